From an optimization exercise on the open Yosys and OpenROAD flow, aimed at small area, a short achievable clock period and few clock cycles per item; shortcuts taken in it are not production practice.
Where RTL was checked, it was by simulation tests only, not by an equivalence proof against the original.
Order is by start time. A run may have started before the one above it ended, and the first run may already hold edits.
The series may have gaps, and a smaller design here may also do less where the tests do not look.
Function not checked in runs 5, 6, 10 and 14 to 16: the RTL went through the layout flow alone.

File: config.mk
export PLATFORM = sky130hd
export DESIGN_NAME = rsa_modexp
export DESIGN_NICKNAME = rsa_modexp
export VERILOG_FILES = /design/flow/design.v
export SDC_FILE = /design/flow/constraint.sdc
export NUM_CORES = 4
export LEC_CHECK = 0
export CAP_MARGIN = 20
export CORE_MARGIN = 2
export CORE_UTILIZATION = 40
export SLEW_MARGIN = 20
File: constraint.sdc
create_clock -name core_clock -period 8.0 [get_ports {clk}]
set_input_delay 1.6000 -clock core_clock [delete_from_list [all_inputs] [get_ports {clk}]]
set_output_delay 1.6000 -clock core_clock [all_outputs]
set_load 0.01 [all_outputs]
File: design.v
package rsa_pkg;
    typedef logic [64-1:0] rsa_word_t;
    typedef struct packed {
        logic      mode;
        rsa_word_t msg;
        rsa_word_t exp;
        rsa_word_t modulus;
    } rsa_req_t;
    typedef struct packed {
        rsa_word_t x;
        rsa_word_t y;
    } mont_op_t;
endpackage
`timescale 1ns/1ps
module r2_mod_n (
    input  logic               clk,
    input  logic               rst_n,
    input  logic               r2_start,
    input  rsa_pkg::rsa_word_t modulus,
    output rsa_pkg::rsa_word_t r2,
    output logic               r2_done
);
    logic [64:0]       acc;
    logic [8-1:0] cnt;
    logic [64+1:0]     dbl;
    logic [64+1:0]     diff;
    assign dbl  = {acc, 1'b0};
    assign diff = dbl - {2'b00, modulus};
    always_ff @(posedge clk) begin
        if (!rst_n) begin
            cnt     <= '0;
            r2_done <= 1'b0;
        end else begin
            r2_done <= 1'b0;
            if (r2_start) begin
                cnt <= 8'((2 * 64));
            end else if (cnt != '0) begin
                cnt     <= cnt - 1'b1;
                r2_done <= (cnt == 8'(1));
            end
        end
    end
    always_ff @(posedge clk) begin
        if (r2_start) begin
            acc <= (64+1)'(1);
        end else if (cnt != '0) begin
            acc <= diff[64+1] ? dbl[64:0] : diff[64:0];
        end
    end
    assign r2 = acc[64-1:0];
endmodule
`timescale 1ns/1ps
module mont_mul (
    input  logic               clk,
    input  logic               rst_n,
    input  logic               mul_start,
    input  rsa_pkg::mont_op_t  mul_op,
    input  rsa_pkg::rsa_word_t modulus,
    output rsa_pkg::rsa_word_t prod,
    output logic               mul_done
);
    localparam logic [8-1:0] total_cycles = 8'(64 + 1);
    rsa_pkg::rsa_word_t    x_q;
    rsa_pkg::rsa_word_t    y_q;
    logic [64:0]       acc;
    logic [8-1:0] cnt;
    logic [64+1:0]     sum_y;
    logic [64+1:0]     sum_n;
    logic [64+1:0]     diff;
    always_comb begin
        sum_y = {1'b0, acc} + (x_q[0] ? {2'b00, y_q} : '0);
        sum_n = sum_y + (sum_y[0] ? {2'b00, modulus} : '0);
    end
    assign diff = {1'b0, acc} - {2'b00, modulus};
    always_ff @(posedge clk) begin
        if (!rst_n) begin
            cnt      <= '0;
            mul_done <= 1'b0;
        end else begin
            mul_done <= 1'b0;
            if (mul_start) begin
                cnt <= total_cycles;
            end else if (cnt != '0) begin
                cnt      <= cnt - 1'b1;
                mul_done <= (cnt == 8'(1));
            end
        end
    end
    always_ff @(posedge clk) begin
        if (mul_start) begin
            x_q <= mul_op.x;
            y_q <= mul_op.y;
            acc <= '0;
        end else if (cnt > 8'(1)) begin
            acc <= sum_n[64+1:1];
            x_q <= x_q >> 1;
        end else if (cnt == 8'(1) && !diff[64+1]) begin
            acc <= diff[64:0];
        end
    end
    assign prod = acc[64-1:0];
endmodule
`timescale 1ns/1ps
module exp_ctrl (
    input  logic               clk,
    input  logic               rst_n,
    input  logic               start,
    input  rsa_pkg::rsa_req_t  req,
    output rsa_pkg::rsa_word_t modulus,
    output logic               r2_start,
    input  rsa_pkg::rsa_word_t r2,
    input  logic               r2_done,
    output logic               mul_start,
    output rsa_pkg::mont_op_t  mul_op,
    input  rsa_pkg::rsa_word_t prod,
    input  logic               mul_done,
    output rsa_pkg::rsa_word_t result,
    output logic               busy,
    output logic               done
);
    typedef enum logic [2:0] {
        s_idle,
        s_r2_wait,
        s_conv_in,
        s_bit_test,
        s_mul_wait,
        s_sqr_wait,
        s_conv_out,
        s_finish
    } state_t;
    localparam rsa_pkg::rsa_word_t word_one = rsa_pkg::rsa_word_t'(1);
    state_t                state;
    logic                  conv_sel;
    logic [8-1:0] bit_cnt;
    logic                  last_bit;
    logic                  mode_q;
    rsa_pkg::rsa_word_t    msg_q;
    rsa_pkg::rsa_word_t    exp_q;
    rsa_pkg::rsa_word_t    mod_q;
    rsa_pkg::rsa_word_t    r2_q;
    rsa_pkg::rsa_word_t    c_q;
    rsa_pkg::rsa_word_t    p_q;
    assign last_bit = (bit_cnt == 8'(64));
    always_ff @(posedge clk) begin
        if (!rst_n) begin
            state     <= s_idle;
            r2_start  <= 1'b0;
            mul_start <= 1'b0;
            conv_sel  <= 1'b0;
            bit_cnt   <= '0;
            result    <= '0;
        end else begin
            r2_start  <= 1'b0;
            mul_start <= 1'b0;
            case (state)
                s_idle: begin
                    if (start) begin
                        state    <= s_r2_wait;
                        r2_start <= 1'b1;
                        conv_sel <= 1'b0;
                        bit_cnt  <= '0;
                    end
                end
                s_r2_wait: begin
                    if (r2_done) begin
                        state     <= s_conv_in;
                        mul_start <= 1'b1;
                    end
                end
                s_conv_in: begin
                    if (mul_done) begin
                        if (mode_q) begin
                            state     <= s_conv_out;
                            mul_start <= 1'b1;
                        end else if (!conv_sel) begin
                            conv_sel  <= 1'b1;
                            mul_start <= 1'b1;
                        end else begin
                            state <= s_bit_test;
                        end
                    end
                end
                s_bit_test: begin
                    mul_start <= 1'b1;
                    if (last_bit) begin
                        state <= s_conv_out;
                    end else if (exp_q[0]) begin
                        state <= s_mul_wait;
                    end else begin
                        state <= s_sqr_wait;
                    end
                end
                s_mul_wait: begin
                    if (mul_done) begin
                        state     <= s_sqr_wait;
                        mul_start <= 1'b1;
                    end
                end
                s_sqr_wait: begin
                    if (mul_done) begin
                        state   <= s_bit_test;
                        bit_cnt <= bit_cnt + 1'b1;
                    end
                end
                s_conv_out: begin
                    if (mul_done) begin
                        state  <= s_finish;
                        result <= prod;
                    end
                end
                default: state <= s_idle;
            endcase
        end
    end
    always_ff @(posedge clk) begin
        case (state)
            s_idle: begin
                if (start) begin
                    mode_q <= req.mode;
                    msg_q  <= req.msg;
                    exp_q  <= req.exp;
                    mod_q  <= req.modulus;
                end
            end
            s_r2_wait: begin
                if (r2_done) begin
                    r2_q   <= r2;
                    mul_op <= {msg_q, r2};
                end
            end
            s_conv_in: begin
                if (mul_done && !conv_sel) begin
                    p_q <= prod;
                    if (mode_q) begin
                        mul_op <= {prod, exp_q};
                    end else begin
                        mul_op <= {word_one, r2_q};
                    end
                end else if (mul_done) begin
                    c_q <= prod;
                end
            end
            s_bit_test: begin
                if (last_bit) begin
                    mul_op <= {c_q, word_one};
                end else if (exp_q[0]) begin
                    mul_op <= {c_q, p_q};
                end else begin
                    mul_op <= {p_q, p_q};
                end
            end
            s_mul_wait: begin
                if (mul_done) begin
                    c_q    <= prod;
                    mul_op <= {p_q, p_q};
                end
            end
            s_sqr_wait: begin
                if (mul_done) begin
                    p_q   <= prod;
                    exp_q <= exp_q >> 1;
                end
            end
            default: ;
        endcase
    end
    assign modulus = mod_q;
    assign busy    = (state != s_idle);
    assign done    = (state == s_finish);
endmodule
`timescale 1ns/1ps
module rsa_top (
    input  logic               clk,
    input  logic               rst_n,
    input  logic               start,
    input  rsa_pkg::rsa_req_t  req,
    output rsa_pkg::rsa_word_t result,
    output logic               busy,
    output logic               done
);
    rsa_pkg::rsa_word_t modulus;
    rsa_pkg::rsa_word_t r2;
    rsa_pkg::rsa_word_t prod;
    rsa_pkg::mont_op_t  mul_op;
    logic               r2_start;
    logic               r2_done;
    logic               mul_start;
    logic               mul_done;
    exp_ctrl u_ctrl (
        .clk       (clk),
        .rst_n     (rst_n),
        .start     (start),
        .req       (req),
        .modulus   (modulus),
        .r2_start  (r2_start),
        .r2        (r2),
        .r2_done   (r2_done),
        .mul_start (mul_start),
        .mul_op    (mul_op),
        .prod      (prod),
        .mul_done  (mul_done),
        .result    (result),
        .busy      (busy),
        .done      (done)
    );
    r2_mod_n u_r2 (
        .clk      (clk),
        .rst_n    (rst_n),
        .r2_start (r2_start),
        .modulus  (modulus),
        .r2       (r2),
        .r2_done  (r2_done)
    );
    mont_mul u_mul (
        .clk       (clk),
        .rst_n     (rst_n),
        .mul_start (mul_start),
        .mul_op    (mul_op),
        .modulus   (modulus),
        .prod      (prod),
        .mul_done  (mul_done)
    );
endmodule
`timescale 1ns/1ps
module rsa_modexp (
    input  logic        clk,
    input  logic        rst_n,
    input  logic        start,
    input  logic        mode,
    input  logic [63:0] msg,
    input  logic [63:0] exp,
    input  logic [63:0] modulus,
    output logic [63:0] result,
    output logic        busy,
    output logic        done
);
    rsa_pkg::rsa_req_t req;
    assign req.mode    = mode;
    assign req.msg     = msg;
    assign req.exp     = exp;
    assign req.modulus = modulus;
    rsa_top u_top (
        .clk    (clk),
        .rst_n  (rst_n),
        .start  (start),
        .req    (req),
        .result (result),
        .busy   (busy),
        .done   (done)
    );
endmodule
File: run.sh
#!/bin/bash
# synth_recipe.tcl (not shown) runs the flow's synth.tcl, then flattens the netlist and writes it again
# the make line also repeats each setting of config.mk as NAME=value (left out here)
make -C /OpenROAD-flow-scripts/flow DESIGN_CONFIG=/design/flow/config.mk WORK_HOME=/design/flow/orfs CLKGATE_MAP_FILE= SYNTH_SCRIPT=/design/flow/synth_recipe.tcl finish
==> run notes, run 1 <==
max FFs per register=128; final max-slew violation count=0; initial core utilization=40.3%; 1st-pass router iterations=6; die area=0.125 sq mm; Max Freq=138 MHz; hold_buf cts=0; Worst path slowest cell=a2111oi_0; row count=128; syn avg cell area=9.96 sq um; most frequent cells after synthesis=edfxtp_1, nand2_1, a21oi_1; synth warn=3; crit path time final=7.23 ns; Finished Core Util=46.4%; CP startpoint kind=flip-flop; clock sink total=867; # diodes=0; Slew HR=20.7%; Syn Inst Count=4928; biggest area consumer among synthesized cells=edfxtp_1; RePlAce Congestion=0.981; Adder-Cell Fraction of Synth Area=6.82%; H-tree Lvls=3; clock-pin slew on the worst setup and hold paths=0.06 ns; die extent in y=354 microns; vias=39300; postcts setup bufs=0; Synth Flop Type=edfxtp_1; Iter 0 DRT Violations=3921; Total Routing Usage GR=25.4%; port bufs=261; ANT nets after route=0; FF+latch count, synth=867; max-cap check violation count=0; simple-gate share of the synthesized area=14.8%; drt via density=5.80; cts repair resizes=0; Mapped Nets=5389; Finish-stage setup viols=0; chip width=354 microns; CP Cell Sequence=buf_4, nand2_1, fa_1, nand2b_1, a21oi_1, o21ai_0, a2111oi_0, nor2_1, a21o_1, o31ai_1, xor2_1, ha_1, and3_1, a221oi_1, o21bai_1, nor2_1, o31a_1, a21oi_1, a41oi_1, o21ai_1, a31oi_1, o311ai_0, xnor2_1, o22ai_1; share of layout cells above drive strength 1=7.91%; IO Count=262; status=timing/DRC/antenna clean; post-route cell area=0.0565 sq mm; first-pass GRT wire length=243000 microns; Synth top area share=39.2%; most frequent cell after synthesis=edfxtp_1; RSZ-0062 raised after global routing=false; Inserted Clock Buffers=95; largest family of logic cells by synthesized area=compound AO/OA/AOI/OAI gates; Area Overhead vs Synth=15.1%; Synth cell types=106; Core Box Area=0.122 sq mm; number of flops mapped to enable cells by yosys=641; biggest regs=u_top.u_ctrl.mul_op: 128 flops, u_top.u_mul.acc: 65 flops, u_top.u_r2.acc: 65 flops; setup TNS=0 ns; slowest stage delay, CP=0.79 ns; Max Root-Sink Buffers=3; Hold Crit Class=flip-flop to flip-flop; Placed Area=0.0531 sq mm; initial antenna violation count=1; Layout Nets=5535; clock root buffer=clkbuf_16; DR WL/cell=24.1 microns; DP HPWL=118000 microns; critical path class=flip-flop to flip-flop; hold_ws=0.416 ns; vias in the first global route=37900; Worst EP required=8.54 ns; Post-Route WL=164000 microns; GRT overflow=0; Reg2Reg Depth=24; largest net degree at the start of global routing=74; sequential share of the synthesized area=48.5%; hold-critical path depth=0; post-route clock period utilization=90.4%; area share of xor/xnor cells in the synthesized design=4.57%; Post-synth ARST share=0%; Top reg by flops=u_top.u_ctrl.mul_op; clock skew=0.0319 ns; CP Capture Type=flip-flop; Fill cells=11500; peak fanout along the critical path=37; worst path arrival time=7.77 ns; proportion of synthesized area in mux cells=3.63%; synthesized area=0.0491 sq mm; Compound-Gate Fraction of Synth Area=18.3%; Tightest Pin Transition=1.18 ns; Post-route DRC=0; synth top area cells=edfxtp_1, dfxtp_1, ha_1, a21oi_1, nand2_1; clock network latency to the later pin of the worst-skew pair=0.70 ns; final hold vios=0; CTS tree=done
[per-stage QoR]
stage,worst slack [ns],std cells
CTS,0.851,6779
detailed placement,0.893,6600
global route,0.315,6781
floorplan,0.316,4928
finish,0.769,6781
global placement,1.08,6600
[layout make-up]
| cell class | instances | area [sq um] | area share (%) |
|---|---|---|---|
| flip-flops and latches | 867 | 23800 | 42.1 |
| well taps | 1625 | 2030 | 3.60 |
| repair buffers | 314 | 3060 | 5.41 |
| multi-input cells | 3659 | 23800 | 42.1 |
| clock buffers | 132 | 2690 | 4.77 |
| clock inverters | 47 | 588 | 1.04 |
| inverters | 137 | 520 | 0.922 |
[path summary, 6_finish.rpt]
kind	slack [ns]	startpoint	endpoint
worst max register to register	0.77	u_top.u_mul.x_q[0]	u_top.u_mul.acc[59]
worst max-delay path	0.77	u_top.u_mul.x_q[0]	u_top.u_mul.acc[59]
worst min register to register	0.42	u_top.u_ctrl.mul_op[54]	u_top.u_mul.y_q[54]
worst min-delay path	0.42	u_top.u_ctrl.mul_op[54]	u_top.u_mul.y_q[54]
[critical path: cells and delay by family, from the launching register on]
kind | cells | cell delay [ns]
compound gates | 14 | 4.24
xor+xnor | 2 | 0.31
fa+ha+maj | 2 | 0.91
buf+inv | 1 | 0.33
flops | 1 | 0.36
simple gates | 5 | 0.91
[cell families (layout without fill, tap and decap cells)]
group	count (synthesis)	in the layout
and+or+nand+nor	1607	1607
AOI/OAI and AO/OA	1369	1369
DFF	867	867
buffers and inverters	402	630
adders and majority gates	265	265
xor gates and xnor gates	256	256
muxes	162	162
[layout by cell type, fill, tap and decap left out, drive strengths merged, types with 103 or more instances in the layout]
master,synthesis,layout
a21o,159,159
a21oi,486,486
a221oi,106,106
and2,144,144
clkbuf,237,132
clkdlybuf4s50,1,261
dfxtp,226,226
edfxtp,641,641
ha,261,261
inv,136,140
mux2,127,127
nand2,636,636
nor2,466,466
o21ai,190,190
xnor2,153,153
xor2,103,103
[routing by layer]
metal / wire, microns / vias to the layer above / part of all wire [%] / GRT usage [%]
li1: - / 18500 / - / -
met1: 76700 / 19400 / 47 / 36.4
met2: 74100 / 1310 / 45 / 40.6
met3: 8890 / 213 / 5.4 / 3.13
met4: 4000 / 0 / 2.4 / 6.22
met5: 0 / - / 0 / 0
Testbench counts, summed over its fixed seeds: cycles 951,134, ops 192.
Power of run 1 is not shown: the default activity estimate is doubtful for this run.
==> run 2, diff against run 1 <==
==> design.v (replaced) <==
package rsa_pkg;
    typedef logic [64-1:0] rsa_word_t;
    typedef struct packed {
        logic      mode;
        rsa_word_t msg;
        rsa_word_t exp;
        rsa_word_t modulus;
    } rsa_req_t;
    typedef struct packed {
        rsa_word_t x;
        rsa_word_t y;
    } mont_op_t;
endpackage
`timescale 1ns/1ps
module rsa_modexp (
    input  logic        clk,
    input  logic        rst_n,
    input  logic        start,
    input  logic        mode,
    input  logic [63:0] msg,
    input  logic [63:0] exp,
    input  logic [63:0] modulus,
    output logic [63:0] result,
    output logic        busy,
    output logic        done
);
    localparam int L  = 2;                       
    localparam int T  = L * ((66 + L - 1) / L);  
    localparam int NC = T / L;                   
    localparam int W  = 66;                      
    typedef enum logic [2:0] {
        st_idle, st_r2, st_mul, st_cpa, st_final, st_done
    } state_t;
    typedef enum logic [2:0] {
        op_conv, op_sq, op_mul, op_fc, op_m1
    } op_t;
    state_t      state;
    op_t         op;
    logic        mode_q;
    logic [7:0]  cnt;
    logic [5:0]  k;         
    logic [63:0] e_q;       
    logic [63:0] n_q;       
    logic [64:0] c_q;       
    logic [64:0] m_q;       
    logic [64:0] x_q;       
    logic [W-1:0] s_q;      
    logic [W-1:0] k_q;      
    logic [64:0] y;
    always_comb begin
        if (op == op_mul || op == op_m1) y = m_q;
        else if (op == op_fc)            y = 65'd1;
        else                             y = c_q;
    end
    logic [L:0][W-1:0] s_a;
    logic [L:0][W-1:0] c_a;
    assign s_a[0] = s_q;
    assign c_a[0] = k_q;
    genvar j;
    generate
        for (j = 0; j < L; j++) begin : g_it
            logic [W-1:0] xy;
            logic [W-1:0] s1, c1;
            logic         q;
            logic [W:0]   a2, b2, d2, s2, c2;
            assign xy = x_q[j] ? {1'b0, y} : '0;
            assign s1 = s_a[j] ^ c_a[j] ^ xy;
            assign c1 = (s_a[j] & c_a[j]) | (s_a[j] & xy) | (c_a[j] & xy);
            assign q  = s1[0];
            assign a2 = {1'b0, s1};
            assign b2 = {c1, 1'b0};
            assign d2 = q ? {3'b000, n_q} : '0;
            assign s2 = a2 ^ b2 ^ d2;
            assign c2 = (a2 & b2) | (a2 & d2) | (b2 & d2);
            assign s_a[j+1] = s2[W:1];
            assign c_a[j+1] = c2[W-1:0];
        end
    endgenerate
    logic         cpa_mul;
    logic [W-1:0] add_a, add_b, add_s;
    logic         add_neg;
    logic [64:0]  wb;
    assign cpa_mul = (state == st_cpa);
    always_comb begin
        if (cpa_mul) begin
            add_a = s_q;
            add_b = k_q;
        end else begin
            add_a = (state == st_r2) ? {c_q, 1'b0} : {1'b0, c_q};
            add_b = ~{2'b00, n_q};
        end
    end
    assign add_s   = add_a + add_b + {{(W-1){1'b0}}, !cpa_mul};
    assign add_neg = add_s[W-1];
    assign wb      = (!cpa_mul && add_neg) ? add_a[64:0] : add_s[64:0];
    logic accept;
    assign accept = (state == st_idle) && start;
    always_ff @(posedge clk) begin
        if (!rst_n) begin
            state <= st_idle;
        end else begin
            case (state)
                st_idle:  if (start) state <= st_r2;
                st_r2:    if (cnt == 8'd0) state <= st_mul;
                st_mul:   if (cnt == 8'd0) state <= st_cpa;
                st_cpa: begin
                    if (op == op_fc || op == op_m1) state <= st_final;
                    else state <= st_mul;
                end
                st_final: state <= st_done;
                default:  state <= st_idle;
            endcase
            if (state == st_r2 && cnt == 8'd0 && !mode_q && !e_q[63])
                state <= st_final;    
        end
    end
    always_ff @(posedge clk) begin
        case (state)
            st_idle: begin
                mode_q <= mode;
                n_q    <= modulus;
                e_q    <= exp;
                m_q    <= {1'b0, exp};
                x_q    <= {1'b0, msg};
                k      <= 6'd63;
                op     <= op_conv;
                cnt    <= modulus[63] ? 8'(2 * T - 64) : 8'(2 * T - 1);
            end
            st_r2: begin
                cnt <= (cnt == 8'd0) ? 8'(NC - 1) : cnt - 8'd1;
                if (!e_q[63] && k != 6'd0) begin
                    e_q <= e_q << 1;
                    k   <= k - 6'd1;
                end
            end
            st_mul: begin
                cnt <= cnt - 8'd1;
                x_q <= x_q >> L;
            end
            st_cpa: begin
                cnt <= 8'(NC - 1);
                x_q <= wb;
                case (op)
                    op_conv: begin
                        if (mode_q) begin
                            op <= op_m1;
                        end else begin
                            m_q <= wb;
                            e_q <= e_q << 1;
                            op  <= (k == 6'd0) ? op_fc : op_sq;
                        end
                    end
                    op_sq: begin
                        if (e_q[63]) begin
                            op <= op_mul;
                        end else begin
                            e_q <= e_q << 1;
                            k   <= k - 6'd1;
                            op  <= (k == 6'd1) ? op_fc : op_sq;
                        end
                    end
                    op_mul: begin
                        e_q <= e_q << 1;
                        k   <= k - 6'd1;
                        op  <= (k == 6'd1) ? op_fc : op_sq;
                    end
                    default: ;
                endcase
            end
            default: ;
        endcase
    end
    always_ff @(posedge clk) begin
        if (accept) begin
            c_q <= modulus[63] ? {1'b0, 1'b1, 63'd0} : 65'd1;
        end else if (state == st_r2 && cnt == 8'd0 && !mode_q && !e_q[63]) begin
            c_q <= 65'd1;
        end else if (state == st_r2 || state == st_cpa || state == st_final) begin
            c_q <= wb;
        end
    end
    always_ff @(posedge clk) begin
        if (state == st_mul) begin
            s_q <= s_a[L];
            k_q <= c_a[L];
        end else begin
            s_q <= '0;
            k_q <= '0;
        end
    end
    assign result = c_q[63:0];
    assign busy   = (state != st_idle);
    assign done   = (state == st_done);
endmodule
==> run 2 against run 1 <==
  * Utilization shrank 0.21 points
  * Area after synthesis shrank 33%
  * Via count decreased by 37%
  * Hold slack gained 0.12 ns
  * Count of clock-buffer cells in the layout shrank 60
  * First-iteration DRC count shrank 54%
  * Register-to-register slack gained 0.76 ns
  * Synthesized cell count down 32%
  * Design area is 33% lower
  * Critical endpoint is now c_q[31]
==> run notes, run 2 <==
status=timing/DRC/antenna clean; Total Routing Usage GR=23.8%; max-cap check violation count=0; Iter 0 DRT Violations=1810; Hold Crit Class=flip-flop to flip-flop; DR WL/cell=22.4 microns; share of layout cells above drive strength 1=4.30%; first-pass GRT wire length=157000 microns; # diodes=0; drt via density=5.49; synthesized area=0.0331 sq mm; worst path arrival time=6.82 ns; final hold vios=0; clock root buffer=clkbuf_16; Max Freq=155 MHz; simple-gate share of the synthesized area=15.7%; Post-synth ARST share=0%; CTS tree=done; Adder-Cell Fraction of Synth Area=18.5%; Tightest Pin Transition=1.06 ns; Slew HR=29.5%; most frequent cells in the layout=nand2_1, edfxtp_1, inv_1; clock-pin slew on the worst setup and hold paths=0.07 ns; Post-route DRC=0; synth top area cells=edfxtp_1, fa_1, dfxtp_1, mux2i_1, nand2_1; row count=105; die area=0.0850 sq mm; Area Overhead vs Synth=14.4%; vias in the first global route=25300; proportion of synthesized area in mux cells=5.34%; biggest area consumer among synthesized cells=edfxtp_1; Finish-stage setup viols=0; FF+latch count, synth=476; cts repair resizes=0; biggest regs=k_q: 66 flops, s_q: 66 flops; die extent in y=292 microns; hold_buf cts=0; setup TNS=0 ns; CP startpoint kind=flip-flop; initial core utilization=40.4%; initial antenna violation count=2; peak fanout along the critical path=63; Core Box Area=0.0820 sq mm; clock skew=0.0180 ns; DP HPWL=72000 microns; largest family of logic cells by synthesized area=adder cells; CP Capture Type=flip-flop; most frequent cells after synthesis=nand2_1, edfxtp_1, inv_1; post-route clock period utilization=80.9%; port bufs=261; postcts setup bufs=0; critical path class=flip-flop to flip-flop; GRT overflow=0; RePlAce Congestion=0.907; Mapped Nets=3868; IO Count=262; clock sink total=476; Post-Route WL=102000 microns; commonest non-fill, non-tap cell in the layout=nand2_1; clock network latency to the later pin of the worst-skew pair=0.62 ns; vias=24900; Synth Flop Type=edfxtp_1; syn avg cell area=9.91 sq um; Max Root-Sink Buffers=3; Compound-Gate Fraction of Synth Area=12.2%; chip width=292 microns; Inserted Clock Buffers=56; Multi-input gate area=0.0178 sq mm; H-tree Lvls=2; Seq. cell area=0.0129 sq mm; number of flops mapped to enable cells by yosys=341; ANT nets after route=0; 1st-pass router iterations=5; most frequent cell after synthesis=nand2_1; crit path time final=6.47 ns; sequential share of the synthesized area=39.1%; synth warn=1; Worst EP required=8.35 ns; RSZ-0062 raised after global routing=false; Synth cell types=68; area share of xor/xnor cells in the synthesized design=1.88%; Layout Nets=3949; Syn Inst Count=3339; Synth top area share=31.0%; Fill cells=7832; largest net degree at the start of global routing=88; final max-slew violation count=0
run 2: cell count changes after synthesis, sizes merged, moves of 161 or more:
cell,before,now
fa,4,259
a21oi,486,200
ha,261,74
nand2,636,441
edfxtp,641,341
inv,136,297
nor2,466,189
run 2: through the flow:
stage | setup WS (ns) | instance area, sq um | utilization [%] | cells | hold slack (ns)
after CTS | 1.52 | 37900 | 46.2 | 4534 | 0.534
after global routing | 1.02 | 37900 | 46.2 | 4534 | 0.546
after floorplan | 1.18 | 33100 | - | 3339 | 0.512
final | 1.53 | 37900 | 46.2 | 4534 | 0.533
after detailed placement | 1.52 | 36100 | 44.1 | 4432 | 0.521
after global placement | 1.66 | 36100 | 44.1 | 4432 | 0.514
run 2: final timing paths:
| path | startpoint | end | slack (ns) | cells past startpoint |
|---|---|---|---|---|
| setup / recovery | state[2] | c_q[31] | 1.53 | 17 |
| hold / removal | e_q[58] | e_q[59] | 0.53 | 1 |
| setup reg to reg | state[2] | c_q[31] | 1.53 | 17 |
| hold reg to reg | e_q[58] | e_q[59] | 0.53 | 1 |
run 2: layout make-up:
cell class	instances	area share (%)
well taps	1070	3.54
inverters	297	2.95
clock buffers	72	4.00
flip-flops and latches	476	34.2
multi-input cells	2295	47.1
repair buffers	294	7.62
clock inverters	30	0.542
run 2: kinds of logic (layout without fill, tap and decap cells):
| kind of cell | Yosys count | in the layout |
|---|---|---|
| AOI/OAI and AO/OA | 633 | 633 |
| xor gates and xnor gates | 71 | 71 |
| adders and majority gates | 333 | 333 |
| muxes | 175 | 175 |
| and+or+nand+nor | 1083 | 1083 |
| buffers and inverters | 568 | 693 |
| DFF | 476 | 476 |
run 2: routing by layer:
metal / up-vias / share of wire, % / track usage [%] / routed length, microns
met5: - / 0.027 / 0 / 27
met4: 4 / 2.5 / 6.24 / 2560
met3: 156 / 5.9 / 3.65 / 6020
met2: 798 / 47 / 39.2 / 48300
met1: 12500 / 44 / 32.9 / 44900
li1: 11500 / - / - / -
run 2: worst max-delay path, stage by stage (launching register included):
cell	delay, ns
dfxtp_1	0.74
inv_1	0.44
nand2_4	0.72
buf_4	0.41
nand2_1	0.08
o21ai_0	0.11
ha_1	0.29
nand2_1	0.12
a2111oi_2	0.33
o21ai_1	0.15
a2111o_1	0.50
a31oi_1	0.28
nor3_1	0.11
o31a_1	0.33
mux2_4	0.78
buf_4	0.46
mux2i_1	0.23
nor2_1	0.06
Testbench counts for the RTL of run 2, summed over its fixed seeds: cycles 434,506, ops 192.
Power of run 2 is not shown: the default activity estimate is doubtful for this run.
==> run 3, diff against run 2 <==
--- a/config.mk
+++ b/config.mk
@@ -8,4 +8,5 @@
 export CAP_MARGIN = 20
 export CORE_MARGIN = 2
 export CORE_UTILIZATION = 40
+export SETUP_SLACK_MARGIN = 3
 export SLEW_MARGIN = 20
==> run 3 against run 2 <==
  * Hold slack got worse by 0.0052 ns
  * Largest cell class unchanged
  * Routed wire length increased by 2.9%
  * Sequential share of layout area is 0.63 points lower
  * Area after synthesis unchanged
  * Critical endpoint is now c_q[36]
==> run notes, run 3 <==
Placed Cells=4433; Layout Nets=3971; Syn Inst Count=3339; Fill cells=7756; Synth top area share=31.0%; Worst EP required=8.35 ns; Area Overhead vs Synth=16.6%; setup TNS=0 ns; Hold Crit Class=flip-flop to flip-flop; slowest stage delay, CP=0.53 ns; synth warn=1; Core Box Area=0.0820 sq mm; IO Count=262; Critical R2R Launch=state[2]; synthesized area=0.0331 sq mm; RSZ-0062 raised after global routing=true; post-route clock period utilization=60.1%; Worst path slowest cell=a2111o_1; clock root buffer=clkbuf_16; Reg2Reg Depth=17; Post-synth ARST share=0%; hold_buf cts=0; die area=0.0850 sq mm; Mapped Nets=3868; Total Routing Usage GR=24.5%; met3 Use GR=3.57%; CTS tree=done; met1 GRT Util=34.1%; Max Freq=208 MHz; Inserted Clock Buffers=56; FF+latch count, synth=476; number of flops mapped to enable cells by yosys=341; drt via density=5.53; H-tree Lvls=2; share of layout cells above drive strength 1=5.91%; final max-slew violation count=0; critical path class=flip-flop to flip-flop; DP HPWL=73200 microns; worst hold start=e_q[37]; 1st-pass router iterations=5; Max Root-Sink Buffers=3; Synth Flop Type=edfxtp_1; crit path time final=4.81 ns; DR WL/cell=23.0 microns; status=timing/DRC/antenna clean; initial antenna violation count=0; port bufs=261; grt met2 use=40.3%; Layout Cells excl Fill=4559; Post-Route WL=105000 microns; peak fanout along the critical path=35; GRT overflow=0; Finish-stage setup viols=0; die extent in y=292 microns; vias in the first global route=25500; sequential share of the synthesized area=39.1%; Post-route DRC=0; syn avg cell area=9.91 sq um; Iter 0 DRT Violations=2020; Slew HR=30.4%; most frequent cells after synthesis=nand2_1, edfxtp_1, inv_1; hold-critical path depth=1; ANT nets after route=0; RePlAce Congestion=0.883; clock network latency to the later pin of the worst-skew pair=0.62 ns; vias=25200; biggest area consumer among synthesized cells=edfxtp_1; Tightest Pin Transition=1.04 ns; CP startpoint kind=flip-flop; largest net degree at the start of global routing=85; worst path arrival time=5.15 ns; clock-pin slew on the worst setup and hold paths=0.06 ns; clock skew=0.0153 ns; most frequent cell after synthesis=nand2_1; gr busiest metal=met2; final hold vios=0; max-cap check violation count=0; synth top area cells=edfxtp_1, fa_1, dfxtp_1, mux2i_1, nand2_1; first-pass GRT wire length=161000 microns; clock sink total=476; initial core utilization=40.4%; FF-to-FF setup slack=3.19 ns; Synth cell types=68; CP Capture Type=flip-flop; biggest regs=k_q: 66 flops, s_q: 66 flops; CP Cell Sequence=nor2b_4, nand2_8, buf_12, nor2_1, a21oi_1, ha_2, o21ai_2, a2111oi_4, o21ai_2, a2111o_1, a31oi_2, nor3_1, o31a_1, mux2_4, buf_12, mux2i_1, nor2_1; Finished Core Util=47.1%; chip width=292 microns; R2R Path End=c_q[36]; row count=105; commonest non-fill, non-tap cell in the layout=nand2_1; worst hold endpoint=e_q[38]; most frequent cells in the layout=nand2_1, edfxtp_1, inv_1
run 3: cell types whose count changed in the layout (fill, tap and decap cells not counted), sizes merged:
cell | previous run | this run
diode | 0 | 1
nand2 | 441 | 444
clkbuf | 72 | 79
buf | 33 | 51
clkinv | 24 | 18
mux2 | 6 | 7
bufinv | 2 | 3
run 3: metrics by stage:
stage | hold slack [ns] | setup slack, ns | cell area (sq um)
global route | 0.553 | 2.93 | 38600
global placement | 0.516 | 1.41 | 36100
CTS | 0.533 | 3.03 | 38300
detailed placement | 0.519 | 1.32 | 36100
floorplan | 0.512 | 2.92 | 33100
finish | 0.528 | 3.19 | 38600
run 3: final cells by class:
cell class	instances	area, sq um	area share [%]
Clock buffer	79	1660	4.31
Timing Repair Buffer	312	3180	8.24
Tap cell	1070	1340	3.47
Multi-Input combinational cell	2299	18100	46.9
Clock inverter	25	211	0.548
Antenna cell	1	2.50	0.00649
Inverter	297	1120	2.91
Sequential cell	476	13000	33.6
run 3: what timing repair did:
| action | 4_1_cts | 5_1_grt |
|---|---|---|
| setup buffers | 12 | 4 |
| gates cloned | 2 | 2 |
| setup endpoints to repair | 288 | 153 |
| pin swaps | 2 | 4 |
| gates resized for setup | 29 | 36 |
run 3: worst max path at each step:
stage | from | to | slack (ns) | cells after the start
6_report | state[2] | c_q[36] | 3.19 | 17
4_1_cts | state[2] | c_q[0] | 3.03 | 17
3_3_place_gp | state[2] | x_q[59] | 1.41 | 15
3_5_place_dp | state[2] | x_q[59] | 1.32 | 15
2_1_floorplan | op[1] | s_q[53] | 2.92 | 17
5_1_grt | state[2] | c_q[56] | 2.93 | 16
run 3: cells by family (layout without fill, tap and decap cells):
group | count (synthesis) | in the layout | synth area share (%)
other | 0 | 1 | 0
adders and majority gates | 333 | 333 | 18.5
buffers and inverters | 568 | 713 | 7.27
DFF | 476 | 476 | 39.1
and+or+nand+nor | 1083 | 1086 | 15.7
xor gates and xnor gates | 71 | 71 | 1.88
muxes | 175 | 176 | 5.34
AOI/OAI and AO/OA | 633 | 633 | 12.2
run 3: worst max-delay path: cells and delay by family (launching register included):
kind | cells | cell delay (ns)
buffers and inverters | 2 | 0.46
adder cells (fa/ha/maj) | 1 | 0.32
AND/OR/NAND/NOR | 5 | 0.55
AO/OA/AOI/OAI | 7 | 2.09
multiplexers | 2 | 0.57
flip-flops | 1 | 0.48
run 3: routing by layer:
metal / vias to the layer above / wire length, microns / part of all wire [%]
met5: - / 0 / 0
met2: 904 / 49000 / 47
met4: 0 / 2610 / 2.5
met3: 149 / 6950 / 6.6
met1: 12600 / 46100 / 44
li1: 11500 / - / -
Power of run 3 is not shown: the default activity estimate is doubtful for this run.
==> run 4, diff against run 3 <==
--- a/config.mk
+++ b/config.mk
@@ -8,5 +8,5 @@
 export CAP_MARGIN = 20
 export CORE_MARGIN = 2
 export CORE_UTILIZATION = 40
-export SETUP_SLACK_MARGIN = 3
+export SETUP_SLACK_MARGIN = 5
 export SLEW_MARGIN = 20
==> run 4 against run 3 <==
  * Worst setup slack improved by 0.41 ns
  * Fmax up 9.3%
  * Sequential share of layout area decreased by 5.6 points
  * Utilization grew 9.5 points
  * Synthesized cell count unchanged
  * Die area stayed put
  * Highest routed layer is now met5
  * Register-to-register slack gained 0.41 ns
  * Sequential cell count unchanged
==> run notes, run 4 <==
peak fanout along the critical path=8; Area Overhead vs Synth=40.1%; RePlAce Congestion=0.898; R2R Path End=x_q[40]; GRT overflow=0; clock network latency to the later pin of the worst-skew pair=0.66 ns; number of flops mapped to enable cells by yosys=341; most frequent cells after synthesis=nand2_1, edfxtp_1, inv_1; syn avg cell area=9.91 sq um; Iter 0 DRT Violations=2854; 1st-pass router iterations=5; hold_buf cts=0; Inserted Clock Buffers=58; crit path time final=4.40 ns; commonest non-fill, non-tap cell in the layout=nand2_1; sequential share of the synthesized area=39.1%; first-pass GRT wire length=185000 microns; H-tree Lvls=2; Synth top area share=31.0%; Reg2Reg Depth=21; biggest area consumer among synthesized cells=edfxtp_1; setup TNS=0 ns; chip width=292 microns; worst hold start=e_q[54]; clock-pin slew on the worst setup and hold paths=0.07 ns; Fill cells=6774; Syn Inst Count=3339; share of layout cells above drive strength 1=28.8%; row count=105; Multi-input gate area=0.0216 sq mm; clock skew=0.0318 ns; Hold Crit Class=flip-flop to flip-flop; max-cap check violation count=0; most frequent cell after synthesis=nand2_1; most frequent cells in the layout=nand2_1, edfxtp_1, inv_1; DR WL/cell=26.0 microns; worst hold endpoint=e_q[55]; port bufs=261; FF+latch count, synth=476; synthesized area=0.0331 sq mm; vias in the first global route=28100; Worst EP required=8.50 ns; worst path arrival time=4.90 ns; Max Freq=227 MHz; CTS tree=done; synth warn=1; Total Routing Usage GR=29.1%; # diodes=0; Post-synth ARST share=0%; ANT nets after route=0; Layout Nets=4346; post-route clock period utilization=55.0%; clock root buffer=clkbuf_16; Critical R2R Launch=state[1]; hold_ws=0.532 ns; status=timing/DRC/antenna clean; die area=0.0850 sq mm; IO Count=262; vias=28400; FF-to-FF setup slack=3.60 ns; Synth cell types=68; synth top area cells=edfxtp_1, fa_1, dfxtp_1, mux2i_1, nand2_1; CP startpoint kind=flip-flop; Mapped Nets=3868; initial antenna violation count=1; RSZ-0062 raised after global routing=true; Max Root-Sink Buffers=3; Finish-stage setup viols=0; Seq. cell area=0.0130 sq mm; clock sink total=476; largest net degree at the start of global routing=91; drt via density=5.75; Tightest Pin Transition=1.18 ns; final max-slew violation count=0; Post-Route WL=129000 microns; Post-route DRC=0; critical path class=flip-flop to flip-flop; DP HPWL=72400 microns; initial core utilization=40.4%; Slew HR=20.6%; final hold vios=0; Core Box Area=0.0820 sq mm; die extent in y=292 microns; Synth Flop Type=edfxtp_1; hold-critical path depth=1; biggest regs=k_q: 66 flops, s_q: 66 flops; CP Capture Type=flip-flop
## run 4: cell counts after synthesis
Identical to the previous run, type by type.
## run 4: cell type report
cell class | count | share of cell area, %
clock buffers | 67 | 3.41
flip-flops and latches | 476 | 28.0
repair buffers | 667 | 15.8
clock inverters | 43 | 0.913
multi-input cells | 2317 | 46.5
well taps | 1070 | 2.89
inverters | 297 | 2.47
## run 4: how the worst max path moves through the flow
stage          startpoint  slack, ns      end
2_1_floorplan       op[1]       3.68  s_q[23]
3_3_place_gp     state[1]       1.77  c_q[26]
3_5_place_dp     state[1]       1.67  c_q[21]
4_1_cts          state[1]       3.67  c_q[56]
5_1_grt          state[1]       3.53  c_q[56]
6_report         state[1]       3.60  x_q[40]
## run 4: layer usage
metal / track usage (%) / vias up / part of all wire [%]
met4: 11.5 / 2 / 5.0
met1: 39.1 / 14000 / 39
met5: 0 / - / 0.0093
met3: 5.46 / 361 / 10
met2: 46.5 / 1632 / 46
li1: - / 12300 / -
## run 4: cell families (layout without fill, tap and decap cells)
kind of cell	after synthesis	in the layout	share of synthesized area, %
buffers and inverters	568	1074	7.27
XOR/XNOR	71	71	1.88
adder cells (fa/ha/maj)	333	333	18.5
AO/OA/AOI/OAI	633	633	12.2
AND/OR/NAND/NOR	1083	1100	15.7
multiplexers	175	180	5.34
flip-flops	476	476	39.1
## run 4: through the flow
step	cells	utilization (%)	setup slack, ns	area (sq um)
after global placement	4428	44.8	1.77	36700
final	4937	56.5	3.60	46300
after floorplan	3339	-	3.68	34300
after global routing	4937	56.5	3.53	46300
after detailed placement	4428	44.8	1.67	36700
after CTS	4874	54.7	3.67	44800
## run 4: what timing repair did
action,4_1_cts,5_1_grt
endpoints found under the setup margin,651,557
resized for setup,920,254
cloned,43,3
setup buffers,293,60
pin swaps,184,140
## run 4: worst max-delay path, stage by stage, from the launching register on
cell and delay, ns:
dfxtp_4 0.39, nor2b_4 0.17, buf_12 0.18, nand2_8 0.17
inv_6 0.12, a21boi_2 0.08, fa_2 0.37, fa_2 0.38
nand2b_4 0.17, a21oi_4 0.21, buf_6 0.13, buf_6 0.10
o2111ai_4 0.20, a21oi_4 0.27, a21boi_4 0.10, buf_6 0.14
buf_6 0.11, o21ai_4 0.17, a21o_1 0.20, xor2_2 0.29
mux2i_1 0.14, o21ai_1 0.14
Power of run 4 is not shown: the default activity estimate is doubtful for this run.
==> run 5, diff against run 4 <==
==> design.v (replaced) <==
package rsa_pkg;
    typedef logic [64-1:0] rsa_word_t;
    typedef struct packed {
        logic      mode;
        rsa_word_t msg;
        rsa_word_t exp;
        rsa_word_t modulus;
    } rsa_req_t;
    typedef struct packed {
        rsa_word_t x;
        rsa_word_t y;
    } mont_op_t;
endpackage
`timescale 1ns/1ps
module rsa_modexp (
    input  logic        clk,
    input  logic        rst_n,
    input  logic        start,
    input  logic        mode,
    input  logic [63:0] msg,
    input  logic [63:0] exp,
    input  logic [63:0] modulus,
    output logic [63:0] result,
    output logic        busy,
    output logic        done
);
    localparam int DPC = 2;                           
    localparam int D   = DPC * ((34 + DPC - 1) / DPC);  
    localparam int NC  = D / DPC;                     
    localparam int W   = 66;                          
    localparam int WA  = 67;                          
    localparam int XB  = 2 * DPC + 1;                 
    logic s_idle, s_init, s_r2, s_r2fix, s_mul, s_cpa, s_fix1, s_fsub, s_ffix, s_done;
    logic o_conv, o_sq, o_mul, o_fc, o_m1;
    logic        mode_q;
    logic [7:0]  cnt;
    logic [5:0]  k;         
    logic [63:0] e_q;       
    logic [63:0] n_q;       
    logic [65:0] n3_q;      
    logic [W-1:0] c_q;      
    logic [64:0] m_q;       
    logic [WA-1:0] s_q;     
    logic [WA-1:0] k_q;     
    logic          cl_q;    
    logic [DPC-1:0] oc_q, tc_q, om_q, tm_q, o1_q, t1_q, ng_q;
    logic [WA:0]  c_x;      
    logic [WA:0]  m_x;
    assign c_x = {c_q[W-1], c_q, 1'b0};
    assign m_x = {2'b00, m_q, 1'b0};
    logic [DPC-1:0][WA-1:0] p_a;
    genvar j, i;
    generate
        for (j = 0; j < DPC; j++) begin : g_row
            for (i = 0; i < WA; i++) begin : g_bit
                logic mag;
                if (i == 0) begin : g_b0
                    assign mag = (oc_q[j] & c_x[1]) | (om_q[j] & m_x[1]) | o1_q[j];
                end else if (i == 1) begin : g_b1
                    assign mag = (oc_q[j] & c_x[2]) | (tc_q[j] & c_x[1])
                               | (om_q[j] & m_x[2]) | (tm_q[j] & m_x[1]) | t1_q[j];
                end else begin : g_bn
                    assign mag = (oc_q[j] & c_x[i+1]) | (tc_q[j] & c_x[i])
                               | (om_q[j] & m_x[i+1]) | (tm_q[j] & m_x[i]);
                end
                assign p_a[j][i] = mag ^ ng_q[j] ^ (i == WA - 1);
            end
        end
    endgenerate
    logic [3:0] py_q;       
    logic [3:0] ni_q;       
    logic [3:0] vq, qq;
    assign vq = s_q[3:0] + k_q[3:0] + {3'b000, cl_q} + py_q;
    assign qq = 4'(vq * ni_q);
    localparam int WT = WA + 4;             
    logic [WT-1:0] r_s, r_c, r_p0, r_p1, r_q0, r_q1;
    logic [WT-1:0] l1_s, l1_c, l2_s, l2_c, l3_s, l3_c, l4_s, l4_c;
    logic [WT-1:0] l1_cs, l2_cs, l3_cs, l4_cs;
    function automatic logic [WT-1:0] qmul(input logic [1:0] q,
                                           input logic [63:0] n,
                                           input logic [65:0] n3);
        case (q)
            2'd1:    qmul = WT'(n);
            2'd2:    qmul = WT'({n, 1'b0});
            2'd3:    qmul = WT'(n3);
            default: qmul = '0;
        endcase
    endfunction
    assign r_s  = WT'(s_q);
    assign r_c  = WT'(k_q);
    assign r_p0 = WT'({1'b1, p_a[0]});
    assign r_p1 = WT'({1'b1, p_a[1], ng_q[1], ng_q[1]});
    assign r_q0 = qmul(qq[1:0], n_q, n3_q);
    assign r_q1 = WT'({qmul(qq[3:2], n_q, n3_q), 2'b00});
    assign l1_s  = r_s ^ r_c ^ r_p0;
    assign l1_c  = (r_s & r_c) | (r_s & r_p0) | (r_c & r_p0);
    assign l1_cs = {l1_c[WT-2:0], ng_q[0]};
    assign l2_s  = l1_s ^ l1_cs ^ r_p1;
    assign l2_c  = (l1_s & l1_cs) | (l1_s & r_p1) | (l1_cs & r_p1);
    assign l2_cs = {l2_c[WT-2:0], cl_q};
    assign l3_s  = l2_s ^ l2_cs ^ r_q0;
    assign l3_c  = (l2_s & l2_cs) | (l2_s & r_q0) | (l2_cs & r_q0);
    assign l3_cs = {l3_c[WT-2:0], ng_q[1]};
    assign l4_s  = l3_s ^ l3_cs ^ r_q1;
    assign l4_c  = (l3_s & l3_cs) | (l3_s & r_q1) | (l3_cs & r_q1);
    assign l4_cs = {l4_c[WT-2:0], 1'b0};
    logic [WA-1:0] s_nx, k_nx;
    logic          cl_nx;
    assign s_nx  = l4_s[WT-1:4];
    assign k_nx  = l4_cs[WT-1:4];
    assign cl_nx = |{l4_s[3:0], l4_cs[3:0]};
    logic         c_neg;
    logic         add_inv, add_use_n;
    logic [W-1:0] add_a, add_b, add_s;
    logic         add_ci;
    logic [W:0]   add_w;
    assign c_neg     = c_q[W-1];
    assign add_inv   = (s_r2 && !c_neg) || s_fsub;
    assign add_use_n = s_r2 || s_fsub || ((s_r2fix || s_fix1 || s_ffix) && c_neg);
    always_comb begin
        if (s_cpa) begin
            add_a  = s_q[W-1:0];
            add_b  = k_q[W-1:0];
            add_ci = cl_q;
        end else if (s_init) begin
            add_a  = {1'b0, n_q, 1'b0};
            add_b  = {2'b00, n_q};
            add_ci = 1'b0;
        end else begin
            add_a  = s_r2 ? {c_q[W-2:0], 1'b0} : c_q;
            add_b  = add_use_n ? ({2'b00, n_q} ^ {W{add_inv}}) : '0;
            add_ci = add_inv;
        end
    end
    assign add_w = {add_a, 1'b1} + {add_b, add_ci};
    assign add_s = add_w[W:1];
    logic exp0;       
    logic mul_last;
    logic load_d;     
    logic o_conv_n, o_sq_n, o_mul_n, o_fc_n, o_m1_n;
    logic [XB-1:0] xb_n;
    assign exp0     = !mode_q && !e_q[63];
    assign mul_last = (cnt == 8'(NC));
    always_comb begin
        o_conv_n = o_conv; o_sq_n = o_sq; o_mul_n = o_mul;
        o_fc_n   = o_fc;   o_m1_n = o_m1;
        if (s_cpa) begin
            o_conv_n = 1'b0;
            o_sq_n   = 1'b0;
            o_mul_n  = 1'b0;
            o_fc_n   = 1'b0;
            o_m1_n   = 1'b0;
            if (o_conv) begin
                if (mode_q)          o_m1_n  = 1'b1;
                else if (k == 6'd0)  o_fc_n  = 1'b1;
                else                 o_sq_n  = 1'b1;
            end else if (o_sq) begin
                if (e_q[63])         o_mul_n = 1'b1;
                else if (k == 6'd1)  o_fc_n  = 1'b1;
                else                 o_sq_n  = 1'b1;
            end else if (o_mul) begin
                if (k == 6'd1)       o_fc_n  = 1'b1;
                else                 o_sq_n  = 1'b1;
            end
        end
    end
    localparam int CPW = 2 * D + XB;
    logic [CPW-1:0] c_pad;
    assign c_pad  = {{(CPW-W-1){c_q[W-1]}}, c_q, 1'b0};
    assign load_d = s_r2fix || (s_cpa && (o_conv || o_sq || o_mul));
    always_comb begin
        if (load_d) xb_n = {add_s[XB-2:0], 1'b0};
        else        xb_n = c_pad[cnt[5:0] * (2 * DPC) +: XB];
    end
    logic [DPC-1:0] bd_one, bd_two, bd_neg;
    generate
        for (j = 0; j < DPC; j++) begin : g_bd
            assign bd_one[j] = xb_n[2*j+1] ^ xb_n[2*j];
            assign bd_two[j] = (xb_n[2*j+2] & !xb_n[2*j+1] & !xb_n[2*j])
                             | (!xb_n[2*j+2] & xb_n[2*j+1] & xb_n[2*j]);
            assign bd_neg[j] = xb_n[2*j+2];
        end
    endgenerate
    logic [3:0] y_lo_n, py_n, t0_n, m0_n;
    logic [1:0] t1_n, m1_n;
    always_comb begin
        if (o_sq_n)      y_lo_n = load_d ? add_s[3:0] : c_q[3:0];
        else if (o_fc_n) y_lo_n = 4'd1;
        else if (s_cpa && o_conv && mode_q) y_lo_n = e_q[3:0];
        else             y_lo_n = m_q[3:0];
        t0_n = ({4{bd_one[0]}} & y_lo_n) | ({4{bd_two[0]}} & {y_lo_n[2:0], 1'b0});
        t1_n = ({2{bd_one[1]}} & y_lo_n[1:0]) | ({2{bd_two[1]}} & {y_lo_n[0], 1'b0});
        m0_n = bd_neg[0] ? 4'(-t0_n) : t0_n;
        m1_n = bd_neg[1] ? 2'(-t1_n) : t1_n;
        py_n = m0_n + {m1_n, 2'b00};
    end
    always_ff @(posedge clk) begin
        if (!rst_n) begin
            s_idle  <= 1'b1;
            s_init  <= 1'b0;
            s_r2    <= 1'b0;
            s_r2fix <= 1'b0;
            s_mul   <= 1'b0;
            s_cpa   <= 1'b0;
            s_fix1  <= 1'b0;
            s_fsub  <= 1'b0;
            s_ffix  <= 1'b0;
            s_done  <= 1'b0;
            busy    <= 1'b0;
        end else begin
            s_idle  <= (s_idle && !start) || s_done;
            s_init  <= s_idle && start;
            s_r2    <= s_init || (s_r2 && cnt != 8'd0);
            s_r2fix <= s_r2 && cnt == 8'd0;
            s_mul   <= (s_r2fix && !exp0) || (s_mul && !mul_last)
                    || (s_cpa && (o_conv || o_sq || o_mul));
            s_cpa   <= s_mul && mul_last;
            s_fix1  <= s_cpa && (o_fc || o_m1);
            s_fsub  <= s_fix1;
            s_ffix  <= s_fsub;
            s_done  <= s_ffix || (s_r2fix && exp0);
            busy    <= (s_idle && start) || (busy && !s_done);
        end
    end
    assign done = s_done;
    always_ff @(posedge clk) begin
        if (s_idle) begin
            mode_q <= mode;
            n_q    <= modulus;
            e_q    <= exp;
            m_q    <= {1'b0, msg};
            k      <= 6'd63;
        end
        if (s_init) begin
            n3_q <= add_s;
            ni_q <= 4'(n_q[3:0] * n_q[3:0] * n_q[3:0] - 4'd2 * n_q[3:0]);
        end
        if (s_init) begin
            o_conv <= 1'b1;
            o_sq   <= 1'b0;
            o_mul  <= 1'b0;
            o_fc   <= 1'b0;
            o_m1   <= 1'b0;
        end else begin
            o_conv <= o_conv_n;
            o_sq   <= o_sq_n;
            o_mul  <= o_mul_n;
            o_fc   <= o_fc_n;
            o_m1   <= o_m1_n;
        end
        if (s_init)
            cnt <= n_q[63] ? 8'(2 * 2 * D - 64) : 8'(2 * 2 * D - 1);
        else if (s_r2 && cnt != 8'd0)
            cnt <= cnt - 8'd1;
        else if (s_r2fix || s_cpa)
            cnt <= 8'd1;
        else if (s_mul)
            cnt <= cnt + 8'd1;
        if (s_r2 && !mode_q && !e_q[63] && k != 6'd0) begin
            e_q <= e_q << 1;
            k   <= k - 6'd1;
        end
        if (s_cpa) begin
            if (o_conv && !mode_q) begin
                e_q <= e_q << 1;
            end else if ((o_sq && !e_q[63]) || o_mul) begin
                e_q <= e_q << 1;
                k   <= k - 6'd1;
            end
        end
        if (s_cpa && o_conv)
            m_q <= mode_q ? {1'b0, e_q} : add_s[64:0];
        if (s_mul || load_d) begin
            oc_q <= bd_one & {DPC{o_sq_n}};
            tc_q <= bd_two & {DPC{o_sq_n}};
            om_q <= bd_one & {DPC{o_conv_n | o_mul_n | o_m1_n}};
            tm_q <= bd_two & {DPC{o_conv_n | o_mul_n | o_m1_n}};
            o1_q <= bd_one & {DPC{o_fc_n}};
            t1_q <= bd_two & {DPC{o_fc_n}};
            ng_q <= bd_neg;
            py_q <= py_n;
        end
    end
    always_ff @(posedge clk) begin
        if (s_init || (s_r2fix && exp0))
            c_q <= (s_init && n_q[63]) ? {2'b00, 1'b1, 63'd0} : W'(1);
        else if (s_r2 || s_r2fix || s_cpa || s_fix1 || s_fsub || s_ffix)
            c_q <= add_s;
    end
    always_ff @(posedge clk) begin
        if (s_mul) begin
            s_q  <= s_nx;
            k_q  <= k_nx;
            cl_q <= cl_nx;
        end else begin
            s_q  <= {1'b1, 66'd0};
            k_q  <= '0;
            cl_q <= 1'b0;
        end
    end
    assign result = c_q[63:0];
endmodule
--- a/config.mk
+++ b/config.mk
@@ -8,5 +8,5 @@
 export CAP_MARGIN = 20
 export CORE_MARGIN = 2
 export CORE_UTILIZATION = 40
-export SETUP_SLACK_MARGIN = 5
+export SETUP_SLACK_MARGIN = 4.5
 export SLEW_MARGIN = 20
==> run 5 against run 4 <==
  * Still clean
  * Register-to-register slack got worse by 0.61 ns
  * Sequential cell count increased by 37
  * Count of clock-buffer cells in the layout is 19 higher
  * Largest cell class unchanged
==> run notes, run 5 <==
Critical R2R Launch=c_q[65]; H-tree Lvls=3; die area=0.104 sq mm; Core Box Area=0.101 sq mm; sequential share of the synthesized area=32.4%; synth top area cells=edfxtp_1, fa_1, dfxtp_1, nand2_1, xnor2_1; die extent in y=323 microns; CP Buf/Inv Count=10; hold-critical path depth=1; RSZ-0062 raised after global routing=true; Top delay family on crit path=compound AO/OA/AOI/OAI gates; CP startpoint=c_q[65]; final hold vios=0; final max-slew violation count=0; Multi-input gate area=0.0275 sq mm; critical path class=flip-flop to flip-flop; Synth cell types=89; most frequent cell after synthesis=nand2_1; RePlAce Congestion=0.925; Max Root-Sink Buffers=3; Max Freq=200 MHz; worst path arrival time=5.38 ns; CP Capture Type=flip-flop; first-pass GRT wire length=237000 microns; CP startpoint kind=flip-flop; IO Count=262; biggest area consumer among synthesized cells=edfxtp_1; max-cap check violation count=0; DP HPWL=104000 microns; initial core utilization=40.1%; vias in the first global route=36700; 1st-pass router iterations=16; CP Cell Sequence=buf_6, nor2b_4, nor2_4, buf_4, buf_4, o31ai_1, fa_2, nand3_2, a211oi_4, o21ai_2, buf_4, buf_6, buf_4, buf_6, buf_6, buf_6, buf_6, nand2_1, o21ai_1, nand2b_1, a21oi_2, o21bai_1, xnor2_2, nor2_1; DR WL/cell=26.4 microns; clock sink total=513; syn avg cell area=8.98 sq um; Inserted Clock Buffers=66; FF+latch count, synth=513; Finish-stage setup viols=0; Placed Cells=5850; clock skew=0.0378 ns; clock root buffer=clkbuf_16; number of flops mapped to enable cells by yosys=292; synthesized area=0.0407 sq mm; Layout Nets=5575; Reg2Reg Depth=24; Seq. cell area=0.0132 sq mm; CTS tree=done; Post-synth ARST share=0%; Synth top area share=21.5%; Hold Crit Class=flip-flop to flip-flop; Tightest Pin Transition=1.18 ns; most frequent cells after synthesis=nand2_1, inv_1, nor2_1; instance count on the critical path=24; commonest non-fill, non-tap cell in the layout=nand2_1; GRT overflow=0; drt via density=6.00; Mapped Nets=5096; Area Overhead vs Synth=33.8%; Synth Flop Type=edfxtp_1; crit path capture=c_q[15]; R2R Path End=c_q[15]; Worst EP required=8.37 ns; Iter 0 DRT Violations=4451; peak fanout along the critical path=3; ANT nets after route=0; vias=38600; clock network latency to the later pin of the worst-skew pair=0.67 ns; row count=117; Worst path slowest cell=o31ai_1; initial antenna violation count=6; Syn Inst Count=4537; synth warn=1; share of layout cells above drive strength 1=23.6%; most frequent cells in the layout=nand2_1, inv_1, nor2_1; setup TNS=0 ns; Layout Cells excl Fill=6439; largest net degree at the start of global routing=90; slowest stage delay, CP=0.75 ns; Slew HR=21.0%; post-route clock period utilization=62.6%; chip width=323 microns; most used cell, CP=buf_6; Post-route DRC=0; clock-pin slew on the worst setup and hold paths=0.06 ns; port bufs=261; Total Routing Usage GR=30.3%; FF-to-FF setup slack=2.99 ns; Post-Route WL=170000 microns; Fill cells=8719; biggest regs=k_q: 67 flops, s_q: 67 flops; status=timing/DRC/antenna clean; crit path time final=5.01 ns
==> run 5: changes by cell type after synthesis, moves of 58 or more <==
cell	change
and3_1	-118
and2_1	-97
o21ai_0	+175
a221oi_1	+127
nor2_1	+172
xnor2_1	+203
clkbuf_1	+83
dfxtp_1	+86
a22oi_1	+64
inv_1	+185
nand2_1	+157
nor2b_1	-58
mux2_2	+64
==> run 5: cells by family after synthesis <==
family                   after synthesis  share of synthesized area (%)
XOR/XNOR                             276                           5.97
AND/OR/NAND/NOR                     1161                           11.9
AO/OA/AOI/OAI                       1122                           18.3
multiplexers                         243                           6.67
adder cells (fa/ha/maj)              364                           16.2
buffers and inverters                858                           8.59
flip-flops                           513                           32.4
==> run 5: what timing repair did <==
action / CTS / global route
hold buffers: 0 / 0
hold endpoints to repair: 0 / 0
pin swaps: 208 / 224
resized for setup: 462 / 316
setup endpoints to repair: 501 / 418
cloned: 22 / 7
setup buffers: 311 / 125
==> run 5: stage by stage <==
step                      setup slack (ns)  instance area, sq um  utilization, %  hold slack, ns
after detailed placement              1.99                 44600            43.9           0.457
after global routing                  2.86                 54500            53.7           0.496
after CTS                             3.31                 52000            51.3           0.473
final                                 2.99                 54500            53.7           0.471
after global placement                2.05                 44600            43.9           0.454
after floorplan                       3.47                 41700               -           0.437
==> run 5: worst min-delay path by stage <==
stage | startpoint | to
6_report | k[5] | k[5]
5_1_grt | busy | busy
4_1_cts | k[5] | k[5]
3_5_place_dp | busy | busy
3_3_place_gp | k[5] | k[5]
2_1_floorplan | e_q[59] | e_q[60]
==> run 5: layout make-up <==
type	instances	share of cell area (%)
multi-input combinational	3168	50.4
sequential	513	24.2
timing repair buffer	779	14.8
inverter	488	3.38
clock buffer	86	3.32
tap	1368	3.14
clock inverter	36	0.677
antenna	1	0.00459
==> run 5: metal layers <==
| metal | routed length (microns) | part of all wire, % | GRT usage (%) | vias up |
|---|---|---|---|---|
| met4 | 11700 | 6.9 | 15.4 | 10 |
| met2 | 75200 | 44 | 48.2 | 2565 |
| met5 | 69 | 0.041 | 0 | - |
| li1 | - | - | - | 16500 |
| met3 | 18700 | 11 | 6.18 | 698 |
| met1 | 64100 | 38 | 39.1 | 18800 |
Power of run 5 is not shown: the default activity estimate is doubtful for this run.
==> run 6, diff against run 5 <==
--- a/design.v
+++ b/design.v
@@ -114,9 +114,9 @@
     logic [W-1:0] add_a, add_b, add_s;
     logic         add_ci;
     logic [W:0]   add_w;
-    assign c_neg     = c_q[W-1];
-    assign add_inv   = (s_r2 && !c_neg) || s_fsub;
-    assign add_use_n = s_r2 || s_fsub || ((s_r2fix || s_fix1 || s_ffix) && c_neg);
+    logic n_idle, n_init, n_r2, n_r2fix, n_mul, n_cpa, n_fix1, n_fsub, n_ffix, n_done;
+    logic c_neg_n;
+    assign c_neg = c_q[W-1];
     always_comb begin
         if (s_cpa) begin
             add_a  = s_q[W-1:0];
@@ -194,32 +194,49 @@
         m1_n = bd_neg[1] ? 2'(-t1_n) : t1_n;
         py_n = m0_n + {m1_n, 2'b00};
     end
+    assign n_idle  = (s_idle && !start) || s_done;
+    assign n_init  = s_idle && start;
+    assign n_r2    = s_init || (s_r2 && cnt != 8'd0);
+    assign n_r2fix = s_r2 && cnt == 8'd0;
+    assign n_mul   = (s_r2fix && !exp0) || (s_mul && !mul_last)
+                  || (s_cpa && (o_conv || o_sq || o_mul));
+    assign n_cpa   = s_mul && mul_last;
+    assign n_fix1  = s_cpa && (o_fc || o_m1);
+    assign n_fsub  = s_fix1;
+    assign n_ffix  = s_fsub;
+    assign n_done  = s_ffix || (s_r2fix && exp0);
+    assign c_neg_n = (s_init || (s_r2fix && exp0)) ? 1'b0 :
+                     (s_r2 || s_r2fix || s_cpa || s_fix1 || s_fsub || s_ffix) ? add_s[W-1] :
+                     c_neg;
     always_ff @(posedge clk) begin
         if (!rst_n) begin
-            s_idle  <= 1'b1;
-            s_init  <= 1'b0;
-            s_r2    <= 1'b0;
-            s_r2fix <= 1'b0;
-            s_mul   <= 1'b0;
-            s_cpa   <= 1'b0;
-            s_fix1  <= 1'b0;
-            s_fsub  <= 1'b0;
-            s_ffix  <= 1'b0;
-            s_done  <= 1'b0;
-            busy    <= 1'b0;
+            s_idle    <= 1'b1;
+            s_init    <= 1'b0;
+            s_r2      <= 1'b0;
+            s_r2fix   <= 1'b0;
+            s_mul     <= 1'b0;
+            s_cpa     <= 1'b0;
+            s_fix1    <= 1'b0;
+            s_fsub    <= 1'b0;
+            s_ffix    <= 1'b0;
+            s_done    <= 1'b0;
+            busy      <= 1'b0;
+            add_inv   <= 1'b0;
+            add_use_n <= 1'b0;
         end else begin
-            s_idle  <= (s_idle && !start) || s_done;
-            s_init  <= s_idle && start;
-            s_r2    <= s_init || (s_r2 && cnt != 8'd0);
-            s_r2fix <= s_r2 && cnt == 8'd0;
-            s_mul   <= (s_r2fix && !exp0) || (s_mul && !mul_last)
-                    || (s_cpa && (o_conv || o_sq || o_mul));
-            s_cpa   <= s_mul && mul_last;
-            s_fix1  <= s_cpa && (o_fc || o_m1);
-            s_fsub  <= s_fix1;
-            s_ffix  <= s_fsub;
-            s_done  <= s_ffix || (s_r2fix && exp0);
-            busy    <= (s_idle && start) || (busy && !s_done);
+            s_idle    <= n_idle;
+            s_init    <= n_init;
+            s_r2      <= n_r2;
+            s_r2fix   <= n_r2fix;
+            s_mul     <= n_mul;
+            s_cpa     <= n_cpa;
+            s_fix1    <= n_fix1;
+            s_fsub    <= n_fsub;
+            s_ffix    <= n_ffix;
+            s_done    <= n_done;
+            busy      <= n_init || (busy && !s_done);
+            add_inv   <= (n_r2 && !c_neg_n) || n_fsub;
+            add_use_n <= n_r2 || n_fsub || ((n_r2fix || n_fix1 || n_ffix) && c_neg_n);
         end
     end
     assign done = s_done;
--- a/config.mk
+++ b/config.mk
@@ -10,3 +10,4 @@
 export CORE_UTILIZATION = 40
 export SETUP_SLACK_MARGIN = 4.5
 export SLEW_MARGIN = 20
+export TNS_END_PERCENT = 10
==> run 6 against run 5 <==
  * Die area about the same
  * Cell count down 5.4%
  * Count of clock-buffer cells in the layout up 8
  * Register-to-register slack better by 0.33 ns
  * Utilization down 5.7 points
  * Design area down 11%
  * Worst setup slack better by 0.33 ns
  * Routed wire length down 10%
  * Fmax up 7.1%
  * Non-clock buffer count down 334
  * First-iteration DRC count down 10%
  * Sequential share of layout area up 3.0 points
  * Highest routed layer unchanged
==> run notes, run 6 <==
Inserted Clock Buffers=66; drt via density=5.78; Max Root-Sink Buffers=3; post-place setup slack=2.23 ns; Post-route DRC=0; instance count on the critical path=18; Worst path slowest cell=fa_1; FF+latch count, synth=515; GRT overflow=0; share of layout cells above drive strength 1=11.6%; Finished Core Util=48.1%; Core Box Area=0.101 sq mm; Tightest Pin Transition=1.10 ns; Synth top area share=21.5%; vias=35200; Hold Crit Class=flip-flop to flip-flop; Post-synth ARST share=0%; Total Routing Usage GR=28.8%; chip width=323 microns; slowest stage delay, CP=0.53 ns; hold_ws=0.461 ns; setup TNS=0 ns; initial core utilization=40.2%; row count=117; CP Capture Type=flip-flop; most frequent cells after synthesis=nand2_1, inv_1, nor2_1; most frequent cell after synthesis=nand2_1; final hold vios=0; biggest regs=k_q: 67 flops, s_q: 67 flops; commonest non-fill, non-tap cell in the layout=nand2_1; post-route clock period utilization=58.5%; max-cap check violation count=0; IO Count=262; Setup WS post-layout=3.32 ns; status=timing/DRC/antenna clean; grt met2 use=42.7%; first-pass GRT wire length=226000 microns; # diodes=0; die extent in y=323 microns; sequential share of the synthesized area=32.5%; Reg2Reg Depth=18; vias in the first global route=34500; final max-slew violation count=0; DR WL/cell=25.1 microns; 1st-pass router iterations=7; CTS tree=done; clock-pin slew on the worst setup and hold paths=0.07 ns; worst path arrival time=5.22 ns; Layout Nets=5226; RSZ-0062 raised after global routing=true; synth warn=1; port bufs=261; hold-critical path depth=1; peak fanout along the critical path=8; CP Cell Sequence=fa_1, ha_2, fa_1, and2_4, ha_4, ha_4, ha_4, xnor2_4, xnor2_2, xnor2_2, xor2_4, buf_6, buf_12, buf_16, mux2_2, a22oi_2, fa_1, nor2_1; Post-Route WL=153000 microns; met1 GRT Util=41.2%; clock skew=0.0320 ns; die area=0.104 sq mm; largest net degree at the start of global routing=105; clock root buffer=clkbuf_16; initial antenna violation count=8; most frequent cells in the layout=nand2_1, inv_1, nor2_1; H-tree Lvls=3; Worst EP required=8.54 ns; Area Overhead vs Synth=19.6%; clock network latency to the later pin of the worst-skew pair=0.64 ns; synth top area cells=edfxtp_1, fa_1, dfxtp_1, nand2_1, xnor2_1; critical path class=flip-flop to flip-flop; Syn Inst Count=4533; RePlAce Congestion=0.943; met3 Use GR=6.71%; CP Buf/Inv Count=3; clock sink total=515; hold_buf cts=0; number of flops mapped to enable cells by yosys=292; DP HPWL=103000 microns; Max Freq=214 MHz; Top delay family on crit path=adder cells; Synth Flop Type=edfxtp_1; gr busiest metal=met2; Iter 0 DRT Violations=4003; syn avg cell area=8.99 sq um; Slew HR=26.1%; Synth cell types=82; synthesized area=0.0408 sq mm; Finish-stage setup viols=0; crit path time final=4.68 ns; Mapped Nets=5090; biggest area consumer among synthesized cells=edfxtp_1; ANT nets after route=0; CP startpoint kind=flip-flop
-- run 6: cell count changes in the layout (fill, tap and decap cells not counted), sizes merged, moves of 9 or more --
cell | before | now
a21oi | 224 | 206
clkdlybuf4s50 | 242 | 261
nor3 | 31 | 15
dlymetal6s2s | 11 | 0
xor2 | 28 | 37
buf | 509 | 179
mux2i | 159 | 142
nand2b | 14 | 5
-- run 6: area by class of cell --
| class | count | area (sq um) |
|---|---|---|
| clock buffer | 94 | 1840 |
| clock inverter | 28 | 196 |
| fill | 9576 | 52700 |
| inverter | 483 | 1820 |
| multi-input combinational | 3158 | 25100 |
| sequential | 515 | 13300 |
| tap | 1368 | 1710 |
| timing repair buffer | 445 | 4820 |
-- run 6: per-layer routing --
| layer | vias to the layer above | wire length [microns] |
|---|---|---|
| met5 | - | 13 |
| met4 | 2 | 5220 |
| met3 | 264 | 16600 |
| met2 | 1823 | 65100 |
| met1 | 17400 | 65800 |
| li1 | 15800 | - |
-- run 6: timing repair --
action	in CTS	in global routing
resized for setup	235	13
cloned	14	1
endpoints found under the setup margin	462	387
pin swaps	99	38
setup buffers	115	4
-- run 6: logic make-up (layout without fill, tap and decap cells) --
group	after synthesis	in the layout	synth area share, %
flip-flops	515	515	32.5
XOR/XNOR	285	285	6.16
adder cells (fa/ha/maj)	362	362	16.1
AO/OA/AOI/OAI	1109	1110	18.2
AND/OR/NAND/NOR	1165	1166	11.9
buffers and inverters	862	1050	8.63
multiplexers	235	235	6.58
-- run 6: path summary, 6_finish.rpt --
kind,start,to,slack (ns)
hold / removal,s_fsub,s_ffix,0.46
setup reg to reg,k_q[0],s_q[43],3.32
setup / recovery,k_q[0],s_q[43],3.32
hold reg to reg,s_fsub,s_ffix,0.46
-- run 6: through the flow --
| step | area [sq um] | cells |
|---|---|---|
| 2_1_floorplan | 41000 | 4533 |
| 3_3_place_gp | 44000 | 5833 |
| 3_5_place_dp | 44000 | 5833 |
| 4_1_cts | 48600 | 6084 |
| 5_1_grt | 48800 | 6091 |
| 6_report | 48800 | 6091 |
Power of run 6 is not shown: the default activity estimate is doubtful for this run.
==> run 7, diff against run 6 <==
--- a/design.v
+++ b/design.v
@@ -30,6 +30,7 @@
     localparam int W   = 66;                          
     localparam int WA  = 67;                          
     localparam int XB  = 2 * DPC + 1;                 
+    logic s_r2f;      
     logic s_idle, s_init, s_r2, s_r2fix, s_mul, s_cpa, s_fix1, s_fsub, s_ffix, s_done;
     logic o_conv, o_sq, o_mul, o_fc, o_m1;
     logic        mode_q;
@@ -127,7 +128,7 @@
             add_b  = {2'b00, n_q};
             add_ci = 1'b0;
         end else begin
-            add_a  = s_r2 ? {c_q[W-2:0], 1'b0} : c_q;
+            add_a  = (s_r2 && !(s_r2f && dr)) ? {c_q[W-2:0], 1'b0} : c_q;
             add_b  = add_use_n ? ({2'b00, n_q} ^ {W{add_inv}}) : '0;
             add_ci = add_inv;
         end
@@ -135,6 +136,10 @@
     assign add_w = {add_a, 1'b1} + {add_b, add_ci};
     assign add_s = add_w[W:1];
     logic exp0;       
+    logic dr;         
+    logic cv_done;    
+    assign dr      = n_q[63];
+    assign cv_done = (s_cpa && o_conv) || (s_r2fix && dr);
     logic mul_last;
     logic load_d;     
     logic o_conv_n, o_sq_n, o_mul_n, o_fc_n, o_m1_n;
@@ -144,13 +149,13 @@
     always_comb begin
         o_conv_n = o_conv; o_sq_n = o_sq; o_mul_n = o_mul;
         o_fc_n   = o_fc;   o_m1_n = o_m1;
-        if (s_cpa) begin
+        if (s_cpa || (s_r2fix && dr)) begin
             o_conv_n = 1'b0;
             o_sq_n   = 1'b0;
             o_mul_n  = 1'b0;
             o_fc_n   = 1'b0;
             o_m1_n   = 1'b0;
-            if (o_conv) begin
+            if (cv_done) begin
                 if (mode_q)          o_m1_n  = 1'b1;
                 else if (k == 6'd0)  o_fc_n  = 1'b1;
                 else                 o_sq_n  = 1'b1;
@@ -186,7 +191,7 @@
     always_comb begin
         if (o_sq_n)      y_lo_n = load_d ? add_s[3:0] : c_q[3:0];
         else if (o_fc_n) y_lo_n = 4'd1;
-        else if (s_cpa && o_conv && mode_q) y_lo_n = e_q[3:0];
+        else if (cv_done && mode_q) y_lo_n = e_q[3:0];
         else             y_lo_n = m_q[3:0];
         t0_n = ({4{bd_one[0]}} & y_lo_n) | ({4{bd_two[0]}} & {y_lo_n[2:0], 1'b0});
         t1_n = ({2{bd_one[1]}} & y_lo_n[1:0]) | ({2{bd_two[1]}} & {y_lo_n[0], 1'b0});
@@ -213,6 +218,7 @@
             s_idle    <= 1'b1;
             s_init    <= 1'b0;
             s_r2      <= 1'b0;
+            s_r2f     <= 1'b0;
             s_r2fix   <= 1'b0;
             s_mul     <= 1'b0;
             s_cpa     <= 1'b0;
@@ -227,6 +233,7 @@
             s_idle    <= n_idle;
             s_init    <= n_init;
             s_r2      <= n_r2;
+            s_r2f     <= s_init;
             s_r2fix   <= n_r2fix;
             s_mul     <= n_mul;
             s_cpa     <= n_cpa;
@@ -266,7 +273,7 @@
             o_m1   <= o_m1_n;
         end
         if (s_init)
-            cnt <= n_q[63] ? 8'(2 * 2 * D - 64) : 8'(2 * 2 * D - 1);
+            cnt <= dr ? 8'(2 * D) : 8'(2 * 2 * D - 1);
         else if (s_r2 && cnt != 8'd0)
             cnt <= cnt - 8'd1;
         else if (s_r2fix || s_cpa)
@@ -277,15 +284,17 @@
             e_q <= e_q << 1;
             k   <= k - 6'd1;
         end
+        if (cv_done && !mode_q) begin
+            e_q <= e_q << 1;
+        end
         if (s_cpa) begin
-            if (o_conv && !mode_q) begin
-                e_q <= e_q << 1;
+            if (o_conv) begin
             end else if ((o_sq && !e_q[63]) || o_mul) begin
                 e_q <= e_q << 1;
                 k   <= k - 6'd1;
             end
         end
-        if (s_cpa && o_conv)
+        if (cv_done)
             m_q <= mode_q ? {1'b0, e_q} : add_s[64:0];
         if (s_mul || load_d) begin
             oc_q <= bd_one & {DPC{o_sq_n}};
@@ -300,7 +309,7 @@
     end
     always_ff @(posedge clk) begin
         if (s_init || (s_r2fix && exp0))
-            c_q <= (s_init && n_q[63]) ? {2'b00, 1'b1, 63'd0} : W'(1);
+            c_q <= (s_init && dr) ? {1'b0, m_q} : W'(1);
         else if (s_r2 || s_r2fix || s_cpa || s_fix1 || s_fsub || s_ffix)
             c_q <= add_s;
     end
==> run 7 against run 6 <==
  * Fmax decreased by 5.4%
  * Die area increased by 1.1%
  * Area after synthesis increased by 1.1%
  * Largest cell class unchanged
  * Routed wire length increased by 1.1%
  * Utilization increased by 0.10 points
  * Synthesized cell count unchanged
  * Cell count decreased by 0.33%
  * Design area increased by 0.79%
  * Critical path depth unchanged
  * Still clean on timing, DRC and antenna
==> run notes, run 7 <==
largest net degree at the start of global routing=143; clock root buffer=clkbuf_16; most frequent cells in the layout=nand2_1, inv_1, o21ai_0; CTS tree=done; Post-route DRC=0; synth top area cells=edfxtp_1, fa_1, dfxtp_1, nand2_1, xnor2_1; number of flops mapped to enable cells by yosys=292; Layout Nets=5206; Post-Route WL=154000 microns; # diodes=0; grt met2 use=47.2%; commonest non-fill, non-tap cell in the layout=nand2_1; Setup WS post-layout=3.05 ns; 1st-pass router iterations=6; DR WL/cell=25.4 microns; Core Box Area=0.102 sq mm; Synth top area share=21.3%; vias in the first global route=35100; RePlAce Congestion=0.953; Critical R2R Launch=py_q[0]; setup TNS=0 ns; clock sink total=516; worst hold start=busy; peak fanout along the critical path=8; post-route cell area=0.0491 sq mm; first-pass GRT wire length=228000 microns; worst path arrival time=5.51 ns; CP startpoint kind=flip-flop; Iter 0 DRT Violations=3351; met1 GRT Util=35.9%; Syn Inst Count=4533; clock-pin slew on the worst setup and hold paths=0.06 ns; status=timing/DRC/antenna clean; RSZ-0062 raised after global routing=true; post-place setup slack=2.28 ns; port bufs=261; syn avg cell area=9.09 sq um; Post-synth ARST share=0%; Synth cell types=84; max-cap check violation count=0; CP Capture Type=flip-flop; DP HPWL=103000 microns; share of layout cells above drive strength 1=12.0%; GRT overflow=0; Synth Flop Type=edfxtp_1; die area=0.106 sq mm; IO Count=262; synth warn=1; biggest area consumer among synthesized cells=edfxtp_1; Hold Crit Class=flip-flop to flip-flop; chip width=325 microns; Placed Area=0.0448 sq mm; initial antenna violation count=1; Max Freq=202 MHz; Mapped Nets=5090; most frequent cell after synthesis=nand2_1; synthesized area=0.0412 sq mm; ANT nets after route=0; vias=35600; most frequent cells after synthesis=nand2_1, inv_1, o21ai_0; initial core utilization=40.4%; clock skew=0.0317 ns; critical path class=flip-flop to flip-flop; Area Overhead vs Synth=19.2%; Max Root-Sink Buffers=3; Finish-stage setup viols=0; met3 Use GR=5.60%; sequential share of the synthesized area=32.2%; Total Routing Usage GR=28.4%; H-tree Lvls=3; Worst EP required=8.57 ns; Slew HR=26.3%; CP startpoint=py_q[0]; post-route clock period utilization=61.8%; Finished Core Util=48.2%; FF+latch count, synth=516; drt via density=5.86; biggest regs=k_q: 67 flops, s_q: 67 flops; row count=117; final hold vios=0; final max-slew violation count=0; crit path time final=4.95 ns; clock network latency to the later pin of the worst-skew pair=0.66 ns; gr busiest metal=met2; Fill cells=9727; die extent in y=325 microns; Inserted Clock Buffers=67; Tightest Pin Transition=1.10 ns
-- run 7: cell type report --
class	instances	area (sq um)	area share (%)
Clock inverter	28	269	0.547
Tap cell	1368	1710	3.48
Timing Repair Buffer	423	4460	9.08
Inverter	437	1650	3.35
Clock buffer	95	1960	3.98
Multi-Input combinational cell	3204	25800	52.6
Sequential cell	516	13300	27.0
-- run 7: worst max-delay path, stage by stage (launching register included) --
cell and delay, ns:
edfxtp_1 0.39, fa_1 0.50, ha_2 0.18, fa_1 0.44
and2_1 0.16, ha_1 0.28, ha_1 0.31, ha_2 0.20
xnor2_2 0.15, xnor2_2 0.15, xnor2_2 0.27, xor2_4 0.24
buf_12 0.18, buf_16 0.15, buf_12 0.14, mux2_2 0.34
a22oi_1 0.19, fa_1 0.46, nor2_1 0.12
-- run 7: per-stage QoR --
step                      hold WS (ns)  cells
after floorplan                  0.438   4533
after global placement           0.453   5834
after detailed placement         0.450   5834
after CTS                        0.476   6023
after global routing             0.498   6071
final                            0.465   6071
-- run 7: logic make-up (layout without fill, tap and decap cells) --
group,Yosys count,in the layout,share of synthesized area (%)
simple gates,1150,1152,11.7
xor+xnor,283,283,6.03
compound gates,1123,1124,18.5
flops,516,516,32.2
buf+inv,816,983,8.09
fa+ha+maj,362,362,15.9
mux,283,283,7.56
-- run 7: path summary, 6_finish.rpt --
check	slack [ns]	end	cells after the start
worst min register to register	0.46	busy	1
worst min-delay path	0.46	busy	1
worst max-delay path	3.05	s_q[42]	18
worst max register to register	3.05	s_q[42]	18
-- run 7: what timing repair did --
item                                   in CTS  in global routing
setup buffers                              51                 46
gates cloned                               15                  2
pin swaps                                  94                 88
setup endpoints to repair                 411                410
endpoints found under the hold margin       0                  0
resized for setup                         108                105
hold buffers                                0                  0
-- run 7: per-layer routing --
metal	routed length [microns]	share of wire [%]
met5	13	0.0084
met1	61600	40
met2	72300	47
met4	7620	4.9
met3	12700	8.2
Testbench counts for the RTL of run 7, summed over its fixed seeds: cycles 233,850, ops 192.
Power of run 7 is not shown: the default activity estimate is doubtful for this run.
==> run 8, diff against run 7 <==
--- a/design.v
+++ b/design.v
@@ -71,28 +71,36 @@
     logic [3:0] py_q;       
     logic [3:0] ni_q;       
     logic [3:0] vq, qq;
-    assign vq = s_q[3:0] + k_q[3:0] + {3'b000, cl_q} + py_q;
-    assign qq = 4'(vq * ni_q);
+    logic [3:0] v_s, v_c;
+    assign v_s = s_q[3:0] ^ k_q[3:0] ^ py_q;
+    assign v_c = (s_q[3:0] & k_q[3:0]) | (s_q[3:0] & py_q) | (k_q[3:0] & py_q);
+    assign vq  = v_s + {v_c[2:0], cl_q};
+    logic q_b2a, q_b2b, q_c1, q_c2;
+    assign q_c1  = vq[1] & ni_q[1] & vq[0];
+    assign q_b2a = ni_q[1] & vq[1];
+    assign q_b2b = ni_q[2] & vq[0];
+    assign q_c2  = (vq[2] & q_b2a) ^ (vq[2] & q_b2b) ^ (vq[2] & q_c1)
+                 ^ (q_b2a & q_b2b) ^ (q_b2a & q_c1) ^ (q_b2b & q_c1);
+    assign qq[0] = vq[0];
+    assign qq[1] = vq[1] ^ (ni_q[1] & vq[0]);
+    assign qq[2] = vq[2] ^ q_b2a ^ q_b2b ^ q_c1;
+    assign qq[3] = vq[3] ^ (ni_q[1] & vq[2]) ^ (ni_q[2] & vq[1]) ^ (ni_q[3] & vq[0]) ^ q_c2;
     localparam int WT = WA + 4;             
     logic [WT-1:0] r_s, r_c, r_p0, r_p1, r_q0, r_q1;
     logic [WT-1:0] l1_s, l1_c, l2_s, l2_c, l3_s, l3_c, l4_s, l4_c;
     logic [WT-1:0] l1_cs, l2_cs, l3_cs, l4_cs;
-    function automatic logic [WT-1:0] qmul(input logic [1:0] q,
-                                           input logic [63:0] n,
-                                           input logic [65:0] n3);
-        case (q)
-            2'd1:    qmul = WT'(n);
-            2'd2:    qmul = WT'({n, 1'b0});
-            2'd3:    qmul = WT'(n3);
-            default: qmul = '0;
-        endcase
-    endfunction
     assign r_s  = WT'(s_q);
     assign r_c  = WT'(k_q);
     assign r_p0 = WT'({1'b1, p_a[0]});
     assign r_p1 = WT'({1'b1, p_a[1], ng_q[1], ng_q[1]});
-    assign r_q0 = qmul(qq[1:0], n_q, n3_q);
-    assign r_q1 = WT'({qmul(qq[3:2], n_q, n3_q), 2'b00});
+    logic [1:0] q1h, q2h, q3h;    
+    assign q1h = {qq[3:2] == 2'd1, qq[1:0] == 2'd1};
+    assign q2h = {qq[3:2] == 2'd2, qq[1:0] == 2'd2};
+    assign q3h = {qq[3:2] == 2'd3, qq[1:0] == 2'd3};
+    assign r_q0 = WT'(({66{q1h[0]}} & {2'b00, n_q}) | ({66{q2h[0]}} & {1'b0, n_q, 1'b0})
+                    | ({66{q3h[0]}} & n3_q));
+    assign r_q1 = WT'({({66{q1h[1]}} & {2'b00, n_q}) | ({66{q2h[1]}} & {1'b0, n_q, 1'b0})
+                    | ({66{q3h[1]}} & n3_q), 2'b00});
     assign l1_s  = r_s ^ r_c ^ r_p0;
     assign l1_c  = (r_s & r_c) | (r_s & r_p0) | (r_c & r_p0);
     assign l1_cs = {l1_c[WT-2:0], ng_q[0]};
@@ -118,21 +126,12 @@
     logic n_idle, n_init, n_r2, n_r2fix, n_mul, n_cpa, n_fix1, n_fsub, n_ffix, n_done;
     logic c_neg_n;
     assign c_neg = c_q[W-1];
-    always_comb begin
-        if (s_cpa) begin
-            add_a  = s_q[W-1:0];
-            add_b  = k_q[W-1:0];
-            add_ci = cl_q;
-        end else if (s_init) begin
-            add_a  = {1'b0, n_q, 1'b0};
-            add_b  = {2'b00, n_q};
-            add_ci = 1'b0;
-        end else begin
-            add_a  = (s_r2 && !(s_r2f && dr)) ? {c_q[W-2:0], 1'b0} : c_q;
-            add_b  = add_use_n ? ({2'b00, n_q} ^ {W{add_inv}}) : '0;
-            add_ci = add_inv;
-        end
-    end
+    logic sa_s, sa_n2, sa_c2, sa_c, sb_k, sb_n, sb_nn;
+    assign add_a  = ({W{sa_s}}  & s_q[W-1:0]) | ({W{sa_n2}} & {1'b0, n_q, 1'b0})
+                  | ({W{sa_c2}} & {c_q[W-2:0], 1'b0}) | ({W{sa_c}} & c_q);
+    assign add_b  = ({W{sb_k}}  & k_q[W-1:0]) | ({W{sb_n}} & {2'b00, n_q})
+                  | ({W{sb_nn}} & ~{2'b00, n_q});
+    assign add_ci = (sa_s & cl_q) | add_inv;
     assign add_w = {add_a, 1'b1} + {add_b, add_ci};
     assign add_s = add_w[W:1];
     logic exp0;       
@@ -229,6 +228,13 @@
             busy      <= 1'b0;
             add_inv   <= 1'b0;
             add_use_n <= 1'b0;
+            sa_s      <= 1'b0;
+            sa_n2     <= 1'b0;
+            sa_c2     <= 1'b0;
+            sa_c      <= 1'b1;
+            sb_k      <= 1'b0;
+            sb_n      <= 1'b0;
+            sb_nn     <= 1'b0;
         end else begin
             s_idle    <= n_idle;
             s_init    <= n_init;
@@ -244,6 +250,14 @@
             busy      <= n_init || (busy && !s_done);
             add_inv   <= (n_r2 && !c_neg_n) || n_fsub;
             add_use_n <= n_r2 || n_fsub || ((n_r2fix || n_fix1 || n_ffix) && c_neg_n);
+            sa_s      <= n_cpa;
+            sa_n2     <= n_init;
+            sa_c2     <= n_r2 && !(s_init && dr);
+            sa_c      <= !n_cpa && !n_init && !(n_r2 && !(s_init && dr));
+            sb_k      <= n_cpa;
+            sb_n      <= n_init || (!((n_r2 && !c_neg_n) || n_fsub)
+                                    && (n_r2 || n_fsub || ((n_r2fix || n_fix1 || n_ffix) && c_neg_n)));
+            sb_nn     <= ((n_r2 && !c_neg_n) || n_fsub);
         end
     end
     assign done = s_done;
==> run 8 against run 7 <==
  * Critical path type unchanged
  * Global-route usage up 0.71 points
  * Highest routed layer unchanged
  * Worst setup slack gained 0.56 ns
  * Register-to-register slack improved by 0.56 ns
  * Non-clock buffer count grew 3
==> run notes, run 8 <==
Synth top area share=21.7%; Post-synth ARST share=0%; initial core utilization=40.3%; area share of xor/xnor cells in the synthesized design=4.59%; proportion of synthesized area in mux cells=7.22%; number of flops mapped to enable cells by yosys=291; Compound-Gate Fraction of Synth Area=21.5%; Iter 0 DRT Violations=3476; Finish-stage setup viols=0; slowest stage delay, CP=0.52 ns; Hold Crit Class=flip-flop to flip-flop; Core Box Area=0.100 sq mm; DP HPWL=105000 microns; crit path time final=4.38 ns; hold-critical path depth=1; syn avg cell area=9.86 sq um; FF+latch count, synth=516; Critical R2R Launch=py_q[0]; sequential share of the synthesized area=32.8%; IO Count=262; final hold vios=0; ANT nets after route=0; post-route clock period utilization=54.8%; grt met2 use=47.4%; DR WL/cell=28.7 microns; gr busiest metal=met2; Reg2Reg Depth=17; die extent in y=322 microns; status=timing/DRC/antenna clean; simple-gate share of the synthesized area=10.5%; clock root buffer=clkbuf_16; synthesized area=0.0403 sq mm; die area=0.103 sq mm; Syn Inst Count=4092; clock skew=0.0441 ns; clock sink total=516; worst path arrival time=4.89 ns; port bufs=261; worst hold endpoint=k[5]; Max Root-Sink Buffers=3; share of layout cells above drive strength 1=11.5%; CP Capture Type=flip-flop; largest net degree at the start of global routing=86; RSZ-0062 raised after global routing=true; Mapped Nets=4645; CP Cell Sequence=fa_1, ha_2, fa_2, buf_12, and2_4, ha_4, xnor2_4, xnor2_2, xnor2_2, buf_6, xor2_4, nor2b_4, buf_12, clkbuf_16, o2bb2ai_1, fa_1, and2_1; Placed Cells=5330; peak fanout along the critical path=8; Synth Flop Type=edfxtp_1; CTS tree=done; R2R Path End=s_q[54]; critical path class=flip-flop to flip-flop; Synth cell types=89; row count=116; worst hold start=k[5]; synth warn=1; RePlAce Congestion=0.911; most frequent cell after synthesis=inv_1; met1 GRT Util=37.7%; biggest regs=k_q: 67 flops, s_q: 67 flops; Total Routing Usage GR=29.1%; Fill cells=9223; vias=34500; most frequent cells after synthesis=inv_1, nand2_1, edfxtp_1; CP startpoint kind=flip-flop; vias in the first global route=34400; GRT overflow=0; clock network latency to the later pin of the worst-skew pair=0.65 ns; Layout Nets=4768; first-pass GRT wire length=227000 microns; biggest area consumer among synthesized cells=edfxtp_1; largest family of logic cells by synthesized area=compound AO/OA/AOI/OAI gates; final max-slew violation count=0; 1st-pass router iterations=6; chip width=322 microns; Worst path slowest cell=fa_2; commonest non-fill, non-tap cell in the layout=inv_1; initial antenna violation count=5; Slew HR=19.5%; Area Overhead vs Synth=20.2%; Post-route DRC=0; FF-to-FF setup slack=3.62 ns; Inserted Clock Buffers=67; Max Freq=228 MHz; Worst EP required=8.51 ns; Tightest Pin Transition=1.21 ns; H-tree Lvls=3; most frequent cells in the layout=inv_1, nand2_1, edfxtp_1; Adder-Cell Fraction of Synth Area=16.1%; max-cap check violation count=0; setup TNS=0 ns; Layout Cells excl Fill=5566; clock-pin slew on the worst setup and hold paths=0.07 ns; met3 Use GR=5.90%; Post-Route WL=160000 microns; drt via density=6.20; synth top area cells=edfxtp_1, fa_1, dfxtp_1, mux2i_1, a22o_1
## run 8: cell types whose count changed in the layout (fill, tap and decap cells not counted), sizes merged, moves of 38 or more
cell,change
a21oi,-38
a221o,+60
a22oi,+63
a31oi,+68
and2,+119
inv,-117
mux2,-65
mux2i,+42
nand2,-329
nor2,-108
nor2b,+66
o21ai,-187
o2bb2ai,+64
xnor2,-73
## run 8: layout make-up
| class | count | area (sq um) | area share (%) |
|---|---|---|---|
| multi-input combinational | 2881 | 25600 | 52.7 |
| sequential | 516 | 13300 | 27.4 |
| timing repair buffer | 426 | 4570 | 9.44 |
| clock buffer | 91 | 1930 | 3.99 |
| tap | 1298 | 1620 | 3.35 |
| inverter | 323 | 1230 | 2.53 |
| clock inverter | 30 | 278 | 0.573 |
| antenna | 1 | 2.50 | 0.00516 |
## run 8: worst max-delay path by stage
stage | from | endpoint | slack, ns | depth (start not counted)
2_1_floorplan | s_init | c_q[65] | 4.16 | 14
4_1_cts | py_q[0] | cl_q | 3.66 | 17
5_1_grt | py_q[0] | s_q[26] | 3.51 | 17
3_3_place_gp | py_q[0] | s_q[47] | 1.76 | 15
3_5_place_dp | py_q[0] | s_q[40] | 1.72 | 15
6_report | py_q[0] | s_q[54] | 3.62 | 17
## run 8: logic make-up after synthesis
group                    Yosys count
AO/OA/AOI/OAI                   1161
XOR/XNOR                         210
adder cells (fa/ha/maj)          358
buffers and inverters            697
flip-flops                       516
multiplexers                     265
AND/OR/NAND/NOR                  885
## run 8: routing by layer
metal | vias up | wire [microns] | part of all wire [%]
li1 | 15000 | - | -
met1 | 17100 | 62500 | 39
met2 | 1897 | 73600 | 46
met3 | 450 | 15600 | 9.8
met4 | 6 | 7880 | 4.9
met5 | - | 43 | 0.027
## run 8: repair_timing
item,4_1_cts,5_1_grt
gates resized for setup,68,183
pin swaps,10,49
cloned,6,13
hold buffers,0,0
endpoints found under the setup margin,344,389
setup buffers,28,67
## run 8: worst max-delay path: cells and delay by family (launching register included)
family	cells	cell delay, ns
AO/OA/AOI/OAI	1	0.15
XOR/XNOR	4	0.66
adder cells (fa/ha/maj)	5	1.80
buffers and inverters	4	0.72
flip-flops	1	0.39
AND/OR/NAND/NOR	3	0.50
## run 8: per-stage QoR
stage | hold slack [ns] | worst slack (ns) | instance area, sq um | utilization [%]
finish | 0.475 | 3.62 | 48500 | 48.5
global route | 0.510 | 3.51 | 48500 | 48.5
CTS | 0.471 | 3.66 | 46600 | 46.6
detailed placement | 0.461 | 1.72 | 43700 | 43.7
global placement | 0.450 | 1.76 | 43700 | 43.7
floorplan | 0.438 | 4.16 | 40800 | -
Testbench counts for the RTL of run 8, summed over its fixed seeds: cycles 233,850, ops 192.
Power of run 8 is not shown: the default activity estimate is doubtful for this run.
==> run 9, diff against run 8 <==
--- a/config.mk
+++ b/config.mk
@@ -8,6 +8,6 @@
 export CAP_MARGIN = 20
 export CORE_MARGIN = 2
 export CORE_UTILIZATION = 40
-export SETUP_SLACK_MARGIN = 4.5
+export SETUP_SLACK_MARGIN = 5
 export SLEW_MARGIN = 20
-export TNS_END_PERCENT = 10
+export TNS_END_PERCENT = 5
==> run 9 against run 8 <==
  * Non-clock buffer count fell by 26
  * Sequential cell count stayed put
  * Via count increased by 0.57%
  * Sequential share of layout area increased by 0.26 points
  * Clock skew fell by 0.011 ns
  * Register-to-register slack about the same
  * First-iteration DRC count rose by 4.4%
  * Worst setup slack improved by 0.0077 ns
  * Utilization fell by 0.46 points
  * Fmax increased by 0.18%
  * Area after synthesis is the same
==> run notes, run 9 <==
status=timing/DRC/antenna clean; CP Cell Sequence=fa_1, ha_2, fa_2, buf_6, and2_4, ha_4, xnor2_4, xnor2_2, xnor2_2, buf_6, xor2_4, nor2b_4, buf_8, buf_12, buf_16, o2bb2ai_4, fa_1, and2_1; CTS tree=done; Area Overhead vs Synth=19.0%; DP HPWL=103000 microns; Mapped Nets=4645; Core Box Area=0.100 sq mm; H-tree Lvls=3; GRT overflow=0; Max Freq=229 MHz; clock skew=0.0334 ns; die area=0.103 sq mm; CP Capture Type=flip-flop; worst path arrival time=4.91 ns; most frequent cells after synthesis=inv_1, nand2_1, edfxtp_1; Worst EP required=8.53 ns; post-route clock period utilization=54.7%; CP startpoint kind=flip-flop; setup TNS=0 ns; final hold vios=0; Iter 0 DRT Violations=3628; hold_buf cts=0; post-route cell area=0.0480 sq mm; synth top area cells=edfxtp_1, fa_1, dfxtp_1, mux2i_1, a22o_1; biggest regs=k_q: 67 flops, s_q: 67 flops; port bufs=261; Slew HR=22.2%; ANT nets after route=0; Post-route DRC=0; DR WL/cell=28.9 microns; RePlAce Congestion=0.915; clock sink total=516; row count=116; Tightest Pin Transition=1.17 ns; die extent in y=322 microns; syn avg cell area=9.86 sq um; Setup WS post-layout=3.63 ns; Hold Crit Class=flip-flop to flip-flop; initial antenna violation count=1; CP Buf/Inv Count=5; most frequent cell after synthesis=inv_1; clock network latency to the later pin of the worst-skew pair=0.65 ns; commonest non-fill, non-tap cell in the layout=inv_1; Placed Area=0.0437 sq mm; FF+latch count, synth=516; critical path class=flip-flop to flip-flop; biggest area consumer among synthesized cells=edfxtp_1; IO Count=262; Finish-stage setup viols=0; Synth Flop Type=edfxtp_1; vias=34700; share of layout cells above drive strength 1=10.4%; clock root buffer=clkbuf_16; chip width=322 microns; Post-Route WL=160000 microns; first-pass GRT wire length=230000 microns; Layout Nets=4743; Worst path slowest cell=fa_1; Post-synth ARST share=0%; 1st-pass router iterations=6; sequential share of the synthesized area=32.8%; Top delay family on crit path=adder cells; initial core utilization=40.3%; slowest stage delay, CP=0.54 ns; Synth top area share=21.7%; max-cap check violation count=0; Synth cell types=89; Total Routing Usage GR=29.7%; most frequent cells in the layout=inv_1, nand2_1, edfxtp_1; peak fanout along the critical path=5; synth warn=1; crit path time final=4.37 ns; Max Root-Sink Buffers=3; post-place setup slack=1.69 ns; largest net degree at the start of global routing=148; drt via density=6.26; synthesized area=0.0403 sq mm; final max-slew violation count=0; Syn Inst Count=4092; clock-pin slew on the worst setup and hold paths=0.06 ns; number of flops mapped to enable cells by yosys=291; RSZ-0062 raised after global routing=true; vias in the first global route=34400; Inserted Clock Buffers=68
[run 9: changes by cell type in the layout (fill, tap and decap cells not counted), sizes merged]
cell	previous run	this run
diode	1	2
clkbuf	103	96
clkinvlp	2	5
inv	323	328
buf	151	131
clkinv	23	17
[run 9: per-stage QoR]
step | cells | hold slack [ns] | util [%]
3_3_place_gp | 5329 | 0.454 | 43.7
4_1_cts | 5513 | 0.482 | 47.1
5_1_grt | 5541 | 0.499 | 48.0
6_report | 5542 | 0.478 | 48.0
3_5_place_dp | 5329 | 0.472 | 43.7
2_1_floorplan | 4092 | 0.438 | -
[run 9: worst paths after layout]
| check | startpoint | to | slack [ns] | cells past startpoint |
|---|---|---|---|---|
| hold / removal | k[5] | k[5] | 0.48 | 1 |
| setup / recovery | k_q[0] | s_q[23] | 3.63 | 18 |
| hold reg to reg | k[5] | k[5] | 0.48 | 1 |
| setup reg to reg | k_q[0] | s_q[23] | 3.63 | 18 |
[run 9: area by class of cell]
| type | count | area [sq um] |
|---|---|---|
| well taps | 1298 | 1620 |
| clock buffers | 90 | 1890 |
| diodes | 2 | 5.00 |
| repair buffers | 400 | 4480 |
| inverters | 323 | 1230 |
| multi-input cells | 2881 | 25200 |
| clock inverters | 32 | 323 |
| flip-flops and latches | 516 | 13300 |
| fillers | 9223 | 52000 |
[run 9: logic make-up after synthesis]
logic type	share of synthesized area (%)
AOI/OAI and AO/OA	21.5
xor gates and xnor gates	4.59
adders and majority gates	16.1
buffers and inverters	7.17
DFF	32.8
muxes	7.22
and+or+nand+nor	10.5
[run 9: metal layers]
layer / wire length, microns / up-vias / GRT usage, %
met3: 15100 / 438 / 6.36
met4: 8160 / 0 / 13.2
met1: 62900 / 17300 / 37.8
met2: 73900 / 1933 / 48.5
met5: 0 / - / 0
li1: - / 15000 / -
[run 9: worst register-to-register path, cell delays in order, from the launching register on]
cell and delay, ns:
dfxtp_2 0.34, fa_1 0.54, ha_2 0.19, fa_2 0.50, buf_6 0.15, and2_4 0.14, ha_4 0.17, xnor2_4 0.13
xnor2_2 0.16, xnor2_2 0.20, buf_6 0.15, xor2_4 0.20, nor2b_4 0.25, buf_8 0.17, buf_12 0.13, buf_16 0.16
o2bb2ai_4 0.13, fa_1 0.40, and2_1 0.16
[run 9: repair_timing]
action                                  CTS  global route
pin swaps                                13            30
cloned                                   12             8
gates resized for setup                  86            90
setup buffers                            50            19
endpoints found under the setup margin  462           505
Power of run 9 is not shown: the default activity estimate is doubtful for this run.
==> run 10, diff against run 9 <==
--- a/design.v
+++ b/design.v
@@ -71,20 +71,152 @@
     logic [3:0] py_q;       
     logic [3:0] ni_q;       
     logic [3:0] vq, qq;
-    logic [3:0] v_s, v_c;
-    assign v_s = s_q[3:0] ^ k_q[3:0] ^ py_q;
-    assign v_c = (s_q[3:0] & k_q[3:0]) | (s_q[3:0] & py_q) | (k_q[3:0] & py_q);
-    assign vq  = v_s + {v_c[2:0], cl_q};
-    logic q_b2a, q_b2b, q_c1, q_c2;
-    assign q_c1  = vq[1] & ni_q[1] & vq[0];
-    assign q_b2a = ni_q[1] & vq[1];
-    assign q_b2b = ni_q[2] & vq[0];
-    assign q_c2  = (vq[2] & q_b2a) ^ (vq[2] & q_b2b) ^ (vq[2] & q_c1)
-                 ^ (q_b2a & q_b2b) ^ (q_b2a & q_c1) ^ (q_b2b & q_c1);
-    assign qq[0] = vq[0];
-    assign qq[1] = vq[1] ^ (ni_q[1] & vq[0]);
-    assign qq[2] = vq[2] ^ q_b2a ^ q_b2b ^ q_c1;
-    assign qq[3] = vq[3] ^ (ni_q[1] & vq[2]) ^ (ni_q[2] & vq[1]) ^ (ni_q[3] & vq[0]) ^ q_c2;
+    logic [3:0] v_s, v_c, v_a, v_b, v_g, v_p;
+    logic [3:0] v_cy;
+    assign v_s  = s_q[3:0] ^ k_q[3:0] ^ py_q;
+    assign v_c  = (s_q[3:0] & k_q[3:0]) | (s_q[3:0] & py_q) | (k_q[3:0] & py_q);
+    assign v_a  = v_s;
+    assign v_b  = {v_c[2:0], cl_q};
+    assign v_g  = v_a & v_b;
+    assign v_p  = v_a ^ v_b;
+    assign v_cy = {v_g[2] | (v_p[2] & v_g[1]) | (v_p[2] & v_p[1] & v_g[0]),
+                   v_g[1] | (v_p[1] & v_g[0]),
+                   v_g[0],
+                   1'b0};
+    assign vq   = v_p ^ v_cy;
+    always_comb begin
+        case ({ni_q[3:1], vq})
+            7'd0: qq = 4'd0;
+            7'd1: qq = 4'd1;
+            7'd2: qq = 4'd2;
+            7'd3: qq = 4'd3;
+            7'd4: qq = 4'd4;
+            7'd5: qq = 4'd5;
+            7'd6: qq = 4'd6;
+            7'd7: qq = 4'd7;
+            7'd8: qq = 4'd8;
+            7'd9: qq = 4'd9;
+            7'd10: qq = 4'd10;
+            7'd11: qq = 4'd11;
+            7'd12: qq = 4'd12;
+            7'd13: qq = 4'd13;
+            7'd14: qq = 4'd14;
+            7'd15: qq = 4'd15;
+            7'd16: qq = 4'd0;
+            7'd17: qq = 4'd3;
+            7'd18: qq = 4'd6;
+            7'd19: qq = 4'd9;
+            7'd20: qq = 4'd12;
+            7'd21: qq = 4'd15;
+            7'd22: qq = 4'd2;
+            7'd23: qq = 4'd5;
+            7'd24: qq = 4'd8;
+            7'd25: qq = 4'd11;
+            7'd26: qq = 4'd14;
+            7'd27: qq = 4'd1;
+            7'd28: qq = 4'd4;
+            7'd29: qq = 4'd7;
+            7'd30: qq = 4'd10;
+            7'd31: qq = 4'd13;
+            7'd32: qq = 4'd0;
+            7'd33: qq = 4'd5;
+            7'd34: qq = 4'd10;
+            7'd35: qq = 4'd15;
+            7'd36: qq = 4'd4;
+            7'd37: qq = 4'd9;
+            7'd38: qq = 4'd14;
+            7'd39: qq = 4'd3;
+            7'd40: qq = 4'd8;
+            7'd41: qq = 4'd13;
+            7'd42: qq = 4'd2;
+            7'd43: qq = 4'd7;
+            7'd44: qq = 4'd12;
+            7'd45: qq = 4'd1;
+            7'd46: qq = 4'd6;
+            7'd47: qq = 4'd11;
+            7'd48: qq = 4'd0;
+            7'd49: qq = 4'd7;
+            7'd50: qq = 4'd14;
+            7'd51: qq = 4'd5;
+            7'd52: qq = 4'd12;
+            7'd53: qq = 4'd3;
+            7'd54: qq = 4'd10;
+            7'd55: qq = 4'd1;
+            7'd56: qq = 4'd8;
+            7'd57: qq = 4'd15;
+            7'd58: qq = 4'd6;
+            7'd59: qq = 4'd13;
+            7'd60: qq = 4'd4;
+            7'd61: qq = 4'd11;
+            7'd62: qq = 4'd2;
+            7'd63: qq = 4'd9;
+            7'd64: qq = 4'd0;
+            7'd65: qq = 4'd9;
+            7'd66: qq = 4'd2;
+            7'd67: qq = 4'd11;
+            7'd68: qq = 4'd4;
+            7'd69: qq = 4'd13;
+            7'd70: qq = 4'd6;
+            7'd71: qq = 4'd15;
+            7'd72: qq = 4'd8;
+            7'd73: qq = 4'd1;
+            7'd74: qq = 4'd10;
+            7'd75: qq = 4'd3;
+            7'd76: qq = 4'd12;
+            7'd77: qq = 4'd5;
+            7'd78: qq = 4'd14;
+            7'd79: qq = 4'd7;
+            7'd80: qq = 4'd0;
+            7'd81: qq = 4'd11;
+            7'd82: qq = 4'd6;
+            7'd83: qq = 4'd1;
+            7'd84: qq = 4'd12;
+            7'd85: qq = 4'd7;
+            7'd86: qq = 4'd2;
+            7'd87: qq = 4'd13;
+            7'd88: qq = 4'd8;
+            7'd89: qq = 4'd3;
+            7'd90: qq = 4'd14;
+            7'd91: qq = 4'd9;
+            7'd92: qq = 4'd4;
+            7'd93: qq = 4'd15;
+            7'd94: qq = 4'd10;
+            7'd95: qq = 4'd5;
+            7'd96: qq = 4'd0;
+            7'd97: qq = 4'd13;
+            7'd98: qq = 4'd10;
+            7'd99: qq = 4'd7;
+            7'd100: qq = 4'd4;
+            7'd101: qq = 4'd1;
+            7'd102: qq = 4'd14;
+            7'd103: qq = 4'd11;
+            7'd104: qq = 4'd8;
+            7'd105: qq = 4'd5;
+            7'd106: qq = 4'd2;
+            7'd107: qq = 4'd15;
+            7'd108: qq = 4'd12;
+            7'd109: qq = 4'd9;
+            7'd110: qq = 4'd6;
+            7'd111: qq = 4'd3;
+            7'd112: qq = 4'd0;
+            7'd113: qq = 4'd15;
+            7'd114: qq = 4'd14;
+            7'd115: qq = 4'd13;
+            7'd116: qq = 4'd12;
+            7'd117: qq = 4'd11;
+            7'd118: qq = 4'd10;
+            7'd119: qq = 4'd9;
+            7'd120: qq = 4'd8;
+            7'd121: qq = 4'd7;
+            7'd122: qq = 4'd6;
+            7'd123: qq = 4'd5;
+            7'd124: qq = 4'd4;
+            7'd125: qq = 4'd3;
+            7'd126: qq = 4'd2;
+            7'd127: qq = 4'd1;
+            default: qq = 4'd0;
+        endcase
+    end
     localparam int WT = WA + 4;             
     logic [WT-1:0] r_s, r_c, r_p0, r_p1, r_q0, r_q1;
     logic [WT-1:0] l1_s, l1_c, l2_s, l2_c, l3_s, l3_c, l4_s, l4_c;
@@ -93,14 +225,13 @@
     assign r_c  = WT'(k_q);
     assign r_p0 = WT'({1'b1, p_a[0]});
     assign r_p1 = WT'({1'b1, p_a[1], ng_q[1], ng_q[1]});
-    logic [1:0] q1h, q2h, q3h;    
-    assign q1h = {qq[3:2] == 2'd1, qq[1:0] == 2'd1};
-    assign q2h = {qq[3:2] == 2'd2, qq[1:0] == 2'd2};
-    assign q3h = {qq[3:2] == 2'd3, qq[1:0] == 2'd3};
-    assign r_q0 = WT'(({66{q1h[0]}} & {2'b00, n_q}) | ({66{q2h[0]}} & {1'b0, n_q, 1'b0})
-                    | ({66{q3h[0]}} & n3_q));
-    assign r_q1 = WT'({({66{q1h[1]}} & {2'b00, n_q}) | ({66{q2h[1]}} & {1'b0, n_q, 1'b0})
-                    | ({66{q3h[1]}} & n3_q), 2'b00});
+    logic [65:0] qa0, qb0, qa1, qb1;
+    assign qa0  = qq[0] ? {2'b00, n_q} : '0;           
+    assign qb0  = qq[0] ? n3_q : {1'b0, n_q, 1'b0};    
+    assign qa1  = qq[2] ? {2'b00, n_q} : '0;
+    assign qb1  = qq[2] ? n3_q : {1'b0, n_q, 1'b0};
+    assign r_q0 = WT'(qq[1] ? qb0 : qa0);
+    assign r_q1 = WT'({(qq[3] ? qb1 : qa1), 2'b00});
     assign l1_s  = r_s ^ r_c ^ r_p0;
     assign l1_c  = (r_s & r_c) | (r_s & r_p0) | (r_c & r_p0);
     assign l1_cs = {l1_c[WT-2:0], ng_q[0]};
--- a/config.mk
+++ b/config.mk
@@ -7,7 +7,7 @@
 export LEC_CHECK = 0
 export CAP_MARGIN = 20
 export CORE_MARGIN = 2
-export CORE_UTILIZATION = 40
-export SETUP_SLACK_MARGIN = 5
+export CORE_UTILIZATION = 55
+export SETUP_SLACK_MARGIN = 4.5
 export SLEW_MARGIN = 20
-export TNS_END_PERCENT = 5
+export TNS_END_PERCENT = 10
==> run 10 against run 9 <==
  * Sequential cell count unchanged
  * Register-to-register slack worse by 0.14 ns
  * Critical path type unchanged
  * Still clean
  * Non-clock buffer count grew 99
  * Routed wire length is 0.64% higher
  * Die area down 27%
  * Cell count decreased by 5.3%
  * Largest cell class unchanged
  * Critical endpoint is now cl_q
==> run notes, run 10 <==
final hold vios=0; Syn Inst Count=4052; crit path time final=4.51 ns; R2R Path End=cl_q; Placed Area=0.0431 sq mm; Post-Route WL=161000 microns; drt via density=6.84; Core Box Area=0.0727 sq mm; worst path arrival time=5.05 ns; FF-to-FF setup slack=3.49 ns; synth warn=1; vias=35900; CP startpoint kind=flip-flop; FF+latch count, synth=516; Tightest Pin Transition=1.30 ns; Finished Core Util=67.2%; vias in the first global route=35000; share of layout cells above drive strength 1=13.9%; initial antenna violation count=3; peak fanout along the critical path=8; port bufs=261; Worst path slowest cell=fa_2; post-route cell area=0.0489 sq mm; Top delay family on crit path=adder cells; Critical R2R Launch=py_q[0]; clock network latency to the later pin of the worst-skew pair=0.67 ns; Adder-Cell Fraction of Synth Area=16.4%; hold-critical path depth=2; worst hold start=busy; Inserted Clock Buffers=60; Reg2Reg Depth=15; Fill cells=5590; Iter 0 DRT Violations=4855; Slew HR=13.4%; largest family of logic cells by synthesized area=compound AO/OA/AOI/OAI gates; Max Freq=222 MHz; proportion of synthesized area in mux cells=7.68%; synth top area cells=edfxtp_1, fa_1, dfxtp_1, mux2i_1, xnor2_1; worst hold endpoint=busy; Hold Crit Class=flip-flop to flip-flop; clock skew=0.0194 ns; Synth cell types=89; synthesized area=0.0403 sq mm; hold_buf cts=0; clock root buffer=clkbuf_16; IO Count=262; initial core utilization=55.4%; clock sink total=516; RSZ-0062 raised after global routing=true; clock-pin slew on the worst setup and hold paths=0.06 ns; largest net degree at the start of global routing=80; row count=99; post-route clock period utilization=56.4%; CP Cell Sequence=fa_1, ha_4, fa_2, ha_4, mux2i_4, buf_12, buf_16, and2_4, buf_12, a21oi_2, fa_1, inv_1, fa_1, nor4_2, a21oi_1; Total Routing Usage GR=40.7%; chip width=275 microns; GRT overflow=0; H-tree Lvls=2; 1st-pass router iterations=8; most frequent cell after synthesis=nand2_1; simple-gate share of the synthesized area=10.3%; Worst EP required=8.53 ns; Multi-input gate area=0.0256 sq mm; CP Capture Type=flip-flop; biggest area consumer among synthesized cells=edfxtp_1; Synth top area share=21.7%; Finish-stage setup viols=0; number of flops mapped to enable cells by yosys=291; slowest stage delay, CP=0.66 ns; most frequent cells in the layout=nand2_1, inv_1, edfxtp_1; commonest non-fill, non-tap cell in the layout=nand2_1; ANT nets after route=0; syn avg cell area=9.95 sq um; most frequent cells after synthesis=nand2_1, inv_1, edfxtp_1; setup TNS=0 ns; CTS tree=done; biggest regs=k_q: 67 flops, s_q: 67 flops; Layout Nets=4799; area share of xor/xnor cells in the synthesized design=4.79%; first-pass GRT wire length=228000 microns; Post-route DRC=0; CP Buf/Inv Count=4; RePlAce Congestion=0.978; post-place setup slack=2.45 ns; Seq. cell area=0.0133 sq mm; DR WL/cell=30.7 microns; die extent in y=275 microns; Setup WS post-layout=3.49 ns; sequential share of the synthesized area=32.9%; most used cell, CP=fa_1; final max-slew violation count=0; max-cap check violation count=0; Mapped Nets=4614; Synth Flop Type=edfxtp_1; DP HPWL=97600 microns; Max Root-Sink Buffers=3; Area Overhead vs Synth=21.3%; status=timing/DRC/antenna clean; Compound-Gate Fraction of Synth Area=20.6%; Post-synth ARST share=0%; critical path class=flip-flop to flip-flop; die area=0.0755 sq mm
[run 10: cell count changes in the layout (fill, tap and decap cells not counted), sizes merged, moves of 12 or more]
cell,before,now
nor2,182,166
inv,328,311
a21o,68,56
xnor2,180,192
mux2i,236,262
buf,131,225
a31oi,83,65
[run 10: logic make-up after synthesis]
logic type,after synthesis
compound gates,1114
xor+xnor,218
fa+ha+maj,366
buf+inv,691
flops,516
mux,289
simple gates,858
[run 10: cell type report]
type,instances,area share [%]
multi-input combinational,2848,52.5
antenna,3,0.0154
sequential,516,27.2
timing repair buffer,499,11.2
clock inverter,31,0.707
clock buffer,83,3.52
inverter,312,2.43
tap,959,2.46
[run 10: metal layers]
metal	track usage [%]	vias up	wire length [microns]
met5	0	-	101
met4	17.8	2	8340
met3	12.1	524	22800
met2	61.6	2730	69500
met1	54.1	17700	60300
li1	-	15000	-
[run 10: what timing repair did]
item	4_1_cts	5_1_grt
gates resized for setup	92	212
endpoints found under the setup margin	465	402
gates cloned	16	11
pin swaps	13	73
setup buffers	26	132
[run 10: how the worst max path moves through the flow]
stage	from	to	slack (ns)	depth (start not counted)
5_1_grt	py_q[0]	cl_q	3.40	15
3_3_place_gp	py_q[0]	cl_q	2.59	13
3_5_place_dp	k_q[0]	s_q[29]	2.45	14
2_1_floorplan	py_q[0]	cl_q	3.95	15
4_1_cts	s_cpa	m_q[49]	3.50	15
6_report	py_q[0]	cl_q	3.49	15
[run 10: tightest hold or removal path, stage by stage, from the launching register on]
cell	delay, ns
dfxtp_1	0.31
nand2_1	0.05
nand2_1	0.04
[run 10: through the flow]
step | hold slack (ns) | std cells
2_1_floorplan | 0.438 | 4052
3_3_place_gp | 0.434 | 4947
3_5_place_dp | 0.435 | 4947
4_1_cts | 0.449 | 5103
5_1_grt | 0.472 | 5248
6_report | 0.444 | 5251
Power of run 10 is not shown: the default activity estimate is doubtful for this run.
==> run 11, diff against run 10 <==
==> design.v: back to that of run 8 <==
==> run 11 against run 10 <==
  * Fmax up 4.7%
  * Design area down 2.4%
  * Routed wire length down 0.26%
  * First-iteration DRC count down 17%
  * Worst setup slack better by 0.20 ns
  * Largest cell class unchanged
  * Highest routed layer unchanged
==> run notes, run 11 <==
status=timing/DRC/antenna clean; clock root buffer=clkbuf_16; max-cap check violation count=0; Placed Area=0.0433 sq mm; CTS tree=done; synth top area cells=edfxtp_1, fa_1, dfxtp_1, mux2i_1, a22o_1; IO Count=262; Total Routing Usage GR=40.8%; initial core utilization=55.4%; Mapped Nets=4645; RSZ-0062 raised after global routing=true; Inserted Clock Buffers=59; commonest non-fill, non-tap cell in the layout=inv_1; biggest regs=k_q: 67 flops, s_q: 67 flops; syn avg cell area=9.86 sq um; Setup WS post-layout=3.69 ns; Worst EP required=8.56 ns; final max-slew violation count=0; Core Box Area=0.0728 sq mm; DP HPWL=100000 microns; biggest area consumer among synthesized cells=edfxtp_1; vias=35700; Placed Cells=4992; clock sink total=516; CP Cell Sequence=fa_1, ha_2, fa_2, buf_6, buf_6, mux2i_1, o21bai_1, a221oi_2, o22ai_4, xor2_4, buf_12, buf_4, buf_16, nor3b_1, fa_1, and2_1; Post-synth ARST share=0%; number of flops mapped to enable cells by yosys=291; CP Capture Type=flip-flop; synth warn=1; largest net degree at the start of global routing=71; Hold Crit Class=flip-flop to flip-flop; sequential share of the synthesized area=32.8%; Area Overhead vs Synth=18.2%; most frequent cell after synthesis=inv_1; initial antenna violation count=5; row count=99; H-tree Lvls=2; Layout Nets=4749; die area=0.0755 sq mm; Synth top area share=21.7%; synthesized area=0.0403 sq mm; DR WL/cell=30.8 microns; Synth Flop Type=edfxtp_1; die extent in y=275 microns; port bufs=261; hold_buf cts=0; GRT overflow=0; final hold vios=0; CP startpoint kind=flip-flop; critical path class=flip-flop to flip-flop; Synth cell types=89; worst path arrival time=4.87 ns; Post-route DRC=0; Tightest Pin Transition=1.23 ns; peak fanout along the critical path=33; post-place setup slack=2.46 ns; setup TNS=0 ns; clock-pin slew on the worst setup and hold paths=0.06 ns; chip width=275 microns; FF+latch count, synth=516; clock network latency to the later pin of the worst-skew pair=0.67 ns; clock skew=0.0351 ns; Slew HR=17.9%; ANT nets after route=0; Worst path slowest cell=fa_1; RePlAce Congestion=1.00; slowest stage delay, CP=0.50 ns; post-route cell area=0.0477 sq mm; post-route clock period utilization=53.9%; FF-to-FF setup slack=3.69 ns; Layout Cells excl Fill=5208; Syn Inst Count=4092; Iter 0 DRT Violations=4039; vias in the first global route=35600; crit path time final=4.31 ns; drt via density=6.86; share of layout cells above drive strength 1=10.6%; most frequent cells after synthesis=inv_1, nand2_1, edfxtp_1; Post-Route WL=161000 microns; Fill cells=5857; first-pass GRT wire length=229000 microns; Max Root-Sink Buffers=3; Finish-stage setup viols=0; most frequent cells in the layout=inv_1, nand2_1, edfxtp_1; 1st-pass router iterations=6; Max Freq=232 MHz
[run 11: layout make-up]
class                           instances  area [sq um]  share of cell area [%]
Sequential cell                       516         13300                    27.8
Antenna cell                            4          10.0                  0.0210
Tap cell                              959          1200                    2.52
Inverter                              323          1230                    2.58
Timing Repair Buffer                  415          4690                    9.84
Clock buffer                           89          1690                    3.55
Multi-Input combinational cell       2881         25400                    53.2
Clock inverter                         21           215                   0.451
[run 11: worst paths after layout]
check,cells past startpoint,to,startpoint
worst max-delay path,16,s_q[63],py_q[0]
worst min-delay path,2,e_q[35],e_q[34]
worst max register to register,16,s_q[63],py_q[0]
worst min register to register,2,e_q[35],e_q[34]
[run 11: repair_timing]
action,4_1_cts,5_1_grt
gates cloned,13,12
endpoints found under the setup margin,365,371
resized for setup,93,103
setup buffers,44,33
pin swaps,8,45
[run 11: layer usage]
layer,vias to the layer above,track usage (%),part of all wire (%)
met5,-,0,0.0068
met2,2333,66.4,46
met1,17800,51.0,37
met4,2,20.8,6.4
met3,589,9.11,11
li1,15000,-,-
[run 11: critical path: cells and delay by family (launching register included)]
family | cells | cell delay [ns]
AO/OA/AOI/OAI | 3 | 0.57
XOR/XNOR | 1 | 0.17
adder cells (fa/ha/maj) | 4 | 1.63
buffers and inverters | 5 | 0.75
flip-flops | 1 | 0.38
multiplexers | 1 | 0.15
AND/OR/NAND/NOR | 2 | 0.51
[run 11: kinds of logic after synthesis]
| group | after synthesis | synth area share (%) |
|---|---|---|
| AO/OA/AOI/OAI | 1161 | 21.5 |
| buffers and inverters | 697 | 7.17 |
| adder cells (fa/ha/maj) | 358 | 16.1 |
| AND/OR/NAND/NOR | 885 | 10.5 |
| flip-flops | 516 | 32.8 |
| multiplexers | 265 | 7.22 |
| XOR/XNOR | 210 | 4.59 |
[run 11: per-stage QoR]
stage	hold WS, ns	util [%]
2_1_floorplan	0.438	-
3_3_place_gp	0.450	59.4
3_5_place_dp	0.466	59.5
4_1_cts	0.477	63.9
5_1_grt	0.494	65.5
6_report	0.475	65.5
Testbench counts for the RTL of run 11, summed over its fixed seeds: cycles 233,850, ops 192.
Power of run 11 is not shown: the default activity estimate is doubtful for this run.
==> run 12, diff against run 11 <==
--- a/config.mk
+++ b/config.mk
@@ -5,6 +5,7 @@
 export SDC_FILE = /design/flow/constraint.sdc
 export NUM_CORES = 4
 export LEC_CHECK = 0
+export ABC_AREA = 1
 export CAP_MARGIN = 20
 export CORE_MARGIN = 2
 export CORE_UTILIZATION = 55
==> run 12 against run 11 <==
  * Clock skew is 0.0092 ns lower
  * Highest routed layer is now met4
  * Register-to-register slack better by 0.05 ns
  * Critical path depth is 2 higher
  * Global-route usage is 1.6 points higher
  * Sequential cell count stayed put
  * Cell count is 15% higher
  * Still clean on timing, DRC and antenna
  * Die area is 1.7% lower
==> run notes, run 12 <==
status=timing/DRC/antenna clean; Slew HR=28.3%; first-pass GRT wire length=234000 microns; crit path time final=4.26 ns; Worst EP required=8.56 ns; chip width=272 microns; IO Count=262; setup TNS=0 ns; RePlAce Congestion=1.01; Finish-stage setup viols=0; Post-route DRC=0; Worst path slowest cell=fa_2; drt via density=6.39; share of layout cells above drive strength 1=10.3%; Hold Crit Class=flip-flop to flip-flop; Mapped Nets=5342; Seq. cell area=0.0133 sq mm; Compound-Gate Fraction of Synth Area=20.1%; Syn Inst Count=4789; critical path class=flip-flop to flip-flop; DR WL/cell=27.2 microns; largest net degree at the start of global routing=72; H-tree Lvls=2; ANT nets after route=0; proportion of synthesized area in mux cells=0%; Synth cell types=54; port bufs=261; DP HPWL=104000 microns; vias=38200; Tightest Pin Transition=1.08 ns; GRT overflow=0; CTS tree=done; die extent in y=272 microns; CP startpoint kind=flip-flop; Iter 0 DRT Violations=4751; Total Routing Usage GR=42.3%; Multi-input gate area=0.0236 sq mm; CP Capture Type=flip-flop; synth top area cells=edfxtp_1, fa_1, dfxtp_1, nand2_1, inv_1; die area=0.0742 sq mm; Post-Route WL=162000 microns; FF+latch count, synth=516; Layout Nets=5526; CP Cell Sequence=fa_1, ha_4, fa_2, nand2_2, inv_4, nand2_4, o21ai_4, xor2_2, xor2_1, xor2_1, buf_4, buf_12, buf_16, nand2_8, o221ai_1, fa_1, nand2_1, inv_1; clock skew=0.0260 ns; clock root buffer=clkbuf_16; Post-synth ARST share=0%; most frequent cells in the layout=nand2_1, inv_1, edfxtp_1; Fill cells=5940; clock sink total=516; synth warn=1; max-cap check violation count=0; syn avg cell area=8.28 sq um; initial core utilization=55.5%; Area Overhead vs Synth=21.8%; vias in the first global route=37200; most frequent cells after synthesis=nand2_1, inv_1, edfxtp_1; initial antenna violation count=0; Core Box Area=0.0714 sq mm; Synth top area share=22.0%; clock network latency to the later pin of the worst-skew pair=0.66 ns; synthesized area=0.0396 sq mm; slowest stage delay, CP=0.55 ns; biggest regs=k_q: 67 flops, s_q: 67 flops; biggest area consumer among synthesized cells=edfxtp_1; commonest non-fill, non-tap cell in the layout=nand2_1; sequential share of the synthesized area=33.4%; area share of xor/xnor cells in the synthesized design=4.73%; RSZ-0062 raised after global routing=true; post-route clock period utilization=53.3%; Adder-Cell Fraction of Synth Area=16.4%; final hold vios=0; most frequent cell after synthesis=nand2_1; number of flops mapped to enable cells by yosys=291; 1st-pass router iterations=6; Inserted Clock Buffers=61; row count=98; worst path arrival time=4.82 ns; simple-gate share of the synthesized area=13.7%; largest family of logic cells by synthesized area=compound AO/OA/AOI/OAI gates; clock-pin slew on the worst setup and hold paths=0.06 ns; Synth Flop Type=edfxtp_1; Max Root-Sink Buffers=3; Max Freq=235 MHz; final max-slew violation count=0; peak fanout along the critical path=8
-- run 12: layout make-up --
type                            instances  share of cell area (%)
Clock inverter                         35                   0.736
Multi-Input combinational cell       3128                    48.9
Timing Repair Buffer                  416                    9.80
Timing Repair inverter                  8                   0.187
Antenna cell                            4                  0.0207
Sequential cell                       516                    27.5
Tap cell                              950                    2.46
Clock buffer                           81                    3.45
Inverter                              842                    6.94
-- run 12: critical path: cells and delay by family, from the launching register on --
kind / cells / cell delay [ns]
xor+xnor: 3 / 0.57
compound gates: 2 / 0.46
buf+inv: 5 / 0.62
flops: 1 / 0.39
fa+ha+maj: 4 / 1.71
simple gates: 4 / 0.41
-- run 12: per-layer routing --
layer  GRT usage (%)  share of wire (%)  wire (microns)
met1            54.9                 37           59400
met3            11.3                 13           21500
met4            22.4                6.6           10700
met2            64.9                 44           70900
met5               0                  0               0
-- run 12: kinds of logic after synthesis --
kind of cell | count (synthesis)
AO/OA/AOI/OAI | 1184
adder cells (fa/ha/maj) | 357
buffers and inverters | 1156
XOR/XNOR | 214
flip-flops | 516
AND/OR/NAND/NOR | 1362
-- run 12: timing repair --
item | in CTS | in global routing
gates cloned | 28 | 9
pin swaps | 36 | 32
setup buffers | 68 | 20
endpoints found under the setup margin | 400 | 339
resized for setup | 240 | 193
hold buffers | 0 | 0
-- run 12: worst paths after layout --
| kind | start | endpoint | cells past startpoint | slack, ns |
|---|---|---|---|---|
| setup / recovery | py_q[0] | s_q[58] | 18 | 3.74 |
| setup reg to reg | py_q[0] | s_q[58] | 18 | 3.74 |
| hold reg to reg | s_fsub | s_ffix | 2 | 0.46 |
| hold / removal | s_fsub | s_ffix | 2 | 0.46 |
-- run 12: metrics by stage --
stage / cells / worst slack, ns / util [%] / hold WS [ns] / instance area [sq um]
CTS: 5947 / 3.85 / 65.7 / 0.460 / 46900
finish: 5980 / 3.74 / 67.7 / 0.463 / 48300
global route: 5976 / 3.58 / 67.7 / 0.492 / 48300
detailed placement: 5735 / 2.90 / 59.4 / 0.444 / 42400
floorplan: 4789 / 4.36 / - / 0.420 / 39700
global placement: 5735 / 3.14 / 59.4 / 0.450 / 42400
Power of run 12 is not shown: the default activity estimate is doubtful for this run.
==> run 13, diff against run 12 <==
--- a/design.v
+++ b/design.v
@@ -122,7 +122,6 @@
     logic         add_inv, add_use_n;
     logic [W-1:0] add_a, add_b, add_s;
     logic         add_ci;
-    logic [W:0]   add_w;
     logic n_idle, n_init, n_r2, n_r2fix, n_mul, n_cpa, n_fix1, n_fsub, n_ffix, n_done;
     logic c_neg_n;
     assign c_neg = c_q[W-1];
@@ -132,8 +131,25 @@
     assign add_b  = ({W{sb_k}}  & k_q[W-1:0]) | ({W{sb_n}} & {2'b00, n_q})
                   | ({W{sb_nn}} & ~{2'b00, n_q});
     assign add_ci = (sa_s & cl_q) | add_inv;
-    assign add_w = {add_a, 1'b1} + {add_b, add_ci};
-    assign add_s = add_w[W:1];
+    localparam int KL = 7;                  
+    logic [KL:0][W:0] kg, kp;
+    assign kg[0] = {add_a & add_b, add_ci};
+    assign kp[0] = {add_a ^ add_b, 1'b0};
+    genvar kl, kb;
+    generate
+        for (kl = 0; kl < KL; kl++) begin : g_ks
+            for (kb = 0; kb <= W; kb++) begin : g_kb
+                if (kb >= (1 << kl)) begin : g_op
+                    assign kg[kl+1][kb] = kg[kl][kb] | (kp[kl][kb] & kg[kl][kb - (1 << kl)]);
+                    assign kp[kl+1][kb] = kp[kl][kb] & kp[kl][kb - (1 << kl)];
+                end else begin : g_pass
+                    assign kg[kl+1][kb] = kg[kl][kb];
+                    assign kp[kl+1][kb] = kp[kl][kb];
+                end
+            end
+        end
+    endgenerate
+    assign add_s = kp[0][W:1] ^ kg[KL][W-1:0];
     logic exp0;       
     logic dr;         
     logic cv_done;    
--- a/config.mk
+++ b/config.mk
@@ -5,7 +5,6 @@
 export SDC_FILE = /design/flow/constraint.sdc
 export NUM_CORES = 4
 export LEC_CHECK = 0
-export ABC_AREA = 1
 export CAP_MARGIN = 20
 export CORE_MARGIN = 2
 export CORE_UTILIZATION = 55
==> run 13 against run 12 <==
  * Fmax down 6.6%
  * Global-route usage down 3.1 points
  * Hold slack gained 0.0016 ns
  * Count of clock-buffer cells in the layout down 2
  * Critical path depth stayed put
  * Largest cell class unchanged
==> run notes, run 13 <==
status=timing/DRC/antenna clean; largest family of logic cells by synthesized area=compound AO/OA/AOI/OAI gates; R2R Path End=s_q[44]; area share of xor/xnor cells in the synthesized design=4.84%; vias in the first global route=34900; Max Root-Sink Buffers=3; 1st-pass router iterations=9; Syn Inst Count=4011; Post-synth ARST share=0%; Placed Cells=4909; Inserted Clock Buffers=60; critical path class=flip-flop to flip-flop; simple-gate share of the synthesized area=10.1%; Post-Route WL=151000 microns; Placed Area=0.0428 sq mm; RePlAce Congestion=0.967; Compound-Gate Fraction of Synth Area=20.6%; hold-critical path depth=2; biggest regs=k_q: 67 flops, s_q: 67 flops; commonest non-fill, non-tap cell in the layout=nand2_1; biggest area consumer among synthesized cells=edfxtp_1; # diodes=0; initial antenna violation count=5; Synth cell types=91; Reg2Reg Depth=18; RSZ-0062 raised after global routing=true; CTS tree=done; Finish-stage setup viols=0; Post-route DRC=0; setup TNS=0 ns; post-route clock period utilization=57.0%; peak fanout along the critical path=9; port bufs=261; worst hold start=e_q[49]; DR WL/cell=29.3 microns; die area=0.0748 sq mm; clock skew=0.0330 ns; most frequent cell after synthesis=nand2_1; Max Freq=219 MHz; Adder-Cell Fraction of Synth Area=16.3%; drt via density=6.73; Layout Nets=4724; worst path arrival time=5.10 ns; final max-slew violation count=0; Hold Crit Class=flip-flop to flip-flop; largest net degree at the start of global routing=83; Worst EP required=8.54 ns; synthesized area=0.0400 sq mm; post-route cell area=0.0479 sq mm; clock sink total=516; vias=34800; Synth Flop Type=edfxtp_1; initial core utilization=55.7%; H-tree Lvls=2; syn avg cell area=9.96 sq um; most frequent cells in the layout=nand2_1, inv_1, edfxtp_1; clock network latency to the later pin of the worst-skew pair=0.67 ns; Total Routing Usage GR=39.2%; Layout Cells excl Fill=5172; Area Overhead vs Synth=20.0%; chip width=274 microns; synth top area cells=edfxtp_1, fa_1, dfxtp_1, mux2i_1, xnor2_1; Mapped Nets=4564; die extent in y=274 microns; Synth top area share=21.9%; Finished Core Util=66.8%; Critical R2R Launch=py_q[0]; DP HPWL=95100 microns; crit path time final=4.56 ns; most frequent cells after synthesis=nand2_1, inv_1, edfxtp_1; IO Count=262; sequential share of the synthesized area=33.1%; CP Capture Type=flip-flop; FF-to-FF setup slack=3.44 ns; CP startpoint kind=flip-flop; Slew HR=19.6%; proportion of synthesized area in mux cells=7.82%; Iter 0 DRT Violations=4586; Core Box Area=0.0717 sq mm; ANT nets after route=0; row count=98; worst hold endpoint=e_q[50]; synth warn=1; first-pass GRT wire length=221000 microns; clock-pin slew on the worst setup and hold paths=0.06 ns; clock root buffer=clkbuf_16; FF+latch count, synth=516; max-cap check violation count=0; share of layout cells above drive strength 1=14.4%; number of flops mapped to enable cells by yosys=291; final hold vios=0; Tightest Pin Transition=1.21 ns; GRT overflow=0
[run 13: changes by cell type after synthesis, sizes merged, moves of 136 or more]
| cell | delta |
|---|---|
| a22o | +189 |
| a22oi | +191 |
| inv | -522 |
| nand2 | -654 |
| mux2i | +186 |
| and2 | +136 |
| xnor2 | +170 |
| xor2 | -163 |
| o22ai | -250 |
[run 13: final cells by class]
| class | count | area (sq um) |
|---|---|---|
| inverter | 319 | 1200 |
| tap | 950 | 1190 |
| clock buffer | 79 | 1600 |
| fill | 5558 | 23800 |
| timing repair buffer | 463 | 5010 |
| sequential | 516 | 13300 |
| clock inverter | 34 | 374 |
| multi-input combinational | 2811 | 25300 |
[run 13: worst max path at each step]
stage / from / slack, ns / endpoint / cells after the start
2_1_floorplan: py_q[0] / 3.92 / cl_q / 20
3_3_place_gp: py_q[0] / 2.54 / s_q[20] / 17
3_5_place_dp: py_q[0] / 2.29 / s_q[6] / 17
4_1_cts: sb_n / 3.47 / c_q[54] / 12
5_1_grt: py_q[0] / 3.35 / s_q[42] / 19
6_report: py_q[0] / 3.44 / s_q[44] / 18
[run 13: metal layers]
layer / global-route usage, % / wire length, microns / vias to the layer above
li1: - / - / 14700
met1: 49.3 / 56000 / 17100
met2: 63.4 / 69500 / 2352
met3: 7.60 / 15900 / 616
met4: 21.8 / 10000 / 8
met5: 0 / 46 / -
[run 13: logic make-up (layout without fill, tap and decap cells)]
kind of cell | after synthesis | count (layout)
compound gates | 1119 | 1119
simple gates | 833 | 837
buf+inv | 688 | 895
flops | 516 | 516
fa+ha+maj | 358 | 358
mux | 276 | 276
xor+xnor | 221 | 221
[run 13: what timing repair did]
| action | 4_1_cts | 5_1_grt |
|---|---|---|
| endpoints found under the setup margin | 406 | 380 |
| hold buffers | 0 | 0 |
| resized for setup | 94 | 213 |
| pin swaps | 32 | 72 |
| hold endpoints to repair | 0 | 0 |
| setup buffers | 44 | 85 |
| gates cloned | 18 | 3 |
[run 13: critical path, stage by stage (launching register included)]
cell and delay, ns:
edfxtp_1 0.39, fa_1 0.51, ha_4 0.20, fa_2 0.37, xnor2_2 0.19, inv_2 0.07
ha_4 0.17, xnor2_2 0.19, xnor2_1 0.18, xnor2_1 0.13, xnor2_1 0.29, xnor2_2 0.17
buf_6 0.18, buf_12 0.15, buf_12 0.18, mux2i_2 0.26, o21ai_1 0.11, fa_1 0.50
and2_1 0.16
[run 13: stage by stage]
step	hold WS (ns)	setup WS, ns
2_1_floorplan	0.437	3.92
3_3_place_gp	0.464	2.54
3_5_place_dp	0.469	2.29
4_1_cts	0.470	3.47
5_1_grt	0.501	3.35
6_report	0.465	3.44
Testbench counts for the RTL of run 13, summed over its fixed seeds: cycles 233,850, ops 192.
Power of run 13 is not shown: the default activity estimate is doubtful for this run.
==> run 14, diff against run 13 <==
--- a/design.v
+++ b/design.v
@@ -26,9 +26,10 @@
 );
     localparam int DPC = 2;                           
     localparam int D   = DPC * ((34 + DPC - 1) / DPC);  
-    localparam int NC  = D / DPC;                     
+    localparam int NC  = D / DPC + 1;                 
     localparam int W   = 66;                          
-    localparam int WA  = 67;                          
+    localparam int WA  = 70;                          
+    localparam int WP  = 67;                          
     localparam int XB  = 2 * DPC + 1;                 
     logic s_r2f;      
     logic s_idle, s_init, s_r2, s_r2fix, s_mul, s_cpa, s_fix1, s_fsub, s_ffix, s_done;
@@ -45,15 +46,15 @@
     logic [WA-1:0] k_q;     
     logic          cl_q;    
     logic [DPC-1:0] oc_q, tc_q, om_q, tm_q, o1_q, t1_q, ng_q;
-    logic [WA:0]  c_x;      
-    logic [WA:0]  m_x;
+    logic [WP:0]  c_x;      
+    logic [WP:0]  m_x;
     assign c_x = {c_q[W-1], c_q, 1'b0};
     assign m_x = {2'b00, m_q, 1'b0};
-    logic [DPC-1:0][WA-1:0] p_a;
+    logic [DPC-1:0][WP-1:0] p_a;
     genvar j, i;
     generate
         for (j = 0; j < DPC; j++) begin : g_row
-            for (i = 0; i < WA; i++) begin : g_bit
+            for (i = 0; i < WP; i++) begin : g_bit
                 logic mag;
                 if (i == 0) begin : g_b0
                     assign mag = (oc_q[j] & c_x[1]) | (om_q[j] & m_x[1]) | o1_q[j];
@@ -64,17 +65,20 @@
                     assign mag = (oc_q[j] & c_x[i+1]) | (tc_q[j] & c_x[i])
                                | (om_q[j] & m_x[i+1]) | (tm_q[j] & m_x[i]);
                 end
-                assign p_a[j][i] = mag ^ ng_q[j] ^ (i == WA - 1);
+                assign p_a[j][i] = mag ^ ng_q[j] ^ (i == WP - 1);
             end
         end
     endgenerate
-    logic [3:0] py_q;       
     logic [3:0] ni_q;       
     logic [3:0] vq, qq;
-    logic [3:0] v_s, v_c;
-    assign v_s = s_q[3:0] ^ k_q[3:0] ^ py_q;
-    assign v_c = (s_q[3:0] & k_q[3:0]) | (s_q[3:0] & py_q) | (k_q[3:0] & py_q);
-    assign vq  = v_s + {v_c[2:0], cl_q};
+    logic [3:0] v_g, v_p;
+    assign v_g = s_q[3:0] & k_q[3:0];
+    assign v_p = s_q[3:0] ^ k_q[3:0];
+    assign vq[0] = v_p[0] ^ cl_q;
+    assign vq[1] = v_p[1] ^ (v_g[0] | (v_p[0] & cl_q));
+    assign vq[2] = v_p[2] ^ (v_g[1] | (v_p[1] & v_g[0]) | (v_p[1] & v_p[0] & cl_q));
+    assign vq[3] = v_p[3] ^ (v_g[2] | (v_p[2] & v_g[1]) | (v_p[2] & v_p[1] & v_g[0])
+                             | (v_p[2] & v_p[1] & v_p[0] & cl_q));
     logic q_b2a, q_b2b, q_c1, q_c2;
     assign q_c1  = vq[1] & ni_q[1] & vq[0];
     assign q_b2a = ni_q[1] & vq[1];
@@ -91,14 +95,14 @@
     logic [WT-1:0] l1_cs, l2_cs, l3_cs, l4_cs;
     assign r_s  = WT'(s_q);
     assign r_c  = WT'(k_q);
-    assign r_p0 = WT'({1'b1, p_a[0]});
-    assign r_p1 = WT'({1'b1, p_a[1], ng_q[1], ng_q[1]});
+    assign r_p0 = WT'({1'b1, p_a[0], {4{ng_q[0]}}});
+    assign r_p1 = WT'({p_a[1], {6{ng_q[1]}}});
     logic [1:0] q1h, q2h, q3h;    
     assign q1h = {qq[3:2] == 2'd1, qq[1:0] == 2'd1};
     assign q2h = {qq[3:2] == 2'd2, qq[1:0] == 2'd2};
     assign q3h = {qq[3:2] == 2'd3, qq[1:0] == 2'd3};
-    assign r_q0 = WT'(({66{q1h[0]}} & {2'b00, n_q}) | ({66{q2h[0]}} & {1'b0, n_q, 1'b0})
-                    | ({66{q3h[0]}} & n3_q));
+    assign r_q0 = WT'({1'b1, 3'b000, ({66{q1h[0]}} & {2'b00, n_q}) | ({66{q2h[0]}} & {1'b0, n_q, 1'b0})
+                    | ({66{q3h[0]}} & n3_q)});
     assign r_q1 = WT'({({66{q1h[1]}} & {2'b00, n_q}) | ({66{q2h[1]}} & {1'b0, n_q, 1'b0})
                     | ({66{q3h[1]}} & n3_q), 2'b00});
     assign l1_s  = r_s ^ r_c ^ r_p0;
@@ -131,25 +135,9 @@
     assign add_b  = ({W{sb_k}}  & k_q[W-1:0]) | ({W{sb_n}} & {2'b00, n_q})
                   | ({W{sb_nn}} & ~{2'b00, n_q});
     assign add_ci = (sa_s & cl_q) | add_inv;
-    localparam int KL = 7;                  
-    logic [KL:0][W:0] kg, kp;
-    assign kg[0] = {add_a & add_b, add_ci};
-    assign kp[0] = {add_a ^ add_b, 1'b0};
-    genvar kl, kb;
-    generate
-        for (kl = 0; kl < KL; kl++) begin : g_ks
-            for (kb = 0; kb <= W; kb++) begin : g_kb
-                if (kb >= (1 << kl)) begin : g_op
-                    assign kg[kl+1][kb] = kg[kl][kb] | (kp[kl][kb] & kg[kl][kb - (1 << kl)]);
-                    assign kp[kl+1][kb] = kp[kl][kb] & kp[kl][kb - (1 << kl)];
-                end else begin : g_pass
-                    assign kg[kl+1][kb] = kg[kl][kb];
-                    assign kp[kl+1][kb] = kp[kl][kb];
-                end
-            end
-        end
-    endgenerate
-    assign add_s = kp[0][W:1] ^ kg[KL][W-1:0];
+    logic [W:0] add_w;
+    assign add_w = {add_a, 1'b1} + {add_b, add_ci};
+    assign add_s = add_w[W:1];
     logic exp0;       
     logic dr;         
     logic cv_done;    
@@ -184,7 +172,7 @@
             end
         end
     end
-    localparam int CPW = 2 * D + XB;
+    localparam int CPW = 2 * DPC * NC + XB;
     logic [CPW-1:0] c_pad;
     assign c_pad  = {{(CPW-W-1){c_q[W-1]}}, c_q, 1'b0};
     assign load_d = s_r2fix || (s_cpa && (o_conv || o_sq || o_mul));
@@ -201,19 +189,6 @@
             assign bd_neg[j] = xb_n[2*j+2];
         end
     endgenerate
-    logic [3:0] y_lo_n, py_n, t0_n, m0_n;
-    logic [1:0] t1_n, m1_n;
-    always_comb begin
-        if (o_sq_n)      y_lo_n = load_d ? add_s[3:0] : c_q[3:0];
-        else if (o_fc_n) y_lo_n = 4'd1;
-        else if (cv_done && mode_q) y_lo_n = e_q[3:0];
-        else             y_lo_n = m_q[3:0];
-        t0_n = ({4{bd_one[0]}} & y_lo_n) | ({4{bd_two[0]}} & {y_lo_n[2:0], 1'b0});
-        t1_n = ({2{bd_one[1]}} & y_lo_n[1:0]) | ({2{bd_two[1]}} & {y_lo_n[0], 1'b0});
-        m0_n = bd_neg[0] ? 4'(-t0_n) : t0_n;
-        m1_n = bd_neg[1] ? 2'(-t1_n) : t1_n;
-        py_n = m0_n + {m1_n, 2'b00};
-    end
     assign n_idle  = (s_idle && !start) || s_done;
     assign n_init  = s_idle && start;
     assign n_r2    = s_init || (s_r2 && cnt != 8'd0);
@@ -334,7 +309,6 @@
             o1_q <= bd_one & {DPC{o_fc_n}};
             t1_q <= bd_two & {DPC{o_fc_n}};
             ng_q <= bd_neg;
-            py_q <= py_n;
         end
     end
     always_ff @(posedge clk) begin
@@ -349,7 +323,7 @@
             k_q  <= k_nx;
             cl_q <= cl_nx;
         end else begin
-            s_q  <= {1'b1, 66'd0};
+            s_q  <= {1'b1, 69'd0};
             k_q  <= '0;
             cl_q <= 1'b0;
         end
==> run 14 against run 13 <==
  * Global-route usage rose by 0.82 points
  * Design area rose by 1.3%
  * Sequential share of layout area fell by 0.34 points
  * Critical path type unchanged
  * Highest routed layer unchanged
  * Sequential cell count rose by 2
  * Routed wire length rose by 1.2%
  * Still clean
==> run notes, run 14 <==
status=timing/DRC/antenna clean; Hold Crit Class=flip-flop to flip-flop; drt via density=6.78; synth warn=1; share of layout cells above drive strength 1=14.4%; Layout Cells excl Fill=5252; 1st-pass router iterations=8; RePlAce Congestion=0.970; post-route clock period utilization=52.6%; Synth Flop Type=edfxtp_1; initial antenna violation count=2; initial core utilization=55.6%; GRT overflow=0; hold_buf cts=0; clock network latency to the later pin of the worst-skew pair=0.65 ns; port bufs=261; Tightest Pin Transition=1.14 ns; Layout Nets=4810; biggest regs=k_q: 70 flops, s_q: 70 flops; Inserted Clock Buffers=60; Slew HR=24.3%; critical path class=flip-flop to flip-flop; IO Count=262; Placed Cells=4957; Total Routing Usage GR=40.0%; max-cap check violation count=0; Mapped Nets=4626; FF+latch count, synth=518; worst path arrival time=4.60 ns; vias in the first global route=34400; most frequent cell after synthesis=nand2_1; commonest non-fill, non-tap cell in the layout=nand2_1; worst hold endpoint=busy; CP startpoint kind=flip-flop; R2R Path End=m_q[63]; Syn Inst Count=4064; ANT nets after route=0; synthesized area=0.0398 sq mm; syn avg cell area=9.79 sq um; biggest area consumer among synthesized cells=edfxtp_1; Area Overhead vs Synth=22.1%; vias=35600; Post-route DRC=0; DR WL/cell=29.2 microns; CTS tree=done; clock root buffer=clkbuf_16; final max-slew violation count=0; CP Buf/Inv Count=3; synth top area cells=edfxtp_1, fa_1, dfxtp_1, mux2i_1, a22o_1; clock sink total=518; die extent in y=273 microns; DP HPWL=96600 microns; hold_ws=0.482 ns; Synth top area share=21.7%; Max Freq=238 MHz; FF-to-FF setup slack=3.79 ns; crit path time final=4.21 ns; CP Capture Type=flip-flop; instance count on the critical path=16; RSZ-0062 raised after global routing=true; number of flops mapped to enable cells by yosys=287; Fill cells=5487; Critical R2R Launch=add_inv; first-pass GRT wire length=223000 microns; peak fanout along the critical path=8; Iter 0 DRT Violations=4722; Post-synth ARST share=0%; Seq. cell area=0.0133 sq mm; Core Box Area=0.0715 sq mm; Multi-input gate area=0.0255 sq mm; setup TNS=0 ns; worst hold start=busy; slowest stage delay, CP=0.40 ns; Max Root-Sink Buffers=3; clock skew=0.0265 ns; row count=98; Post-Route WL=153000 microns; Top delay family on crit path=compound AO/OA/AOI/OAI gates; hold-critical path depth=1; Worst path slowest cell=or4_1; most frequent cells in the layout=nand2_1, inv_1, edfxtp_1; clock-pin slew on the worst setup and hold paths=0.07 ns; largest net degree at the start of global routing=89; Reg2Reg Depth=16; die area=0.0745 sq mm; chip width=273 microns; most frequent cells after synthesis=nand2_1, inv_1, edfxtp_1; Finish-stage setup viols=0; sequential share of the synthesized area=33.3%; CP Cell Sequence=buf_12, nor2b_4, a221o_1, fa_2, a21o_1, a221oi_4, o21ai_2, a31oi_4, o41ai_4, buf_4, buf_12, a21boi_4, o22ai_4, a221o_1, or4_1, and3_1; Worst EP required=8.39 ns; Synth cell types=79; H-tree Lvls=2; final hold vios=0
-- run 14: per-stage QoR --
| step | setup WS, ns | cell area, sq um | util, % |
|---|---|---|---|
| finish | 3.79 | 48600 | 67.9 |
| global route | 3.71 | 48500 | 67.9 |
| CTS | 3.89 | 47000 | 65.7 |
| detailed placement | 2.43 | 42700 | 59.7 |
| global placement | 2.47 | 42700 | 59.7 |
| floorplan | 4.01 | 40100 | - |
-- run 14: logic make-up after synthesis --
logic type / synth area share, %
AOI/OAI and AO/OA: 21.4
xor gates and xnor gates: 4.86
adders and majority gates: 16.7
buffers and inverters: 7.09
DFF: 33.3
muxes: 5.83
and+or+nand+nor: 10.9
-- run 14: worst max-delay path by stage --
stage | from | endpoint | slack [ns]
after floorplan | s_init | m_q[61] | 4.01
after global placement | cl_q | cl_q | 2.47
after detailed placement | cl_q | cl_q | 2.43
after CTS | add_inv | m_q[63] | 3.89
after global routing | add_inv | m_q[63] | 3.71
final | add_inv | m_q[63] | 3.79
-- run 14: routing by layer --
metal | track usage [%] | wire length (microns) | up-vias
li1 | - | - | 15000
met2 | 60.4 | 66800 | 2525
met1 | 54.7 | 60400 | 17600
met4 | 17.3 | 7730 | 2
met3 | 10.0 | 18400 | 499
met5 | 0 | 13 | -
-- run 14: final cells by class --
type	instances	area share, %
Tap cell	950	2.45
Multi-Input combinational cell	2863	52.6
Antenna cell	4	0.0206
Clock inverter	37	0.557
Sequential cell	518	27.3
Timing Repair Buffer	489	11.0
Inverter	316	2.46
Clock buffer	75	3.50
-- run 14: repair_timing --
action	4_1_cts	5_1_grt
pin swaps	43	66
endpoints found under the setup margin	505	355
gates cloned	20	2
gates resized for setup	196	177
setup buffers	75	81
Power of run 14 is not shown: the default activity estimate is doubtful for this run.
==> run 15, diff against run 14 <==
--- a/design.v
+++ b/design.v
@@ -122,22 +122,13 @@
     assign s_nx  = l4_s[WT-1:4];
     assign k_nx  = l4_cs[WT-1:4];
     assign cl_nx = |{l4_s[3:0], l4_cs[3:0]};
-    logic         c_neg;
-    logic         add_inv, add_use_n;
-    logic [W-1:0] add_a, add_b, add_s;
-    logic         add_ci;
+    logic [W-1:0] add_s;
+    logic         s_neg;      
     logic n_idle, n_init, n_r2, n_r2fix, n_mul, n_cpa, n_fix1, n_fsub, n_ffix, n_done;
-    logic c_neg_n;
-    assign c_neg = c_q[W-1];
-    logic sa_s, sa_n2, sa_c2, sa_c, sb_k, sb_n, sb_nn;
-    assign add_a  = ({W{sa_s}}  & s_q[W-1:0]) | ({W{sa_n2}} & {1'b0, n_q, 1'b0})
-                  | ({W{sa_c2}} & {c_q[W-2:0], 1'b0}) | ({W{sa_c}} & c_q);
-    assign add_b  = ({W{sb_k}}  & k_q[W-1:0]) | ({W{sb_n}} & {2'b00, n_q})
-                  | ({W{sb_nn}} & ~{2'b00, n_q});
-    assign add_ci = (sa_s & cl_q) | add_inv;
     logic [W:0] add_w;
-    assign add_w = {add_a, 1'b1} + {add_b, add_ci};
+    assign add_w = {s_q[W-1:0], 1'b1} + {k_q[W-1:0], cl_q};
     assign add_s = add_w[W:1];
+    assign s_neg = add_s[W-1];
     logic exp0;       
     logic dr;         
     logic cv_done;    
@@ -200,9 +191,6 @@
     assign n_fsub  = s_fix1;
     assign n_ffix  = s_fsub;
     assign n_done  = s_ffix || (s_r2fix && exp0);
-    assign c_neg_n = (s_init || (s_r2fix && exp0)) ? 1'b0 :
-                     (s_r2 || s_r2fix || s_cpa || s_fix1 || s_fsub || s_ffix) ? add_s[W-1] :
-                     c_neg;
     always_ff @(posedge clk) begin
         if (!rst_n) begin
             s_idle    <= 1'b1;
@@ -217,15 +205,6 @@
             s_ffix    <= 1'b0;
             s_done    <= 1'b0;
             busy      <= 1'b0;
-            add_inv   <= 1'b0;
-            add_use_n <= 1'b0;
-            sa_s      <= 1'b0;
-            sa_n2     <= 1'b0;
-            sa_c2     <= 1'b0;
-            sa_c      <= 1'b1;
-            sb_k      <= 1'b0;
-            sb_n      <= 1'b0;
-            sb_nn     <= 1'b0;
         end else begin
             s_idle    <= n_idle;
             s_init    <= n_init;
@@ -239,16 +218,6 @@
             s_ffix    <= n_ffix;
             s_done    <= n_done;
             busy      <= n_init || (busy && !s_done);
-            add_inv   <= (n_r2 && !c_neg_n) || n_fsub;
-            add_use_n <= n_r2 || n_fsub || ((n_r2fix || n_fix1 || n_ffix) && c_neg_n);
-            sa_s      <= n_cpa;
-            sa_n2     <= n_init;
-            sa_c2     <= n_r2 && !(s_init && dr);
-            sa_c      <= !n_cpa && !n_init && !(n_r2 && !(s_init && dr));
-            sb_k      <= n_cpa;
-            sb_n      <= n_init || (!((n_r2 && !c_neg_n) || n_fsub)
-                                    && (n_r2 || n_fsub || ((n_r2fix || n_fix1 || n_ffix) && c_neg_n)));
-            sb_nn     <= ((n_r2 && !c_neg_n) || n_fsub);
         end
     end
     assign done = s_done;
@@ -317,15 +286,37 @@
         else if (s_r2 || s_r2fix || s_cpa || s_fix1 || s_fsub || s_ffix)
             c_q <= add_s;
     end
+    logic [W-1:0] n_ext;
+    assign n_ext = {2'b00, n_q};
     always_ff @(posedge clk) begin
         if (s_mul) begin
             s_q  <= s_nx;
             k_q  <= k_nx;
             cl_q <= cl_nx;
-        end else begin
+        end else if (n_mul) begin
             s_q  <= {1'b1, 69'd0};
             k_q  <= '0;
             cl_q <= 1'b0;
+        end else if (s_idle) begin
+            s_q  <= WA'({modulus, 1'b0});
+            k_q  <= WA'(modulus);
+            cl_q <= 1'b0;
+        end else if (s_init) begin
+            s_q  <= dr ? WA'({1'b0, m_q}) : WA'(2);
+            k_q  <= WA'(~n_ext);
+            cl_q <= 1'b1;
+        end else if (s_r2 && n_r2) begin
+            s_q  <= WA'({add_s[W-2:0], 1'b0});
+            k_q  <= WA'(s_neg ? n_ext : ~n_ext);
+            cl_q <= !s_neg;
+        end else if (n_fsub) begin
+            s_q  <= WA'(add_s);
+            k_q  <= WA'(~n_ext);
+            cl_q <= 1'b1;
+        end else begin
+            s_q  <= WA'(add_s);
+            k_q  <= WA'(s_neg ? n_ext : '0);
+            cl_q <= 1'b0;
         end
     end
     assign result = c_q[63:0];
--- a/config.mk
+++ b/config.mk
@@ -5,6 +5,7 @@
 export SDC_FILE = /design/flow/constraint.sdc
 export NUM_CORES = 4
 export LEC_CHECK = 0
+export ABC_AREA = 1
 export CAP_MARGIN = 20
 export CORE_MARGIN = 2
 export CORE_UTILIZATION = 55
==> run 15 against run 14 <==
  * Global-route usage grew 6.4 points
  * Still clean on timing, DRC and antenna
  * Worst setup slack gained 0.30 ns
  * Clock skew grew 0.00087 ns
  * Fmax grew 7.8%
  * Critical path depth shrank 2
  * Routed wire length grew 28%
  * Hold slack lost 0.053 ns
  * Design area grew 4.6%
  * Sequential share of layout area shrank 1.3 points
  * Die area grew 9.2%
  * Non-clock buffer count shrank 98
==> run notes, run 15 <==
status=timing/DRC/antenna clean; die area=0.0813 sq mm; Post-Route WL=197000 microns; worst hold start=s_fsub; clock root buffer=clkbuf_16; FF-to-FF setup slack=4.09 ns; commonest non-fill, non-tap cell in the layout=nand2_1; Max Freq=256 MHz; most frequent cell after synthesis=nand2_1; clock-pin slew on the worst setup and hold paths=0.06 ns; Layout Cells excl Fill=6927; setup TNS=0 ns; Max Root-Sink Buffers=3; synth top area cells=edfxtp_1, fa_1, nand2_1, dfxtp_1, inv_1; Synth top area share=19.8%; Iter 0 DRT Violations=7112; most frequent cells after synthesis=nand2_1, inv_1, o21ai_0; post-route clock period utilization=48.8%; port bufs=261; Hold Crit Class=flip-flop to flip-flop; synth warn=1; CP startpoint kind=flip-flop; Worst EP required=8.61 ns; most frequent cells in the layout=nand2_1, inv_1, o21ai_0; vias in the first global route=41900; die extent in y=285 microns; RePlAce Congestion=1.02; vias=44400; number of flops mapped to enable cells by yosys=287; Tightest Pin Transition=1.07 ns; critical path class=flip-flop to flip-flop; Placed Area=0.0462 sq mm; max-cap check violation count=0; Multi-input gate area=0.0261 sq mm; sequential share of the synthesized area=30.3%; Core Box Area=0.0786 sq mm; RSZ-0062 raised after global routing=true; Slew HR=28.7%; ANT nets after route=0; Inserted Clock Buffers=61; row count=103; chip width=285 microns; synthesized area=0.0435 sq mm; final hold vios=0; Fill cells=6923; syn avg cell area=7.62 sq um; Seq. cell area=0.0132 sq mm; hold-critical path depth=2; Synth cell types=53; Placed Cells=6719; Post-route DRC=0; initial antenna violation count=14; Reg2Reg Depth=14; initial core utilization=55.3%; crit path time final=3.91 ns; Mapped Nets=6327; IO Count=262; drt via density=6.40; first-pass GRT wire length=278000 microns; R2R Path End=s_q[41]; biggest area consumer among synthesized cells=edfxtp_1; H-tree Lvls=2; biggest regs=k_q: 70 flops, s_q: 70 flops; final max-slew violation count=0; FF+latch count, synth=514; 1st-pass router iterations=9; clock skew=0.0274 ns; post-route cell area=0.0508 sq mm; Syn Inst Count=5705; clock network latency to the later pin of the worst-skew pair=0.68 ns; Area Overhead vs Synth=16.9%; DR WL/cell=28.4 microns; Finish-stage setup viols=0; CP Capture Type=flip-flop; Synth Flop Type=edfxtp_1; largest net degree at the start of global routing=98; clock sink total=514; worst hold endpoint=s_ffix; DP HPWL=133000 microns; Critical R2R Launch=oc_q[0]; share of layout cells above drive strength 1=7.93%; GRT overflow=0; Total Routing Usage GR=46.4%; peak fanout along the critical path=8; Layout Nets=6444; CTS tree=done; worst path arrival time=4.52 ns; Post-synth ARST share=0%
==> run 15: cell count changes in the layout (fill, tap and decap cells not counted), sizes merged, moves of 98 or more <==
cell and change:
mux2i -180, xnor2 -163, nand3 +307, nor2 +224, xor2 +125, o21ai +202, o22ai +232, a22o -121
and2 -148, buf -98, a22oi -126, nand2 +958, inv +641
==> run 15: logic make-up after synthesis <==
group | after synthesis | share of synthesized area, %
compound gates | 1156 | 16.9
xor+xnor | 182 | 3.74
fa+ha+maj | 426 | 17.0
buf+inv | 1307 | 12.1
flops | 514 | 30.3
simple gates | 2120 | 20.1
==> run 15: per-layer routing <==
metal	vias up	global-route usage (%)	part of all wire [%]
li1	19100	-	-
met1	20600	62.3	37
met2	3774	65.9	40
met3	874	16.1	16
met4	12	24.1	6.9
met5	-	0.349	0.042
==> run 15: timing repair <==
action,in CTS,in global routing
gates cloned,18,7
hold buffers,0,0
pin swaps,24,22
resized for setup,131,167
endpoints found under the hold margin,0,0
endpoints found under the setup margin,196,194
setup buffers,48,17
==> run 15: how the worst max path moves through the flow <==
stage / cells past startpoint / start / endpoint
after floorplan: 14 / cl_q / cl_q
after global placement: 18 / k_q[43] / k_q[1]
after detailed placement: 18 / k_q[43] / k_q[1]
after CTS: 13 / tc_q[0] / s_q[60]
after global routing: 14 / oc_q[0] / s_q[41]
final: 14 / oc_q[0] / s_q[41]
==> run 15: cell type report <==
type	instances	area share, %
Multi-Input combinational cell	3892	51.4
Tap cell	1050	2.59
Clock inverter	32	0.702
Timing Repair Buffer	391	8.26
Antenna cell	2	0.00985
Clock buffer	84	3.73
Timing Repair inverter	2	0.0296
Sequential cell	514	26.0
Inverter	960	7.28
==> run 15: per-stage QoR <==
step                setup slack, ns  hold WS [ns]  utilization (%)
finish                         4.09         0.429             64.6
floorplan                      4.15         0.407                -
detailed placement             2.85         0.420             58.8
CTS                            4.25         0.430             63.3
global route                   4.04         0.457             64.6
global placement               2.95         0.415             58.8
==> run 15: worst max-delay path, stage by stage (launching register included) <==
cell and delay, ns:
edfxtp_1 0.47, clkinv_4 0.19, buf_12 0.13, clkbuf_16 0.18, o22ai_1 0.12, a221oi_1 0.43, xor2_1 0.15, fa_1 0.50
inv_1 0.05, fa_1 0.45, fa_1 0.50, inv_1 0.05, fa_1 0.47, nand2_1 0.06, nand2_1 0.10
Power of run 15 is not shown: the default activity estimate is doubtful for this run.
==> run 16, diff against run 15 <==
--- a/config.mk
+++ b/config.mk
@@ -8,7 +8,7 @@
 export ABC_AREA = 1
 export CAP_MARGIN = 20
 export CORE_MARGIN = 2
-export CORE_UTILIZATION = 55
-export SETUP_SLACK_MARGIN = 4.5
+export CORE_UTILIZATION = 50
+export SETUP_SLACK_MARGIN = 4.2
 export SLEW_MARGIN = 20
 export TNS_END_PERCENT = 10
==> run 16 against run 15 <==
  * Hold slack better by 0.0025 ns
  * Global-route usage down 4.3 points
  * Design area down 1.9%
  * Sequential cell count unchanged
  * Utilization down 7.0 points
  * Cell count up 1.0%
  * Critical path depth up 4
  * Clock skew up 0.012 ns
  * Largest cell class unchanged
  * Highest routed layer unchanged
==> run notes, run 16 <==
die extent in y=299 microns; Core Box Area=0.0865 sq mm; synthesized area=0.0435 sq mm; DP HPWL=135000 microns; RSZ-0062 raised after global routing=true; Post-route DRC=0; largest net degree at the start of global routing=89; peak fanout along the critical path=6; Area Overhead vs Synth=14.7%; post-route cell area=0.0499 sq mm; setup TNS=0 ns; die area=0.0893 sq mm; number of flops mapped to enable cells by yosys=287; Mapped Nets=6327; max-cap check violation count=0; CTS tree=done; IO Count=262; ANT nets after route=0; CP startpoint=s_q[0]; commonest non-fill, non-tap cell in the layout=nand2_1; Inserted Clock Buffers=61; GRT overflow=0; Iter 0 DRT Violations=6173; worst path arrival time=4.53 ns; chip width=299 microns; vias in the first global route=40600; post-place setup slack=2.03 ns; Slew HR=22.8%; DR WL/cell=27.9 microns; share of layout cells above drive strength 1=5.69%; Syn Inst Count=5705; crit path time final=3.98 ns; Placed Area=0.0464 sq mm; Post-Route WL=195000 microns; synth top area cells=edfxtp_1, fa_1, nand2_1, dfxtp_1, inv_1; Hold Crit Class=flip-flop to flip-flop; sequential share of the synthesized area=30.3%; syn avg cell area=7.62 sq um; clock root buffer=clkbuf_16; Synth cell types=53; Setup WS post-layout=4.02 ns; worst hold start=s_fsub; critical path class=flip-flop to flip-flop; most frequent cells after synthesis=nand2_1, inv_1, o21ai_0; FF+latch count, synth=514; clock skew=0.0397 ns; synth warn=1; first-pass GRT wire length=277000 microns; status=timing/DRC/antenna clean; Total Routing Usage GR=42.0%; final hold vios=0; most frequent cells in the layout=nand2_1, inv_1, o21ai_0; CP startpoint kind=flip-flop; port bufs=261; 1st-pass router iterations=7; Critical R2R Launch=s_q[0]; RePlAce Congestion=1.01; drt via density=6.19; biggest area consumer among synthesized cells=edfxtp_1; most frequent cell after synthesis=nand2_1; Synth Flop Type=edfxtp_1; biggest regs=k_q: 70 flops, s_q: 70 flops; Tightest Pin Transition=1.16 ns; H-tree Lvls=2; Synth top area share=19.8%; initial core utilization=50.3%; Post-synth ARST share=0%; Max Freq=252 MHz; vias=43300; row count=108; post-route clock period utilization=49.7%; clock network latency to the later pin of the worst-skew pair=0.70 ns; Finish-stage setup viols=0; final max-slew violation count=0; clock sink total=514; initial antenna violation count=6; clock-pin slew on the worst setup and hold paths=0.06 ns; Worst EP required=8.55 ns; Layout Nets=6409; CP Capture Type=flip-flop; Max Root-Sink Buffers=3
[run 16: critical path: stages (launching register included)]
cell and delay [ns]:
dfxtp_4 0.36, fa_2 0.40, or2_0 0.21, and2_4 0.19
nand2_4 0.09, xor2_4 0.17, xor2_1 0.17, nand2_1 0.09
nand3b_1 0.25, nand2_8 0.13, nor2_4 0.12, buf_8 0.13
buf_16 0.13, nand2_4 0.04, nand2_2 0.07, fa_1 0.41
or4_4 0.49, o41ai_2 0.28, nand2_1 0.09
[run 16: timing repair]
action / CTS / global route
gates cloned: 10 / 4
hold buffers: 0 / 0
resized for setup: 75 / 56
setup endpoints to repair: 142 / 136
pin swaps: 9 / 23
setup buffers: 28 / 14
[run 16: cell type report]
cell class	count	area, sq um
Antenna cell	3	7.51
Clock buffer	66	1580
Clock inverter	49	767
Fill cell	8221	36600
Inverter	960	3690
Multi-Input combinational cell	3890	25500
Sequential cell	514	13200
Tap cell	1155	1450
Timing Repair Buffer	358	3640
Timing Repair inverter	2	13.8
[run 16: path summary, 6_finish.rpt]
kind / endpoint / slack [ns] / depth (start not counted)
max: cl_q / 4.02 / 18
min reg2reg: s_ffix / 0.43 / 2
max reg2reg: cl_q / 4.02 / 18
min: s_ffix / 0.43 / 2
[run 16: cell families after synthesis]
family | share of synthesized area (%)
flops | 30.3
xor+xnor | 3.74
simple gates | 20.1
fa+ha+maj | 17.0
compound gates | 16.9
buf+inv | 12.1
[run 16: metrics by stage]
step	util, %	instances	hold slack, ns
3_5_place_dp	53.6	6823	0.421
4_1_cts	57.2	6976	0.430
6_report	57.7	6997	0.432
5_1_grt	57.6	6994	0.472
2_1_floorplan	-	5705	0.407
3_3_place_gp	53.6	6823	0.417
[run 16: routing by layer]
metal | vias to the layer above | share of wire (%) | routed length [microns] | track usage (%)
met4 | 6 | 4.8 | 9320 | 15.7
li1 | 19000 | - | - | -
met1 | 20600 | 40 | 77500 | 59.0
met2 | 3148 | 41 | 80200 | 61.0
met3 | 537 | 14 | 27800 | 12.7
met5 | - | 0.025 | 49 | 0.212
Power of run 16 is not shown: the default activity estimate is doubtful for this run.
==> run 17, diff against run 16 <==
==> design.v: back to that of run 8 <==
==> run 17 against run 16 <==
  * Non-clock buffer count increased by 38
  * Sequential cell count grew 2
  * Cell count shrank 13%
  * Hold slack improved by 0.022 ns
  * Area after synthesis fell by 8.8%
  * Critical path type unchanged
==> run notes, run 17 <==
Multi-input gate area=0.0232 sq mm; Post-Route WL=166000 microns; syn avg cell area=8.28 sq um; synth top area cells=edfxtp_1, fa_1, dfxtp_1, nand2_1, inv_1; final hold vios=0; port bufs=261; Critical R2R Launch=py_q[0]; number of flops mapped to enable cells by yosys=291; commonest non-fill, non-tap cell in the layout=nand2_1; Slew HR=21.4%; hold_buf cts=0; 1st-pass router iterations=7; synth warn=1; crit path time final=4.23 ns; H-tree Lvls=3; critical path class=flip-flop to flip-flop; drt via density=6.17; Layout Nets=5509; Synth top area share=22.0%; DP HPWL=110000 microns; most frequent cells after synthesis=nand2_1, inv_1, edfxtp_1; grt met2 use=61.1%; Max Root-Sink Buffers=3; met1 GRT Util=52.2%; clock root buffer=clkbuf_16; hold_ws=0.453 ns; Post-synth ARST share=0%; IO Count=262; biggest regs=k_q: 67 flops, s_q: 67 flops; Max Freq=237 MHz; Finish-stage setup viols=0; final max-slew violation count=0; Synth cell types=54; worst hold start=s_fsub; Iter 0 DRT Violations=4837; setup TNS=0 ns; sequential share of the synthesized area=33.4%; die area=0.0815 sq mm; max-cap check violation count=0; initial antenna violation count=4; die extent in y=286 microns; first-pass GRT wire length=239000 microns; FF+latch count, synth=516; Inserted Clock Buffers=66; Total Routing Usage GR=39.3%; vias=37400; GRT overflow=0; clock sink total=516; ANT nets after route=0; initial core utilization=50.3%; biggest area consumer among synthesized cells=edfxtp_1; FF-to-FF setup slack=3.77 ns; most frequent cells in the layout=nand2_1, inv_1, edfxtp_1; CP startpoint kind=flip-flop; share of layout cells above drive strength 1=8.92%; Seq. cell area=0.0133 sq mm; worst path arrival time=4.72 ns; clock-pin slew on the worst setup and hold paths=0.06 ns; CTS tree=done; RSZ-0062 raised after global routing=true; Synth Flop Type=edfxtp_1; chip width=286 microns; clock skew=0.0353 ns; Fill cells=6983; Reg2Reg Depth=17; Core Box Area=0.0787 sq mm; DR WL/cell=27.3 microns; synthesized area=0.0396 sq mm; Finished Core Util=60.9%; Post-route DRC=0; gr busiest metal=met2; post-route clock period utilization=52.8%; Syn Inst Count=4789; Setup WS post-layout=3.77 ns; most frequent cell after synthesis=nand2_1; hold-critical path depth=2; clock network latency to the later pin of the worst-skew pair=0.64 ns; vias in the first global route=36400; post-place setup slack=2.89 ns; Hold Crit Class=flip-flop to flip-flop; status=timing/DRC/antenna clean; largest net degree at the start of global routing=84; Area Overhead vs Synth=21.0%; Worst EP required=8.49 ns; CP startpoint=py_q[0]; met3 Use GR=8.76%; CP Capture Type=flip-flop; peak fanout along the critical path=5; RePlAce Congestion=1.01; row count=103; Mapped Nets=5342; Tightest Pin Transition=1.18 ns
run 17: changes by cell type in the layout (fill, tap and decap cells not counted), moves of 22 or more:
cell / delta
a221o_1: +62
o221ai_2: +38
nand2_1: -367
nor2_1: -140
inv_1: -118
nand3_1: -212
ha_1: -72
o221ai_1: -44
a22o_1: -67
o21ai_0: -141
a21oi_1: +22
o221ai_4: +25
o211ai_1: +76
run 17: kinds of logic after synthesis:
| group | synth area share (%) |
|---|---|
| compound gates | 20.1 |
| xor+xnor | 4.73 |
| fa+ha+maj | 16.4 |
| buf+inv | 11.7 |
| flops | 33.4 |
| simple gates | 13.7 |
run 17: layer usage:
metal | up-vias | wire length, microns
li1 | 16500 | -
met5 | - | 0
met1 | 18000 | 64500
met2 | 2477 | 72700
met4 | 0 | 9320
met3 | 502 | 19000
run 17: critical path: stages, from the launching register on:
cell and delay (ns):
edfxtp_1 0.39, fa_1 0.52, ha_4 0.19, fa_2 0.33, or2_0 0.20, and2_4 0.17, ha_4 0.27, xor2_1 0.16
xor2_1 0.17, buf_4 0.16, clkinvlp_4 0.13, nor2_4 0.21, clkinv_8 0.13, buf_16 0.18, o22ai_4 0.12, fa_1 0.43
nor4_2 0.22, a21oi_1 0.11
run 17: path summary, 6_finish.rpt:
kind / endpoint
setup / recovery: cl_q
hold / removal: s_ffix
setup reg to reg: cl_q
hold reg to reg: s_ffix
run 17: layout make-up:
class	count	share of cell area, %
Clock inverter	36	1.08
Clock buffer	86	3.88
Sequential cell	516	27.7
Multi-Input combinational cell	3129	48.3
Tap cell	1050	2.74
Inverter	842	6.89
Timing Repair Buffer	396	9.27
Antenna cell	2	0.0104
Timing Repair inverter	5	0.146
run 17: repair_timing:
action / CTS / global route
gates resized for setup: 176 / 140
endpoints found under the setup margin: 334 / 312
cloned: 22 / 9
setup buffers: 43 / 30
pin swaps: 30 / 35
run 17: stage by stage:
step           instances  cell area (sq um)
2_1_floorplan       4789              39600
3_3_place_gp        5832              42500
3_5_place_dp        5834              42500
4_1_cts             6021              46800
5_1_grt             6061              48000
6_report            6062              48000
Testbench counts for the RTL of run 17, summed over its fixed seeds: cycles 233,850, ops 192.
Power of run 17 is not shown: the default activity estimate is doubtful for this run.
==> run 18, diff against run 17 <==
--- a/config.mk
+++ b/config.mk
@@ -8,7 +8,9 @@
 export ABC_AREA = 1
 export CAP_MARGIN = 20
 export CORE_MARGIN = 2
-export CORE_UTILIZATION = 50
-export SETUP_SLACK_MARGIN = 4.2
+export CORE_UTILIZATION = 55
+export CTS_CLUSTER_DIAMETER = 80
+export CTS_CLUSTER_SIZE = 30
+export SETUP_SLACK_MARGIN = 4.5
 export SLEW_MARGIN = 20
 export TNS_END_PERCENT = 10
==> run 18 against run 17 <==
  * Die area down 9.0%
  * Worst setup slack worse by 0.17 ns
  * Design area up 1.2%
  * Critical path type unchanged
  * Area after synthesis unchanged
  * Count of clock-buffer cells in the layout down 44
  * Cell count down 1.6%
  * First-iteration DRC count up 6.9%
  * Critical path depth up 1
  * Fmax down 3.9%
==> run notes, run 18 <==
number of flops mapped to enable cells by yosys=291; Multi-input gate area=0.0243 sq mm; Total Routing Usage GR=42.9%; Area Overhead vs Synth=22.5%; initial core utilization=55.5%; RePlAce Congestion=1.01; Hold Crit Class=flip-flop to flip-flop; synth warn=1; Post-synth ARST share=0%; Iter 0 DRT Violations=5170; commonest non-fill, non-tap cell in the layout=nand2_1; Max Freq=227 MHz; Mapped Nets=5342; largest net degree at the start of global routing=72; chip width=272 microns; final hold vios=0; most frequent cell after synthesis=nand2_1; clock root buffer=clkbuf_16; synthesized area=0.0396 sq mm; critical path class=flip-flop to flip-flop; status=timing/DRC/antenna clean; Synth cell types=54; Core Box Area=0.0714 sq mm; clock-pin slew on the worst setup and hold paths=0.10 ns; hold_buf cts=0; final max-slew violation count=0; Tightest Pin Transition=1.10 ns; crit path time final=4.40 ns; Layout Nets=5540; clock skew=0.0379 ns; Inserted Clock Buffers=35; biggest area consumer among synthesized cells=edfxtp_1; worst path arrival time=4.89 ns; Worst EP required=8.49 ns; first-pass GRT wire length=237000 microns; Slew HR=26.8%; most frequent cells after synthesis=nand2_1, inv_1, edfxtp_1; sequential share of the synthesized area=33.4%; IO Count=262; die extent in y=272 microns; gr busiest metal=met2; clock network latency to the later pin of the worst-skew pair=0.62 ns; FF+latch count, synth=516; Post-route DRC=0; port bufs=261; clock sink total=516; share of layout cells above drive strength 1=12.5%; syn avg cell area=8.28 sq um; Layout Cells excl Fill=5963; Synth top area share=22.0%; # diodes=0; 1st-pass router iterations=12; CP startpoint kind=flip-flop; Synth Flop Type=edfxtp_1; most frequent cells in the layout=nand2_1, inv_1, edfxtp_1; RSZ-0062 raised after global routing=true; die area=0.0742 sq mm; drt via density=6.45; H-tree Lvls=2; Fill cells=5870; Post-Route WL=167000 microns; CP Capture Type=flip-flop; DR WL/cell=27.9 microns; grt met2 use=65.4%; Max Root-Sink Buffers=3; initial antenna violation count=0; Seq. cell area=0.0133 sq mm; vias=38500; DP HPWL=104000 microns; Placed Cells=5735; synth top area cells=edfxtp_1, fa_1, dfxtp_1, nand2_1, inv_1; max-cap check violation count=0; met1 GRT Util=56.0%; GRT overflow=0; setup TNS=0 ns; vias in the first global route=36900; Syn Inst Count=4789; post-route clock period utilization=55.0%; ANT nets after route=0; biggest regs=k_q: 67 flops, s_q: 67 flops; peak fanout along the critical path=4; met3 Use GR=11.9%; Finish-stage setup viols=0; row count=98; CTS tree=done
-- run 18: timing repair --
item                                    in CTS  in global routing
pin swaps                                   61                 51
setup buffers                               60                 56
gates resized for setup                    245                359
hold endpoints to repair                     0                  0
gates cloned                                38                 11
endpoints found under the setup margin     400                350
-- run 18: metrics by stage --
step | utilization (%) | hold slack (ns) | area (sq um) | setup WS, ns
5_1_grt | 68.0 | 0.498 | 48600 | 3.47
3_5_place_dp | 59.4 | 0.444 | 42400 | 2.90
2_1_floorplan | - | 0.420 | 39700 | 4.36
3_3_place_gp | 59.4 | 0.450 | 42400 | 3.14
4_1_cts | 64.9 | 0.466 | 46300 | 3.81
6_report | 68.0 | 0.474 | 48600 | 3.60
-- run 18: worst paths after layout --
check                from      to  slack, ns  cells past startpoint
setup / recovery  py_q[0]    cl_q       3.60                     18
hold / removal     s_fsub  s_ffix       0.47                      2
setup reg to reg  py_q[0]    cl_q       3.60                     18
hold reg to reg    s_fsub  s_ffix       0.47                      2
-- run 18: layout make-up --
cell class / instances / area share [%]
Multi-Input combinational cell: 3136 / 50.0
Sequential cell: 516 / 27.3
Timing Repair Buffer: 448 / 10.5
Inverter: 842 / 6.84
Tap cell: 950 / 2.45
Clock buffer: 42 / 2.03
Clock inverter: 21 / 0.546
Timing Repair inverter: 8 / 0.283
-- run 18: logic make-up after synthesis --
family,Yosys count,synth area share [%]
simple gates,1362,13.7
compound gates,1184,20.1
buf+inv,1156,11.7
flops,516,33.4
fa+ha+maj,357,16.4
xor+xnor,214,4.73
-- run 18: worst max-delay path: stages (launching register included) --
cell and delay (ns):
edfxtp_1 0.39, fa_1 0.51, ha_4 0.20, fa_2 0.33, or2_0 0.21, and2_4 0.17
o21ai_4 0.18, xor2_2 0.19, xor2_1 0.19, xor2_1 0.19, buf_4 0.19, buf_12 0.12
nand2_8 0.07, buf_6 0.13, buf_12 0.15, o22ai_4 0.15, fa_1 0.46, nor4_2 0.31
a21oi_1 0.12
-- run 18: metal layers --
layer | vias up | wire (microns)
li1 | 16500 | -
met1 | 18300 | 60800
met2 | 2852 | 71500
met3 | 736 | 22600
met4 | 0 | 11500
met5 | - | 0
Power of run 18 is not shown: the default activity estimate is doubtful for this run.
==> run 19, diff against run 18 <==
--- a/config.mk
+++ b/config.mk
@@ -8,9 +8,7 @@
 export ABC_AREA = 1
 export CAP_MARGIN = 20
 export CORE_MARGIN = 2
-export CORE_UTILIZATION = 55
-export CTS_CLUSTER_DIAMETER = 80
-export CTS_CLUSTER_SIZE = 30
-export SETUP_SLACK_MARGIN = 4.5
+export CORE_UTILIZATION = 50
+export SETUP_SLACK_MARGIN = 4.0
 export SLEW_MARGIN = 20
 export TNS_END_PERCENT = 10
==> run 19 against run 18 <==
  * Hold slack got worse by 0.0056 ns
  * Count of clock-buffer cells in the layout rose by 44
  * Worst setup slack improved by 0.22 ns
  * Cell count rose by 1.1%
  * Largest cell class unchanged
  * Highest routed layer is now met5
==> run notes, run 19 <==
status=timing/DRC/antenna clean; Max Freq=239 MHz; synth top area cells=edfxtp_1, fa_1, dfxtp_1, nand2_1, inv_1; CP Capture Type=flip-flop; Iter 0 DRT Violations=4222; port bufs=261; synthesized area=0.0396 sq mm; ANT nets after route=0; H-tree Lvls=3; RePlAce Congestion=0.996; Slew HR=32.2%; setup TNS=0 ns; max-cap check violation count=0; clock skew=0.0349 ns; die area=0.0815 sq mm; initial core utilization=50.3%; clock sink total=516; vias=36600; drt via density=6.07; Max Root-Sink Buffers=3; final hold vios=0; Synth top area share=22.0%; post-route clock period utilization=52.3%; Tightest Pin Transition=1.02 ns; Synth cell types=54; clock root buffer=clkbuf_16; chip width=286 microns; largest net degree at the start of global routing=84; 1st-pass router iterations=8; Hold Crit Class=flip-flop to flip-flop; Post-synth ARST share=0%; Mapped Nets=5342; Core Box Area=0.0787 sq mm; hold_buf cts=0; DR WL/cell=26.0 microns; initial antenna violation count=4; FF+latch count, synth=516; vias in the first global route=36100; Finish-stage setup viols=0; number of flops mapped to enable cells by yosys=291; Fill cells=7168; sequential share of the synthesized area=33.4%; most frequent cell after synthesis=nand2_1; die extent in y=286 microns; peak fanout along the critical path=11; Synth Flop Type=edfxtp_1; Post-route DRC=0; first-pass GRT wire length=232000 microns; Seq. cell area=0.0133 sq mm; share of layout cells above drive strength 1=8.40%; RSZ-0062 raised after global routing=true; Post-Route WL=157000 microns; critical path class=flip-flop to flip-flop; Total Routing Usage GR=38.0%; clock-pin slew on the worst setup and hold paths=0.06 ns; IO Count=262; CP startpoint kind=flip-flop; syn avg cell area=8.28 sq um; most frequent cells in the layout=nand2_1, inv_1, edfxtp_1; CTS tree=done; Multi-input gate area=0.0230 sq mm; row count=103; Area Overhead vs Synth=18.9%; Worst EP required=8.52 ns; Layout Nets=5477; synth warn=1; clock network latency to the later pin of the worst-skew pair=0.63 ns; GRT overflow=0; commonest non-fill, non-tap cell in the layout=nand2_1; Syn Inst Count=4789; worst path arrival time=4.70 ns; crit path time final=4.18 ns; final max-slew violation count=0; most frequent cells after synthesis=nand2_1, inv_1, edfxtp_1; biggest regs=k_q: 67 flops, s_q: 67 flops; biggest area consumer among synthesized cells=edfxtp_1; DP HPWL=109000 microns; Inserted Clock Buffers=66
-- run 19: cell counts after synthesis --
Identical to the previous run, type by type.
-- run 19: cell type report --
class	instances	share of cell area, %
Multi-Input combinational cell	3127	48.8
Sequential cell	516	28.1
Timing Repair Buffer	369	8.64
Inverter	842	6.97
Clock buffer	86	3.88
Tap cell	1050	2.79
Clock inverter	36	0.706
Timing Repair inverter	2	0.0425
Antenna cell	2	0.0106
-- run 19: worst paths after layout --
path / start / endpoint / slack, ns / cells after the start
hold / removal: k[5] / k[5] / 0.47 / 1
setup / recovery: py_q[0] / s_q[24] / 3.82 / 19
setup reg to reg: py_q[0] / s_q[24] / 3.82 / 19
hold reg to reg: k[5] / k[5] / 0.47 / 1
-- run 19: cells by family after synthesis --
| family | synth area share (%) |
|---|---|
| fa+ha+maj | 16.4 |
| flops | 33.4 |
| xor+xnor | 4.73 |
| compound gates | 20.1 |
| simple gates | 13.7 |
| buf+inv | 11.7 |
-- run 19: per-layer routing --
layer	track usage (%)	share of wire, %
met5	0	0.011
met4	15.4	3.9
met2	59.5	45
met1	51.2	40
met3	8.26	10
-- run 19: what timing repair did --
item | in CTS | in global routing
endpoints found under the setup margin | 323 | 256
gates resized for setup | 165 | 152
pin swaps | 32 | 14
setup buffers | 35 | 12
gates cloned | 21 | 1
-- run 19: critical path, cell delays in order, from the launching register on --
cell	delay, ns
edfxtp_1	0.39
fa_1	0.49
ha_4	0.19
fa_2	0.56
nand2_2	0.06
inv_2	0.07
nand2_4	0.06
o21ai_2	0.14
xor2_1	0.18
xor2_1	0.24
xor2_2	0.17
buf_6	0.14
buf_6	0.11
buf_6	0.17
nand2_8	0.08
buf_12	0.17
o221ai_1	0.27
fa_1	0.44
nand2_1	0.08
inv_1	0.05
-- run 19: per-stage QoR --
| stage | utilization, % | setup slack, ns | std cells | hold slack [ns] | area (sq um) |
|---|---|---|---|---|---|
| finish | 59.8 | 3.82 | 6030 | 0.468 | 47100 |
| CTS | 58.8 | 3.86 | 6014 | 0.474 | 46300 |
| global route | 59.8 | 3.66 | 6028 | 0.503 | 47100 |
| global placement | 54.0 | 2.95 | 5835 | 0.452 | 42500 |
| detailed placement | 54.0 | 2.87 | 5836 | 0.458 | 42500 |
| floorplan | - | 3.86 | 4789 | 0.420 | 39600 |
Power of run 19 is not shown: the default activity estimate is doubtful for this run.
==> run 20, diff against run 19 <==
--- a/config.mk
+++ b/config.mk
@@ -8,7 +8,7 @@
 export ABC_AREA = 1
 export CAP_MARGIN = 20
 export CORE_MARGIN = 2
-export CORE_UTILIZATION = 50
-export SETUP_SLACK_MARGIN = 4.0
+export CORE_UTILIZATION = 45
+export SETUP_SLACK_MARGIN = 4.2
 export SLEW_MARGIN = 20
-export TNS_END_PERCENT = 10
+export TNS_END_PERCENT = 5
==> run 20 against run 19 <==
  * Still clean
  * Non-clock buffer count decreased by 26
  * Critical path depth decreased by 5
  * Die area increased by 11%
  * Via count decreased by 0.28%
==> run notes, run 20 <==
status=timing/DRC/antenna clean; Placed Cells=5935; Finished Core Util=53.7%; Setup WS post-layout=3.74 ns; Post-synth ARST share=0%; FF+latch count, synth=516; critical path class=flip-flop to flip-flop; CTS tree=done; ANT nets after route=0; Mapped Nets=5342; drt via density=5.97; die extent in y=301 microns; Slew HR=27.7%; DR WL/cell=25.6 microns; largest net degree at the start of global routing=84; initial core utilization=45.5%; synth top area cells=edfxtp_1, fa_1, dfxtp_1, nand2_1, inv_1; synthesized area=0.0396 sq mm; final max-slew violation count=0; vias=36500; Hold Crit Class=flip-flop to flip-flop; port bufs=261; most frequent cell after synthesis=nand2_1; crit path time final=4.26 ns; share of layout cells above drive strength 1=7.95%; Tightest Pin Transition=1.09 ns; final hold vios=0; Total Routing Usage GR=34.0%; Synth Flop Type=edfxtp_1; RePlAce Congestion=1.00; GRT overflow=0; syn avg cell area=8.28 sq um; Worst EP required=8.52 ns; Max Freq=235 MHz; die area=0.0905 sq mm; biggest regs=k_q: 67 flops, s_q: 67 flops; initial antenna violation count=2; CP startpoint kind=flip-flop; clock-pin slew on the worst setup and hold paths=0.06 ns; most frequent cells after synthesis=nand2_1, inv_1, edfxtp_1; Seq. cell area=0.0133 sq mm; Core Box Area=0.0870 sq mm; post-route clock period utilization=53.2%; clock sink total=516; Layout Cells excl Fill=6116; clock network latency to the later pin of the worst-skew pair=0.65 ns; Fill cells=8287; peak fanout along the critical path=27; Finish-stage setup viols=0; Inserted Clock Buffers=66; number of flops mapped to enable cells by yosys=291; Area Overhead vs Synth=17.8%; Syn Inst Count=4789; DP HPWL=107000 microns; first-pass GRT wire length=230000 microns; Post-route DRC=0; sequential share of the synthesized area=33.4%; synth warn=1; post-place setup slack=2.91 ns; worst path arrival time=4.77 ns; Layout Nets=5457; clock root buffer=clkbuf_16; vias in the first global route=35900; H-tree Lvls=3; commonest non-fill, non-tap cell in the layout=nand2_1; RSZ-0062 raised after global routing=true; biggest area consumer among synthesized cells=edfxtp_1; CP Capture Type=flip-flop; Iter 0 DRT Violations=4217; Max Root-Sink Buffers=3; Multi-input gate area=0.0228 sq mm; setup TNS=0 ns; Post-Route WL=157000 microns; row count=108; chip width=301 microns; most frequent cells in the layout=nand2_1, inv_1, edfxtp_1; clock skew=0.0265 ns; Synth top area share=22.0%; IO Count=262; Synth cell types=54; 1st-pass router iterations=6; max-cap check violation count=0
## run 20: routing by layer
metal	GRT usage, %	vias up	part of all wire, %
li1	-	16400	-
met1	46.1	17700	41
met2	53.9	2058	45
met3	6.57	367	10
met4	12.7	0	4.3
met5	0	-	0
## run 20: cell type report
class,count,share of cell area [%]
multi-input cells,3126,48.7
well taps,1155,3.09
inverters,842,6.96
flip-flops and latches,516,28.4
repair buffers,343,7.66
diodes,3,0.0161
clock buffers,83,3.87
clock inverters,39,1.03
repair inverters,9,0.206
## run 20: worst paths after layout
| kind | startpoint | to | slack, ns | cells after the start |
|---|---|---|---|---|
| worst max-delay path | py_q[0] | cl_q | 3.74 | 14 |
| worst min-delay path | s_fsub | s_ffix | 0.46 | 2 |
| worst max register to register | py_q[0] | cl_q | 3.74 | 14 |
| worst min register to register | s_fsub | s_ffix | 0.46 | 2 |
## run 20: timing repair
| action | CTS | global route |
|---|---|---|
| pin swaps | 21 | 8 |
| cloned | 15 | 5 |
| hold endpoints to repair | 0 | 0 |
| setup buffers | 26 | 10 |
| resized for setup | 173 | 94 |
| endpoints found under the setup margin | 302 | 284 |
| hold buffers | 0 | 0 |
## run 20: stage by stage
step	area, sq um	hold WS [ns]
after floorplan	39600	0.420
after global placement	42600	0.451
after detailed placement	42600	0.441
after CTS	46200	0.461
after global routing	46700	0.476
final	46700	0.464
## run 20: critical path, cell delays in order (launching register included)
cell	delay [ns]
edfxtp_1	0.41
fa_1	0.49
ha_4	0.19
fa_2	0.54
buf_4	0.12
o21bai_4	0.20
nand2_8	0.16
nor2_4	0.18
buf_12	0.21
a21oi_1	0.13
fa_1	0.54
inv_1	0.07
fa_1	0.51
nor4_2	0.25
a21oi_1	0.10
## run 20: cells by family after synthesis
kind of cell    count (synthesis)  synth area share, %
compound gates               1184                 20.1
buf+inv                      1156                 11.7
flops                         516                 33.4
xor+xnor                      214                 4.73
simple gates                 1362                 13.7
fa+ha+maj                     357                 16.4
Power of run 20 is not shown: the default activity estimate is doubtful for this run.

-- port drivers added, routing unchanged --
In the flow no input, the clock included, has a driving cell. The finished layouts below were timed again as built, in two steps. Step 1 assumes that a clkbuf_16 drives the clock port and a buf_2 every other input. Step 2 moves the port delays by t, midway between the first and last clock arrival at a register: inputs arrive t later, outputs are due t later. That takes back most of the time a late clock gives input paths. a / b / c = no drivers / after step 1 / after step 2; a / b = the first two.
run	t, ns	slack for setup (ns)	cell pins on the clock port's net
run 1	0.760	0.769 / 0.769 / 0.769	1
run 2	0.682	1.529 / 1.529 / 1.529	1
run 3	0.680	3.194 / 3.150 / 3.194	1
run 4	0.720	3.602 / 3.602 / 3.602	1
run 5	0.726	2.992 / 2.992 / 2.992	1
run 6	0.696	3.323 / 3.323 / 3.323	1
run 7	0.722	3.055 / 3.055 / 3.055	1
run 8	0.699	3.618 / 3.618 / 3.618	1
run 9	0.707	3.626 / 3.626 / 3.626	1
run 10	0.724	3.487 / 3.487 / 3.487	1
run 11	0.728	3.690 / 3.690 / 3.690	1
run 12	0.716	3.740 / 3.740 / 3.740	1
run 13	0.726	3.439 / 3.439 / 3.439	1
run 14	0.706	3.790 / 3.790 / 3.790	1
run 15	0.740	4.095 / 4.095 / 4.095	1
run 16	0.757	4.024 / 4.024 / 4.024	1
run 17	0.702	3.775 / 3.775 / 3.775	1
run 18	0.678	3.601 / 3.601 / 3.601	1
run 19	0.688	3.818 / 3.818 / 3.818	1
run 20	0.706	3.744 / 3.744 / 3.744	1
After both steps setup and hold are still met in every run listed.
